Context: an optimization exercise on an open-source flow, tuned for small area and a short achievable clock period. The choices shown serve that exercise and are no tape-out recipe. At most, simulation tests tie the RTL to the original design; equivalence was not proved. Order is by start time. A run may have started before the one above it ended, and the first run may already hold edits. The series may have gaps, and a smaller design here may also do less where the tests do not look. No functional check of the RTL was part of runs 1 to 13, 20 to 22, 25 and 26. In runs 6 to 32 the design's own scripts or RTL, not TritonCTS, make the clock network. The clock input has no modelled driver; a real chip could not lean on it and would need a root buffer or a full tree.

## flow/design.v

```verilog
module pio_ram_emu_responder (
  input  logic       clk,
  input  logic       rst_n,
  input  logic [1:0] rx_pins,
  output logic [1:0] tx_pins,
  output logic       busy,
  output logic       protocol_err
);
  logic       st_rd_q, st_wr_q;    
  logic [3:0] cnt_q;               
  logic [7:0] addr_q;
  logic [15:0] data_q;
  logic [1:0] tx_q;
  logic       busy_q, err_q;
  logic [15:0] ring [0:15][0:15];   
  logic [3:0]  t_q;                 
  logic        pv_q;
  logic [7:0]  pa_q;
  logic [15:0] pd_q;
  logic [3:0]  dpos_q;              
  logic [15:0] rsel_q;              
  logic [3:0]  psel_q;              
  wire in_frame = st_rd_q | st_wr_q;
  wire idle     = ~in_frame;
  wire cap_e4   = st_rd_q & (cnt_q == 4'd3) & ((rx_pins + t_q[1:0]) == 2'b00);
  wire cap_late = st_rd_q & (cnt_q >= 4'd4) & (cnt_q <= 4'd6) & ((addr_q[1:0] + t_q[1:0]) == 2'b00);
  wire cap      = cap_e4 | cap_late;
  wire [7:0] rd_addr = (cnt_q == 4'd3) ? {addr_q[5:0], rx_pins} : addr_q;
  wire hit      = pv_q & (pa_q == rd_addr);
  logic [15:0] port_val;
  always_comb begin
    port_val = '0;
    for (int r = 0; r < 16; r++)
      for (int p = 0; p < 4; p++)
        port_val = port_val | ({16{rsel_q[r] & psel_q[p]}} & ring[r][4*p]);
  end
  wire commit = pv_q & (dpos_q[2:0] == 3'd7);
  wire cport  = ~dpos_q[3];         
  wire wr_end = st_wr_q & (cnt_q == 4'd11);
  always_ff @(posedge clk) begin
    t_q <= t_q + 4'd1;
    for (int r = 0; r < 16; r++)
      for (int p = 0; p < 16; p++) begin
        if ((p == 0 || p == 8) && commit && (pa_q[7:4] == 4'(r)) && (cport == (p == 8)))
          ring[r][p] <= pd_q;
        else
          ring[r][p] <= ring[r][(p + 15) % 16];
      end
  end
  always_ff @(posedge clk) begin
    dpos_q <= dpos_q + 4'd1;
    if (commit) pv_q <= 1'b0;
    if (wr_end && rst_n) begin
      pv_q   <= 1'b1;
      pa_q   <= addr_q;
      pd_q   <= {data_q[13:0], rx_pins};
      dpos_q <= addr_q[3:0] + t_q + 4'd1;
    end
  end
  always_ff @(posedge clk) begin
    if (in_frame && cnt_q <= 4'd3) addr_q <= {addr_q[5:0], rx_pins};
    if (cap)                         data_q <= hit ? pd_q : port_val;
    else if (!(st_rd_q && cnt_q <= 4'd6)) data_q <= {data_q[13:0], rx_pins};
    if (cnt_q == 4'd1) begin
      for (int r = 0; r < 16; r++) rsel_q[r] <= ({addr_q[1:0], rx_pins} == 4'(r));
    end
    begin
      logic [1:0] a32, pn;
      a32 = (cnt_q == 4'd2) ? rx_pins : addr_q[1:0];
      if (cnt_q >= 4'd3) a32 = addr_q[3:2];
      if (cnt_q == 4'd3) a32 = addr_q[1:0];
      pn = a32 + t_q[3:2] + 2'd1;
      for (int p = 0; p < 4; p++) psel_q[p] <= (pn == 2'(p));
    end
  end
  always_ff @(posedge clk) begin
    if (!rst_n) begin
      st_rd_q <= 1'b0;
      st_wr_q <= 1'b0;
      cnt_q   <= '0;
      tx_q    <= 2'b00;
      busy_q  <= 1'b0;
      err_q   <= 1'b0;
    end else begin
      tx_q <= 2'b00;
      if (idle) begin
        cnt_q   <= '0;
        st_rd_q <= (rx_pins == 2'b01);
        st_wr_q <= (rx_pins == 2'b10);
        busy_q  <= (rx_pins == 2'b01) | (rx_pins == 2'b10);
        if (rx_pins == 2'b11) err_q <= 1'b1;
      end else begin
        cnt_q <= cnt_q + 4'd1;
        if (st_wr_q && cnt_q == 4'd11) begin
          st_wr_q <= 1'b0;
          busy_q  <= 1'b0;
        end
        if (st_rd_q) begin
          if (cnt_q >= 4'd4 && rx_pins != 2'b00) err_q <= 1'b1;
          if (cnt_q == 4'd6) tx_q <= 2'b01;
          if (cnt_q >= 4'd7 && cnt_q <= 4'd14) tx_q <= data_q[15:14];
          if (cnt_q == 4'd15) begin
            st_rd_q <= 1'b0;
            busy_q  <= 1'b0;
          end
        end
      end
    end
  end
  assign tx_pins      = tx_q;
  assign busy         = busy_q;
  assign protocol_err = err_q;
endmodule
```

## flow/run.sh

```bash
#!/bin/bash
# synth_recipe.tcl (not shown) runs the flow's synth.tcl, then flattens the netlist and writes it again
# the make line also repeats each setting of config.mk as NAME=value (left out here)
make -C /OpenROAD-flow-scripts/flow DESIGN_CONFIG=/design/flow/config.mk WORK_HOME=/design/flow/orfs CLKGATE_MAP_FILE= SYNTH_SCRIPT=/design/flow/synth_recipe.tcl finish
```

## flow/config.mk

```make
export PLATFORM = sky130hd
export DESIGN_NAME = pio_ram_emu_responder
export DESIGN_NICKNAME = pio_ram_emu_responder
export VERILOG_FILES = /design/flow/design.v
export SDC_FILE = /design/flow/constraint.sdc
export NUM_CORES = 4
export LEC_CHECK = 0
export CAP_MARGIN = 20
export CORE_MARGIN = 2
export CORE_UTILIZATION = 40
export SLEW_MARGIN = 20
```

## flow/constraint.sdc

```tcl
create_clock -name core_clock -period 4.0 [get_ports {clk}]
set_input_delay 0.8000 -clock core_clock [delete_from_list [all_inputs] [get_ports {clk}]]
set_output_delay 0.8000 -clock core_clock [all_outputs]
set_load 0.01 [all_outputs]
```

==> results.cfg, run 1 <==
[outcome]
outcome = complete, no violations

[global_route]
grt_pass1_vias = 47040
grt_overflow = 0
antenna_found_initial = 16
grt_max_degree = 56
grt.total_usage_pct = 18.93
grt_pass1_wl_um = 339500

[placed_design]
placedCellCount = 9083
dpl.hpwl_um = 141400
place_ws_ns = 0.3797
place.gp.congestion = 0.8235
io_buffers = 7

[die]
boundaryPins = 8
die_w_um = 500.1
coreArea_mm2 = 0.2453
chipHeight_um = 500.1
die_area_mm2 = 0.2501
rows = 182
start_util_pct = 40.15

[sta]
setup_viol = 0
period_share_pct = 89.72
max_slew_margin_pct = 27.38
fin_crit_ns = 3.589
setup_ws_ns = 0.4111
slew_viol_final = 0
hold_violations = 0
clock_skew_ns = 0.07005
finalSetupTns_ns = 0
whs_ns = 0.2806
tightest_slew_ns = 1.089
fmaxAchievable_mhz = 278.6
rsz0062_at_grt = false

[yosys]
syn-num-nets = 5981
synth_area_mm2 = 0.09846
yosys_warnings = 2
ys_ff_latch = 4183
synthCells = 5960
ys_seq_area_share_pct = 85.70
synth-edff-count = 64
synthDistinctLibCells = 67
synth_ff_type = dfxtp_1
async_flop_share_pct = 0
syn_avg_cell_area_um2 = 16.52

[setup_path]
crit_path_end_kind = register
cpLargestDelayFamily = compound AO/OA/AOI/OAI gates
arrival_ns = 4.32
crit_fanout = 29
required_ns = 4.73
slowest_delay_ns = 0.92
slowest_stage = a2111oi_1
start_kind = register
crit_type = reg2reg
path_cells = buf_4, a22oi_1, a21oi_1, a211oi_1, nand4_1, a2111oi_1, buf_4, a21oi_1
critPathBufInv = 2

[clock_network]
clock_path_buffers = 4
cts_buffers = 381
htree_levels = 5
clock_latency_ns = 0.97
cts_setup_buffers = 0
clk_pin_slew_ns = 0.07
cts_tree = done
root_buffer = clkbuf_16
clkSinkCount = 4183
post_cts_resized = 0
cts_hold_buf = 0

[detailed_routing]
routed_wirelength_um = 241300
drt-wirelength-per-cell_um = 24.74
first_pass_iters = 6
routed_via_density = 4.750
drc_errors = 0
postRouteAntennaNets = 0
drt_iter0_markers = 4166
num_vias = 46320

[finish]
instances_no_fill = 9752
final_layout_size_suffix_gt1_share_pct = 19.87
area_growth_pct = 17.50
fin_nets = 6267

[flow_run]
drv_cap = 0

[hold_path]
hp-class = reg2reg
state kept, by name (all words and copies together) (netlist names):
name     flops
data_q      16
rsel_q      16
addr_q       8
pv_q         1
err_q        1
t_q          4
cnt_q        4
st_wr_q      1
st_rd_q      1
pa_q         8
ring      4096
busy_q       1
psel_q       4
dpos_q       4
pd_q        16
tx_q         2
final timing paths:
path / slack (ns) / startpoint / end / cells after the start
min: 0.28 / ring[162][10] / ring[163][10] / 0
min reg2reg: 0.28 / ring[162][10] / ring[163][10] / 0
max: 0.41 / rsel_q[5] / data_q[9] / 8
max reg2reg: 0.41 / rsel_q[5] / data_q[9] / 8
layout make-up:
type                       count  area, um^2
fill                       20560      129600
timing repair buffer         138        1324
inverter                      24       90.09
clock buffer                 563       11380
tap                         3220        4029
antenna                        1       2.502
clock inverter               105        1222
sequential                  4183       84400
multi-input combinational   1518       13250
cell families (layout without fill, tap and decap cells):
logic type	count (synthesis)	count (layout)	synth area share, %
mux	517	517	5.908
compound gates	673	673	5.371
flops	4183	4183	85.70
other cells	0	1	0
xor+xnor	23	23	0.2198
fa+ha+maj	17	17	0.2236
simple gates	288	288	1.563
buf+inv	259	830	1.015
placed cells by master (no fill, tap or decap), types with 16 or more instances in the layout:
| cell | Yosys | layout |
|---|---|---|
| a21oi_1 | 46 | 46 |
| a221oi_1 | 29 | 29 |
| a222oi_1 | 40 | 40 |
| a22o_1 | 86 | 86 |
| a22oi_1 | 351 | 351 |
| and3_1 | 18 | 18 |
| buf_12 | 0 | 20 |
| buf_4 | 1 | 110 |
| bufinv_16 | 0 | 24 |
| clkbuf_1 | 185 | 76 |
| clkbuf_16 | 0 | 390 |
| clkbuf_8 | 0 | 97 |
| clkinv_2 | 0 | 54 |
| dfxtp_1 | 4119 | 4115 |
| edfxtp_1 | 64 | 64 |
| ha_1 | 16 | 16 |
| inv_1 | 22 | 20 |
| mux2_2 | 513 | 513 |
| nand2_1 | 40 | 24 |
| nand2_2 | 0 | 16 |
| nand3_1 | 73 | 73 |
| nand4_1 | 52 | 52 |
| nor2_1 | 39 | 23 |
| nor2_4 | 0 | 16 |
| o22ai_1 | 19 | 19 |
| xnor2_1 | 17 | 17 |
per-layer routing:
layer,global-route usage (%),part of all wire [%],vias to the layer above,routed length (um)
met1,26.38,46,23360,111100
met5,0,0.036,-,88
met4,6.679,3.1,8,7593
met2,29.23,44,1573,107100
li1,-,-,20960,-
met3,3.817,6.4,414,15380
Yosys cell counts, types with 6 or more instances:
cell type / n / area (um^2)
nand2b_1: 6 / 37.54
ha_1: 16 / 200.2
a221oi_1: 29 / 254.0
a31oi_1: 13 / 81.33
nor4_1: 10 / 62.56
xnor2_1: 17 / 148.9
and2_1: 15 / 93.84
nor2_1: 39 / 146.4
o211ai_1: 6 / 45.04
nor3_1: 12 / 60.06
buf_1: 35 / 131.4
a222oi_1: 40 / 400.4
edfxtp_1: 64 / 1922
nand3_1: 73 / 365.4
nand4_1: 52 / 325.3
o22a_1: 9 / 78.83
clkbuf_1: 185 / 694.4
nor2b_1: 7 / 43.79
o21ai_0: 12 / 60.06
buf_2: 13 / 65.06
o22ai_1: 19 / 118.9
o22ai_2: 10 / 125.1
a22oi_1: 351 / 2635
nand2_1: 40 / 150.1
and3_1: 18 / 112.6
a41oi_1: 8 / 70.07
a22o_1: 86 / 753.2
mux2_2: 513 / 5777
a21oi_1: 46 / 230.2
dfxtp_1: 4119 / 82460
o2111ai_1: 9 / 78.83
inv_1: 22 / 82.58
through the flow:
stage	util [%]	area, um^2
CTS	47.17	115700
finish	47.17	115700
floorplan	-	98460
global route	47.17	115700
global placement	42.02	103100
detailed placement	42.03	103100
Power of run 1 is not shown: the default activity estimate is doubtful for this run.
==> run 2: changes to the inputs <==
--- a/flow/config.mk
+++ b/flow/config.mk
@@ -7,5 +7,8 @@
 export LEC_CHECK = 0
 export CAP_MARGIN = 20
 export CORE_MARGIN = 2
-export CORE_UTILIZATION = 40
+export CORE_UTILIZATION = 65
+export CTS_CLUSTER_DIAMETER = 60
+export CTS_CLUSTER_SIZE = 30
+export SETUP_SLACK_MARGIN = 1.8
 export SLEW_MARGIN = 20
==> run 2 against run 1 <==
  * Setup slack better by 0.82 ns
  * Still clean
  * Via count up 0.89%
  * Routed wire length up 2.7%
  * Core utilization up 27 points
  * Highest routed layer unchanged
  * Clock-buffer cell count down 363
  * Critical endpoint is now data_q[12]
  * Clock skew down 0.045 ns
  * Hold slack better by 0.038 ns
  * Non-clock buffer count up 188
  * Global-route usage up 13 points
  * Register-to-register slack better by 0.82 ns
==> results.cfg, run 2 <==
[yosys]
syn_avg_cell_area_um2 = 16.52
ys_seq_area_share_pct = 85.70
synth-edff-count = 64
synth_ff_type = dfxtp_1
synthTopCellsByCount = dfxtp_1 (4119), mux2_2 (513), a22oi_1 (351)
synthDistinctLibCells = 67
synth_area_leader_cell = dfxtp_1
synthCells = 5960
synth_area_mm2 = 0.09846
yosysMostFrequentCell = dfxtp_1
synth.top_cell.area_share_pct = 83.75
yosys_warnings = 2
synthTopCellsByArea = dfxtp_1 (84%), mux2_2 (5.9%), a22oi_1 (2.7%)
async_flop_share_pct = 0
syn-num-nets = 5981
ys_ff_latch = 4183

[detailed_routing]
num_vias = 46730
drt_iter0_markers = 5014
drc_errors = 0
routed_via_density = 5.601
first_pass_iters = 6
postRouteAntennaNets = 0
drt-wirelength-per-cell_um = 29.71
routed_wirelength_um = 247900

[die]
start_util_pct = 65.58
die_w_um = 393.2
coreArea_mm2 = 0.1501
rows = 142
boundaryPins = 8
die_area_mm2 = 0.1546
chipHeight_um = 393.2

[finish]
fin_nets = 6248
largest_reg_flops = 4096
instances_no_fill = 8343
largest-register = ring
area_growth_pct = 12.50
final_common_cell = dfxtp_1
final_cell_mix = dfxtp_1 (4104), mux2_2 (506), a22oi_1 (309)
fillers = 9415
final_layout_size_suffix_gt1_share_pct = 20.33

[global_route]
antenna_found_initial = 9
grt.total_usage_pct = 31.58
grt_pass1_wl_um = 337100
grt_overflow = 0
grt_max_degree = 46
grt_pass1_vias = 44790

[clock_network]
root_buffer = clkbuf_16
clkSinkCount = 4183
cts_hold_buf = 0
cts_tree = done
cts_buffers = 174
clk_pin_slew_ns = 0.11
clock_latency_ns = 0.83
htree_levels = 4
clock_path_buffers = 3

[outcome]
outcome = complete, no violations

[sta]
finalSetupTns_ns = 0
max_slew_margin_pct = 46.35
whs_ns = 0.3184
fmaxAchievable_mhz = 360.5
period_share_pct = 69.35
rsz0062_at_grt = true
clock_skew_ns = 0.02495
hold_violations = 0
fin_crit_ns = 2.774
tightest_slew_ns = 0.8004
setup_viol = 0
slew_viol_final = 0
setup_ws_ns = 1.226

[placed_design]
dpl.hpwl_um = 139500
placedCellCount = 7882
place.gp.congestion = 0.8441
place_ws_ns = 0.2610
io_buffers = 7

[setup_path]
reg2regPathDepth = 8
start_kind = register
arrival_ns = 3.36
crit_path_end_kind = register
crit_end = data_q[12]
crit_fanout = 4
r2r_slack_ns = 1.23
critPathLaunch = rsel_q[7]
crit_type = reg2reg
timing.rr.end = data_q[12]
required_ns = 4.59
crit-reg2reg-launch = rsel_q[7]

[flow_run]
drv_cap = 0

[hold_path]
hp-class = reg2reg
[run 2: repair_timing]
action,in CTS,in global routing
gates resized for setup,220,87
endpoints found under the setup margin,516,219
setup buffers,116,48
gates cloned,15,6
pin swaps,66,54
[run 2: logic make-up after synthesis]
family	Yosys count	share of synthesized area [%]
flip-flops	4183	85.70
AO/OA/AOI/OAI	673	5.371
multiplexers	517	5.908
AND/OR/NAND/NOR	288	1.563
buffers and inverters	259	1.015
XOR/XNOR	23	0.2198
adder cells (fa/ha/maj)	17	0.2236
[run 2: how the worst min path moves through the flow]
stage,from,end,slack (ns),cells after the start
floorplan,ring[99][0],ring[100][0],0.31,0
CTS,ring[106][10],ring[107][10],0.31,0
global placement,ring[217][11],ring[218][11],0.31,0
global route,ring[6][12],ring[7][12],0.32,0
finish,ring[27][3],ring[28][3],0.32,0
detailed placement,ring[107][12],ring[108][12],0.31,0
[run 2: layout make-up]
| cell class | count | area, um^2 | area share (%) |
|---|---|---|---|
| sequential | 4183 | 84420 | 76.21 |
| inverter | 24 | 126.4 | 0.1141 |
| multi-input combinational | 1518 | 14060 | 12.69 |
| timing repair buffer | 326 | 3995 | 3.607 |
| tap | 2016 | 2522 | 2.277 |
| clock inverter | 74 | 937.1 | 0.8460 |
| clock buffer | 200 | 4712 | 4.254 |
| antenna | 2 | 5.005 | 0.004518 |
[run 2: per-layer routing]
layer	track usage (%)	routed length (um)	part of all wire (%)	vias up
met5	0	21	0.0085	-
met4	10.58	8928	3.6	4
met3	5.567	17490	7.1	404
met2	46.59	106700	43	1735
met1	47.37	114700	46	23820
li1	-	-	-	20770
[run 2: through the flow]
step	cell area [um^2]	utilization (%)
3_5_place_dp	101800	67.79
6_report	110800	73.78
4_1_cts	109800	73.16
2_1_floorplan	98540	-
5_1_grt	110800	73.78
3_3_place_gp	101800	67.78
[run 2: worst max-delay path: stages (launching register included)]
cell        delay (ns)
edfxtp_1          0.48
buf_12            0.20
clkinvlp_4        0.34
o22ai_1           0.17
a221oi_1          0.29
nand4_1           0.20
nor4_4            0.51
buf_4             0.25
a21oi_2           0.06
Power of run 2 is not shown: the default activity estimate is doubtful for this run.
==> run 3: changes to the inputs <==
--- a/flow/config.mk
+++ b/flow/config.mk
@@ -8,7 +8,7 @@
 export CAP_MARGIN = 20
 export CORE_MARGIN = 2
 export CORE_UTILIZATION = 65
-export CTS_CLUSTER_DIAMETER = 60
-export CTS_CLUSTER_SIZE = 30
+export CTS_BUF_LIST = sky130_fd_sc_hd__clkbuf_8
+export CTS_CLUSTER_SIZE = 20
 export SETUP_SLACK_MARGIN = 1.8
 export SLEW_MARGIN = 20
==> run 3 against run 2 <==
  * Still clean
  * Synthesized cell count unchanged
  * Core utilization increased by 3.8 points
  * Clock-buffer cell count increased by 558
  * Die area unchanged
  * Maximum frequency decreased by 2.5%
  * Routed wire length increased by 2.5%
  * Critical path type unchanged
  * Critical endpoint unchanged
==> results.cfg, run 3 <==
[yosys]
synthCells = 5960
syn-num-nets = 5981
synthDistinctLibCells = 67
synthTopCellsByCount = dfxtp_1 (4119), mux2_2 (513), a22oi_1 (351)
ys_seq_area_share_pct = 85.70
syn_avg_cell_area_um2 = 16.52
ys_ff_latch = 4183
synth.top_cell.area_share_pct = 83.75
yosys_warnings = 2
synth_area_leader_cell = dfxtp_1
synthTopCellsByArea = dfxtp_1 (84%), mux2_2 (5.9%), a22oi_1 (2.7%)
synth_ff_type = dfxtp_1
synth-edff-count = 64
async_flop_share_pct = 0
synth_area_mm2 = 0.09846
yosysMostFrequentCell = dfxtp_1

[placed_design]
place.gp.congestion = 0.8441
dpl.hpwl_um = 139500
io_buffers = 7

[setup_path]
crit_type = reg2reg
crit_fanout = 7
path_cells = clkbuf_16, a222oi_1, nor2_1, a221oi_2, nand4_1, nor4_4, buf_4, a21oi_2
crit_path_end_kind = register
slowest_stage = edfxtp_1
start_kind = register
r2r_slack_ns = 1.16
reg2regPathDepth = 8
timing.rr.end = data_q[12]
slowest_delay_ns = 0.52
arrival_ns = 3.57
crit-reg2reg-launch = rsel_q[13]
required_ns = 4.73

[finish]
final_layout_size_suffix_gt1_share_pct = 25.65
largest-register = ring
area_growth_pct = 18.24
final_common_cell = dfxtp_1
fillers = 8861
fin_nets = 6647
largest_reg_flops = 4096
final_cell_mix = dfxtp_1 (4104), clkbuf_8 (758), mux2_2 (501)

[sta]
rsz0062_at_grt = true
slew_viol_final = 0
period_share_pct = 71.12
hold_violations = 0
finalSetupTns_ns = 0
max_slew_margin_pct = 43.29
fmaxAchievable_mhz = 351.5
tightest_slew_ns = 0.8506
fin_crit_ns = 2.845
clock_skew_ns = 0.06696
setup_viol = 0

[die]
start_util_pct = 65.58
boundaryPins = 8
coreArea_mm2 = 0.1501
die_w_um = 393.2
die_area_mm2 = 0.1546
rows = 142
chipHeight_um = 393.2

[hold_path]
hold_path_depth = 0
hp-class = reg2reg
hold_start = ring[34][1]
hold_path_end = ring[35][1]

[clock_network]
root_buffer = clkbuf_8
htree_levels = 6
clk_pin_slew_ns = 0.07
cts_tree = done
cts_hold_buf = 0
clock_latency_ns = 1.03
cts_buffers = 603
clock_path_buffers = 4
clkSinkCount = 4183

[detailed_routing]
routed_wirelength_um = 254000
first_pass_iters = 6
num_vias = 49350
routed_via_density = 5.440
postRouteAntennaNets = 0
drt-wirelength-per-cell_um = 28.00
drt_iter0_markers = 4703
drc_errors = 0

[global_route]
grt_overflow = 0
grt_max_degree = 49
antenna_found_initial = 9
grt_pass1_wl_um = 345300
grt_pass1_vias = 48640
grt.total_usage_pct = 31.99

[outcome]
outcome = complete, no violations

[flow_run]
drv_cap = 0
[run 3: cell counts after synthesis]
Identical to the previous run, type by type.
[run 3: how the worst max path moves through the flow]
stage | start | to | slack, ns
floorplan | rx_pins[1] | data_q[9] | 1.47
CTS | rsel_q[12] | data_q[12] | 1.26
global route | rsel_q[13] | data_q[12] | 1.13
global placement | rsel_q[10] | data_q[12] | 0.21
finish | rsel_q[13] | data_q[12] | 1.16
detailed placement | rx_pins[0] | data_q[0] | 0.26
[run 3: what timing repair did]
item,4_1_cts,5_1_grt
pin swaps,45,51
setup endpoints to repair,502,275
hold endpoints to repair,0,0
setup buffers,91,47
cloned,8,9
resized for setup,187,100
[run 3: logic make-up (layout without fill, tap and decap cells)]
group | after synthesis | after routing | synth area share (%)
compound gates | 673 | 673 | 5.371
fa+ha+maj | 17 | 17 | 0.2236
simple gates | 288 | 288 | 1.563
other cells | 0 | 2 | 0
flops | 4183 | 4183 | 85.70
mux | 517 | 517 | 5.908
xor+xnor | 23 | 23 | 0.2198
buf+inv | 259 | 1352 | 1.015
[run 3: layout make-up]
cell class	count	area, um^2	area share, %
Tap cell	2016	2522	2.167
Timing Repair Buffer	296	3555	3.053
Clock inverter	274	1340	1.151
Multi-Input combinational cell	1518	14020	12.04
Inverter	24	130.1	0.1118
Clock buffer	758	10430	8.961
Sequential cell	4183	84420	72.51
Antenna cell	2	5.005	0.004299
[run 3: critical path, delay by kind of cell (launching register included)]
kind | cells | cell delay (ns)
buffers and inverters | 2 | 0.49
AND/OR/NAND/NOR | 3 | 0.79
flip-flops | 1 | 0.52
AO/OA/AOI/OAI | 3 | 0.73
[run 3: stage by stage]
step	hold WS [ns]	cells	setup WS [ns]	area, um^2	utilization (%)
after global placement	0.3096	7881	0.2104	101800	67.78
final	0.2881	9071	1.155	116400	77.55
after CTS	0.2842	9013	1.259	115400	76.88
after detailed placement	0.3121	7882	0.2610	101800	67.79
after global routing	0.2926	9070	1.134	116400	77.55
after floorplan	0.3096	5960	1.471	98540	-
[run 3: routing by layer]
layer	part of all wire [%]	GRT usage [%]	up-vias
met1	45	46.67	24860
li1	-	-	21860
met2	44	47.76	2180
met5	0.0051	0	-
met3	7.8	6.656	443
met4	3.4	10.99	2
Power of run 3 is not shown: the default activity estimate is doubtful for this run.
==> run 4: changes to the inputs <==
==> flow/design.v (replaced) <==
module pio_ram_emu_responder (
  input  logic       clk,
  input  logic       rst_n,
  input  logic [1:0] rx_pins,
  output logic [1:0] tx_pins,
  output logic       busy,
  output logic       protocol_err
);
  logic        st_rd_q, st_wr_q;   
  logic [3:0]  cnt_q;              
  logic [7:0]  addr_q;             
  logic [15:0] data_q;             
  logic [1:0]  tx_q;
  logic        busy_q, err_q;
  logic [15:0] ring [0:15][0:15];   
  logic [3:0]  t_q;                 
  logic        pv_q;                
  logic [15:0] pd_q;                
  logic [3:0]  pa_q;                
  logic [15:0] pring_q;             
  logic [3:0]  dpos_q;              
  logic        cq_q;                
  logic        cport_q;             
  logic [15:0] rsel_q;              
  logic [3:0]  psel_q;              
  logic [15:0] x_q;                 
  logic        capd_q;              
  logic        hitd_q;              
  wire in_frame = st_rd_q | st_wr_q;
  wire idle     = ~in_frame;
  logic [15:0] port_val;
  always_comb begin
    port_val = '0;
    for (int p = 0; p < 4; p++) begin
      logic [15:0] pv;
      pv = '0;
      for (int r = 0; r < 16; r++) pv = pv | ({16{rsel_q[r]}} & ring[r][4*p]);
      port_val = port_val | ({16{psel_q[p]}} & pv);
    end
  end
  wire [3:0] rd_lo   = (cnt_q == 4'd3) ? {addr_q[1:0], rx_pins} : addr_q[3:0];
  wire       aligned = (rd_lo[1:0] + t_q[1:0]) == 2'b00;
  wire       cap     = st_rd_q & (cnt_q >= 4'd3) & (cnt_q <= 4'd6) & aligned;
  wire       hit     = pv_q & |(pring_q & rsel_q) & (pa_q == rd_lo);
  wire [15:0] w_val  = hitd_q ? pd_q : x_q;
  wire [15:0] src    = capd_q ? w_val : data_q;
  wire wr_end = st_wr_q & (cnt_q == 4'd11);
  always_ff @(posedge clk) begin
    t_q <= t_q + 4'd1;
    for (int r = 0; r < 16; r++)
      for (int p = 0; p < 16; p++) begin
        if ((p == 0 || p == 8) && cq_q && pring_q[r] && (cport_q == (p == 8)))
          ring[r][p] <= pd_q;
        else
          ring[r][p] <= ring[r][(p + 15) % 16];
      end
  end
  always_ff @(posedge clk) begin
    dpos_q  <= dpos_q + 4'd1;
    cq_q    <= pv_q & ~cq_q & (dpos_q[2:0] == 3'd6);
    cport_q <= ~dpos_q[3] ^ (dpos_q[2:0] == 3'd7);
    if (cq_q) pv_q <= 1'b0;
    if (wr_end && rst_n) begin
      logic [3:0] d;
      d = addr_q[3:0] + t_q + 4'd1;
      pv_q    <= 1'b1;
      pd_q    <= {data_q[13:0], rx_pins};
      pa_q    <= addr_q[3:0];
      for (int r = 0; r < 16; r++) pring_q[r] <= (addr_q[7:4] == 4'(r));
      dpos_q  <= d;
      cq_q    <= (d[2:0] == 3'd7);
      cport_q <= ~d[3];
    end
  end
  always_ff @(posedge clk) begin
    if (in_frame && cnt_q <= 4'd3) addr_q <= {addr_q[5:0], rx_pins};
    if (st_rd_q) begin
      if (cnt_q <= 4'd6) data_q <= src;
      else               data_q <= {src[13:0], 2'b00};
    end else begin
      data_q <= {data_q[13:0], rx_pins};
    end
    x_q    <= port_val;
    capd_q <= cap;
    hitd_q <= hit;
    if (cnt_q == 4'd1) begin
      for (int r = 0; r < 16; r++) rsel_q[r] <= ({addr_q[1:0], rx_pins} == 4'(r));
    end
    begin
      logic [1:0] a32, pn;
      if (cnt_q == 4'd2)      a32 = rx_pins;
      else if (cnt_q == 4'd3) a32 = addr_q[1:0];
      else                    a32 = addr_q[3:2];
      pn = a32 + t_q[3:2] + 2'd1;
      for (int p = 0; p < 4; p++) psel_q[p] <= (pn == 2'(p));
    end
  end
  always_ff @(posedge clk) begin
    if (!rst_n) begin
      st_rd_q <= 1'b0;
      st_wr_q <= 1'b0;
      cnt_q   <= '0;
      tx_q    <= 2'b00;
      busy_q  <= 1'b0;
      err_q   <= 1'b0;
    end else begin
      tx_q <= 2'b00;
      if (idle) begin
        cnt_q   <= '0;
        st_rd_q <= (rx_pins == 2'b01);
        st_wr_q <= (rx_pins == 2'b10);
        busy_q  <= (rx_pins == 2'b01) | (rx_pins == 2'b10);
        if (rx_pins == 2'b11) err_q <= 1'b1;
      end else begin
        cnt_q <= cnt_q + 4'd1;
        if (wr_end) begin
          st_wr_q <= 1'b0;
          busy_q  <= 1'b0;
        end
        if (st_rd_q) begin
          if (cnt_q >= 4'd4 && rx_pins != 2'b00) err_q <= 1'b1;
          if (cnt_q == 4'd6) tx_q <= 2'b01;
          if (cnt_q >= 4'd7 && cnt_q <= 4'd14) tx_q <= src[15:14];
          if (cnt_q == 4'd15) begin
            st_rd_q <= 1'b0;
            busy_q  <= 1'b0;
          end
        end
      end
    end
  end
  assign tx_pins      = tx_q;
  assign busy         = busy_q;
  assign protocol_err = err_q;
endmodule
--- a/flow/config.mk
+++ b/flow/config.mk
@@ -8,7 +8,7 @@
 export CAP_MARGIN = 20
 export CORE_MARGIN = 2
 export CORE_UTILIZATION = 65
-export CTS_BUF_LIST = sky130_fd_sc_hd__clkbuf_8
-export CTS_CLUSTER_SIZE = 20
-export SETUP_SLACK_MARGIN = 1.8
+export CTS_CLUSTER_DIAMETER = 60
+export CTS_CLUSTER_SIZE = 30
+export SETUP_SLACK_MARGIN = 2.2
 export SLEW_MARGIN = 20
==> run 4 against run 3 <==
  * Sequential share of layout area increased by 4.0 points
  * Hold slack improved by 0.030 ns
  * Area after synthesis increased by 0.26%
  * Maximum frequency increased by 37%
  * Non-clock buffer count decreased by 20
  * Critical endpoint is now protocol_err
  * Core utilization decreased by 4.1 points
  * Routed wire length decreased by 3.4%
==> results.cfg, run 4 <==
[outcome]
outcome = complete, no violations

[hold_path]
hp-class = reg2reg

[clock_network]
clock_path_buffers = 3
root_buffer = clkbuf_16
clkSinkCount = 4215
clk_pin_slew_ns = 0.11
htree_levels = 4
cts_hold_buf = 0
clock_latency_ns = 0.83
cts_buffers = 174
cts_tree = done

[detailed_routing]
routed_via_density = 5.519
drc_errors = 0
routed_wirelength_um = 245400
postRouteAntennaNets = 0
num_vias = 45630
drt_iter0_markers = 4328
first_pass_iters = 6
drt-wirelength-per-cell_um = 29.68

[setup_path]
crit_type = reg2out
crit_end = protocol_err
timing.rr.end = x_q[6]
slowest_stage = dfxtp_2
path_cells = buf_6
cpLargestDelayFamily = flip-flops
crit_fanout = 2
cp.depth = 1
critPathLaunch = err_q
crit-reg2reg-launch = rsel_q[6]
r2r_slack_ns = 1.95
arrival_ns = 1.27
crit_path_end_kind = primary output
required_ns = 3.20
reg2regPathDepth = 8
critPathBufInv = 1
slowest_delay_ns = 0.36
start_kind = register

[finish]
final_cell_mix = dfxtp_1 (4139), mux2_2 (484), clkbuf_16 (192)
area_growth_pct = 12.60
fin_nets = 6164
fillers = 9532
largest-register = ring
largest_reg_flops = 4096
final_layout_size_suffix_gt1_share_pct = 19.36
final_common_cell = dfxtp_1

[sta]
max_slew_margin_pct = 17.00
clock_skew_ns = 0.02789
hold_violations = 0
slew_viol_final = 0
finalSetupTns_ns = 0
setup_viol = 0
rsz0062_at_grt = true
fin_crit_ns = 2.070
fmaxAchievable_mhz = 483.2
period_share_pct = 51.74
tightest_slew_ns = 1.245

[die]
coreArea_mm2 = 0.1514
die_area_mm2 = 0.1550
chipHeight_um = 393.7
start_util_pct = 65.22
rows = 143
die_w_um = 393.7
boundaryPins = 8

[yosys]
synthTopCellsByArea = dfxtp_1 (84%), mux2_2 (5.5%), edfxtp_1 (1.8%)
syn-num-nets = 5931
synth_area_leader_cell = dfxtp_1
synth_ff_type = dfxtp_1
ys_ff_latch = 4215
synthDistinctLibCells = 48
async_flop_share_pct = 0
ys_seq_area_share_pct = 86.09
synthCells = 5910
synth-edff-count = 60
yosysMostFrequentCell = dfxtp_1
yosys_warnings = 2
synth.top_cell.area_share_pct = 84.26
synthTopCellsByCount = dfxtp_1 (4155), mux2_2 (484), a22o_1 (182)
syn_avg_cell_area_um2 = 16.70
synth_area_mm2 = 0.09871

[global_route]
grt_max_degree = 66
grt.total_usage_pct = 30.37
antenna_found_initial = 16
grt_pass1_vias = 43440
grt_overflow = 0
grt_pass1_wl_um = 326700

[placed_design]
io_buffers = 7
place.gp.congestion = 0.8104
dpl.hpwl_um = 126700

[flow_run]
drv_cap = 0
-- run 4: cell types whose count changed in the layout (fill, tap and decap cells not counted), moves of 85 or more --
cell | before | now
a221oi_2 | 11 | 96
a22oi_1 | 321 | 166
a22o_1 | 86 | 178
clkbuf_16 | 6 | 192
inv_1 | 216 | 10
clkbuf_8 | 758 | 5
-- run 4: worst min-delay path by stage --
stage / from / endpoint / slack (ns) / depth (start not counted)
2_1_floorplan: ring[99][0] / ring[100][0] / 0.31 / 0
3_3_place_gp: ring[41][1] / ring[42][1] / 0.31 / 0
3_5_place_dp: ring[142][12] / ring[143][12] / 0.31 / 0
4_1_cts: ring[245][7] / ring[246][7] / 0.32 / 0
5_1_grt: ring[251][9] / ring[252][9] / 0.31 / 0
6_report: ring[251][9] / ring[252][9] / 0.32 / 0
-- run 4: timing repair --
| item | 4_1_cts | 5_1_grt |
|---|---|---|
| gates resized for setup | 285 | 109 |
| endpoints found under the setup margin | 461 | 196 |
| setup buffers | 91 | 35 |
| gates cloned | 20 | 10 |
| pin swaps | 42 | 56 |
-- run 4: per-layer routing --
metal | up-vias | share of wire, % | track usage, %
met2 | 1598 | 45 | 47.52
met4 | 2 | 3.7 | 9.462
met3 | 402 | 6.6 | 4.063
met5 | - | 0.0033 | 0
li1 | 20510 | - | -
met1 | 23120 | 44 | 44.40
-- run 4: kinds of logic after synthesis --
logic type | count (synthesis) | synth area share [%]
adders and majority gates | 17 | 0.2231
AOI/OAI and AO/OA | 621 | 5.000
buffers and inverters | 231 | 0.9354
DFF | 4215 | 86.09
xor gates and xnor gates | 18 | 0.1597
muxes | 548 | 6.237
and+or+nand+nor | 260 | 1.356
-- run 4: metrics by stage --
step | area (um^2) | utilization [%] | setup slack (ns) | hold WS, ns | instances
after detailed placement | 101700 | 67.19 | 1.062 | 0.3121 | 7841
after floorplan | 98780 | - | 1.920 | 0.3096 | 5910
after CTS | 110100 | 72.73 | 1.880 | 0.3198 | 8218
after global placement | 101700 | 67.15 | 1.071 | 0.3095 | 7838
final | 111100 | 73.43 | 1.930 | 0.3183 | 8267
after global routing | 111100 | 73.42 | 1.869 | 0.3110 | 8263
-- run 4: final cells by class --
class	count	area, um^2	share of cell area (%)
multi-input combinational	1464	14080	12.67
tap	2030	2540	2.285
sequential	4215	85010	76.49
clock buffer	200	4672	4.203
clock inverter	66	840.8	0.7565
antenna	4	10.01	0.009006
inverter	12	48.80	0.04390
timing repair buffer	276	3944	3.548
Power of run 4 is not shown: the default activity estimate is doubtful for this run.
==> run 5: changes to the inputs <==
--- a/flow/design.v
+++ b/flow/design.v
@@ -15,14 +15,15 @@
   logic [15:0] ring [0:15][0:15];   
   logic [3:0]  t_q;                 
   logic        pv_q;                
-  logic [15:0] pd_q;                
+  logic [15:0] pdn_q;               
   logic [3:0]  pa_q;                
   logic [15:0] pring_q;             
   logic [3:0]  dpos_q;              
+  logic        clq_q;               
   logic        cq_q;                
   logic        cport_q;             
   logic [15:0] rsel_q;              
-  logic [3:0]  psel_q;              
+  logic [63:0] sel_q;               
   logic [15:0] x_q;                 
   logic        capd_q;              
   logic        hitd_q;              
@@ -31,44 +32,45 @@
   logic [15:0] port_val;
   always_comb begin
     port_val = '0;
-    for (int p = 0; p < 4; p++) begin
-      logic [15:0] pv;
-      pv = '0;
-      for (int r = 0; r < 16; r++) pv = pv | ({16{rsel_q[r]}} & ring[r][4*p]);
-      port_val = port_val | ({16{psel_q[p]}} & pv);
-    end
+    for (int r = 0; r < 16; r++)
+      for (int p = 0; p < 4; p++)
+        port_val = port_val | ({16{sel_q[4*r+p]}} & ring[r][4*p]);
   end
   wire [3:0] rd_lo   = (cnt_q == 4'd3) ? {addr_q[1:0], rx_pins} : addr_q[3:0];
   wire       aligned = (rd_lo[1:0] + t_q[1:0]) == 2'b00;
   wire       cap     = st_rd_q & (cnt_q >= 4'd3) & (cnt_q <= 4'd6) & aligned;
   wire       hit     = pv_q & |(pring_q & rsel_q) & (pa_q == rd_lo);
-  wire [15:0] w_val  = hitd_q ? pd_q : x_q;
+  wire [15:0] w_val  = hitd_q ? ~pdn_q : x_q;
   wire [15:0] src    = capd_q ? w_val : data_q;
   wire wr_end = st_wr_q & (cnt_q == 4'd11);
   always_ff @(posedge clk) begin
     t_q <= t_q + 4'd1;
     for (int r = 0; r < 16; r++)
       for (int p = 0; p < 16; p++) begin
-        if ((p == 0 || p == 8) && cq_q && pring_q[r] && (cport_q == (p == 8)))
-          ring[r][p] <= pd_q;
+        if (p == 15 || p == 7)
+          ring[r][p] <= ~(ring[r][p-1] | {16{clq_q & pring_q[r] & (cport_q == (p == 7))}});
+        else if (p == 0 || p == 8)
+          ring[r][p] <= ~((pdn_q & {16{cq_q & pring_q[r] & (cport_q == (p == 8))}}) | ring[r][(p + 15) % 16]);
         else
-          ring[r][p] <= ring[r][(p + 15) % 16];
+          ring[r][p] <= ring[r][p-1];
       end
   end
   always_ff @(posedge clk) begin
     dpos_q  <= dpos_q + 4'd1;
-    cq_q    <= pv_q & ~cq_q & (dpos_q[2:0] == 3'd6);
-    cport_q <= ~dpos_q[3] ^ (dpos_q[2:0] == 3'd7);
+    clq_q   <= pv_q & ~clq_q & ~cq_q & (dpos_q[2:0] == 3'd5);
+    cq_q    <= clq_q;
+    if (!clq_q) cport_q <= ~dpos_q[3] ^ (dpos_q[2:0] == 3'd7);
     if (cq_q) pv_q <= 1'b0;
     if (wr_end && rst_n) begin
       logic [3:0] d;
       d = addr_q[3:0] + t_q + 4'd1;
       pv_q    <= 1'b1;
-      pd_q    <= {data_q[13:0], rx_pins};
+      pdn_q   <= ~{data_q[13:0], rx_pins};
       pa_q    <= addr_q[3:0];
       for (int r = 0; r < 16; r++) pring_q[r] <= (addr_q[7:4] == 4'(r));
       dpos_q  <= d;
-      cq_q    <= (d[2:0] == 3'd7);
+      clq_q   <= (d[2:0] == 3'd6);
+      cq_q    <= 1'b0;
       cport_q <= ~d[3];
     end
   end
@@ -92,7 +94,8 @@
       else if (cnt_q == 4'd3) a32 = addr_q[1:0];
       else                    a32 = addr_q[3:2];
       pn = a32 + t_q[3:2] + 2'd1;
-      for (int p = 0; p < 4; p++) psel_q[p] <= (pn == 2'(p));
+      for (int r = 0; r < 16; r++)
+        for (int p = 0; p < 4; p++) sel_q[4*r+p] <= rsel_q[r] & (pn == 2'(p));
     end
   end
   always_ff @(posedge clk) begin
--- a/flow/config.mk
+++ b/flow/config.mk
@@ -8,7 +8,7 @@
 export CAP_MARGIN = 20
 export CORE_MARGIN = 2
 export CORE_UTILIZATION = 65
-export CTS_CLUSTER_DIAMETER = 60
-export CTS_CLUSTER_SIZE = 30
+export CTS_CLUSTER_DIAMETER = 40
+export CTS_CLUSTER_SIZE = 20
 export SETUP_SLACK_MARGIN = 2.2
 export SLEW_MARGIN = 20
==> run 5 against run 4 <==
  * Clock skew up 0.024 ns
  * Design area up 9.4%
  * Hold slack got worse by 0.017 ns
  * Maximum frequency shrank 9.2%
  * Setup slack got worse by 0.21 ns
  * Via count rose by 25%
  * Clock-buffer cell count up 212
  * Routed wire length rose by 36%
  * Non-clock buffer count is 194 higher
  * Sequential share of layout area shrank 5.4 points
  * Die area grew 1.6%
==> results.cfg, run 5 <==
[outcome]
outcome = complete, no violations

[detailed_routing]
routed_wirelength_um = 334600
first_pass_iters = 5
routed_via_density = 5.979
num_vias = 56890
drt-wirelength-per-cell_um = 35.17
drt_iter0_markers = 7759
postRouteAntennaNets = 0
drc_errors = 0

[sta]
fin_crit_ns = 2.278
setup_viol = 0
finalSetupTns_ns = 0
period_share_pct = 56.96
slew_viol_final = 0
tightest_slew_ns = 0.7664
fmaxAchievable_mhz = 438.9
clock_skew_ns = 0.05206
rsz0062_at_grt = true
max_slew_margin_pct = 48.90
hold_violations = 0

[clock_network]
htree_levels = 5
clock_path_buffers = 4
cts_buffers = 354
root_buffer = clkbuf_16
cts_tree = done
clkSinkCount = 4276
cts_hold_buf = 0
clk_pin_slew_ns = 0.08
clock_latency_ns = 0.96

[placed_design]
place.gp.congestion = 0.8792
dpl.hpwl_um = 187200
io_buffers = 7

[setup_path]
crit_fanout = 8
required_ns = 4.86
crit_type = reg2reg
crit-reg2reg-launch = cnt_q[0]
start_kind = register
arrival_ns = 3.14
critPathLaunch = cnt_q[0]
crit_path_end_kind = register

[global_route]
grt_pass1_wl_um = 436600
antenna_found_initial = 32
grt_pass1_vias = 53310
grt_max_degree = 38
grt_overflow = 0
grt.total_usage_pct = 41.49

[finish]
final_common_cell = dfxtp_1
final_cell_mix = dfxtp_1 (4142), nor2_1 (559), a21oi_1 (533)
largest_reg_flops = 4096
reg_top3 = ring: 4096 flops, sel_q: 64 flops
area_growth_pct = 21.22
largest-register = ring
fin_nets = 7217
final_layout_size_suffix_gt1_share_pct = 20.15

[yosys]
synthDistinctLibCells = 58
syn-num-nets = 6742
synthCells = 6721
synth.top_cell.area_share_pct = 84.12
yosys_warnings = 2
synth_area_mm2 = 0.1003
synth-edff-count = 61
synthTopCellsByCount = dfxtp_1 (4215), a21oi_1 (559), nor2_1 (559)
async_flop_share_pct = 0
syn_avg_cell_area_um2 = 14.93
synth_ff_type = dfxtp_1
ys_ff_latch = 4276
synthTopCellsByArea = dfxtp_1 (84%), a21oi_1 (2.8%), a221oi_1 (2.2%)
yosysMostFrequentCell = dfxtp_1
synth_area_leader_cell = dfxtp_1
ys_seq_area_share_pct = 85.94

[die]
chipHeight_um = 396.8
die_w_um = 396.8
die_area_mm2 = 0.1575
coreArea_mm2 = 0.1537
boundaryPins = 8
rows = 144
start_util_pct = 65.27

[flow_run]
drv_cap = 0

[hold_path]
hp-class = reg2reg
hold_start = ring[18][12]
-- run 5: per-layer routing --
| layer | track usage (%) | share of wire (%) |
|---|---|---|
| met5 | 0 | 0.019 |
| met4 | 23.93 | 6.9 |
| met3 | 9.841 | 11 |
| met2 | 60.59 | 43 |
| met1 | 56.95 | 39 |
-- run 5: what timing repair did --
item,CTS,global route
setup endpoints to repair,1167,401
pin swaps,93,46
setup buffers,237,64
gates resized for setup,588,91
cloned,9,6
endpoints found under the hold margin,0,0
-- run 5: critical path: stages, from the launching register on --
cell and delay [ns]:
dfxtp_4 0.35, inv_2 0.06, ha_4 0.12, or3b_4 0.37, o22a_1 0.18, o21ai_2 0.08
ha_4 0.19, xor2_4 0.20, buf_4 0.16, nand3_2 0.24, a21oi_1 0.24
-- run 5: layout make-up --
type,instances,area [um^2]
multi-input combinational,2061,14310
clock buffer,412,9585
fill,8612,32080
antenna,8,20.02
timing repair buffer,470,5906
timing repair inverter,3,41.29
inverter,30,125.1
sequential,4276,86430
clock inverter,211,2628
tap,2044,2557
-- run 5: path summary, 6_finish.rpt --
check	end	slack [ns]	cells past startpoint
min reg2reg	ring[19][12]	0.30	0
max reg2reg	sel_q[54]	1.72	10
min	ring[19][12]	0.30	0
max	sel_q[54]	1.72	10
-- run 5: kinds of logic after synthesis --
group / synth area share (%)
DFF: 85.94
and+or+nand+nor: 4.014
xor gates and xnor gates: 0.1222
AOI/OAI and AO/OA: 7.657
adders and majority gates: 0.2195
muxes: 0.2195
buffers and inverters: 1.825
-- run 5: per-stage QoR --
stage	instance area, um^2	setup slack, ns	util [%]	cells	hold slack [ns]
final	121600	1.722	79.13	9515	0.3017
after global routing	121600	1.639	79.11	9507	0.3001
after CTS	120300	1.788	78.29	9437	0.2998
after detailed placement	102700	0.8667	66.85	8568	0.3121
after global placement	102700	0.8080	66.84	8567	0.3096
after floorplan	100500	1.855	-	6721	0.3096
Power of run 5 is not shown: the default activity estimate is doubtful for this run.
==> run 6: changes to the inputs <==
--- a/flow/design.v
+++ b/flow/design.v
@@ -22,7 +22,9 @@
   logic        clq_q;               
   logic        cq_q;                
   logic        cport_q;             
+  logic [1:0]  clr_q, set_q;        
   logic [15:0] rsel_q;              
+  logic [3:0]  psel_q;              
   logic [63:0] sel_q;               
   logic [15:0] x_q;                 
   logic        capd_q;              
@@ -48,9 +50,9 @@
     for (int r = 0; r < 16; r++)
       for (int p = 0; p < 16; p++) begin
         if (p == 15 || p == 7)
-          ring[r][p] <= ~(ring[r][p-1] | {16{clq_q & pring_q[r] & (cport_q == (p == 7))}});
+          ring[r][p] <= ~(ring[r][p-1] | {16{clr_q[p == 7] & pring_q[r]}});
         else if (p == 0 || p == 8)
-          ring[r][p] <= ~((pdn_q & {16{cq_q & pring_q[r] & (cport_q == (p == 8))}}) | ring[r][(p + 15) % 16]);
+          ring[r][p] <= ~((pdn_q & {16{set_q[p == 8] & pring_q[r]}}) | ring[r][(p + 15) % 16]);
         else
           ring[r][p] <= ring[r][p-1];
       end
@@ -61,6 +63,11 @@
     cq_q    <= clq_q;
     if (!clq_q) cport_q <= ~dpos_q[3] ^ (dpos_q[2:0] == 3'd7);
     if (cq_q) pv_q <= 1'b0;
+    clr_q <= '0;
+    set_q <= '0;
+    if (pv_q & ~clq_q & ~cq_q & (dpos_q[2:0] == 3'd5))
+      clr_q[~dpos_q[3] ^ (dpos_q[2:0] == 3'd7)] <= 1'b1;
+    if (clq_q) set_q[cport_q] <= 1'b1;
     if (wr_end && rst_n) begin
       logic [3:0] d;
       d = addr_q[3:0] + t_q + 4'd1;
@@ -72,6 +79,9 @@
       clq_q   <= (d[2:0] == 3'd6);
       cq_q    <= 1'b0;
       cport_q <= ~d[3];
+      clr_q   <= '0;
+      set_q   <= '0;
+      if (d[2:0] == 3'd6) clr_q[~d[3]] <= 1'b1;
     end
   end
   always_ff @(posedge clk) begin
@@ -89,13 +99,15 @@
       for (int r = 0; r < 16; r++) rsel_q[r] <= ({addr_q[1:0], rx_pins} == 4'(r));
     end
     begin
-      logic [1:0] a32, pn;
-      if (cnt_q == 4'd2)      a32 = rx_pins;
-      else if (cnt_q == 4'd3) a32 = addr_q[1:0];
-      else                    a32 = addr_q[3:2];
-      pn = a32 + t_q[3:2] + 2'd1;
+      logic [1:0] pn;
+      logic [3:0] pnext;
+      pn = rx_pins + t_q[3:2] + 2'd1;
+      if (cnt_q == 4'd2)          for (int p = 0; p < 4; p++) pnext[p] = (pn == 2'(p));
+      else if (t_q[1:0] == 2'd0)  pnext = {psel_q[2:0], psel_q[3]};
+      else                        pnext = psel_q;
+      psel_q <= pnext;
       for (int r = 0; r < 16; r++)
-        for (int p = 0; p < 4; p++) sel_q[4*r+p] <= rsel_q[r] & (pn == 2'(p));
+        for (int p = 0; p < 4; p++) sel_q[4*r+p] <= rsel_q[r] & pnext[p];
     end
   end
   always_ff @(posedge clk) begin
==> flow/flow/run.sh (new file) <==
#!/bin/bash
# ORFS's standard layout, with its clock tree built by flow/mytree.tcl instead of TritonCTS.
set -euo pipefail
here=$(pwd)
export PRE_CTS_TCL="$here/flow/pre_cts.tcl"
bash standard.sh > "$here/standard_flow.log" 2>&1
==> flow/flow/mytree.tcl (new file) <==
# Clock tree built top-down by recursive bisection of the flip-flop locations: the clock
# port drives ct_nroot root buffers; each root drives ct_nmid mid buffers (none if 0);
# each of those drives leaf buffers, each driving a compact cluster of at most
# ct_leaf_max flip-flop clock pins. Every path from the port passes the same number of buffers.
set ct_leaf_max  24
set ct_nroot     4
set ct_nmid      8
set ct_leaf_cell sky130_fd_sc_hd__clkbuf_16
set ct_mid_cell  sky130_fd_sc_hd__clkbuf_16
set ct_root_cell sky130_fd_sc_hd__clkbuf_16

# split a list of {x y payload} into m groups of near-equal size, cutting along the wider side
proc ct_split {pts m} {
  if {$m <= 1} { return [list $pts] }
  set xs [lsort -integer [lmap p $pts {lindex $p 0}]]
  set ys [lsort -integer [lmap p $pts {lindex $p 1}]]
  set k [expr {([lindex $xs end] - [lindex $xs 0]) >= ([lindex $ys end] - [lindex $ys 0]) ? 0 : 1}]
  set s [lsort -integer -index $k $pts]
  set m1 [expr {$m / 2}]
  set n1 [expr {int(round(double([llength $s]) * $m1 / $m))}]
  return [concat [ct_split [lrange $s 0 [expr {$n1 - 1}]] $m1] [ct_split [lrange $s $n1 end] [expr {$m - $m1}]]]
}

proc ct_centroid {pts} {
  set sx 0; set sy 0
  foreach p $pts { set sx [expr {$sx + [lindex $p 0]}]; set sy [expr {$sy + [lindex $p 1]}] }
  set n [llength $pts]
  return [list [expr {$sx / $n}] [expr {$sy / $n}]]
}

set ct_block [ord::get_db_block]
set ct_clk   [$ct_block findNet clk]
set ct_n 0
# a buffer of master cell at the centroid of pts, driving the payloads of pts (iterms), fed by net in
proc ct_buffer {cell pts in} {
  global ct_block ct_n
  lassign [ct_centroid $pts] cx cy
  set b [odb::dbInst_create $ct_block [[ord::get_db] findMaster $cell] "clkbuf_ct_$ct_n"]
  $b setLocation $cx $cy
  $b setPlacementStatus PLACED
  set net [odb::dbNet_create $ct_block "clknet_ct_$ct_n"]
  $net setSigType CLOCK
  incr ct_n
  foreach p $pts { set it [lindex $p 2]; $it disconnect; $it connect $net }
  [$b findITerm X] connect $net
  [$b findITerm A] connect $in
  return [list $cx $cy [$b findITerm A]]
}

set sinks {}
foreach it [$ct_clk getITerms] {
  set bb [[$it getInst] getBBox]
  lappend sinks [list [expr {([$bb xMin] + [$bb xMax]) / 2}] [expr {([$bb yMin] + [$bb yMax]) / 2}] $it]
}
set nmid [expr {max(1, $ct_nmid)}]
set ngroup [expr {$ct_nroot * $nmid}]
set nleaf [expr {([llength $sinks] + $ct_leaf_max - 1) / $ct_leaf_max}]
set nleaf [expr {(($nleaf + $ngroup - 1) / $ngroup) * $ngroup}]
puts "mytree: [llength $sinks] sinks, $ct_nroot roots, $ngroup groups, $nleaf leaves"

# bottom-up over the top-down partition, so each buffer sits at the centroid of what it drives
set tmpnet [odb::dbNet_create $ct_block "clknet_ct_tmp"]
set rootpts {}
foreach rg [ct_split $sinks $ct_nroot] {
  set midpts {}
  foreach mg [ct_split $rg $nmid] {
    set leafpts {}
    foreach lg [ct_split $mg [expr {$nleaf / $ngroup}]] {
      lappend leafpts [ct_buffer $ct_leaf_cell $lg $tmpnet]
    }
    if {$ct_nmid > 0} {
      lappend midpts [ct_buffer $ct_mid_cell $leafpts $tmpnet]
    } else {
      set midpts $leafpts
    }
  }
  lappend rootpts [ct_buffer $ct_root_cell $midpts $tmpnet]
}
foreach p $rootpts { set it [lindex $p 2]; $it disconnect; $it connect $ct_clk }
odb::dbNet_destroy $tmpnet
global_connect
set_propagated_clock [all_clocks]
puts "mytree: made $ct_n buffers"
==> flow/flow/pre_cts.tcl (new file) <==
# Replace TritonCTS with the clock tree in mytree.tcl; the rest of ORFS's CTS step
# (legalisation, timing repair) runs unchanged.
set ::mytree_script [file join [file dirname [file normalize [info script]]] mytree.tcl]
rename clock_tree_synthesis __orfs_clock_tree_synthesis
proc clock_tree_synthesis {args} {
  puts "clock_tree_synthesis replaced by $::mytree_script"
  uplevel #0 [list source $::mytree_script]
}
==> flow/standard.sh (new file) <==
#!/bin/bash
# synth_recipe.tcl (not shown) runs the flow's synth.tcl, then flattens the netlist and writes it again
# the make line also repeats each setting of config.mk as NAME=value (left out here)
make -C /OpenROAD-flow-scripts/flow DESIGN_CONFIG=/design/flow/config.mk WORK_HOME=/design/flow/orfs CLKGATE_MAP_FILE= SYNTH_SCRIPT=/design/flow/synth_recipe.tcl "${@:-finish}"
--- a/flow/config.mk
+++ b/flow/config.mk
@@ -8,7 +8,5 @@
 export CAP_MARGIN = 20
 export CORE_MARGIN = 2
 export CORE_UTILIZATION = 65
-export CTS_CLUSTER_DIAMETER = 40
-export CTS_CLUSTER_SIZE = 20
-export SETUP_SLACK_MARGIN = 2.2
+export SETUP_SLACK_MARGIN = 2.0
 export SLEW_MARGIN = 20
removed: flow/run.sh
==> run 6 against run 5 <==
  * Clock skew fell by 0.014 ns
  * Core utilization is 7.3 points lower
  * Register-to-register slack gained 0.10 ns
  * Design area down 9.3%
  * Highest routed layer unchanged
  * Cell count decreased by 6.9%
  * Maximum frequency up 4.7%
  * Critical endpoint is now ring[199][2]
  * Global-route usage shrank 1.9 points
  * Largest cell class unchanged
==> results.cfg, run 6 <==
[sta]
clock_skew_ns = 0.03818
whs_ns = 0.3179
fmaxAchievable_mhz = 459.4
slew_viol_final = 0
max_slew_margin_pct = 14.55
rsz0062_at_grt = true
hold_violations = 0
setup_viol = 0
period_share_pct = 54.42
finalSetupTns_ns = 0
tightest_slew_ns = 1.282
fin_crit_ns = 2.177

[hold_path]
hold_path_end = ring[78][14]
hold_start = ring[77][14]
hp-class = reg2reg
hold_path_depth = 0

[die]
die_area_mm2 = 0.1572
chipHeight_um = 396.5
start_util_pct = 65.24
die_w_um = 396.5
coreArea_mm2 = 0.1535
boundaryPins = 8
rows = 144

[global_route]
grt.total_usage_pct = 39.54
grt_pass1_vias = 48920
grt_max_degree = 38
met1_usage_pct = 56.02
grtUsageMet2_pct = 56.58
antenna_found_initial = 43
top_usage_layer = met2
grt_pass1_wl_um = 413700
grt_overflow = 0
use_met3_pct = 10.22

[yosys]
synthCells = 6696
yosys_warnings = 2
syn_avg_cell_area_um2 = 14.96
synth-edff-count = 61
synth_ff_type = dfxtp_1
synthTopCellsByArea = dfxtp_1 (84%), a21oi_1 (2.6%), a221oi_1 (2.2%)
async_flop_share_pct = 0
synth.top_cell.area_share_pct = 84.41
ys_ff_latch = 4284
syn-num-nets = 6718
synthTopCellsByCount = dfxtp_1 (4223), nor2_1 (556), a21oi_1 (527)
synth_area_mm2 = 0.1002
synthDistinctLibCells = 51
synth_area_leader_cell = dfxtp_1
yosysMostFrequentCell = dfxtp_1
ys_seq_area_share_pct = 86.24

[setup_path]
arrival_ns = 2.67
crit_fanout = 16
required_ns = 4.50
reg2regPathDepth = 3
crit-reg2reg-launch = clr_q[1]
start_kind = register
crit_path_end_kind = register
crit_type = reg2reg
timing.rr.end = ring[199][2]
r2r_slack_ns = 1.82

[finish]
reg_top3 = ring: 4096 flops, sel_q: 64 flops
fin_nets = 6832
final_layout_size_suffix_gt1_share_pct = 10.02
final_common_cell = dfxtp_1
final_util_pct = 71.84
largest_reg_flops = 4096
area_growth_pct = 10.11
fin_area_mm2 = 0.1103
largest-register = ring
final_cell_mix = dfxtp_1 (4151), nor2_1 (556), a21oi_1 (527)

[outcome]
outcome = complete, no violations

[detailed_routing]
postRouteAntennaNets = 0
drc_errors = 0
num_vias = 53160
first_pass_iters = 6
drt_iter0_markers = 6754
routed_wirelength_um = 318300
drt-wirelength-per-cell_um = 35.92
routed_via_density = 5.999

[placed_design]
placed_area_mm2 = 0.1026
dpl.hpwl_um = 186800
io_buffers = 7
place.gp.congestion = 0.9013

[clock_network]
clk_pin_slew_ns = 0.09
cts_hold_buf = 0
clock_latency_ns = 0.63

[flow_run]
drv_cap = 0
## run 6: changes by cell type in the layout (fill, tap and decap cells not counted), moves of 24 or more
cell and change:
buf_12 -120, a221oi_1 +117, a21oi_2 -27, buf_4 -101, clkinv_8 -36, inv_8 -54
clkinv_2 -24, clkbuf_8 -36, clkbuf_16 -135, and3_4 -32, a221oi_2 -111, inv_6 -34
and2_1 +62
## run 6: worst max path at each step
| stage | startpoint | endpoint | slack, ns |
|---|---|---|---|
| final | clr_q[1] | ring[199][2] | 1.82 |
| after global placement | rx_pins[0] | sel_q[63] | 0.62 |
| after CTS | clr_q[1] | ring[7][15] | 1.70 |
| after floorplan | cnt_q[0] | clr_q[0] | 2.00 |
| after global routing | clr_q[1] | ring[39][5] | 1.93 |
| after detailed placement | rx_pins[0] | sel_q[10] | 0.82 |
## run 6: layer usage
metal | up-vias | part of all wire, % | wire (um)
met4 | 26 | 6.0 | 19240
met1 | 26660 | 41 | 130000
met5 | - | 0.093 | 297
met3 | 851 | 12 | 36970
met2 | 3255 | 41 | 131700
li1 | 22360 | - | -
## run 6: per-stage QoR
| stage | setup WS (ns) | cells |
|---|---|---|
| after detailed placement | 0.8226 | 8538 |
| after floorplan | 1.997 | 6696 |
| after global routing | 1.932 | 8853 |
| after CTS | 1.699 | 8815 |
| after global placement | 0.6210 | 8537 |
| final | 1.823 | 8860 |
## run 6: worst max-delay path, cell delays in order (launching register included)
cell,delay [ns]
dfxtp_2,0.55
and2_2,0.98
buf_4,0.42
nor2_1,0.07
## run 6: kinds of logic after synthesis
family,count (synthesis),share of synthesized area [%]
fa+ha+maj,18,0.2324
buf+inv,378,1.547
mux,26,0.2723
simple gates,882,4.087
xor+xnor,16,0.1399
flops,4284,86.24
compound gates,1092,7.480
## run 6: what timing repair did
| item | CTS | global route |
|---|---|---|
| setup buffers | 48 | 37 |
| endpoints found under the setup margin | 548 | 523 |
| gates resized for setup | 178 | 110 |
| pin swaps | 4 | 10 |
| gates cloned | 1 | 0 |
## run 6: final cells by class
class / instances / area, um^2
sequential: 4284 / 86540
fill: 10240 / 43230
multi-input combinational: 2034 / 12920
buffer: 228 / 5705
tap: 2044 / 2557
timing repair buffer: 232 / 2405
inverter: 29 / 112.6
antenna: 8 / 20.02
timing repair inverter: 1 / 7.507
Power of run 6 is not shown: the default activity estimate is doubtful for this run.
==> run 7: changes to the inputs <==
--- a/flow/config.mk
+++ b/flow/config.mk
@@ -8,5 +8,5 @@
 export CAP_MARGIN = 20
 export CORE_MARGIN = 2
 export CORE_UTILIZATION = 65
-export SETUP_SLACK_MARGIN = 2.0
+export SETUP_SLACK_MARGIN = 1.6
 export SLEW_MARGIN = 20
==> run 7 against run 6 <==
  * Flip-flop and latch count did not move
  * Critical endpoint is now ring[80][4]
  * Largest cell class unchanged
  * Synthesized cell count did not move
  * Hold slack got worse by 0.020 ns
  * Still clean on timing, DRC and antenna
  * Global-route usage fell by 0.13 points
==> results.cfg, run 7 <==
[setup_path]
timing.rr.end = ring[80][4]
reg2regPathDepth = 3
crit_path_end_kind = register
required_ns = 4.45
r2r_slack_ns = 1.42
start_kind = register
crit-reg2reg-launch = set_q[0]
crit_type = reg2reg
arrival_ns = 3.03
crit_fanout = 16

[yosys]
yosys.area_share.xor_xnor_pct = 0.1399
synth.top_cell.area_share_pct = 84.41
synth_area_mm2 = 0.1002
ys_ff_latch = 4284
synth-edff-count = 61
ys_seq_area_share_pct = 86.24
muxShareOfSynthArea_pct = 0.2724
synth_comb_area_leader = compound AO/OA/AOI/OAI gates
yosys_warnings = 2
synth_compound_area_share_pct = 7.480
synth_area_leader_cell = dfxtp_1
synthAdderAreaFrac_pct = 0.2324
synth-simple-area-share_pct = 4.087
synthCells = 6696
synthTopCellsByArea = dfxtp_1 (84%), a21oi_1 (2.6%), a221oi_1 (2.2%)
synthTopCellsByCount = dfxtp_1 (4223), nor2_1 (556), a21oi_1 (527)
async_flop_share_pct = 0
syn-num-nets = 6718
synthDistinctLibCells = 51
synth_ff_type = dfxtp_1
syn_avg_cell_area_um2 = 14.96
yosysMostFrequentCell = dfxtp_1

[sta]
fin_crit_ns = 2.578
setup_ws_ns = 1.422
clock_skew_ns = 0.04352
rsz0062_at_grt = true
fmaxAchievable_mhz = 387.8
period_share_pct = 64.46
max_slew_margin_pct = 14.32
finalSetupTns_ns = 0
slew_viol_final = 0
tightest_slew_ns = 1.285
hold_violations = 0
setup_viol = 0

[finish]
area_growth_pct = 8.405
fin_nets = 6759
fin_area_mm2 = 0.1086
instances_no_fill = 8808
fillers = 10560
largest_reg_flops = 4096
final_layout_size_suffix_gt1_share_pct = 7.810
reg_top3 = ring: 4096 flops, sel_q: 64 flops
final_common_cell = dfxtp_1
largest-register = ring
final_cell_mix = dfxtp_1 (4157), nor2_1 (556), a21oi_1 (527)

[outcome]
outcome = complete, no violations

[clock_network]
clk_pin_slew_ns = 0.09
cts_hold_buf = 0
clock_latency_ns = 0.62

[detailed_routing]
routed_wirelength_um = 317300
drt_iter0_markers = 7431
drt-wirelength-per-cell_um = 36.02
first_pass_iters = 6
routed_via_density = 6.061
drc_errors = 0
num_vias = 53390
postRouteAntennaNets = 0

[placed_design]
place.gp.congestion = 0.9003
io_buffers = 7
dpl.hpwl_um = 185600
place_ws_ns = 0.5634
placedCellCount = 8542
placed_area_mm2 = 0.1026

[global_route]
antenna_found_initial = 50
grt_max_degree = 38
grt_overflow = 0
grt_pass1_vias = 48400
grt.total_usage_pct = 39.42
grt_pass1_wl_um = 412000

[die]
die_w_um = 396.5
start_util_pct = 65.24
rows = 144
chipHeight_um = 396.5
coreArea_mm2 = 0.1535
die_area_mm2 = 0.1572
boundaryPins = 8

[flow_run]
drv_cap = 0

[hold_path]
hp-class = reg2reg
hold_path_depth = 0
hold_path_end = ring[62][1]
hold_start = ring[61][1]
[run 7: area by class of cell]
class                           count  area (um^2)  area share (%)
Buffer                            228         5705           5.255
Sequential cell                  4284        86470           79.65
Multi-Input combinational cell   2034        12410           11.43
Antenna cell                       29        72.57         0.06684
Tap cell                         2044         2557           2.356
Inverter                           29        111.4          0.1026
Timing Repair Buffer              160         1246           1.148
[run 7: logic make-up (layout without fill, tap and decap cells)]
logic type,Yosys count,in the layout
compound gates,1092,1092
xor+xnor,16,16
fa+ha+maj,18,18
buf+inv,378,417
flops,4284,4284
mux,26,26
other cells,0,29
simple gates,882,882
[run 7: metal layers]
| metal | global-route usage [%] | routed length (um) | vias to the layer above |
|---|---|---|---|
| met5 | 0 | 202 | - |
| met2 | 56.04 | 131200 | 3590 |
| met3 | 10.15 | 40060 | 851 |
| met4 | 18.77 | 18740 | 30 |
| met1 | 56.61 | 127100 | 26720 |
| li1 | - | - | 22200 |
[run 7: stage by stage]
step	hold WS (ns)	utilization, %
after floorplan	0.3096	-
final	0.2978	70.73
after CTS	0.3080	70.60
after global routing	0.3240	70.68
after detailed placement	0.3121	66.84
after global placement	0.3095	66.84
[run 7: worst max-delay path by stage]
| stage | startpoint | end | cells past startpoint |
|---|---|---|---|
| floorplan | cnt_q[1] | clr_q[0] | 7 |
| global placement | rx_pins[0] | sel_q[16] | 7 |
| detailed placement | rx_pins[0] | sel_q[45] | 7 |
| CTS | rx_pins[0] | sel_q[45] | 7 |
| global route | set_q[0] | ring[80][4] | 3 |
| finish | set_q[0] | ring[80][4] | 3 |
[run 7: timing repair]
action	4_1_cts	5_1_grt
setup buffers	2	7
pin swaps	1	0
setup endpoints to repair	85	139
gates resized for setup	13	16
[run 7: critical path, stage by stage, from the launching register on]
cell     delay [ns]
dfxtp_1        0.78
and2_2         1.14
buf_4          0.35
a21oi_1        0.08
Power of run 7 is not shown: the default activity estimate is doubtful for this run.
==> run 8: changes to the inputs <==
--- a/flow/design.v
+++ b/flow/design.v
@@ -17,12 +17,12 @@
   logic        pv_q;                
   logic [15:0] pdn_q;               
   logic [3:0]  pa_q;                
-  logic [15:0] pring_q;             
+  logic [3:0]  pring_q;             
   logic [3:0]  dpos_q;              
   logic        clq_q;               
   logic        cq_q;                
   logic        cport_q;             
-  logic [1:0]  clr_q, set_q;        
+  logic [31:0] wclr_q, wset_q;      
   logic [15:0] rsel_q;              
   logic [3:0]  psel_q;              
   logic [63:0] sel_q;               
@@ -41,7 +41,7 @@
   wire [3:0] rd_lo   = (cnt_q == 4'd3) ? {addr_q[1:0], rx_pins} : addr_q[3:0];
   wire       aligned = (rd_lo[1:0] + t_q[1:0]) == 2'b00;
   wire       cap     = st_rd_q & (cnt_q >= 4'd3) & (cnt_q <= 4'd6) & aligned;
-  wire       hit     = pv_q & |(pring_q & rsel_q) & (pa_q == rd_lo);
+  wire       hit     = pv_q & rsel_q[pring_q] & (pa_q == rd_lo);
   wire [15:0] w_val  = hitd_q ? ~pdn_q : x_q;
   wire [15:0] src    = capd_q ? w_val : data_q;
   wire wr_end = st_wr_q & (cnt_q == 4'd11);
@@ -50,9 +50,9 @@
     for (int r = 0; r < 16; r++)
       for (int p = 0; p < 16; p++) begin
         if (p == 15 || p == 7)
-          ring[r][p] <= ~(ring[r][p-1] | {16{clr_q[p == 7] & pring_q[r]}});
+          ring[r][p] <= ~(ring[r][p-1] | {16{wclr_q[2*r + (p == 7)]}});
         else if (p == 0 || p == 8)
-          ring[r][p] <= ~((pdn_q & {16{set_q[p == 8] & pring_q[r]}}) | ring[r][(p + 15) % 16]);
+          ring[r][p] <= ~((pdn_q & {16{wset_q[2*r + (p == 8)]}}) | ring[r][(p + 15) % 16]);
         else
           ring[r][p] <= ring[r][p-1];
       end
@@ -63,25 +63,22 @@
     cq_q    <= clq_q;
     if (!clq_q) cport_q <= ~dpos_q[3] ^ (dpos_q[2:0] == 3'd7);
     if (cq_q) pv_q <= 1'b0;
-    clr_q <= '0;
-    set_q <= '0;
-    if (pv_q & ~clq_q & ~cq_q & (dpos_q[2:0] == 3'd5))
-      clr_q[~dpos_q[3] ^ (dpos_q[2:0] == 3'd7)] <= 1'b1;
-    if (clq_q) set_q[cport_q] <= 1'b1;
+    wset_q <= wclr_q;
+    for (int i = 0; i < 32; i++)
+      wclr_q[i] <= pv_q & ~clq_q & ~cq_q & (dpos_q[2:0] == 3'd5) & ({pring_q, ~dpos_q[3]} == 5'(i));
     if (wr_end && rst_n) begin
       logic [3:0] d;
       d = addr_q[3:0] + t_q + 4'd1;
       pv_q    <= 1'b1;
       pdn_q   <= ~{data_q[13:0], rx_pins};
       pa_q    <= addr_q[3:0];
-      for (int r = 0; r < 16; r++) pring_q[r] <= (addr_q[7:4] == 4'(r));
+      pring_q <= addr_q[7:4];
       dpos_q  <= d;
       clq_q   <= (d[2:0] == 3'd6);
       cq_q    <= 1'b0;
       cport_q <= ~d[3];
-      clr_q   <= '0;
-      set_q   <= '0;
-      if (d[2:0] == 3'd6) clr_q[~d[3]] <= 1'b1;
+      for (int i = 0; i < 32; i++)
+        wclr_q[i] <= (d[2:0] == 3'd6) & ({addr_q[7:4], ~d[3]} == 5'(i));
     end
   end
   always_ff @(posedge clk) begin
==> flow/flow/mytree.tcl (replaced) <==
# Clock tree built top-down by recursive bisection of the flip-flop locations.
# ct_levels lists, from the root down, {fanout cell} for each level above the leaves: the clock
# port drives the first level's buffers, each buffer drives `fanout` of the next level's, and the
# last level's buffers each drive a compact cluster of at most ct_leaf_max flip-flop clock pins
# (their number is rounded up so every cluster has near the same size). Every path from the port
# passes the same number of cells; with inverters the number of levels must be even.
set ct_leaf_max 20
set ct_levels   {{4 sky130_fd_sc_hd__inv_16} {4 sky130_fd_sc_hd__inv_16} {4 sky130_fd_sc_hd__inv_8}}
set ct_leaf_cell sky130_fd_sc_hd__inv_8

proc ct_split {pts m} {
  if {$m <= 1} { return [list $pts] }
  set xs [lsort -integer [lmap p $pts {lindex $p 0}]]
  set ys [lsort -integer [lmap p $pts {lindex $p 1}]]
  set k [expr {([lindex $xs end] - [lindex $xs 0]) >= ([lindex $ys end] - [lindex $ys 0]) ? 0 : 1}]
  set s [lsort -integer -index $k $pts]
  set m1 [expr {$m / 2}]
  set n1 [expr {int(round(double([llength $s]) * $m1 / $m))}]
  return [concat [ct_split [lrange $s 0 [expr {$n1 - 1}]] $m1] [ct_split [lrange $s $n1 end] [expr {$m - $m1}]]]
}
proc ct_centroid {pts} {
  set sx 0; set sy 0
  foreach p $pts { set sx [expr {$sx + [lindex $p 0]}]; set sy [expr {$sy + [lindex $p 1]}] }
  set n [llength $pts]
  return [list [expr {$sx / $n}] [expr {$sy / $n}]]
}
set ct_block [ord::get_db_block]
set ct_clk   [$ct_block findNet clk]
set ct_tmp   [odb::dbNet_create $ct_block "clknet_ct_tmp"]
set ct_n 0
# a cell at the centroid of pts driving their iterms; returns {x y input-iterm}
proc ct_buffer {cell pts} {
  global ct_block ct_n ct_tmp
  lassign [ct_centroid $pts] cx cy
  set b [odb::dbInst_create $ct_block [[ord::get_db] findMaster $cell] "clkbuf_ct_$ct_n"]
  $b setLocation $cx $cy
  $b setPlacementStatus PLACED
  set net [odb::dbNet_create $ct_block "clknet_ct_$ct_n"]
  $net setSigType CLOCK
  incr ct_n
  foreach p $pts { set it [lindex $p 2]; $it disconnect; $it connect $net }
  set out [$b findITerm X]
  if {$out eq "NULL" || $out eq ""} { set out [$b findITerm Y] }
  $out connect $net
  set in [$b findITerm A]
  $in connect $ct_tmp
  return [list $cx $cy $in]
}
# build the subtree for pts at level lv; returns the list of {x y input-iterm} it exposes
proc ct_build {pts lv ngroups_below} {
  global ct_levels ct_leaf_cell ct_leaf_max
  if {$lv == [llength $ct_levels]} {
    # pts are sinks: split into leaf clusters
    set out {}
    foreach g [ct_split $pts $ngroups_below] { lappend out [ct_buffer $ct_leaf_cell $g] }
    return $out
  }
  lassign [lindex $ct_levels $lv] fan cell
  set out {}
  foreach g [ct_split $pts $fan] {
    set below [ct_build $g [expr {$lv + 1}] [expr {$ngroups_below / $fan}]]
    if {$lv == 0} { set out [concat $out [list [ct_buffer $cell $below]]] } else { lappend out [ct_buffer $cell $below] }
  }
  return $out
}
set sinks {}
foreach it [$ct_clk getITerms] {
  set bb [[$it getInst] getBBox]
  lappend sinks [list [expr {([$bb xMin] + [$bb xMax]) / 2}] [expr {([$bb yMin] + [$bb yMax]) / 2}] $it]
}
set ngroup 1
foreach l $ct_levels { set ngroup [expr {$ngroup * [lindex $l 0]}] }
set nleaf [expr {([llength $sinks] + $ct_leaf_max - 1) / $ct_leaf_max}]
set nleaf [expr {(($nleaf + $ngroup - 1) / $ngroup) * $ngroup}]
puts "mytree: [llength $sinks] sinks, $ngroup groups, $nleaf leaves"
# ct_build at level 0 splits the sinks by the root fanout; each root's subtree gets nleaf/4 leaves
set roots [ct_build $sinks 0 $nleaf]
foreach p $roots { set it [lindex $p 2]; $it disconnect; $it connect $ct_clk }
odb::dbNet_destroy $ct_tmp
global_connect
set_propagated_clock [all_clocks]
puts "mytree: made $ct_n cells"
--- a/flow/config.mk
+++ b/flow/config.mk
@@ -8,5 +8,5 @@
 export CAP_MARGIN = 20
 export CORE_MARGIN = 2
 export CORE_UTILIZATION = 65
-export SETUP_SLACK_MARGIN = 1.6
+export SETUP_SLACK_MARGIN = 2.2
 export SLEW_MARGIN = 20
==> run 8 against run 7 <==
  * Clock skew decreased by 0.012 ns
  * Core utilization grew 1.9 points
  * Maximum frequency is 20% higher
  * Hold slack gained 0.020 ns
  * Sequential share of layout area is 1.7 points lower
  * Setup slack improved by 0.43 ns
  * Critical path type unchanged
  * Largest cell class unchanged
  * Highest routed layer unchanged
==> results.cfg, run 8 <==
[sta]
setup_viol = 0
clock_skew_ns = 0.03118
finalSetupTns_ns = 0
fmaxAchievable_mhz = 465.6
max_slew_margin_pct = 17.74
tightest_slew_ns = 1.234
hold_violations = 0
rsz0062_at_grt = true
period_share_pct = 53.69
setup_ws_ns = 1.852
slew_viol_final = 0
fin_crit_ns = 2.148

[hold_path]
hp-class = reg2reg

[global_route]
grt_pass1_vias = 50420
grt.total_usage_pct = 39.96
grt_pass1_wl_um = 422200
grt_overflow = 0
antenna_found_initial = 37
grt_max_degree = 37

[setup_path]
start_kind = register
crit_fanout = 4
required_ns = 4.31
arrival_ns = 2.45
crit_path_end_kind = register
crit_type = reg2reg

[yosys]
synth_ff_type = dfxtp_1
syn-num-nets = 6728
synth_area_leader_cell = dfxtp_1
synth.top_cell.area_share_pct = 84.85
synth-edff-count = 48
syn_avg_cell_area_um2 = 15.07
ys_seq_area_share_pct = 86.28
async_flop_share_pct = 0
yosys_warnings = 2
synthDistinctLibCells = 56
synth_area_mm2 = 0.1010
synthCells = 6707
synthTopCellsByCount = dfxtp_1 (4283), nor2_1 (559), a21oi_1 (544)
ys_ff_latch = 4331
synthTopCellsByArea = dfxtp_1 (85%), a21oi_1 (2.7%), a22o_1 (2.2%)
yosysMostFrequentCell = dfxtp_1

[die]
chipHeight_um = 398.3
die_area_mm2 = 0.1586
coreArea_mm2 = 0.1542
start_util_pct = 65.52
rows = 144
boundaryPins = 8
die_w_um = 398.3

[clock_network]
clock_latency_ns = 0.39
clk_pin_slew_ns = 0.09

[outcome]
outcome = complete, no violations

[finish]
final_common_cell = dfxtp_1
reg_top3 = ring: 4096 flops, sel_q: 64 flops
fin_nets = 7067
largest-register = ring
final_layout_size_suffix_gt1_share_pct = 15.56
final-seq-area_mm2 = 0.08742
final_cell_mix = dfxtp_1 (4147), nor2_1 (559), a21oi_1 (542)
largest_reg_flops = 4096
multi_input_area_mm2 = 0.01380
fillers = 10200
area_growth_pct = 10.92

[detailed_routing]
drc_errors = 0
drt_iter0_markers = 6529
first_pass_iters = 6
num_vias = 54520
postRouteAntennaNets = 0
drt-wirelength-per-cell_um = 35.47
routed_wirelength_um = 322900
routed_via_density = 5.989

[placed_design]
io_buffers = 7
place_ws_ns = 0.8381
place.gp.congestion = 0.8675
dpl.hpwl_um = 179600

[flow_run]
drv_cap = 0
## run 8: cell count changes in the layout (fill, tap and decap cells not counted), sizes merged, moves of 14 or more
cell / change
and2: -61
nand2b: -26
diode: -14
a21oi: +17
mux2i: +14
o22ai: +32
clkbuf: -225
inv: +349
dfxtp: +60
a31oi: -14
buf: +180
## run 8: cell type report
| type | count | area share, % |
|---|---|---|
| tap | 2044 | 2.282 |
| timing repair buffer | 342 | 3.658 |
| multi-input combinational | 1992 | 12.31 |
| antenna | 15 | 0.03349 |
| sequential | 4331 | 77.99 |
| inverter | 379 | 3.722 |
## run 8: per-layer routing
layer  GRT usage, %  share of wire, %
met1          54.53                39
met2          58.86                43
met3          10.01                11
met4          21.92               6.8
met5              0             0.013
## run 8: cell families (layout without fill, tap and decap cells)
group                    Yosys count  after routing  synth area share (%)
AO/OA/AOI/OAI                   1117           1117                 7.547
XOR/XNOR                          18             18                0.1560
adder cells (fa/ha/maj)           17             17                0.2179
buffers and inverters            385            721                 1.732
flip-flops                      4331           4331                 86.28
multiplexers                      44             44                0.4631
other                              0             15                     0
AND/OR/NAND/NOR                  795            796                 3.602
## run 8: repair_timing
| item | 4_1_cts | 5_1_grt |
|---|---|---|
| cloned | 5 | 3 |
| pin swaps | 59 | 50 |
| setup buffers | 139 | 44 |
| hold buffers | 0 | 0 |
| hold endpoints to repair | 0 | 0 |
| setup endpoints to repair | 189 | 149 |
| resized for setup | 420 | 118 |
## run 8: worst paths after layout
kind	startpoint	end	slack [ns]	cells after the start
max	addr_q[0]	wclr_q[3]	1.85	8
max reg2reg	addr_q[0]	wclr_q[3]	1.85	8
min reg2reg	ring[45][2]	ring[46][2]	0.32	0
min	ring[45][2]	ring[46][2]	0.32	0
## run 8: metrics by stage
step,hold WS (ns),instances,instance area (um^2),utilization [%]
after floorplan,0.3096,6707,101200,-
after global placement,0.3095,8556,103400,67.07
after detailed placement,0.3121,8557,103500,67.09
after CTS,0.3212,9041,111000,71.96
after global routing,0.3278,9088,112000,72.65
final,0.3174,9103,112100,72.67
## run 8: worst max-delay path: stages, from the launching register on
cell      delay, ns
edfxtp_1       0.41
inv_2          0.09
ha_4           0.17
fa_2           0.36
xnor2_2        0.24
buf_4          0.16
and4b_2        0.28
nand3b_1       0.18
o22ai_1        0.17
Power of run 8 is not shown: the default activity estimate is doubtful for this run.
==> run 9: changes to the inputs <==
==> flow/flow/mytree.tcl: back to that of run 6 <==
--- a/flow/config.mk
+++ b/flow/config.mk
@@ -8,5 +8,5 @@
 export CAP_MARGIN = 20
 export CORE_MARGIN = 2
 export CORE_UTILIZATION = 65
-export SETUP_SLACK_MARGIN = 2.2
+export SETUP_SLACK_MARGIN = 2.0
 export SLEW_MARGIN = 20
==> run 9 against run 8 <==
  * Maximum frequency is 4.5% higher
  * Hold slack worse by 0.0034 ns
  * First-iteration DRC count grew 4.8%
  * Global-route usage down 1.2 points
  * Register-to-register slack improved by 0.09 ns
  * Via count fell by 3.5%
  * Routed wire length shrank 2.9%
  * Flip-flop and latch count did not move
  * Core utilization is 0.83 points lower
  * Die area unchanged
==> results.cfg, run 9 <==
[outcome]
outcome = complete, no violations

[sta]
tightest_slew_ns = 1.301
period_share_pct = 51.37
slew_viol_final = 0
setup_viol = 0
rsz0062_at_grt = true
finalSetupTns_ns = 0
fmaxAchievable_mhz = 486.6
hold_violations = 0
clock_skew_ns = 0.02456
max_slew_margin_pct = 13.25
fin_crit_ns = 2.055

[setup_path]
slowest_delay_ns = 0.47
crit_fanout = 5
crit_type = reg2reg
crit_path_end_kind = register
arrival_ns = 2.57
required_ns = 4.51
slowest_stage = and4b_4
path_cells = inv_2, ha_4, fa_2, and4b_4, nand4b_4, o22ai_2
start_kind = register

[yosys]
synth-edff-count = 48
yosys_warnings = 2
async_flop_share_pct = 0
syn_avg_cell_area_um2 = 15.07
synthTopCellsByCount = dfxtp_1 (4283), nor2_1 (559), a21oi_1 (544)
synthCells = 6707
synth_area_mm2 = 0.1010
synth_area_leader_cell = dfxtp_1
ys_ff_latch = 4331
synthDistinctLibCells = 56
ys_seq_area_share_pct = 86.28
synth_ff_type = dfxtp_1
synthTopCellsByArea = dfxtp_1 (85%), a21oi_1 (2.7%), a22o_1 (2.2%)
syn-num-nets = 6728
yosysMostFrequentCell = dfxtp_1
synth.top_cell.area_share_pct = 84.85

[finish]
final_util_pct = 71.85
largest_reg_flops = 4096
reg_top3 = ring: 4096 flops, sel_q: 64 flops
area_growth_pct = 9.662
fin_area_mm2 = 0.1108
fillers = 10250
final_cell_mix = dfxtp_1 (4146), nor2_1 (559), a21oi_1 (542)
final-seq-area_mm2 = 0.08741
fin_nets = 6814
final_common_cell = dfxtp_1
final_layout_size_suffix_gt1_share_pct = 10.10
largest-register = ring
multi_input_area_mm2 = 0.01287

[global_route]
grt_max_degree = 34
antenna_found_initial = 30
grt_pass1_vias = 48680
grt.total_usage_pct = 38.79
grt_pass1_wl_um = 410700
grt_overflow = 0

[die]
die_w_um = 398.3
chipHeight_um = 398.3
rows = 144
die_area_mm2 = 0.1586
coreArea_mm2 = 0.1542
boundaryPins = 8
start_util_pct = 65.52

[clock_network]
cts_hold_buf = 0
clk_pin_slew_ns = 0.09
clock_latency_ns = 0.61

[detailed_routing]
drt-wirelength-per-cell_um = 35.44
drc_errors = 0
first_pass_iters = 6
postRouteAntennaNets = 0
routed_via_density = 5.947
drt_iter0_markers = 6841
num_vias = 52600
routed_wirelength_um = 313500

[placed_design]
dpl.hpwl_um = 179900
io_buffers = 7
placed_area_mm2 = 0.1034
place.gp.congestion = 0.8742

[flow_run]
drv_cap = 0

[hold_path]
hp-class = reg2reg
==> run 9: final timing paths <==
path / slack [ns] / endpoint / startpoint / cells past startpoint
setup / recovery: 1.95 / wclr_q[21] / addr_q[0] / 6
hold / removal: 0.31 / ring[78][2] / ring[77][2] / 0
setup reg to reg: 1.95 / wclr_q[21] / addr_q[0] / 6
hold reg to reg: 0.31 / ring[78][2] / ring[77][2] / 0
==> run 9: cell type report <==
type	instances	area share (%)
inverter	39	0.1321
timing repair buffer	201	1.883
tap	2044	2.308
multi-input combinational	1992	11.62
antenna	10	0.02258
sequential	4331	78.89
buffer	228	5.149
==> run 9: cell families (layout without fill, tap and decap cells) <==
group | after synthesis | after routing | share of synthesized area (%)
AND/OR/NAND/NOR | 795 | 796 | 3.602
adder cells (fa/ha/maj) | 17 | 17 | 0.2179
flip-flops | 4331 | 4331 | 86.28
other | 0 | 10 | 0
buffers and inverters | 385 | 468 | 1.732
XOR/XNOR | 18 | 18 | 0.1560
multiplexers | 44 | 44 | 0.4631
AO/OA/AOI/OAI | 1117 | 1117 | 7.547
==> run 9: timing repair <==
action,in CTS,in global routing
gates resized for setup,162,104
endpoints found under the setup margin,156,80
pin swaps,14,10
setup buffers,35,16
cloned,1,0
==> run 9: metrics by stage <==
stage          hold WS [ns]  cells  worst slack (ns)
5_1_grt              0.3247   8835             1.883
3_5_place_dp         0.3121   8555            0.9110
4_1_cts              0.3185   8819             1.920
2_1_floorplan        0.3096   6707             1.814
6_report             0.3140   8845             1.945
3_3_place_gp         0.3096   8553            0.9937
==> run 9: worst max-delay path, delay by kind of cell, from the launching register on <==
family | cells | cell delay (ns)
AOI/OAI and AO/OA | 1 | 0.21
adders and majority gates | 2 | 0.58
buffers and inverters | 1 | 0.11
DFF | 1 | 0.43
and+or+nand+nor | 2 | 0.62
==> run 9: routing by layer <==
layer / GRT usage [%] / up-vias / part of all wire, %
li1: - / 22370 / -
met1: 53.10 / 26530 / 40
met2: 58.84 / 2938 / 44
met3: 9.381 / 749 / 11
met4: 17.43 / 14 / 5.4
met5: 1.423 / - / 0.099
Power of run 9 is not shown: the default activity estimate is doubtful for this run.
==> run 10: changes to the inputs <==
==> flow/design.v (replaced) <==
module pio_ram_emu_responder (
  input  logic       clk,
  input  logic       rst_n,
  input  logic [1:0] rx_pins,
  output logic [1:0] tx_pins,
  output logic       busy,
  output logic       protocol_err
);
  logic        st_rd_q, st_wr_q;   
  logic [3:0]  cnt_q;              
  logic [7:0]  addr_q;             
  logic [3:0]  apos_q;             
  logic        wr_last_q;          
  logic [15:0] data_q;             
  logic [1:0]  tx_q;
  logic        busy_q, err_q;
  logic [15:0] ring [0:15][0:15];   
  logic [3:0]  t_q;                 
  logic        pv_q;                
  logic [15:0] pdn_q;               
  logic [3:0]  pa_q;                
  logic [3:0]  pring_q;             
  logic [3:0]  dpos_q;              
  logic        clq_q;               
  logic        cq_q;                
  logic        cport_q;             
  logic [31:0] wclr_q, wset_q;      
  logic [15:0] rsel_q;              
  logic [3:0]  psel_q;              
  logic [15:0] y_q [0:3];           
  wire in_frame = st_rd_q | st_wr_q;
  wire idle     = ~in_frame;
  logic [15:0] port_in [0:3];
  logic [15:0] port_val;
  always_comb begin
    for (int p = 0; p < 4; p++) begin
      port_in[p] = '0;
      for (int r = 0; r < 16; r++) port_in[p] = port_in[p] | ({16{rsel_q[r]}} & ring[r][4*p]);
    end
    port_val = '0;
    for (int p = 0; p < 4; p++) port_val = port_val | ({16{psel_q[p]}} & y_q[p]);
  end
  wire [3:0] u       = t_q - 4'd1;
  wire [3:0] rd_lo   = (cnt_q == 4'd3) ? {addr_q[1:0], rx_pins} : addr_q[3:0];
  wire       aligned = (cnt_q == 4'd3) ? ((rx_pins + u[1:0]) == 2'b00) : (apos_q[1:0] == 2'd1);
  wire       cap     = st_rd_q & (cnt_q >= 4'd3) & (cnt_q <= 4'd6) & aligned;
  wire       hit     = pv_q & rsel_q[pring_q] & (pa_q == rd_lo);
  wire wr_end = wr_last_q;
  always_ff @(posedge clk) begin
    t_q <= t_q + 4'd1;
    for (int r = 0; r < 16; r++)
      for (int p = 0; p < 16; p++) begin
        if (p == 15 || p == 7)
          ring[r][p] <= ~(ring[r][p-1] | {16{wclr_q[2*r + (p == 7)]}});
        else if (p == 0 || p == 8)
          ring[r][p] <= ~((pdn_q & {16{wset_q[2*r + (p == 8)]}}) | ring[r][(p + 15) % 16]);
        else
          ring[r][p] <= ring[r][p-1];
      end
  end
  always_ff @(posedge clk) begin
    dpos_q  <= dpos_q + 4'd1;
    clq_q   <= pv_q & ~clq_q & ~cq_q & (dpos_q[2:0] == 3'd5);
    cq_q    <= clq_q;
    if (!clq_q) cport_q <= ~dpos_q[3] ^ (dpos_q[2:0] == 3'd7);
    if (cq_q) pv_q <= 1'b0;
    wset_q <= wclr_q;
    for (int i = 0; i < 32; i++)
      wclr_q[i] <= pv_q & ~clq_q & ~cq_q & (dpos_q[2:0] == 3'd5) & ({pring_q, ~dpos_q[3]} == 5'(i));
    if (wr_end) begin
      pdn_q   <= ~{data_q[13:0], rx_pins};
      pa_q    <= addr_q[3:0];
      pring_q <= addr_q[7:4];
    end
    if (wr_end && rst_n) begin
      pv_q    <= 1'b1;
      dpos_q  <= apos_q + 4'd1;
      clq_q   <= (apos_q[2:0] == 3'd5);
      cq_q    <= 1'b0;
      cport_q <= ~apos_q[3] ^ (apos_q[2:0] == 3'd7);
      for (int i = 0; i < 32; i++)
        wclr_q[i] <= (apos_q[2:0] == 3'd5) & ({addr_q[7:4], ~apos_q[3]} == 5'(i));
    end
  end
  always_ff @(posedge clk) begin
    if (in_frame && cnt_q <= 4'd3) addr_q <= {addr_q[5:0], rx_pins};
    if (cnt_q == 4'd3) apos_q <= {addr_q[1:0], rx_pins} + t_q + 4'd1;
    else               apos_q <= apos_q + 4'd1;
    if (cap)                              data_q <= hit ? ~pdn_q : port_val;
    else if (!(st_rd_q && cnt_q <= 4'd6)) data_q <= {data_q[13:0], rx_pins};
    for (int p = 0; p < 4; p++) y_q[p] <= port_in[p];
    if (cnt_q == 4'd1) begin
      for (int r = 0; r < 16; r++) rsel_q[r] <= ({addr_q[1:0], rx_pins} == 4'(r));
    end
    begin
      logic [1:0] pn;
      pn = rx_pins + u[3:2] + 2'd1;
      if (cnt_q == 4'd2)       for (int p = 0; p < 4; p++) psel_q[p] <= (pn == 2'(p));
      else if (u[1:0] == 2'd0) psel_q <= {psel_q[2:0], psel_q[3]};
    end
  end
  always_ff @(posedge clk) begin
    if (!rst_n) begin
      st_rd_q <= 1'b0;
      st_wr_q <= 1'b0;
      wr_last_q <= 1'b0;
      cnt_q   <= '0;
      tx_q    <= 2'b00;
      busy_q  <= 1'b0;
      err_q   <= 1'b0;
    end else begin
      tx_q <= 2'b00;
      wr_last_q <= st_wr_q & (cnt_q == 4'd10);
      if (idle) begin
        cnt_q   <= '0;
        st_rd_q <= (rx_pins == 2'b01);
        st_wr_q <= (rx_pins == 2'b10);
        busy_q  <= (rx_pins == 2'b01) | (rx_pins == 2'b10);
        if (rx_pins == 2'b11) err_q <= 1'b1;
      end else begin
        cnt_q <= cnt_q + 4'd1;
        if (wr_end) begin
          st_wr_q <= 1'b0;
          busy_q  <= 1'b0;
        end
        if (st_rd_q) begin
          if (cnt_q >= 4'd4 && rx_pins != 2'b00) err_q <= 1'b1;
          if (cnt_q == 4'd6) tx_q <= 2'b01;
          if (cnt_q >= 4'd7 && cnt_q <= 4'd14) tx_q <= data_q[15:14];
          if (cnt_q == 4'd15) begin
            st_rd_q <= 1'b0;
            busy_q  <= 1'b0;
          end
        end
      end
    end
  end
  assign tx_pins      = tx_q;
  assign busy         = busy_q;
  assign protocol_err = err_q;
endmodule
==> flow/flow/mytree.tcl: back to that of run 8 <==
--- a/flow/config.mk
+++ b/flow/config.mk
@@ -8,5 +8,5 @@
 export CAP_MARGIN = 20
 export CORE_MARGIN = 2
 export CORE_UTILIZATION = 65
-export SETUP_SLACK_MARGIN = 2.0
+export SETUP_SLACK_MARGIN = 2.25
 export SLEW_MARGIN = 20
==> run 10 against run 9 <==
  * Area after synthesis down 0.87%
  * Critical path depth down 1
  * Cell count about the same
  * Routed wire length down 12%
  * Clock skew up 0.012 ns
  * Still clean
  * Global-route usage down 4.4 points
==> results.cfg, run 10 <==
[setup_path]
crit_fanout = 8
timing.rr.end = data_q[1]
crit_path_end_kind = register
crit-reg2reg-launch = psel_q[2]
crit_type = reg2reg
r2r_slack_ns = 1.41
required_ns = 4.13
reg2regPathDepth = 5
start_kind = register
arrival_ns = 2.73

[finish]
reg_top3 = ring: 4096 flops, y_q: 64 flops
largest-register = ring
final_common_cell = dfxtp_1
largest_reg_flops = 4096
multi_input_area_mm2 = 0.01335
fin_nets = 6814
final_layout_size_suffix_gt1_share_pct = 12.01
final_cell_mix = dfxtp_1 (4176), nor2_1 (526), a21oi_1 (518)
area_growth_pct = 9.364
final-seq-area_mm2 = 0.08724
final_util_pct = 71.36
fillers = 10360

[clock_network]
clock_latency_ns = 0.39
cts_hold_buf = 0
clk_pin_slew_ns = 0.10

[die]
chipHeight_um = 396.6
die_w_um = 396.6
start_util_pct = 65.25
rows = 144
die_area_mm2 = 0.1573
coreArea_mm2 = 0.1535
boundaryPins = 8

[sta]
fmaxAchievable_mhz = 385.4
slew_viol_final = 0
period_share_pct = 64.86
setup_viol = 0
fin_crit_ns = 2.594
finalSetupTns_ns = 0
max_slew_margin_pct = 17.82
tightest_slew_ns = 1.233
clock_skew_ns = 0.03634
rsz0062_at_grt = true
hold_violations = 0

[yosys]
synth-edff-count = 68
synthTopCellsByCount = dfxtp_1 (4250), nor2_1 (529), a21oi_1 (520)
async_flop_share_pct = 0
synth_area_mm2 = 0.1002
synth_ff_type = dfxtp_1
ys_seq_area_share_pct = 86.98
yosysMostFrequentCell = dfxtp_1
ys_ff_latch = 4318
syn_avg_cell_area_um2 = 15.20
synth_area_leader_cell = dfxtp_1
synthCells = 6591
syn-num-nets = 6615
synthTopCellsByArea = dfxtp_1 (85%), a21oi_1 (2.6%), a22o_1 (2.4%)
synth.top_cell.area_share_pct = 84.94
yosys_warnings = 4
synthDistinctLibCells = 51

[detailed_routing]
drc_errors = 0
postRouteAntennaNets = 0
drt_iter0_markers = 4739
routed_via_density = 5.752
drt-wirelength-per-cell_um = 31.28
routed_wirelength_um = 276500
first_pass_iters = 5
num_vias = 50840

[outcome]
outcome = complete, no violations

[hold_path]
hp-class = reg2reg
hold_start = ring[253][15]
hold_path_end = ring[254][15]
hold_path_depth = 0

[global_route]
grt_max_degree = 65
grt_overflow = 0
grt_pass1_vias = 48030
antenna_found_initial = 29
grt_pass1_wl_um = 372400
grt.total_usage_pct = 34.43

[placed_design]
place.gp.congestion = 0.8490
io_buffers = 7
dpl.hpwl_um = 152900

[flow_run]
drv_cap = 0
==> run 10: cell types whose count changed after synthesis, moves of 27 or more <==
cell / previous run / this run
and2_1: 71 / 14
buf_1: 10 / 42
buf_2: 67 / 3
buf_6: 29 / 2
clkbuf_1: 239 / 286
dfxtp_1: 4283 / 4250
mux2i_1: 40 / 7
nor2_1: 559 / 529
==> run 10: cell families (layout without fill, tap and decap cells) <==
logic type,after synthesis,after routing,share of synthesized area (%)
buffers and inverters,360,554,1.368
AO/OA/AOI/OAI,1146,1146,7.978
AND/OR/NAND/NOR,713,716,3.042
flip-flops,4318,4318,86.98
XOR/XNOR,22,22,0.2073
other,0,6,0
multiplexers,12,12,0.1711
adder cells (fa/ha/maj),20,20,0.2573
==> run 10: area by class of cell <==
type	count	area share [%]
inverter	367	3.753
sequential	4318	79.64
tap	2044	2.335
antenna	6	0.01371
multi-input combinational	1916	12.19
timing repair buffer	187	2.074
==> run 10: stage by stage <==
step	area, um^2	instances	hold WS [ns]	setup WS (ns)
final	109500	8838	0.3159	1.406
after global routing	109500	8833	0.3243	1.474
after CTS	108800	8819	0.3118	1.585
after detailed placement	102900	8426	0.3121	0.5154
after global placement	102800	8425	0.3095	0.6055
after floorplan	100400	6591	0.3096	1.460
==> run 10: what timing repair did <==
action | CTS | global route
setup endpoints to repair | 177 | 150
gates cloned | 17 | 1
setup buffers | 36 | 12
resized for setup | 233 | 90
pin swaps | 22 | 45
==> run 10: routing by layer <==
metal  part of all wire (%)  vias to the layer above  track usage [%]  routed length, um
li1                       -                    22530                -                  -
met1                     44                    25490            50.79             120800
met2                     44                     2246            52.12             121100
met3                    8.1                      561            5.093              22380
met4                    4.4                        4            12.59              12160
met5                 0.0098                        -                0                 27
==> run 10: how the worst max path moves through the flow <==
stage          startpoint    endpoint  cells past startpoint
2_1_floorplan  rx_pins[1]  data_q[11]                      6
3_3_place_gp   rx_pins[1]  data_q[15]                      6
3_5_place_dp   rx_pins[1]   data_q[0]                      6
4_1_cts        pring_q[0]   data_q[7]                      5
5_1_grt          cnt_q[1]  data_q[12]                      6
6_report        psel_q[2]   data_q[1]                      5
==> run 10: critical path, stage by stage (launching register included) <==
cell and delay (ns):
edfxtp_1 0.78, buf_4 0.35, a221oi_1 0.75, nor3_1 0.16
o41ai_2 0.13, o311ai_4 0.16
Power of run 10 is not shown: the default activity estimate is doubtful for this run.
==> run 11: changes to the inputs <==
--- a/flow/config.mk
+++ b/flow/config.mk
@@ -8,5 +8,5 @@
 export CAP_MARGIN = 20
 export CORE_MARGIN = 2
 export CORE_UTILIZATION = 65
-export SETUP_SLACK_MARGIN = 2.25
+export SETUP_SLACK_MARGIN = 1.9
 export SLEW_MARGIN = 20
==> run 11 against run 10 <==
  * Via count shrank 0.45%
  * Critical path depth is the same
  * Maximum frequency grew 6.3%
  * Clock skew shrank 0.0016 ns
  * Die area is the same
  * Area after synthesis is the same
  * Global-route usage shrank 1.0 points
  * Register-to-register slack gained 0.15 ns
  * Core utilization shrank 1.1 points
  * Sequential share of layout area grew 1.2 points
  * Flip-flop and latch count is the same
  * Still clean on timing, DRC and antenna
  * Synthesized cell count is the same
==> results.cfg, run 11 <==
[finish]
multi_input_area_mm2 = 0.01234
largest_reg_flops = 4096
final-seq-area_mm2 = 0.08723
largest-register = ring
final_layout_size_suffix_gt1_share_pct = 9.597
reg_top3 = ring: 4096 flops, y_q: 64 flops
area_growth_pct = 7.724
final_cell_mix = dfxtp_1 (4180), nor2_1 (529), a21oi_1 (519)
fillers = 10570
fin_nets = 6799
final_common_cell = dfxtp_1

[yosys]
ys_ff_latch = 4318
synthTopCellsByCount = dfxtp_1 (4250), nor2_1 (529), a21oi_1 (520)
ys_seq_area_share_pct = 86.98
yosys_warnings = 4
async_flop_share_pct = 0
syn-num-nets = 6615
yosysMostFrequentCell = dfxtp_1
synth.top_cell.area_share_pct = 84.94
synthCells = 6591
syn_avg_cell_area_um2 = 15.20
synth-edff-count = 68
synth_area_leader_cell = dfxtp_1
synthDistinctLibCells = 51
synth_area_mm2 = 0.1002
synthTopCellsByArea = dfxtp_1 (85%), a21oi_1 (2.6%), a22o_1 (2.4%)
synth_ff_type = dfxtp_1

[die]
boundaryPins = 8
die_w_um = 396.6
coreArea_mm2 = 0.1535
rows = 144
chipHeight_um = 396.6
start_util_pct = 65.25
die_area_mm2 = 0.1573

[sta]
max_slew_margin_pct = 21.39
tightest_slew_ns = 1.179
whs_ns = 0.3210
setup_ws_ns = 1.559
rsz0062_at_grt = true
slew_viol_final = 0
period_share_pct = 61.01
clock_skew_ns = 0.03475
hold_violations = 0
fmaxAchievable_mhz = 409.7
setup_viol = 0
fin_crit_ns = 2.441
finalSetupTns_ns = 0

[detailed_routing]
drc_errors = 0
postRouteAntennaNets = 0
drt_iter0_markers = 5045
routed_wirelength_um = 268100
num_vias = 50610
routed_via_density = 5.736
first_pass_iters = 8
drt-wirelength-per-cell_um = 30.39

[placed_design]
io_buffers = 7
place_ws_ns = 0.5551
dpl.hpwl_um = 153200
place.gp.congestion = 0.8363

[setup_path]
crit_fanout = 8
cpLargestDelayFamily = simple AND/OR/NAND/NOR gates
r2r_slack_ns = 1.56
crit_path_end_kind = register
arrival_ns = 2.65
path_cells = mux4_2, mux2i_1, mux2_4, or4_4, o311ai_2
critPathBufInv = 0
slowest_delay_ns = 0.69
start_kind = register
crit_type = reg2reg
slowest_stage = or4_4
required_ns = 4.21

[global_route]
grt.total_usage_pct = 33.42
grt_pass1_wl_um = 363300
grt_pass1_vias = 47670
grt_overflow = 0
antenna_found_initial = 31
grt_max_degree = 65

[clock_network]
clk_pin_slew_ns = 0.11
clock_latency_ns = 0.39

[flow_run]
drv_cap = 0

[outcome]
outcome = complete, no violations

[hold_path]
hp-class = reg2reg
==> run 11: cell families (layout without fill, tap and decap cells) <==
group	count (synthesis)	after routing	share of synthesized area, %
buf+inv	360	538	1.368
other cells	0	5	0
fa+ha+maj	20	20	0.2573
simple gates	713	717	3.042
compound gates	1146	1146	7.978
mux	12	12	0.1711
xor+xnor	22	22	0.2073
flops	4318	4318	86.98
==> run 11: through the flow <==
stage	util (%)	area, um^2	std cells
detailed placement	66.92	102700	8425
CTS	70.07	107600	8806
floorplan	-	100200	6591
global route	70.29	107900	8817
finish	70.29	107900	8822
global placement	66.91	102700	8425
==> run 11: worst reg2reg max path, delay by kind of cell (launching register included) <==
family	cells	cell delay, ns
flops	1	0.62
mux	3	0.68
simple gates	1	0.69
compound gates	1	0.28
==> run 11: final timing paths <==
check,startpoint,end,cells after the start
setup / recovery,pring_q[2],data_q[6],5
hold / removal,ring[29][2],ring[30][2],0
setup reg to reg,pring_q[2],data_q[6],5
hold reg to reg,ring[29][2],ring[30][2],0
==> run 11: cell type report <==
type | instances | share of cell area, %
Sequential cell | 4318 | 80.84
Antenna cell | 5 | 0.01160
Multi-Input combinational cell | 1917 | 11.44
Tap cell | 2044 | 2.370
Inverter | 367 | 3.810
Timing Repair Buffer | 171 | 1.529
==> run 11: what timing repair did <==
action | 4_1_cts | 5_1_grt
setup endpoints to repair | 120 | 43
gates cloned | 7 | 0
endpoints found under the hold margin | 0 | 0
setup buffers | 34 | 11
resized for setup | 103 | 34
pin swaps | 15 | 10
hold buffers | 0 | 0
==> run 11: per-layer routing <==
| layer | global-route usage (%) | vias up | routed length (um) |
|---|---|---|---|
| met5 | 0 | - | 0 |
| met2 | 51.51 | 2147 | 119900 |
| li1 | - | 22480 | - |
| met3 | 4.806 | 507 | 21310 |
| met4 | 10.76 | 0 | 9656 |
| met1 | 49.17 | 25470 | 117200 |
Power of run 11 is not shown: the default activity estimate is doubtful for this run.
==> run 12: changes to the inputs <==
--- a/flow/design.v
+++ b/flow/design.v
@@ -28,6 +28,9 @@
   logic [15:0] rsel_q;              
   logic [3:0]  psel_q;              
   logic [15:0] y_q [0:3];           
+  logic        rh_q;                
+  logic [1:0]  nu_q;                
+  logic [1:0]  w_q;                 
   wire in_frame = st_rd_q | st_wr_q;
   wire idle     = ~in_frame;
   logic [15:0] port_in [0:3];
@@ -40,11 +43,10 @@
     port_val = '0;
     for (int p = 0; p < 4; p++) port_val = port_val | ({16{psel_q[p]}} & y_q[p]);
   end
-  wire [3:0] u       = t_q - 4'd1;
   wire [3:0] rd_lo   = (cnt_q == 4'd3) ? {addr_q[1:0], rx_pins} : addr_q[3:0];
-  wire       aligned = (cnt_q == 4'd3) ? ((rx_pins + u[1:0]) == 2'b00) : (apos_q[1:0] == 2'd1);
+  wire       aligned = (cnt_q == 4'd3) ? (rx_pins == nu_q) : (apos_q[1:0] == 2'd1);
   wire       cap     = st_rd_q & (cnt_q >= 4'd3) & (cnt_q <= 4'd6) & aligned;
-  wire       hit     = pv_q & rsel_q[pring_q] & (pa_q == rd_lo);
+  wire       hit     = rh_q & (pa_q == rd_lo);
   wire wr_end = wr_last_q;
   always_ff @(posedge clk) begin
     t_q <= t_q + 4'd1;
@@ -67,12 +69,10 @@
     wset_q <= wclr_q;
     for (int i = 0; i < 32; i++)
       wclr_q[i] <= pv_q & ~clq_q & ~cq_q & (dpos_q[2:0] == 3'd5) & ({pring_q, ~dpos_q[3]} == 5'(i));
-    if (wr_end) begin
+    if (wr_end && rst_n) begin
       pdn_q   <= ~{data_q[13:0], rx_pins};
       pa_q    <= addr_q[3:0];
       pring_q <= addr_q[7:4];
-    end
-    if (wr_end && rst_n) begin
       pv_q    <= 1'b1;
       dpos_q  <= apos_q + 4'd1;
       clq_q   <= (apos_q[2:0] == 3'd5);
@@ -89,14 +89,17 @@
     if (cap)                              data_q <= hit ? ~pdn_q : port_val;
     else if (!(st_rd_q && cnt_q <= 4'd6)) data_q <= {data_q[13:0], rx_pins};
     for (int p = 0; p < 4; p++) y_q[p] <= port_in[p];
+    rh_q <= rsel_q[pring_q];
+    nu_q <= -t_q[1:0];
+    w_q  <= t_q[3:2] + 2'd1;
     if (cnt_q == 4'd1) begin
       for (int r = 0; r < 16; r++) rsel_q[r] <= ({addr_q[1:0], rx_pins} == 4'(r));
     end
     begin
       logic [1:0] pn;
-      pn = rx_pins + u[3:2] + 2'd1;
-      if (cnt_q == 4'd2)       for (int p = 0; p < 4; p++) psel_q[p] <= (pn == 2'(p));
-      else if (u[1:0] == 2'd0) psel_q <= {psel_q[2:0], psel_q[3]};
+      pn = rx_pins + w_q;
+      if (cnt_q == 4'd2)         for (int p = 0; p < 4; p++) psel_q[p] <= (pn == 2'(p));
+      else if (t_q[1:0] == 2'd1) psel_q <= {psel_q[2:0], psel_q[3]};
     end
   end
   always_ff @(posedge clk) begin
--- a/flow/config.mk
+++ b/flow/config.mk
@@ -8,5 +8,5 @@
 export CAP_MARGIN = 20
 export CORE_MARGIN = 2
 export CORE_UTILIZATION = 65
-export SETUP_SLACK_MARGIN = 1.9
+export SETUP_SLACK_MARGIN = 2.1
 export SLEW_MARGIN = 20
==> run 12 against run 11 <==
  * Core utilization fell by 0.23 points
  * Die area rose by 0.14%
  * Hold slack got worse by 0.0067 ns
  * Maximum frequency rose by 6.3%
  * Clock skew rose by 0.0013 ns
  * Routed wire length fell by 1.8%
  * Design area fell by 0.21%
  * Setup slack improved by 0.14 ns
  * Sequential share of layout area rose by 0.25 points
  * Area after synthesis rose by 0.14%
==> results.cfg, run 12 <==
[die]
die_w_um = 396.8
chipHeight_um = 396.8
rows = 144
boundaryPins = 8
die_area_mm2 = 0.1575
start_util_pct = 65.27
coreArea_mm2 = 0.1537

[global_route]
met1_usage_pct = 50.35
grtUsageMet2_pct = 47.97
antenna_found_initial = 29
grt_overflow = 0
grt_pass1_vias = 46780
grt.total_usage_pct = 32.56
grt_max_degree = 66
use_met3_pct = 4.527
grt_pass1_wl_um = 355600
top_usage_layer = met1

[yosys]
yosys_warnings = 4
synth_area_leader_cell = dfxtp_1
synth.top_cell.area_share_pct = 84.90
ys_ff_latch = 4322
synth-edff-count = 68
synthTopCellsByArea = dfxtp_1 (85%), a21oi_1 (2.6%), a22o_1 (2.3%)
synthDistinctLibCells = 47
synthCells = 6595
synthTopCellsByCount = dfxtp_1 (4254), nor2_1 (530), a21oi_1 (520)
syn_avg_cell_area_um2 = 15.21
async_flop_share_pct = 0
synth_ff_type = dfxtp_1
syn-num-nets = 6617
synth_area_mm2 = 0.1003
ys_seq_area_share_pct = 86.94
yosysMostFrequentCell = dfxtp_1

[detailed_routing]
postRouteAntennaNets = 0
num_vias = 50260
first_pass_iters = 6
drt-wirelength-per-cell_um = 29.84
drc_errors = 0
routed_wirelength_um = 263200
drt_iter0_markers = 5019
routed_via_density = 5.698

[setup_path]
critPathLaunch = cnt_q[0]
crit_end = data_q[10]
crit_type = reg2reg
arrival_ns = 2.52
crit-reg2reg-launch = cnt_q[0]
crit_path_end_kind = register
required_ns = 4.23
crit_fanout = 16
timing.rr.end = data_q[10]
reg2regPathDepth = 7
r2r_slack_ns = 1.70
start_kind = register

[sta]
whs_ns = 0.3143
max_slew_margin_pct = 18.85
fin_crit_ns = 2.296
setup_ws_ns = 1.704
setup_viol = 0
rsz0062_at_grt = true
finalSetupTns_ns = 0
period_share_pct = 57.41
hold_violations = 0
clock_skew_ns = 0.03607
slew_viol_final = 0
fmaxAchievable_mhz = 435.5
tightest_slew_ns = 1.217

[placed_design]
place.gp.congestion = 0.8456
dpl.hpwl_um = 151900
io_buffers = 7
place_ws_ns = 0.7218

[finish]
reg_top3 = ring: 4096 flops, y_q: 64 flops
fillers = 10530
largest-register = ring
final_layout_size_suffix_gt1_share_pct = 9.525
final_common_cell = dfxtp_1
largest_reg_flops = 4096
fin_nets = 6796
final_cell_mix = dfxtp_1 (4186), nor2_1 (528), a21oi_1 (520)
area_growth_pct = 7.347

[clock_network]
clock_latency_ns = 0.39
cts_hold_buf = 0
clk_pin_slew_ns = 0.09

[outcome]
outcome = complete, no violations

[hold_path]
hp-class = reg2reg
hold_path_depth = 0

[flow_run]
drv_cap = 0
## run 12: cell types whose count changed after synthesis, sizes merged, moves of 15 or more
| cell | delta |
|---|---|
| mux2 | +15 |
| a22o | -15 |
| o311ai | -16 |
| mux2i | +31 |
| o41ai | -16 |
| a22oi | +32 |
## run 12: worst min path at each step
stage,start,endpoint,slack (ns)
final,ring[129][1],ring[130][1],0.31
after global routing,ring[165][4],ring[166][4],0.33
after CTS,ring[129][1],ring[130][1],0.31
after detailed placement,ring[99][5],ring[100][5],0.31
after global placement,ring[61][14],ring[62][14],0.31
after floorplan,ring[99][0],ring[100][0],0.31
## run 12: area by class of cell
class,count,area [um^2],share of cell area [%]
Timing Repair Buffer,166,1622,1.506
Tap cell,2044,2557,2.375
Sequential cell,4322,87310,81.09
Inverter,371,4128,3.833
Antenna cell,5,12.51,0.01162
Multi-Input combinational cell,1913,12050,11.19
## run 12: cell families (layout without fill, tap and decap cells)
| family | Yosys count | count (layout) | share of synthesized area, % |
|---|---|---|---|
| AO/OA/AOI/OAI | 1117 | 1117 | 7.659 |
| XOR/XNOR | 16 | 16 | 0.1397 |
| adder cells (fa/ha/maj) | 18 | 18 | 0.2320 |
| buffers and inverters | 360 | 537 | 1.375 |
| flip-flops | 4322 | 4322 | 86.94 |
| multiplexers | 59 | 59 | 0.6711 |
| other | 0 | 5 | 0 |
| AND/OR/NAND/NOR | 703 | 703 | 2.987 |
## run 12: repair_timing
action / in CTS / in global routing
resized for setup: 49 / 36
setup endpoints to repair: 179 / 47
cloned: 3 / 2
pin swaps: 7 / 5
setup buffers: 26 / 12
## run 12: metrics by stage
step | area [um^2] | utilization [%] | std cells
5_1_grt | 107700 | 70.05 | 8816
3_5_place_dp | 102900 | 66.99 | 8433
6_report | 107700 | 70.06 | 8821
4_1_cts | 107400 | 69.87 | 8802
2_1_floorplan | 100400 | - | 6595
3_3_place_gp | 102900 | 66.94 | 8430
## run 12: critical path: stages, from the launching register on
cell     delay [ns]
dfxtp_4        0.37
ha_4           0.13
or3b_4         0.43
o31a_4         0.33
nor2_4         0.15
buf_12         0.19
mux2_2         0.36
mux2i_1        0.16
## run 12: metal layers
| layer | part of all wire, % | wire length [um] | vias to the layer above |
|---|---|---|---|
| met5 | 0 | 0 | - |
| met4 | 3.3 | 8586 | 0 |
| met3 | 8.3 | 21930 | 444 |
| met2 | 43 | 112500 | 2142 |
| met1 | 46 | 120200 | 25270 |
| li1 | - | - | 22410 |
Power of run 12 is not shown: the default activity estimate is doubtful for this run.
==> run 13: changes to the inputs <==
==> flow/flow/run.sh (replaced) <==
#!/bin/bash
# ORFS's standard layout, with its clock tree built by flow/mytree.tcl instead of TritonCTS
# and a fanout limit for ORFS's buffering (flow/pre_resize.tcl).
set -euo pipefail
here=$(pwd)
export PRE_CTS_TCL="$here/flow/pre_cts.tcl"
export PRE_RESIZE_TCL="$here/flow/pre_resize.tcl"
bash standard.sh > "$here/standard_flow.log" 2>&1
==> flow/flow/pre_resize.tcl (new file) <==
# Ask ORFS's repair_design to split nets with more than 20 loads into buffer trees.
set_max_fanout 20 [current_design]
==> run 13 against run 12 <==
  * Cell count up 1.6%
  * First-iteration DRC count up 9.6%
  * Sequential share of layout area down 2.3 points
  * Register-to-register slack worse by 0.07 ns
  * Critical endpoint is now data_q[6]
  * Hold slack worse by 0.0090 ns
  * Die area unchanged
  * Setup slack worse by 0.074 ns
  * Still clean
  * Routed wire length up 7.8%
  * Flip-flop and latch count unchanged
==> results.cfg, run 13 <==
[sta]
whs_ns = 0.3052
clock_skew_ns = 0.04194
slew_viol_final = 0
finalSetupTns_ns = 0
fin_crit_ns = 2.370
setup_viol = 0
period_share_pct = 59.26
hold_violations = 0
fmaxAchievable_mhz = 421.9
rsz0062_at_grt = true
max_slew_margin_pct = 20.68
tightest_slew_ns = 1.190

[yosys]
synth-edff-count = 68
yosys.area_share.xor_xnor_pct = 0.1397
synth_area_leader_cell = dfxtp_1
synthDistinctLibCells = 47
synth-simple-area-share_pct = 2.987
synth_ff_type = dfxtp_1
synth.top_cell.area_share_pct = 84.90
syn-num-nets = 6617
yosys_warnings = 4
synth_comb_area_leader = compound AO/OA/AOI/OAI gates
ys_seq_area_share_pct = 86.94
ys_ff_latch = 4322
synthCells = 6595
synth_area_mm2 = 0.1003
synthTopCellsByArea = dfxtp_1 (85%), a21oi_1 (2.6%), a22o_1 (2.3%)
synth_compound_area_share_pct = 7.659
synthAdderAreaFrac_pct = 0.2320
yosysMostFrequentCell = dfxtp_1
syn_avg_cell_area_um2 = 15.21
synthTopCellsByCount = dfxtp_1 (4254), nor2_1 (530), a21oi_1 (520)
muxShareOfSynthArea_pct = 0.6711
async_flop_share_pct = 0

[finish]
final_layout_size_suffix_gt1_share_pct = 12.85
fin_nets = 6936
largest_reg_flops = 4096
reg_top3 = ring: 4096 flops, y_q: 64 flops
final_util_pct = 72.12
final-seq-area_mm2 = 0.08731
final_cell_mix = dfxtp_1 (4186), nor2_1 (528), a21oi_1 (520)
multi_input_area_mm2 = 0.01307
fillers = 10100
area_growth_pct = 10.49
fin_area_mm2 = 0.1108
final_common_cell = dfxtp_1
largest-register = ring

[die]
die_w_um = 396.8
rows = 144
start_util_pct = 65.27
chipHeight_um = 396.8
coreArea_mm2 = 0.1537
boundaryPins = 8
die_area_mm2 = 0.1575

[clock_network]
clk_pin_slew_ns = 0.09
cts_hold_buf = 0
clock_latency_ns = 0.40

[setup_path]
slowest_stage = or3b_4
slowest_delay_ns = 0.39
crit_fanout = 5
crit_type = reg2reg
required_ns = 4.23
crit_path_end_kind = register
path_cells = ha_4, or3b_4, o31a_4, nor2_4, buf_12, buf_16, buf_12, buf_16, mux2_4, mux2i_1
start_kind = register
arrival_ns = 2.60

[global_route]
grt_max_degree = 21
grt_pass1_wl_um = 377900
antenna_found_initial = 30
grt.total_usage_pct = 35.05
grt_overflow = 0
grt_pass1_vias = 48150

[placed_design]
placed_area_mm2 = 0.1035
place.gp.congestion = 0.8456
dpl.hpwl_um = 167900
io_buffers = 7

[hold_path]
hp-class = reg2reg

[detailed_routing]
drt_iter0_markers = 5503
first_pass_iters = 6
drt-wirelength-per-cell_um = 31.66
drc_errors = 0
routed_via_density = 5.740
num_vias = 51460
routed_wirelength_um = 283900
postRouteAntennaNets = 0

[outcome]
outcome = complete, no violations

[flow_run]
drv_cap = 0
==> run 13: changes by cell type in the layout (fill, tap and decap cells not counted), sizes merged, moves of 3 or more <==
cell	before	now
buf	161	267
clkdlybuf4s50	0	10
dlygate4sd2	4	13
bufbuf	0	6
clkdlybuf4s15	0	5
diode	5	10
clkbuf	1	4
==> run 13: layer usage <==
| layer | GRT usage, % | vias to the layer above | wire length (um) |
|---|---|---|---|
| met4 | 11.90 | 10 | 11530 |
| met2 | 51.29 | 2430 | 120600 |
| li1 | - | 22730 | - |
| met5 | 0 | - | 58 |
| met1 | 52.65 | 25750 | 125100 |
| met3 | 6.593 | 546 | 26590 |
==> run 13: logic make-up after synthesis <==
kind of cell,Yosys count
DFF,4322
AOI/OAI and AO/OA,1117
and+or+nand+nor,703
buffers and inverters,360
muxes,59
adders and majority gates,18
xor gates and xnor gates,16
==> run 13: timing repair <==
item	4_1_cts	5_1_grt
gates cloned	16	4
pin swaps	10	34
setup buffers	53	36
setup endpoints to repair	448	118
resized for setup	374	120
==> run 13: worst max-delay path, delay by kind of cell (launching register included) <==
kind | cells | cell delay (ns)
DFF | 1 | 0.36
and+or+nand+nor | 2 | 0.49
muxes | 2 | 0.46
adders and majority gates | 1 | 0.13
AOI/OAI and AO/OA | 1 | 0.30
buffers and inverters | 4 | 0.47
==> run 13: area by class of cell <==
cell class / count / share of cell area [%]
Inverter: 371 / 3.721
Multi-Input combinational cell: 1914 / 11.80
Antenna cell: 10 / 0.02258
Timing Repair Buffer: 305 / 3.377
Tap cell: 2044 / 2.307
Sequential cell: 4322 / 78.78
==> run 13: worst paths after layout <==
kind | from | to | slack, ns | depth (start not counted)
worst max-delay path | cnt_q[0] | data_q[6] | 1.63 | 10
worst min-delay path | ring[129][1] | ring[130][1] | 0.31 | 0
worst max register to register | cnt_q[0] | data_q[6] | 1.63 | 10
worst min register to register | ring[129][1] | ring[130][1] | 0.31 | 0
==> run 13: per-stage QoR <==
step                      setup slack (ns)  instances
after detailed placement            -1.463       8507
after global placement              0.7907       8430
final                                1.630       8966
after floorplan                      1.633       6595
after CTS                            1.643       8916
after global routing                 1.573       8956
Power of run 13 is not shown: the default activity estimate is doubtful for this run.
==> run 14: changes to the inputs <==
--- a/flow/design.v
+++ b/flow/design.v
@@ -31,6 +31,11 @@
   logic        rh_q;                
   logic [1:0]  nu_q;                
   logic [1:0]  w_q;                 
+  logic        c3_q;                
+  logic        c46_q;               
+  logic        hold_q;              
+  logic        got_q;               
+  logic        hitd_q;              
   wire in_frame = st_rd_q | st_wr_q;
   wire idle     = ~in_frame;
   logic [15:0] port_in [0:3];
@@ -43,10 +48,9 @@
     port_val = '0;
     for (int p = 0; p < 4; p++) port_val = port_val | ({16{psel_q[p]}} & y_q[p]);
   end
-  wire [3:0] rd_lo   = (cnt_q == 4'd3) ? {addr_q[1:0], rx_pins} : addr_q[3:0];
-  wire       aligned = (cnt_q == 4'd3) ? (rx_pins == nu_q) : (apos_q[1:0] == 2'd1);
-  wire       cap     = st_rd_q & (cnt_q >= 4'd3) & (cnt_q <= 4'd6) & aligned;
-  wire       hit     = rh_q & (pa_q == rd_lo);
+  wire       hit3    = rh_q & (pa_q == {addr_q[1:0], rx_pins});
+  wire       hitl    = rh_q & (pa_q == addr_q[3:0]);
+  wire       al_late = (apos_q[1:0] == 2'd1);
   wire wr_end = wr_last_q;
   always_ff @(posedge clk) begin
     t_q <= t_q + 4'd1;
@@ -86,8 +90,15 @@
     if (in_frame && cnt_q <= 4'd3) addr_q <= {addr_q[5:0], rx_pins};
     if (cnt_q == 4'd3) apos_q <= {addr_q[1:0], rx_pins} + t_q + 4'd1;
     else               apos_q <= apos_q + 4'd1;
-    if (cap)                              data_q <= hit ? ~pdn_q : port_val;
-    else if (!(st_rd_q && cnt_q <= 4'd6)) data_q <= {data_q[13:0], rx_pins};
+    if (c3_q) begin
+      data_q <= port_val;
+      got_q  <= (rx_pins == nu_q);
+      hitd_q <= hit3;
+    end else if (c46_q) begin
+      if (got_q ? hitd_q : al_late) data_q <= (got_q | hitl) ? ~pdn_q : port_val;
+    end else if (!hold_q) begin
+      data_q <= {data_q[13:0], rx_pins};
+    end
     for (int p = 0; p < 4; p++) y_q[p] <= port_in[p];
     rh_q <= rsel_q[pring_q];
     nu_q <= -t_q[1:0];
@@ -107,6 +118,9 @@
       st_rd_q <= 1'b0;
       st_wr_q <= 1'b0;
       wr_last_q <= 1'b0;
+      c3_q    <= 1'b0;
+      c46_q   <= 1'b0;
+      hold_q  <= 1'b0;
       cnt_q   <= '0;
       tx_q    <= 2'b00;
       busy_q  <= 1'b0;
@@ -114,6 +128,9 @@
     end else begin
       tx_q <= 2'b00;
       wr_last_q <= st_wr_q & (cnt_q == 4'd10);
+      c3_q      <= st_rd_q & (cnt_q == 4'd2);
+      c46_q     <= st_rd_q & (cnt_q >= 4'd3) & (cnt_q <= 4'd5);
+      hold_q    <= st_rd_q ? (cnt_q <= 4'd5) : (idle & (rx_pins == 2'b01));
       if (idle) begin
         cnt_q   <= '0;
         st_rd_q <= (rx_pins == 2'b01);
==> flow/flow/run.sh (replaced) <==
#!/bin/bash
# ORFS's standard layout, with its clock tree built by flow/mytree.tcl instead of TritonCTS.
set -euo pipefail
here=$(pwd)
export PRE_CTS_TCL="$here/flow/pre_cts.tcl"
bash standard.sh > "$here/standard_flow.log" 2>&1
removed: flow/flow/pre_resize.tcl
==> run 14 against run 13 <==
  * Die area is essentially flat
  * Flip-flop and latch count grew 5
  * Global-route usage shrank 1.5 points
  * Via count shrank 1.3%
  * Clock skew shrank 0.017 ns
  * Synthesized cell count shrank 0.35%
  * Maximum frequency grew 21%
  * Design area shrank 2.8%
  * Area after synthesis is essentially flat
  * Setup slack gained 0.41 ns
  * Critical endpoint is now data_q[4]
  * Largest cell class unchanged
  * Highest routed layer unchanged
==> results.cfg, run 14 <==
[outcome]
outcome = complete, no violations

[placed_design]
io_buffers = 7
place.gp.congestion = 0.8649
place_ws_ns = 1.197
dpl.hpwl_um = 157500

[flow_run]
drv_cap = 0

[detailed_routing]
drt_iter0_markers = 5625
postRouteAntennaNets = 0
routed_wirelength_um = 271800
num_vias = 50770
drt-wirelength-per-cell_um = 30.87
drc_errors = 0
first_pass_iters = 5
routed_via_density = 5.765

[yosys]
synth_ff_type = dfxtp_1
yosysMostFrequentCell = dfxtp_1
synthDistinctLibCells = 53
syn_avg_cell_area_um2 = 15.26
synth_area_mm2 = 0.1003
yosys_warnings = 4
synthTopCellsByCount = dfxtp_1 (4257), nor2_1 (544), a21oi_1 (519)
synthCells = 6572
async_flop_share_pct = 0
syn-num-nets = 6595
ys_ff_latch = 4327
ys_seq_area_share_pct = 87.07
synth-edff-count = 70
synth_area_leader_cell = dfxtp_1
synthTopCellsByArea = dfxtp_1 (85%), a21oi_1 (2.6%), a221oi_1 (2.4%)
synth.top_cell.area_share_pct = 84.98

[sta]
finalSetupTns_ns = 0
setup_ws_ns = 2.040
max_slew_margin_pct = 14.52
rsz0062_at_grt = true
whs_ns = 0.3189
fmaxAchievable_mhz = 510.1
tightest_slew_ns = 1.282
fin_crit_ns = 1.960
slew_viol_final = 0
period_share_pct = 49.01
setup_viol = 0
hold_violations = 0
clock_skew_ns = 0.02540

[finish]
largest-register = ring
fin_nets = 6777
final_util_pct = 70.10
final_cell_mix = dfxtp_1 (4191), nor2_1 (544), a21oi_1 (519)
final_layout_size_suffix_gt1_share_pct = 9.449
reg_top3 = ring: 4096 flops, y_q: 64 flops
area_growth_pct = 7.420
final_common_cell = dfxtp_1
fillers = 10530
largest_reg_flops = 4096

[die]
die_w_um = 396.8
rows = 144
die_area_mm2 = 0.1575
coreArea_mm2 = 0.1537
boundaryPins = 8
start_util_pct = 65.26
chipHeight_um = 396.8

[hold_path]
hold_start = ring[217][14]
hp-class = reg2reg
hold_path_depth = 0
hold_path_end = ring[218][14]

[global_route]
grt_pass1_vias = 47700
antenna_found_initial = 32
grt_pass1_wl_um = 364600
grt_max_degree = 66
grt_overflow = 0
grt.total_usage_pct = 33.52

[setup_path]
r2r_slack_ns = 2.04
start_kind = register
crit-reg2reg-launch = psel_q[1]
crit_fanout = 5
critPathLaunch = psel_q[1]
slowest_delay_ns = 0.53
arrival_ns = 2.07
crit_type = reg2reg
path_cells = buf_12, buf_8, a22o_1, a221oi_4, a221oi_2
crit_path_end_kind = register
timing.rr.end = data_q[4]
required_ns = 4.10
reg2regPathDepth = 5
slowest_stage = edfxtp_1

[clock_network]
cts_hold_buf = 0
clk_pin_slew_ns = 0.08
clock_latency_ns = 0.38
==> run 14: cell count changes in the layout (fill, tap and decap cells not counted), moves of 23 or more <==
cell and change:
a221oi_2 -91, buf_16 -23, buf_12 -25, a221oi_1 +134, mux2i_1 -31, a22oi_1 -32
buf_4 -41
==> run 14: cell families after synthesis <==
kind of cell | count (synthesis) | share of synthesized area [%]
AO/OA/AOI/OAI | 1130 | 7.890
XOR/XNOR | 23 | 0.2083
adder cells (fa/ha/maj) | 19 | 0.2445
buffers and inverters | 357 | 1.394
flip-flops | 4327 | 87.07
multiplexers | 11 | 0.1722
AND/OR/NAND/NOR | 705 | 3.020
==> run 14: area by class of cell <==
type	instances	area, um^2	share of cell area [%]
diodes	10	25.02	0.02323
inverters	369	4131	3.835
multi-input cells	1888	11900	11.05
flip-flops and latches	4327	87420	81.15
well taps	2044	2557	2.374
repair buffers	168	1692	1.570
==> run 14: critical path, delay by kind of cell, from the launching register on <==
kind                   cells  cell delay [ns]
buffers and inverters      2             0.35
AOI/OAI and AO/OA          3             0.79
DFF                        1             0.53
==> run 14: worst max-delay path by stage <==
stage                       to  slack, ns
finish               data_q[4]       2.04
global route         data_q[4]       2.03
CTS                  data_q[4]       2.01
detailed placement  wclr_q[28]       1.20
global placement     data_q[4]       0.64
floorplan           wclr_q[28]       2.14
==> run 14: timing repair <==
item / in CTS / in global routing
setup buffers: 30 / 6
resized for setup: 46 / 23
pin swaps: 3 / 2
setup endpoints to repair: 155 / 44
cloned: 0 / 4
==> run 14: routing by layer <==
metal	wire length, um	GRT usage [%]	vias to the layer above	part of all wire, %
li1	-	-	22370	-
met1	120400	50.92	25540	44
met2	115800	48.97	2344	43
met3	25120	5.560	514	9.2
met4	10470	11.52	6	3.9
met5	38	0	-	0.014
==> run 14: through the flow <==
step                cell area [um^2]  cells
floorplan                     100400   6572
global placement              102800   8404
detailed placement            103000   8416
CTS                           107500   8786
global route                  107700   8797
finish                        107700   8806
Power of run 14 is not shown: the default activity estimate is doubtful for this run.
==> run 15: changes to the inputs <==
--- a/flow/config.mk
+++ b/flow/config.mk
@@ -7,6 +7,6 @@
 export LEC_CHECK = 0
 export CAP_MARGIN = 20
 export CORE_MARGIN = 2
-export CORE_UTILIZATION = 65
+export CORE_UTILIZATION = 72
 export SETUP_SLACK_MARGIN = 2.1
 export SLEW_MARGIN = 20
==> run 15 against run 14 <==
  * Still clean on timing, DRC and antenna
  * Global-route usage up 2.3 points
  * Highest routed layer unchanged
  * Hold slack worse by 0.0016 ns
  * Critical endpoint is now y_q[2][6]
  * Largest cell class unchanged
  * Clock skew about the same
  * Critical path depth unchanged
==> results.cfg, run 15 <==
[outcome]
outcome = complete, no violations

[yosys]
synthCells = 6572
synthTopCellsByArea = dfxtp_1 (85%), a21oi_1 (2.6%), a221oi_1 (2.4%)
synth-edff-count = 70
synthDistinctLibCells = 53
synth_ff_type = dfxtp_1
yosysMostFrequentCell = dfxtp_1
synth_area_leader_cell = dfxtp_1
ys_ff_latch = 4327
syn_avg_cell_area_um2 = 15.26
synthTopCellsByCount = dfxtp_1 (4257), nor2_1 (544), a21oi_1 (519)
ys_seq_area_share_pct = 87.07
synth_area_mm2 = 0.1003
yosys_warnings = 4
syn-num-nets = 6595
synth.top_cell.area_share_pct = 84.98
async_flop_share_pct = 0

[sta]
setup_viol = 0
max_slew_margin_pct = 15.29
clock_skew_ns = 0.02560
slew_viol_final = 0
finalSetupTns_ns = 0
period_share_pct = 48.02
hold_violations = 0
fmaxAchievable_mhz = 520.6
rsz0062_at_grt = true
fin_crit_ns = 1.921
tightest_slew_ns = 1.271

[detailed_routing]
first_pass_iters = 6
drt-wirelength-per-cell_um = 30.25
drt_iter0_markers = 6149
wl_met3_um = 25510
num_vias = 50980
wl_met2_um = 112000
met1_length_um = 108100
postRouteAntennaNets = 0
routed_wirelength_um = 258000
highest_layer = met5
drc_errors = 0
routed_via_density = 5.978

[global_route]
grt_overflow = 0
grt_pass1_vias = 47840
grt_pass1_wl_um = 352500
grt_max_degree = 66
antenna_found_initial = 27
grt.total_usage_pct = 35.86

[die]
boundaryPins = 8
die_w_um = 377.2
chipHeight_um = 377.2
die_area_mm2 = 0.1423
coreArea_mm2 = 0.1378
start_util_pct = 72.76
rows = 136

[placed_design]
place.gp.congestion = 0.8684
dpl.hpwl_um = 150000
io_buffers = 7

[setup_path]
crit_fanout = 29
required_ns = 4.23
arrival_ns = 2.15
crit_type = reg2reg
start_kind = register
crit_path_end_kind = register

[flow_run]
drv_cap = 0

[finish]
fin_nets = 6752
final_layout_size_suffix_gt1_share_pct = 9.038
area_growth_pct = 6.596
largest_reg_flops = 4096
fillers = 8215
final_cell_mix = dfxtp_1 (4193), nor2_1 (544), a21oi_1 (519)
largest-register = ring
reg_top3 = ring: 4096 flops, y_q: 64 flops
final_common_cell = dfxtp_1

[clock_network]
clock_latency_ns = 0.38
clk_pin_slew_ns = 0.09
cts_hold_buf = 0

[hold_path]
hp-class = reg2reg
==> run 15: cell counts after synthesis <==
No cell type changed its count.
==> run 15: what timing repair did <==
item / CTS / global route
resized for setup: 34 / 19
setup buffers: 18 / 0
setup endpoints to repair: 156 / 66
pin swaps: 2 / 0
gates cloned: 1 / 0
==> run 15: final timing paths <==
check	endpoint	startpoint	slack, ns	cells after the start
setup / recovery	y_q[2][6]	rsel_q[7]	2.08	5
hold / removal	ring[68][1]	ring[67][1]	0.32	0
setup reg to reg	y_q[2][6]	rsel_q[7]	2.08	5
hold reg to reg	ring[68][1]	ring[67][1]	0.32	0
==> run 15: worst max-delay path: stages (launching register included) <==
cell and delay (ns):
edfxtp_1 0.50, buf_6 0.28, buf_4 0.28, a22o_1 0.24, a221oi_1 0.26, nand4_1 0.16
==> run 15: cell families (layout without fill, tap and decap cells) <==
logic type | count (synthesis) | in the layout | share of synthesized area, %
xor+xnor | 23 | 23 | 0.2083
other cells | 0 | 7 | 0
flops | 4327 | 4327 | 87.07
simple gates | 705 | 705 | 3.020
mux | 11 | 11 | 0.1722
buf+inv | 357 | 512 | 1.394
fa+ha+maj | 19 | 19 | 0.2445
compound gates | 1130 | 1130 | 7.890
==> run 15: metal layers <==
layer | up-vias | global-route usage, %
met5 | - | 0
met4 | 4 | 14.55
met3 | 591 | 5.705
met2 | 2667 | 53.57
met1 | 25400 | 52.92
li1 | 22320 | -
==> run 15: stage by stage <==
stage                     setup WS (ns)  cell area (um^2)  hold WS (ns)  std cells  util, %
after floorplan                   2.136            100400        0.3096       6572        -
after detailed placement          1.184            102500        0.3121       8162    74.38
after global placement            1.165            102500        0.3095       8161    74.37
final                             2.079            106900        0.3174       8528    77.56
after CTS                         2.054            106800        0.3179       8521    77.49
after global routing              2.063            106900        0.3242       8521    77.55
==> run 15: final cells by class <==
class	instances	area [um^2]	area share [%]
Sequential cell	4327	87410	81.77
Tap cell	1794	2245	2.100
Timing Repair inverter	1	8.758	0.008193
Timing Repair Buffer	142	1274	1.191
Antenna cell	7	17.52	0.01639
Inverter	369	4129	3.862
Multi-Input combinational cell	1888	11820	11.06
Power of run 15 is not shown: the default activity estimate is doubtful for this run.
==> run 16: changes to the inputs <==
--- a/flow/config.mk
+++ b/flow/config.mk
@@ -8,5 +8,6 @@
 export CAP_MARGIN = 20
 export CORE_MARGIN = 2
 export CORE_UTILIZATION = 72
+export PLACE_DENSITY = 0.85
 export SETUP_SLACK_MARGIN = 2.1
 export SLEW_MARGIN = 20
==> run 16 against run 15 <==
  * Flip-flop and latch count did not move
  * Sequential share of layout area barely moved
  * Design area barely moved
  * Core utilization barely moved
  * Maximum frequency fell by 11%
  * Routed wire length rose by 9.9%
  * Area after synthesis did not move
  * Critical path type unchanged
  * Highest routed layer unchanged
==> results.cfg, run 16 <==
[detailed_routing]
first_pass_iters = 9
num_vias = 54100
drt_iter0_markers = 6963
routed_wirelength_um = 283600
routed_via_density = 6.349
postRouteAntennaNets = 0
drc_errors = 0
drt-wirelength-per-cell_um = 33.28

[clock_network]
clk_pin_slew_ns = 0.08
clock_latency_ns = 0.40

[yosys]
synthTopCellsByArea = dfxtp_1 (85%), a21oi_1 (2.6%), a221oi_1 (2.4%)
yosysMostFrequentCell = dfxtp_1
synthDistinctLibCells = 53
synth_area_mm2 = 0.1003
async_flop_share_pct = 0
synth.top_cell.area_share_pct = 84.98
synth-edff-count = 70
ys_ff_latch = 4327
synth_area_leader_cell = dfxtp_1
yosys_warnings = 4
syn-num-nets = 6595
syn_avg_cell_area_um2 = 15.26
synthTopCellsByCount = dfxtp_1 (4257), nor2_1 (544), a21oi_1 (519)
synth_ff_type = dfxtp_1
synthCells = 6572
ys_seq_area_share_pct = 87.07

[finish]
largest-register = ring
largest_reg_flops = 4096
final_common_cell = dfxtp_1
area_growth_pct = 6.566
fin_nets = 6734
fillers = 6895
final_cell_mix = dfxtp_1 (4197), nor2_1 (543), a21oi_1 (519)
final_layout_size_suffix_gt1_share_pct = 8.824
reg_top3 = ring: 4096 flops, y_q: 64 flops

[global_route]
grt_pass1_vias = 53360
grt.total_usage_pct = 38.00
antenna_found_initial = 19
grt_pass1_wl_um = 377400
grt_overflow = 0
grt_max_degree = 66

[sta]
period_share_pct = 54.03
slew_viol_final = 0
tightest_slew_ns = 1.384
finalSetupTns_ns = 0
hold_violations = 0
rsz0062_at_grt = false
fin_crit_ns = 2.161
clock_skew_ns = 0.03174
setup_ws_ns = 1.839
fmaxAchievable_mhz = 462.7
max_slew_margin_pct = 7.724
setup_viol = 0

[die]
coreArea_mm2 = 0.1378
boundaryPins = 8
start_util_pct = 72.76
rows = 136
die_area_mm2 = 0.1423
die_w_um = 377.2
chipHeight_um = 377.2

[setup_path]
start_kind = register
path_common_cell = buf_4
slowest_stage = edfxtp_1
crit_type = reg2reg
required_ns = 4.09
arrival_ns = 2.25
crit_path_end_kind = register
slowest_delay_ns = 0.63
path_cells = buf_4, buf_4, a221oi_1, a221oi_2
reg2regPathDepth = 4
crit_fanout = 10

[flow_run]
drv_cap = 0

[placed_design]
place.gp.congestion = 0.8860
place_ws_ns = 1.052
io_buffers = 7
dpl.hpwl_um = 155400

[outcome]
outcome = complete, no violations

[hold_path]
hp-class = reg2reg
hold_path_depth = 0
==> run 16: logic make-up (layout without fill, tap and decap cells) <==
logic type	Yosys count	in the layout	share of synthesized area, %
muxes	11	11	0.1722
DFF	4327	4327	87.07
buffers and inverters	357	494	1.394
AOI/OAI and AO/OA	1130	1130	7.890
adders and majority gates	19	19	0.2445
and+or+nand+nor	705	705	3.020
other	0	18	0
xor gates and xnor gates	23	23	0.2083
==> run 16: worst paths after layout <==
kind	start	end	slack (ns)
setup / recovery	psel_q[3]	data_q[13]	1.84
hold / removal	ring[21][2]	ring[22][2]	0.31
setup reg to reg	psel_q[3]	data_q[13]	1.84
hold reg to reg	ring[21][2]	ring[22][2]	0.31
==> run 16: final cells by class <==
class / count / area [um^2] / area share (%)
Sequential cell: 4327 / 87420 / 81.80
Multi-Input combinational cell: 1888 / 11840 / 11.08
Inverter: 369 / 4129 / 3.863
Tap cell: 1794 / 2245 / 2.100
Timing Repair Buffer: 125 / 1200 / 1.123
Antenna cell: 18 / 45.04 / 0.04215
==> run 16: routing by layer <==
metal / track usage, % / up-vias / part of all wire (%)
li1: - / 22250 / -
met1: 48.94 / 26350 / 35
met2: 56.22 / 4142 / 43
met3: 9.706 / 1345 / 13
met4: 27.61 / 18 / 9.2
met5: 0 / - / 0.057
==> run 16: what timing repair did <==
item                       in CTS  in global routing
setup endpoints to repair     162                 45
hold buffers                    0                  0
pin swaps                       1                  0
gates resized for setup        29                 30
setup buffers                  23                  0
cloned                          0                  1
==> run 16: critical path: cells and delay by family, from the launching register on <==
| kind | cells | cell delay [ns] |
|---|---|---|
| AO/OA/AOI/OAI | 2 | 0.75 |
| flip-flops | 1 | 0.63 |
| buffers and inverters | 2 | 0.47 |
==> run 16: stage by stage <==
| step | cells | util (%) | hold slack, ns | area [um^2] |
|---|---|---|---|---|
| detailed placement | 8139 | 74.28 | 0.3121 | 102400 |
| floorplan | 6572 | - | 0.3096 | 100400 |
| global route | 8503 | 77.51 | 0.3130 | 106800 |
| global placement | 8136 | 74.23 | 0.3095 | 102300 |
| finish | 8521 | 77.54 | 0.3101 | 106900 |
| CTS | 8502 | 77.36 | 0.3188 | 106600 |
Power of run 16 is not shown: the default activity estimate is doubtful for this run.
==> run 17: changes to the inputs <==
--- a/flow/config.mk
+++ b/flow/config.mk
@@ -8,6 +8,5 @@
 export CAP_MARGIN = 20
 export CORE_MARGIN = 2
 export CORE_UTILIZATION = 72
-export PLACE_DENSITY = 0.85
-export SETUP_SLACK_MARGIN = 2.1
+export SETUP_SLACK_MARGIN = 2.4
 export SLEW_MARGIN = 20
==> run 17 against run 16 <==
  * Still clean
  * Maximum frequency up 18%
  * Setup slack better by 0.33 ns
  * Register-to-register slack better by 0.33 ns
  * Via count down 3.4%
  * Sequential share of layout area down 2.9 points
  * Routed wire length down 2.0%
  * Cell count up 1.5%
  * Flip-flop and latch count unchanged
  * Critical path depth down 1
  * Critical endpoint is now rh_q
  * Largest cell class unchanged
  * Highest routed layer unchanged
==> results.cfg, run 17 <==
[outcome]
outcome = complete, no violations

[flow_run]
drv_cap = 0

[setup_path]
crit_path_end_kind = register
path_cells = clkbuf_16, mux4_2, mux4_2
slowest_stage = edfxtp_1
slowest_delay_ns = 0.50
arrival_ns = 2.11
r2r_slack_ns = 2.16
start_kind = register
critPathBufInv = 1
path_common_cell = mux4_2
required_ns = 4.28
crit_type = reg2reg
cpLargestDelayFamily = multiplexers
crit_fanout = 6

[die]
die_w_um = 377.2
chipHeight_um = 377.2
coreArea_mm2 = 0.1378
start_util_pct = 72.76
boundaryPins = 8
die_area_mm2 = 0.1423
rows = 136

[global_route]
grt_max_degree = 66
antenna_found_initial = 25
grt_overflow = 0
grt_pass1_vias = 48930
grt_pass1_wl_um = 364800
grt.total_usage_pct = 37.14

[sta]
fin_crit_ns = 1.836
max_slew_margin_pct = 16.43
slew_viol_final = 0
hold_violations = 0
clock_skew_ns = 0.04042
fmaxAchievable_mhz = 544.8
tightest_slew_ns = 1.254
period_share_pct = 45.89
setup_viol = 0
rsz0062_at_grt = true
finalSetupTns_ns = 0

[finish]
fin_area_mm2 = 0.1108
largest-register = ring
reg_top3 = ring: 4096 flops, y_q: 64 flops
final_cell_mix = dfxtp_1 (4183), nor2_1 (543), a21oi_1 (519)
fin_nets = 6875
instances_no_fill = 8652
final_layout_size_suffix_gt1_share_pct = 14.09
largest_reg_flops = 4096
area_growth_pct = 10.52
final_common_cell = dfxtp_1

[detailed_routing]
postRouteAntennaNets = 0
routed_wirelength_um = 278000
drt_iter0_markers = 6317
first_pass_iters = 7
routed_via_density = 6.043
num_vias = 52280
drc_errors = 0
drt-wirelength-per-cell_um = 32.13

[clock_network]
clk_pin_slew_ns = 0.09
clock_latency_ns = 0.39
cts_hold_buf = 0

[yosys]
ys_seq_area_share_pct = 87.07
synthCells = 6572
synth_area_mm2 = 0.1003
synth_area_leader_cell = dfxtp_1
yosysMostFrequentCell = dfxtp_1
synthTopCellsByArea = dfxtp_1 (85%), a21oi_1 (2.6%), a221oi_1 (2.4%)
synth.top_cell.area_share_pct = 84.98
syn_avg_cell_area_um2 = 15.26
syn-num-nets = 6595
async_flop_share_pct = 0
synthDistinctLibCells = 53
synth-edff-count = 70
ys_ff_latch = 4327
yosys_warnings = 4
synth_ff_type = dfxtp_1
synthTopCellsByCount = dfxtp_1 (4257), nor2_1 (544), a21oi_1 (519)

[placed_design]
dpl.hpwl_um = 153400
place.gp.congestion = 0.8760
placed_area_mm2 = 0.1026
placedCellCount = 8162
io_buffers = 7

[hold_path]
hp-class = reg2reg
[run 17: cell counts after synthesis]
No cell type changed its count.
[run 17: worst register-to-register path, stage by stage, from the launching register on]
cell       delay, ns
edfxtp_1        0.50
clkbuf_16       0.24
mux4_2          0.48
mux4_2          0.49
[run 17: routing by layer]
metal | GRT usage (%) | vias to the layer above | part of all wire (%)
li1 | - | 22650 | -
met5 | 0 | - | 0.015
met1 | 54.41 | 26070 | 42
met3 | 6.506 | 691 | 10
met2 | 55.00 | 2862 | 43
met4 | 16.03 | 6 | 5.4
[run 17: logic make-up (layout without fill, tap and decap cells)]
| family | count (synthesis) | in the layout | synth area share (%) |
|---|---|---|---|
| XOR/XNOR | 23 | 23 | 0.2083 |
| adder cells (fa/ha/maj) | 19 | 19 | 0.2445 |
| buffers and inverters | 357 | 635 | 1.394 |
| other | 0 | 8 | 0 |
| AND/OR/NAND/NOR | 705 | 705 | 3.020 |
| multiplexers | 11 | 11 | 0.1722 |
| AO/OA/AOI/OAI | 1130 | 1130 | 7.890 |
| flip-flops | 4327 | 4327 | 87.07 |
[run 17: cell type report]
type                            count  area (um^2)
Sequential cell                  4327        87440
Fill cell                        7665        27000
Multi-Input combinational cell   1888        13530
Inverter                          369         4148
Timing Repair Buffer              265         3453
Tap cell                         1794         2245
Antenna cell                        8        20.02
Timing Repair inverter              1        8.758
[run 17: path summary, 6_finish.rpt]
kind | from | to | cells past startpoint
setup / recovery | rsel_q[15] | rh_q | 3
hold / removal | ring[125][1] | ring[126][1] | 0
setup reg to reg | rsel_q[15] | rh_q | 3
hold reg to reg | ring[125][1] | ring[126][1] | 0
[run 17: metrics by stage]
stage	setup WS (ns)	utilization, %	hold slack [ns]
after CTS	2.157	79.32	0.3203
final	2.164	80.41	0.3161
after global placement	1.234	74.42	0.3095
after global routing	2.144	80.40	0.3270
after detailed placement	1.218	74.47	0.3121
after floorplan	2.149	-	0.3096
[run 17: repair_timing]
item                                    4_1_cts  5_1_grt
pin swaps                                    36       61
setup buffers                                67       43
endpoints found under the setup margin      260      161
gates resized for setup                     322      149
cloned                                       16       16
Power of run 17 is not shown: the default activity estimate is doubtful for this run.
==> run 18: changes to the inputs <==
--- a/flow/design.v
+++ b/flow/design.v
@@ -103,14 +103,22 @@
     rh_q <= rsel_q[pring_q];
     nu_q <= -t_q[1:0];
     w_q  <= t_q[3:2] + 2'd1;
-    if (cnt_q == 4'd1) begin
-      for (int r = 0; r < 16; r++) rsel_q[r] <= ({addr_q[1:0], rx_pins} == 4'(r));
+    begin
+      logic [3:0] ra;
+      case (cnt_q)
+        4'd1:    ra = {addr_q[1:0], rx_pins};
+        4'd2:    ra = addr_q[3:0];
+        4'd3:    ra = addr_q[5:2];
+        default: ra = addr_q[7:4];
+      endcase
+      for (int r = 0; r < 16; r++) rsel_q[r] <= (ra == 4'(r));
     end
     begin
       logic [1:0] pn;
-      pn = rx_pins + w_q;
-      if (cnt_q == 4'd2)         for (int p = 0; p < 4; p++) psel_q[p] <= (pn == 2'(p));
-      else if (t_q[1:0] == 2'd1) psel_q <= {psel_q[2:0], psel_q[3]};
+      logic [3:0] x;
+      x = (cnt_q == 4'd3) ? ({addr_q[1:0], rx_pins} + t_q) : apos_q;
+      pn = (cnt_q == 4'd2) ? (rx_pins + w_q) : x[3:2];
+      for (int p = 0; p < 4; p++) psel_q[p] <= (pn == 2'(p));
     end
   end
   always_ff @(posedge clk) begin
--- a/flow/config.mk
+++ b/flow/config.mk
@@ -8,5 +8,5 @@
 export CAP_MARGIN = 20
 export CORE_MARGIN = 2
 export CORE_UTILIZATION = 72
-export SETUP_SLACK_MARGIN = 2.4
+export SETUP_SLACK_MARGIN = 2.3
 export SLEW_MARGIN = 20
==> run 18 against run 17 <==
  * Maximum frequency fell by 1.1%
  * Critical path depth increased by 2
  * Flip-flop and latch count is the same
  * Clock skew is 0.00073 ns lower
  * Die area is essentially flat
  * Highest routed layer unchanged
  * Sequential share of layout area rose by 2.0 points
  * Largest cell class unchanged
  * Routed wire length down 0.46%
  * Synthesized cell count increased by 0.32%
  * Hold slack got worse by 0.0014 ns
  * Critical endpoint is now data_q[1]
  * Area after synthesis fell by 0.10%
==> results.cfg, run 18 <==
[detailed_routing]
first_pass_iters = 6
postRouteAntennaNets = 0
drt_iter0_markers = 6693
drc_errors = 0
num_vias = 52050
drt-wirelength-per-cell_um = 32.17
routed_via_density = 6.052
routed_wirelength_um = 276700

[placed_design]
place_ws_ns = 0.9443
place.gp.congestion = 0.8667
dpl.hpwl_um = 149900
io_buffers = 7

[yosys]
synthTopCellsByCount = dfxtp_1 (4277), nor2_1 (552), a21oi_1 (526)
ys_ff_latch = 4327
synth.top_cell.area_share_pct = 85.46
synthTopCellsByArea = dfxtp_1 (85%), a21oi_1 (2.6%), a221oi_1 (2.4%)
synthCells = 6593
synth_ff_type = dfxtp_1
synthDistinctLibCells = 59
syn_avg_cell_area_um2 = 15.20
async_flop_share_pct = 0
yosys_warnings = 4
ys_seq_area_share_pct = 86.96
synth_area_leader_cell = dfxtp_1
synth_area_mm2 = 0.1002
yosysMostFrequentCell = dfxtp_1
syn-num-nets = 6616
synth-edff-count = 50

[sta]
slew_viol_final = 0
fmaxAchievable_mhz = 538.6
rsz0062_at_grt = true
tightest_slew_ns = 1.306
hold_violations = 0
setup_viol = 0
clock_skew_ns = 0.03969
max_slew_margin_pct = 12.91
finalSetupTns_ns = 0
period_share_pct = 46.42
fin_crit_ns = 1.857
setup_ws_ns = 2.143

[die]
die_area_mm2 = 0.1422
boundaryPins = 8
coreArea_mm2 = 0.1378
die_w_um = 377.0
chipHeight_um = 377.0
start_util_pct = 72.69
rows = 136

[setup_path]
critPathLaunch = addr_q[0]
timing.rr.end = data_q[1]
crit_path_end_kind = register
crit-reg2reg-launch = addr_q[0]
crit_end = data_q[1]
required_ns = 4.16
arrival_ns = 2.02
reg2regPathDepth = 5
crit_fanout = 4
r2r_slack_ns = 2.14
crit_type = reg2reg
start_kind = register

[flow_run]
drv_cap = 0

[finish]
final_layout_size_suffix_gt1_share_pct = 10.57
fillers = 8032
area_growth_pct = 7.769
fin_nets = 6816
final_cell_mix = dfxtp_1 (4186), nor2_1 (543), a21oi_1 (523)
largest_reg_flops = 4096
reg_top3 = ring: 4096 flops, y_q: 64 flops
largest-register = ring
final_common_cell = dfxtp_1

[global_route]
grt_pass1_wl_um = 372100
grt_pass1_vias = 48720
grt.total_usage_pct = 38.34
antenna_found_initial = 32
grt_overflow = 0
grt_max_degree = 37

[outcome]
outcome = complete, no violations

[clock_network]
clk_pin_slew_ns = 0.09
clock_latency_ns = 0.40
cts_hold_buf = 0

[hold_path]
hold_start = ring[189][10]
hp-class = reg2reg
hold_path_depth = 0
run 18: cell type report:
class / count / area (um^2) / share of cell area (%)
diodes: 15 / 37.54 / 0.03476
inverters: 373 / 4150 / 3.844
multi-input cells: 1902 / 12140 / 11.24
flip-flops and latches: 4327 / 87300 / 80.86
well taps: 1794 / 2245 / 2.079
repair buffers: 189 / 2097 / 1.942
run 18: kinds of logic (layout without fill, tap and decap cells):
group,Yosys count,in the layout,synth area share (%)
buffers and inverters,364,562,1.427
AO/OA/AOI/OAI,1155,1155,8.058
other,0,15,0
multiplexers,10,10,0.1748
adder cells (fa/ha/maj),19,19,0.2448
AND/OR/NAND/NOR,697,697,2.931
flip-flops,4327,4327,86.96
XOR/XNOR,21,21,0.2048
run 18: routing by layer:
metal / up-vias / share of wire (%) / global-route usage, % / wire length, um
met3: 702 / 11 / 7.261 / 30760
met5: - / 0.0047 / 0 / 13
li1: 22510 / - / - / -
met2: 3016 / 43 / 56.65 / 118900
met4: 2 / 6.0 / 18.91 / 16540
met1: 25810 / 40 / 54.89 / 110500
run 18: worst max-delay path, cell delays in order (launching register included):
cell and delay [ns]:
edfxtp_1 0.55, xor2_2 0.22, nor3_2 0.20, a221oi_4 0.11, buf_4 0.19, a222oi_1 0.35
run 18: repair_timing:
item	CTS	global route
endpoints found under the setup margin	210	115
gates resized for setup	112	53
endpoints found under the hold margin	0	0
cloned	3	0
setup buffers	59	28
pin swaps	15	15
run 18: worst min-delay path by stage:
stage / endpoint / slack [ns]
final: ring[190][10] / 0.31
after detailed placement: ring[102][5] / 0.31
after global routing: ring[76][3] / 0.33
after CTS: ring[190][10] / 0.32
after floorplan: ring[100][0] / 0.31
after global placement: ring[11][0] / 0.31
run 18: per-stage QoR:
stage          area (um^2)  hold WS (ns)  util [%]  instances
2_1_floorplan       100300        0.3096         -       6593
3_3_place_gp        102200        0.3095     74.12       8154
3_5_place_dp        102200        0.3121     74.13       8155
4_1_cts             107500        0.3184     77.96       8557
5_1_grt             107900        0.3255     78.31       8585
6_report            108000        0.3147     78.34       8600
Power of run 18 is not shown: the default activity estimate is doubtful for this run.
==> run 19: changes to the inputs <==
--- a/flow/config.mk
+++ b/flow/config.mk
@@ -8,5 +8,5 @@
 export CAP_MARGIN = 20
 export CORE_MARGIN = 2
 export CORE_UTILIZATION = 72
-export SETUP_SLACK_MARGIN = 2.3
+export SETUP_SLACK_MARGIN = 2.4
 export SLEW_MARGIN = 20
==> run 19 against run 18 <==
  * Hold slack better by 0.0036 ns
  * Flip-flop and latch count stayed put
  * Die area unchanged
  * Largest cell class unchanged
  * Critical path type is now in2reg
  * Register-to-register slack better by 0.06 ns
  * First-iteration DRC count is 0.70% higher
  * Maximum frequency rose by 2.8%
  * Core utilization grew 1.8 points
  * Still clean
  * Routed wire length rose by 5.1%
  * Synthesized cell count is the same
==> results.cfg, run 19 <==
[outcome]
outcome = complete, no violations

[sta]
rsz0062_at_grt = true
slew_viol_final = 0
tightest_slew_ns = 1.287
max_slew_margin_pct = 14.22
period_share_pct = 45.15
setup_viol = 0
fmaxAchievable_mhz = 553.7
hold_violations = 0
finalSetupTns_ns = 0
fin_crit_ns = 1.806
clock_skew_ns = 0.04942

[finish]
final_util_pct = 80.09
final_cell_mix = dfxtp_1 (4183), nor2_1 (541), a21oi_1 (520)
largest_reg_flops = 4096
area_growth_pct = 10.18
largest-register = ring
final_layout_size_suffix_gt1_share_pct = 13.98
reg_top3 = ring: 4096 flops, y_q: 64 flops
fin_area_mm2 = 0.1104
fin_nets = 6901
final_common_cell = dfxtp_1
fillers = 7666

[yosys]
yosys_warnings = 4
ys_ff_latch = 4327
synthCells = 6593
synth_area_leader_cell = dfxtp_1
yosysMostFrequentCell = dfxtp_1
ys_seq_area_share_pct = 86.96
async_flop_share_pct = 0
synth-edff-count = 50
synthTopCellsByArea = dfxtp_1 (85%), a21oi_1 (2.6%), a221oi_1 (2.4%)
synthDistinctLibCells = 59
syn_avg_cell_area_um2 = 15.20
synthTopCellsByCount = dfxtp_1 (4277), nor2_1 (552), a21oi_1 (526)
synth_ff_type = dfxtp_1
synth.top_cell.area_share_pct = 85.46
synth_area_mm2 = 0.1002
syn-num-nets = 6616

[global_route]
grt.total_usage_pct = 39.14
grt_max_degree = 34
antenna_found_initial = 21
grt_overflow = 0
grt_pass1_wl_um = 378500
grt_pass1_vias = 49370

[setup_path]
timing.rr.end = data_q[9]
path_cells = buf_12, ha_4, inv_2, fa_2, xor2_4, buf_4, inv_2, a21oi_2, o21ai_0
required_ns = 4.27
path_common_cell = inv_2
r2r_slack_ns = 2.20
crit_type = in2reg
slowest_stage = fa_2
reg2regPathDepth = 4
slowest_delay_ns = 0.37
critPathBufInv = 4
crit_path_end_kind = register
crit_fanout = 5
crit-reg2reg-launch = psel_q[1]
start_kind = input port
arrival_ns = 2.08
cpLargestDelayFamily = adder cells

[die]
rows = 136
die_w_um = 377.0
chipHeight_um = 377.0
boundaryPins = 8
die_area_mm2 = 0.1422
start_util_pct = 72.69
coreArea_mm2 = 0.1378

[detailed_routing]
drc_errors = 0
num_vias = 52960
wl_met2_um = 123700
highest_layer = met5
first_pass_iters = 9
routed_via_density = 6.104
wl_met3_um = 31070
met1_length_um = 113900
routed_wirelength_um = 290800
drt_iter0_markers = 6740
postRouteAntennaNets = 0
drt-wirelength-per-cell_um = 33.52

[clock_network]
clock_latency_ns = 0.41
cts_hold_buf = 0
clk_pin_slew_ns = 0.09

[placed_design]
place.gp.congestion = 0.8547
dpl.hpwl_um = 149200
placed_area_mm2 = 0.1022
io_buffers = 7

[hold_path]
hold_start = ring[251][7]
hold_path_end = ring[252][7]
hp-class = reg2reg
hold_path_depth = 0

[flow_run]
drv_cap = 0
[run 19: final cells by class]
class	instances	area (um^2)	share of cell area, %
Sequential cell	4327	87340	79.11
Multi-Input combinational cell	1903	13390	12.13
Inverter	373	4165	3.773
Timing Repair Buffer	272	3226	2.922
Tap cell	1794	2245	2.033
Antenna cell	6	15.01	0.01360
Timing Repair inverter	1	11.26	0.01020
[run 19: layer usage]
metal  global-route usage (%)  vias up
li1                         -    22730
met1                    54.45    26240
met2                    57.99     3097
met3                    7.384      886
met4                    22.82        4
met5                   0.1715        -
[run 19: worst max path at each step]
| stage | start | to | depth (start not counted) |
|---|---|---|---|
| after floorplan | rx_pins[1] | apos_q[2] | 7 |
| after global placement | rx_pins[0] | apos_q[2] | 9 |
| after detailed placement | rx_pins[0] | apos_q[2] | 9 |
| after CTS | rx_pins[0] | apos_q[3] | 8 |
| after global routing | cnt_q[0] | rsel_q[2] | 8 |
| final | rx_pins[0] | psel_q[1] | 9 |
[run 19: logic make-up after synthesis]
kind of cell | share of synthesized area (%)
AOI/OAI and AO/OA | 8.058
xor gates and xnor gates | 0.2048
adders and majority gates | 0.2448
buffers and inverters | 1.427
DFF | 86.96
muxes | 0.1748
and+or+nand+nor | 2.931
[run 19: per-stage QoR]
step	std cells	hold slack [ns]	worst slack, ns
floorplan	6593	0.3096	1.935
global placement	8157	0.3096	0.9566
detailed placement	8157	0.3121	1.056
CTS	8610	0.3209	2.223
global route	8670	0.3251	2.119
finish	8676	0.3183	2.194
[run 19: repair_timing]
action	4_1_cts	5_1_grt
setup endpoints to repair	284	173
gates resized for setup	227	176
pin swaps	35	31
setup buffers	111	49
gates cloned	2	11
Power of run 19 is not shown: the default activity estimate is doubtful for this run.
==> run 20: changes to the inputs <==
==> flow/design.v (replaced) <==
module pio_ram_emu_responder (
  input  logic       clk,
  input  logic       rst_n,
  input  logic [1:0] rx_pins,
  output logic [1:0] tx_pins,
  output logic       busy,
  output logic       protocol_err
);
  logic        st_rd_q, st_wr_q;   
  logic [3:0]  cnt_q;              
  logic [7:0]  addr_q;             
  logic [15:0] data_q;             
  logic [1:0]  tx_q;
  logic        busy_q, err_q;
  logic        wr_last_q;          
  logic        c3_q;               
  logic        c46_q;              
  logic        hold_q;             
  logic [15:0] ring [0:15][0:15];  
  logic [3:0]  t_q;                
  logic [3:0]  apos_q;             
  logic        pv_q;               
  logic [15:0] pdn_q;              
  logic [3:0]  pa_q;               
  logic [3:0]  pring_q;            
  logic [3:0]  dpos_q;             
  logic        clq_q;              
  logic        cq_q;               
  logic [31:0] wclr_q, wset_q;     
  logic [15:0] rsel_q;             
  logic [3:0]  psel_q;             
  logic [15:0] y_q [0:3];          
  logic        rh_q;               
  logic [1:0]  nu_q;               
  logic [1:0]  w_q;                
  logic [1:0]  nt_q;               
  logic        al_q;               
  logic        got_q;              
  logic        hitd_q;             
  wire in_frame = st_rd_q | st_wr_q;
  wire idle     = ~in_frame;
  logic [15:0] port_in [0:3];
  logic [15:0] port_val;
  always_comb begin
    for (int p = 0; p < 4; p++) begin
      port_in[p] = '0;
      for (int r = 0; r < 16; r++) port_in[p] = port_in[p] | ({16{rsel_q[r]}} & ring[r][4*p]);
    end
    port_val = '0;
    for (int p = 0; p < 4; p++) port_val = port_val | ({16{psel_q[p]}} & y_q[p]);
  end
  always_ff @(posedge clk) begin
    t_q <= t_q + 4'd1;
    for (int r = 0; r < 16; r++)
      for (int p = 0; p < 16; p++) begin
        if (p == 15 || p == 7)
          ring[r][p] <= ~(ring[r][p-1] | {16{wclr_q[2*r + (p == 7)]}});
        else if (p == 0 || p == 8)
          ring[r][p] <= ~((pdn_q & {16{wset_q[2*r + (p == 8)]}}) | ring[r][(p + 15) % 16]);
        else
          ring[r][p] <= ring[r][p-1];
      end
  end
  always_ff @(posedge clk) begin
    dpos_q <= dpos_q + 4'd1;
    clq_q  <= pv_q & ~clq_q & ~cq_q & (dpos_q[2:0] == 3'd5);
    cq_q   <= clq_q;
    wset_q <= wclr_q;
    for (int i = 0; i < 32; i++)
      wclr_q[i] <= pv_q & ~clq_q & ~cq_q & (dpos_q[2:0] == 3'd5) & ({pring_q, ~dpos_q[3]} == 5'(i));
    if (cq_q) pv_q <= 1'b0;
    if (wr_last_q) begin
      if (rst_n) begin
        pdn_q   <= ~{data_q[13:0], rx_pins};
        pa_q    <= addr_q[3:0];
        pring_q <= addr_q[7:4];
        pv_q    <= 1'b1;
      end
      dpos_q <= apos_q + 4'd1;
    end
  end
  always_ff @(posedge clk) begin
    if (in_frame) begin
      case (cnt_q)
        4'd0: addr_q[7:6] <= rx_pins;
        4'd1: addr_q[5:4] <= rx_pins;
        4'd2: addr_q[3:2] <= rx_pins;
        4'd3: addr_q[1:0] <= rx_pins;
        default: ;
      endcase
    end
    if (cnt_q == 4'd4) apos_q <= addr_q[3:0] + t_q + 4'd1;
    else               apos_q <= apos_q + 4'd1;
    for (int r = 0; r < 16; r++)
      rsel_q[r] <= (((cnt_q == 4'd1) ? {addr_q[7:6], rx_pins} : addr_q[7:4]) == 4'(r));
    begin
      logic [1:0] pn;
      logic [3:0] s4;
      logic       cy;
      s4 = addr_q[3:0] + t_q;
      cy = (t_q[1:0] != 2'd0) && (rx_pins >= nt_q);    
      case (cnt_q)
        4'd2:    pn = rx_pins + w_q;                      
        4'd3:    pn = cy ? addr_q[3:2] + t_q[3:2] + 2'd1 : addr_q[3:2] + t_q[3:2];
        4'd4:    pn = s4[3:2];
        default: pn = apos_q[3:2];
      endcase
      for (int p = 0; p < 4; p++) psel_q[p] <= (pn == 2'(p));
    end
    for (int p = 0; p < 4; p++) y_q[p] <= port_in[p];
    rh_q <= rsel_q[pring_q];
    nu_q <= -t_q[1:0];
    w_q  <= t_q[3:2] + 2'd1;
    nt_q <= 2'd3 - t_q[1:0];
    al_q <= (((cnt_q == 4'd3) ? rx_pins : addr_q[1:0]) + t_q[1:0]) == 2'd0;
    if (c3_q) begin
      data_q <= port_val;
      got_q  <= (rx_pins == nu_q);
      hitd_q <= rh_q & (pa_q == {addr_q[3:2], rx_pins});
    end else if (c46_q) begin
      if (got_q ? hitd_q : al_q) data_q <= (got_q | hitd_q) ? ~pdn_q : port_val;
    end else if (!hold_q) begin
      data_q <= {data_q[13:0], rx_pins};
    end
  end
  always_ff @(posedge clk) begin
    if (!rst_n) begin
      st_rd_q   <= 1'b0;
      st_wr_q   <= 1'b0;
      cnt_q     <= '0;
      tx_q      <= 2'b00;
      busy_q    <= 1'b0;
      err_q     <= 1'b0;
      wr_last_q <= 1'b0;
      c3_q      <= 1'b0;
      c46_q     <= 1'b0;
      hold_q    <= 1'b0;
    end else begin
      tx_q      <= 2'b00;
      wr_last_q <= st_wr_q & (cnt_q == 4'd10);
      c3_q      <= st_rd_q & (cnt_q == 4'd2);
      c46_q     <= st_rd_q & (cnt_q >= 4'd3) & (cnt_q <= 4'd5);
      hold_q    <= st_rd_q ? (cnt_q <= 4'd5) : (idle & (rx_pins == 2'b01));
      if (idle) begin
        cnt_q   <= '0;
        st_rd_q <= (rx_pins == 2'b01);
        st_wr_q <= (rx_pins == 2'b10);
        busy_q  <= (rx_pins == 2'b01) | (rx_pins == 2'b10);
        if (rx_pins == 2'b11) err_q <= 1'b1;
      end else begin
        cnt_q <= cnt_q + 4'd1;
        if (wr_last_q) begin
          st_wr_q <= 1'b0;
          busy_q  <= 1'b0;
        end
        if (st_rd_q) begin
          if (cnt_q >= 4'd4 && rx_pins != 2'b00) err_q <= 1'b1;
          if (cnt_q == 4'd6) tx_q <= 2'b01;
          if (cnt_q >= 4'd7 && cnt_q <= 4'd14) tx_q <= data_q[15:14];
          if (cnt_q == 4'd15) begin
            st_rd_q <= 1'b0;
            busy_q  <= 1'b0;
          end
        end
      end
    end
  end
  assign tx_pins      = tx_q;
  assign busy         = busy_q;
  assign protocol_err = err_q;
endmodule
==> run 20 against run 19 <==
  * Critical path depth decreased by 1
  * Cell count decreased by 0.51%
  * Synthesized cell count increased by 0.30%
  * Setup slack got worse by 0.056 ns
  * Register-to-register slack got worse by 0.05 ns
  * Die area about the same
  * Via count decreased by 1.9%
  * Sequential share of layout area increased by 1.1 points
  * Area after synthesis about the same
  * Hold slack got worse by 0.0029 ns
  * Design area decreased by 1.3%
==> results.cfg, run 20 <==
[placed_design]
place.gp.congestion = 0.8614
place_ws_ns = 1.210
dpl.hpwl_um = 147700
placed_area_mm2 = 0.1021
io_buffers = 7

[setup_path]
crit_path_end_kind = register
critPathLaunch = rx_pins[1]
r2r_slack_ns = 2.15
cpLargestDelayFamily = compound AO/OA/AOI/OAI gates
required_ns = 4.29
path_cells = buf_6, buf_6, ha_4, o21bai_4, or3_1, a21oi_2, o22ai_2, a21boi_2
path_common_cell = buf_6
critPathBufInv = 2
slowest_stage = or3_1
cp.depth = 8
crit_fanout = 3
crit-reg2reg-launch = addr_q[1]
crit_type = in2reg
reg2regPathDepth = 7
slowest_delay_ns = 0.37
crit_end = psel_q[0]
arrival_ns = 2.15
timing.rr.end = psel_q[2]
start_kind = input port

[sta]
setup_ws_ns = 2.138
slew_viol_final = 0
finalSetupTns_ns = 0
fin_crit_ns = 1.862
period_share_pct = 46.55
fmaxAchievable_mhz = 537.1
hold_violations = 0
clock_skew_ns = 0.04013
tightest_slew_ns = 1.312
max_slew_margin_pct = 12.56
setup_viol = 0
rsz0062_at_grt = true

[detailed_routing]
routed_wirelength_um = 275300
routed_via_density = 6.020
drc_errors = 0
drt-wirelength-per-cell_um = 31.89
num_vias = 51960
drt_iter0_markers = 6415
first_pass_iters = 5
postRouteAntennaNets = 0

[finish]
largest-register = ring
fin_area_mm2 = 0.1089
largest_reg_flops = 4096
reg_top3 = ring: 4096 flops, y_q: 64 flops
final_common_cell = dfxtp_1
final_layout_size_suffix_gt1_share_pct = 11.83
final_cell_mix = dfxtp_1 (4185), nor2_1 (562), a21oi_1 (536)
area_growth_pct = 8.791
fin_nets = 6856

[yosys]
synth-edff-count = 50
ys_ff_latch = 4329
yosys_warnings = 4
async_flop_share_pct = 0
synthCells = 6613
syn-num-nets = 6639
yosysMostFrequentCell = dfxtp_1
syn_avg_cell_area_um2 = 15.14
ys_seq_area_share_pct = 87.06
synth_ff_type = dfxtp_1
synth.top_cell.area_share_pct = 85.56
synthTopCellsByArea = dfxtp_1 (86%), a21oi_1 (2.7%), a22o_1 (2.5%)
synthDistinctLibCells = 48
synthTopCellsByCount = dfxtp_1 (4279), nor2_1 (573), a21oi_1 (538)
synth_area_leader_cell = dfxtp_1
synth_area_mm2 = 0.1001

[global_route]
grt_pass1_vias = 49380
grt_pass1_wl_um = 373000
grt_overflow = 0
grtUsageMet2_pct = 56.40
use_met3_pct = 7.416
met1_usage_pct = 55.11
grt_max_degree = 39
grt.total_usage_pct = 38.29
antenna_found_initial = 25
top_usage_layer = met2

[die]
chipHeight_um = 376.9
die_area_mm2 = 0.1421
die_w_um = 376.9
coreArea_mm2 = 0.1377
rows = 136
start_util_pct = 72.73
boundaryPins = 8

[hold_path]
hp-class = reg2reg
hold_path_depth = 0

[clock_network]
clock_latency_ns = 0.39
clk_pin_slew_ns = 0.08

[flow_run]
drv_cap = 0

[outcome]
outcome = complete, no violations
==> run 20: cell count changes after synthesis, sizes merged, moves of 5 or more <==
cell | before | now
a22o | 272 | 288
inv | 33 | 27
buf | 71 | 51
o21ai | 7 | 20
a21oi | 526 | 538
o22ai | 34 | 1
a222oi | 21 | 0
nor3 | 3 | 8
nand2 | 31 | 42
clkbuf | 260 | 280
nor2 | 552 | 573
==> run 20: how the worst min path moves through the flow <==
stage / slack, ns / endpoint / startpoint
after detailed placement: 0.31 / ring[134][4] / ring[133][4]
after global placement: 0.31 / ring[198][6] / ring[197][6]
after global routing: 0.32 / ring[147][11] / ring[146][11]
after CTS: 0.32 / ring[126][2] / ring[125][2]
after floorplan: 0.31 / ring[100][0] / ring[99][0]
final: 0.32 / ring[220][6] / ring[219][6]
==> run 20: what timing repair did <==
action | in CTS | in global routing
hold buffers | 0 | 0
pin swaps | 17 | 29
setup buffers | 81 | 22
endpoints found under the setup margin | 234 | 184
gates resized for setup | 149 | 127
cloned | 1 | 0
==> run 20: cell families after synthesis <==
| group | after synthesis | synth area share [%] |
|---|---|---|
| DFF | 4329 | 87.06 |
| and+or+nand+nor | 732 | 3.051 |
| AOI/OAI and AO/OA | 1132 | 7.803 |
| xor gates and xnor gates | 26 | 0.2350 |
| muxes | 14 | 0.2050 |
| adders and majority gates | 22 | 0.2824 |
| buffers and inverters | 358 | 1.362 |
==> run 20: stage by stage <==
stage	cells	hold WS [ns]	utilization, %
6_report	8632	0.3154	79.12
5_1_grt	8622	0.3188	79.10
4_1_cts	8600	0.3222	78.48
3_5_place_dp	8178	0.3121	74.20
3_3_place_gp	8176	0.3096	74.17
2_1_floorplan	6613	0.3096	-
==> run 20: layout make-up <==
class	instances	area, um^2
Sequential cell	4329	87360
Fill cell	7779	28740
Multi-Input combinational cell	1926	12740
Inverter	367	4126
Timing Repair Buffer	205	2417
Tap cell	1794	2245
Antenna cell	10	25.02
Timing Repair inverter	1	7.507
==> run 20: per-layer routing <==
layer  share of wire [%]  vias up
li1                    -    22520
met1                  41    25860
met2                  43     2841
met3                  11      738
met4                 6.0        8
met5               0.020        -
==> run 20: worst register-to-register path, delay by kind of cell (launching register included) <==
kind                     cells  cell delay (ns)
AO/OA/AOI/OAI                2             0.29
XOR/XNOR                     1             0.18
adder cells (fa/ha/maj)      1             0.42
buffers and inverters        1             0.15
flip-flops                   1             0.46
AND/OR/NAND/NOR              2             0.29
Power of run 20 is not shown: the default activity estimate is doubtful for this run.
==> run 21: changes to the inputs <==
--- a/flow/design.v
+++ b/flow/design.v
@@ -33,7 +33,6 @@
   logic        rh_q;               
   logic [1:0]  nu_q;               
   logic [1:0]  w_q;                
-  logic [1:0]  nt_q;               
   logic        al_q;               
   logic        got_q;              
   logic        hitd_q;             
@@ -89,29 +88,31 @@
         default: ;
       endcase
     end
-    if (cnt_q == 4'd4) apos_q <= addr_q[3:0] + t_q + 4'd1;
-    else               apos_q <= apos_q + 4'd1;
+    begin
+      logic [3:0] pos_k [0:3];
+      logic [3:0] port_k [0:3];
+      logic [1:0] pn;
+      for (int k = 0; k < 4; k++) begin
+        logic [3:0] s;
+        s = {addr_q[3:2], 2'(k)} + t_q;
+        pos_k[k] = s + 4'd1;
+        for (int p = 0; p < 4; p++) port_k[k][p] = (s[3:2] == 2'(p));
+      end
+      if (cnt_q == 4'd3) apos_q <= pos_k[rx_pins];
+      else               apos_q <= apos_q + 4'd1;
+      pn = rx_pins + w_q;                                  
+      case (cnt_q)
+        4'd2:    for (int p = 0; p < 4; p++) psel_q[p] <= (pn == 2'(p));
+        4'd3:    psel_q <= port_k[rx_pins];
+        default: for (int p = 0; p < 4; p++) psel_q[p] <= (apos_q[3:2] == 2'(p));
+      endcase
+    end
     for (int r = 0; r < 16; r++)
       rsel_q[r] <= (((cnt_q == 4'd1) ? {addr_q[7:6], rx_pins} : addr_q[7:4]) == 4'(r));
-    begin
-      logic [1:0] pn;
-      logic [3:0] s4;
-      logic       cy;
-      s4 = addr_q[3:0] + t_q;
-      cy = (t_q[1:0] != 2'd0) && (rx_pins >= nt_q);    
-      case (cnt_q)
-        4'd2:    pn = rx_pins + w_q;                      
-        4'd3:    pn = cy ? addr_q[3:2] + t_q[3:2] + 2'd1 : addr_q[3:2] + t_q[3:2];
-        4'd4:    pn = s4[3:2];
-        default: pn = apos_q[3:2];
-      endcase
-      for (int p = 0; p < 4; p++) psel_q[p] <= (pn == 2'(p));
-    end
     for (int p = 0; p < 4; p++) y_q[p] <= port_in[p];
     rh_q <= rsel_q[pring_q];
     nu_q <= -t_q[1:0];
     w_q  <= t_q[3:2] + 2'd1;
-    nt_q <= 2'd3 - t_q[1:0];
     al_q <= (((cnt_q == 4'd3) ? rx_pins : addr_q[1:0]) + t_q[1:0]) == 2'd0;
     if (c3_q) begin
       data_q <= port_val;
--- a/flow/flow/mytree.tcl
+++ b/flow/flow/mytree.tcl
@@ -5,7 +5,7 @@
 # (their number is rounded up so every cluster has near the same size). Every path from the port
 # passes the same number of cells; with inverters the number of levels must be even.
 set ct_leaf_max 20
-set ct_levels   {{4 sky130_fd_sc_hd__inv_16} {4 sky130_fd_sc_hd__inv_16} {4 sky130_fd_sc_hd__inv_8}}
+set ct_levels   {{4 sky130_fd_sc_hd__inv_16} {4 sky130_fd_sc_hd__inv_16} {3 sky130_fd_sc_hd__inv_8}}
 set ct_leaf_cell sky130_fd_sc_hd__inv_8
 
 proc ct_split {pts m} {
==> run 21 against run 20 <==
  * Still clean on timing, DRC and antenna
  * Core utilization about the same
  * Flip-flop and latch count decreased by 1
  * First-iteration DRC count decreased by 3.2%
  * Setup slack got worse by 0.10 ns
  * Die area about the same
  * Clock skew increased by 0.0021 ns
  * Cell count increased by 0.19%
  * Area after synthesis about the same
  * Register-to-register slack got worse by 0.12 ns
  * Critical endpoint is now apos_q[3]
  * Largest cell class unchanged
  * Highest routed layer unchanged
==> results.cfg, run 21 <==
[finish]
fin_nets = 6874
final_common_cell = dfxtp_1
final_layout_size_suffix_gt1_share_pct = 11.97
largest-register = ring
largest_reg_flops = 4096
area_growth_pct = 8.793
instances_no_fill = 8648
final_cell_mix = dfxtp_1 (4183), nor2_1 (565), a21oi_1 (537)
reg_top3 = ring: 4096 flops, y_q: 64 flops

[yosys]
synth_area_mm2 = 0.1002
synth_ff_type = dfxtp_1
synth.top_cell.area_share_pct = 85.49
yosysMostFrequentCell = dfxtp_1
synthDistinctLibCells = 48
async_flop_share_pct = 0
ys_ff_latch = 4328
synth-edff-count = 50
ys_seq_area_share_pct = 86.98
synthTopCellsByCount = dfxtp_1 (4278), nor2_1 (569), a21oi_1 (541)
synthCells = 6639
syn_avg_cell_area_um2 = 15.09
synth_area_leader_cell = dfxtp_1
yosys_warnings = 6
synthTopCellsByArea = dfxtp_1 (85%), a21oi_1 (2.7%), a22o_1 (2.5%)
syn-num-nets = 6663

[detailed_routing]
first_pass_iters = 5
routed_wirelength_um = 274100
drt_iter0_markers = 6212
drc_errors = 0
drt-wirelength-per-cell_um = 31.70
num_vias = 51610
routed_via_density = 5.968
postRouteAntennaNets = 0

[sta]
rsz0062_at_grt = true
finalSetupTns_ns = 0
clock_skew_ns = 0.04220
tightest_slew_ns = 1.287
period_share_pct = 49.17
setup_viol = 0
fmaxAchievable_mhz = 508.4
hold_violations = 0
slew_viol_final = 0
max_slew_margin_pct = 14.18
fin_crit_ns = 1.967

[global_route]
antenna_found_initial = 34
grt_pass1_vias = 48550
grt_pass1_wl_um = 370800
grt.total_usage_pct = 38.06
grt_max_degree = 34
grt_overflow = 0

[clock_network]
cts_hold_buf = 0
clk_pin_slew_ns = 0.10
clock_latency_ns = 0.39

[flow_run]
drv_cap = 0

[setup_path]
crit_fanout = 7
start_kind = register
slowest_stage = edfxtp_1
required_ns = 4.27
crit_path_end_kind = register
slowest_delay_ns = 0.51
path_cells = ha_4, buf_6, inv_1, a32oi_1, o221a_2, nor2_2, xnor2_1, a21oi_1
crit_type = reg2reg
arrival_ns = 2.24

[die]
boundaryPins = 8
die_w_um = 377.0
coreArea_mm2 = 0.1378
start_util_pct = 72.68
chipHeight_um = 377.0
die_area_mm2 = 0.1421
rows = 136

[placed_design]
io_buffers = 7
placedCellCount = 8213
place.gp.congestion = 0.8661
dpl.hpwl_um = 149800

[hold_path]
hp-class = reg2reg

[outcome]
outcome = complete, no violations
[run 21: changes by cell type in the layout (fill, tap and decap cells not counted), moves of 8 or more]
cell	previous run	this run
a221oi_2	80	90
buf_4	121	144
nor3_1	2	18
inv_8	320	289
o21ai_1	3	14
a221oi_1	176	166
buf_12	48	56
[run 21: timing repair]
action | in CTS | in global routing
pin swaps | 47 | 32
setup endpoints to repair | 191 | 140
endpoints found under the hold margin | 0 | 0
gates cloned | 1 | 0
gates resized for setup | 199 | 106
setup buffers | 99 | 21
[run 21: cell families after synthesis]
logic type	share of synthesized area [%]
XOR/XNOR	0.2523
AO/OA/AOI/OAI	7.872
adder cells (fa/ha/maj)	0.2573
AND/OR/NAND/NOR	3.095
flip-flops	86.98
buffers and inverters	1.356
multiplexers	0.1823
[run 21: cell type report]
class / count / area, um^2
flip-flops and latches: 4328 / 87340
fillers: 7958 / 28840
multi-input cells: 1950 / 12940
diodes: 6 / 15.01
repair buffers: 235 / 2689
inverters: 335 / 3762
well taps: 1794 / 2245
[run 21: metrics by stage]
step / cell area [um^2] / setup WS (ns) / util, % / hold slack (ns)
after floorplan: 100300 / 1.960 / - / 0.3096
after global placement: 102300 / 0.9463 / 74.19 / 0.3095
after detailed placement: 102300 / 0.9706 / 74.24 / 0.3121
after CTS: 108200 / 2.049 / 78.50 / 0.3206
after global routing: 109000 / 1.951 / 79.06 / 0.3222
final: 109000 / 2.033 / 79.07 / 0.3186
[run 21: path summary, 6_finish.rpt]
kind | from | endpoint | slack [ns] | cells past startpoint
worst max-delay path | addr_q[2] | apos_q[3] | 2.03 | 8
worst min register to register | ring[154][7] | ring[155][7] | 0.32 | 0
worst max register to register | addr_q[2] | apos_q[3] | 2.03 | 8
worst min-delay path | ring[154][7] | ring[155][7] | 0.32 | 0
[run 21: critical path: cells and delay by family, from the launching register on]
kind / cells / cell delay [ns]
DFF: 1 / 0.51
AOI/OAI and AO/OA: 3 / 0.58
xor gates and xnor gates: 1 / 0.17
and+or+nand+nor: 1 / 0.05
adders and majority gates: 1 / 0.36
buffers and inverters: 2 / 0.17
[run 21: routing by layer]
layer | global-route usage, % | share of wire (%) | up-vias
met3 | 7.663 | 10 | 670
li1 | - | - | 22560
met2 | 56.59 | 43 | 2723
met5 | 0 | 0.050 | -
met4 | 16.72 | 5.4 | 20
met1 | 54.74 | 41 | 25640
Power of run 21 is not shown: the default activity estimate is doubtful for this run.
==> run 22: changes to the inputs <==
--- a/flow/config.mk
+++ b/flow/config.mk
@@ -8,5 +8,5 @@
 export CAP_MARGIN = 20
 export CORE_MARGIN = 2
 export CORE_UTILIZATION = 72
-export SETUP_SLACK_MARGIN = 2.4
+export SETUP_SLACK_MARGIN = 2.3
 export SLEW_MARGIN = 20
==> run 22 against run 21 <==
  * Still clean
  * Flip-flop and latch count stayed put
  * Register-to-register slack better by 0.02 ns
  * First-iteration DRC count shrank 1.2%
  * Synthesized cell count did not move
  * Maximum frequency grew 1.3%
  * Hold slack got worse by 0.0032 ns
  * Global-route usage decreased by 0.24 points
  * Design area down 0.94%
  * Die area is the same
  * Highest routed layer unchanged
==> results.cfg, run 22 <==
[outcome]
outcome = complete, no violations

[setup_path]
r2r_slack_ns = 2.06
reg2regPathDepth = 6
crit_fanout = 3
crit-reg2reg-launch = addr_q[2]
arrival_ns = 2.19
timing.rr.end = apos_q[3]
crit_path_end_kind = register
crit_end = apos_q[3]
crit_type = reg2reg
critPathLaunch = addr_q[2]
required_ns = 4.25
start_kind = register

[global_route]
grt.total_usage_pct = 37.82
grt_max_degree = 34
grt_pass1_vias = 48680
antenna_found_initial = 23
grt_pass1_wl_um = 368400
grt_overflow = 0

[finish]
fin_nets = 6832
largest_reg_flops = 4096
final_cell_mix = dfxtp_1 (4185), nor2_1 (565), a21oi_1 (535)
final-seq-area_mm2 = 0.08733
fillers = 8039
largest-register = ring
final_layout_size_suffix_gt1_share_pct = 10.40
area_growth_pct = 7.768
reg_top3 = ring: 4096 flops, y_q: 64 flops
multi_input_area_mm2 = 0.01243
final_common_cell = dfxtp_1

[yosys]
syn_avg_cell_area_um2 = 15.09
synth_area_leader_cell = dfxtp_1
synthDistinctLibCells = 48
synth.top_cell.area_share_pct = 85.49
yosys_warnings = 6
synthTopCellsByCount = dfxtp_1 (4278), nor2_1 (569), a21oi_1 (541)
synth-edff-count = 50
ys_ff_latch = 4328
synth_ff_type = dfxtp_1
synth_area_mm2 = 0.1002
synthTopCellsByArea = dfxtp_1 (85%), a21oi_1 (2.7%), a22o_1 (2.5%)
ys_seq_area_share_pct = 86.98
async_flop_share_pct = 0
yosysMostFrequentCell = dfxtp_1
synthCells = 6639
syn-num-nets = 6663

[die]
start_util_pct = 72.68
chipHeight_um = 377.0
rows = 136
boundaryPins = 8
die_w_um = 377.0
die_area_mm2 = 0.1421
coreArea_mm2 = 0.1378

[detailed_routing]
num_vias = 51420
drt-wirelength-per-cell_um = 31.57
drc_errors = 0
routed_wirelength_um = 271600
first_pass_iters = 7
routed_via_density = 5.975
postRouteAntennaNets = 0
drt_iter0_markers = 6137

[sta]
fin_crit_ns = 1.942
clock_skew_ns = 0.04495
tightest_slew_ns = 1.252
hold_violations = 0
finalSetupTns_ns = 0
rsz0062_at_grt = true
slew_viol_final = 0
fmaxAchievable_mhz = 514.9
max_slew_margin_pct = 16.51
period_share_pct = 48.56
setup_viol = 0

[hold_path]
hp-class = reg2reg
hold_path_depth = 0

[placed_design]
place.gp.congestion = 0.8549
io_buffers = 7
dpl.hpwl_um = 148000

[flow_run]
drv_cap = 0

[clock_network]
cts_hold_buf = 0
clock_latency_ns = 0.38
clk_pin_slew_ns = 0.10
[run 22: how the worst min path moves through the flow]
| stage | endpoint | slack, ns | from |
|---|---|---|---|
| 6_report | ring[131][3] | 0.32 | ring[130][3] |
| 2_1_floorplan | ring[100][0] | 0.31 | ring[99][0] |
| 3_5_place_dp | ring[222][5] | 0.31 | ring[221][5] |
| 5_1_grt | ring[76][5] | 0.33 | ring[75][5] |
| 3_3_place_gp | ring[171][2] | 0.31 | ring[170][2] |
| 4_1_cts | ring[58][8] | 0.32 | ring[57][8] |
[run 22: per-layer routing]
metal	routed length (um)	up-vias	GRT usage, %
met5	46	-	0
met4	14920	6	17.61
met3	27910	654	7.280
met2	117400	2707	56.19
met1	111400	25600	54.23
li1	-	22450	-
[run 22: worst max-delay path: stages, from the launching register on]
cell	delay, ns
edfxtp_1	0.52
fa_2	0.59
a32oi_1	0.06
o221a_2	0.34
nor2_2	0.11
xnor2_1	0.12
a21oi_1	0.08
[run 22: repair_timing]
item	in CTS	in global routing
pin swaps	19	26
cloned	1	0
resized for setup	146	58
setup buffers	64	27
setup endpoints to repair	180	98
[run 22: kinds of logic (layout without fill, tap and decap cells)]
logic type	after synthesis	count (layout)	synth area share, %
adders and majority gates	20	20	0.2573
muxes	12	12	0.1823
AOI/OAI and AO/OA	1144	1144	7.872
other	0	5	0
and+or+nand+nor	746	746	3.095
DFF	4328	4328	86.98
buffers and inverters	361	528	1.356
xor gates and xnor gates	28	28	0.2523
[run 22: final cells by class]
| type | count | share of cell area [%] |
|---|---|---|
| antenna | 5 | 0.01159 |
| inverter | 335 | 3.491 |
| multi-input combinational | 1950 | 11.51 |
| sequential | 4328 | 80.88 |
| tap | 1794 | 2.079 |
| timing repair buffer | 192 | 2.018 |
| timing repair inverter | 1 | 0.006953 |
[run 22: metrics by stage]
| step | cells | setup slack, ns | hold slack, ns | area [um^2] | utilization, % |
|---|---|---|---|---|---|
| after floorplan | 6639 | 1.960 | 0.3096 | 100300 | - |
| after global placement | 8198 | 0.9141 | 0.3095 | 102100 | 74.11 |
| after detailed placement | 8200 | 0.9441 | 0.3121 | 102200 | 74.14 |
| after CTS | 8573 | 2.065 | 0.3234 | 107400 | 77.93 |
| after global routing | 8600 | 1.959 | 0.3294 | 108000 | 78.32 |
| final | 8605 | 2.058 | 0.3154 | 108000 | 78.33 |
Power of run 22 is not shown: the default activity estimate is doubtful for this run.
==> run 23: changes to the inputs <==
==> flow/design.v: back to that of run 18 <==
--- a/flow/config.mk
+++ b/flow/config.mk
@@ -8,5 +8,5 @@
 export CAP_MARGIN = 20
 export CORE_MARGIN = 2
 export CORE_UTILIZATION = 72
-export SETUP_SLACK_MARGIN = 2.3
+export SETUP_SLACK_MARGIN = 2.4
 export SLEW_MARGIN = 20
==> run 23 against run 22 <==
  * Die area about the same
  * Register-to-register slack improved by 0.07 ns
  * First-iteration DRC count increased by 2.4%
  * Routed wire length increased by 6.2%
  * Maximum frequency increased by 3.8%
  * Flip-flop and latch count decreased by 1
  * Area after synthesis about the same
  * Clock skew increased by 0.0052 ns
  * Hold slack got worse by 0.0025 ns
  * Core utilization increased by 1.4 points
  * Critical path type unchanged
  * Highest routed layer unchanged
==> results.cfg, run 23 <==
[outcome]
outcome = complete, no violations

[die]
chipHeight_um = 377.0
die_w_um = 377.0
die_area_mm2 = 0.1422
boundaryPins = 8
coreArea_mm2 = 0.1378
start_util_pct = 72.69
rows = 136

[sta]
tightest_slew_ns = 1.254
whs_ns = 0.3129
fin_crit_ns = 1.871
period_share_pct = 46.78
slew_viol_final = 0
max_slew_margin_pct = 16.41
fmaxAchievable_mhz = 534.4
hold_violations = 0
finalSetupTns_ns = 0
rsz0062_at_grt = true
clock_skew_ns = 0.05018
setup_viol = 0

[finish]
instances_no_fill = 8632
largest-register = ring
largest_reg_flops = 4096
reg_top3 = ring: 4096 flops, y_q: 64 flops
final_cell_mix = dfxtp_1 (4183), nor2_1 (539), a21oi_1 (520)
final_layout_size_suffix_gt1_share_pct = 13.48
area_growth_pct = 9.715
fillers = 7727
fin_nets = 6856
final_common_cell = dfxtp_1

[detailed_routing]
routed_via_density = 6.105
drt_iter0_markers = 6282
postRouteAntennaNets = 0
routed_wirelength_um = 288400
num_vias = 52700
drc_errors = 0
drt-wirelength-per-cell_um = 33.41
first_pass_iters = 6

[yosys]
synthDistinctLibCells = 59
synth.top_cell.area_share_pct = 85.46
syn_avg_cell_area_um2 = 15.20
ys_ff_latch = 4327
ys_seq_area_share_pct = 86.96
synthTopCellsByArea = dfxtp_1 (85%), a21oi_1 (2.6%), a221oi_1 (2.4%)
synthTopCellsByCount = dfxtp_1 (4277), nor2_1 (552), a21oi_1 (526)
synthCells = 6593
synth_ff_type = dfxtp_1
syn-num-nets = 6616
async_flop_share_pct = 0
synth_area_leader_cell = dfxtp_1
synth_area_mm2 = 0.1002
yosys_warnings = 4
yosysMostFrequentCell = dfxtp_1
synth-edff-count = 50

[setup_path]
crit_type = reg2reg
crit_fanout = 7
start_kind = register
required_ns = 4.27
arrival_ns = 2.15
crit_path_end_kind = register

[global_route]
met1_usage_pct = 54.64
use_met3_pct = 7.558
grt_overflow = 0
grt_pass1_wl_um = 380100
top_usage_layer = met2
grtUsageMet2_pct = 58.23
grt_pass1_vias = 49250
grt.total_usage_pct = 39.34
grt_max_degree = 34
antenna_found_initial = 22

[clock_network]
clk_pin_slew_ns = 0.10
clock_latency_ns = 0.40
cts_hold_buf = 0

[placed_design]
place.gp.congestion = 0.8547
io_buffers = 7
placedCellCount = 8157
dpl.hpwl_um = 149200

[hold_path]
hp-class = reg2reg

[flow_run]
drv_cap = 0
## run 23: cell types whose count changed in the layout (fill, tap and decap cells not counted), sizes merged, moves of 17 or more
cell    delta
buf       +65
o22ai     +32
a222oi    +21
nor2      -18
o21ai     -18
nand2     -17
nor3      -17
## run 23: worst paths after layout
| kind | start | slack [ns] | depth (start not counted) | end |
|---|---|---|---|---|
| setup / recovery | cnt_q[0] | 2.13 | 7 | rsel_q[7] |
| hold / removal | ring[218][10] | 0.31 | 0 | ring[219][10] |
| setup reg to reg | cnt_q[0] | 2.13 | 7 | rsel_q[7] |
| hold reg to reg | ring[218][10] | 0.31 | 0 | ring[219][10] |
## run 23: what timing repair did
item	4_1_cts	5_1_grt
setup buffers	122	29
hold endpoints to repair	0	0
endpoints found under the setup margin	285	170
gates resized for setup	236	169
gates cloned	5	4
pin swaps	34	49
## run 23: metal layers
| metal | vias up | wire (um) |
|---|---|---|
| li1 | 22610 | - |
| met1 | 26250 | 114200 |
| met2 | 2982 | 122900 |
| met3 | 855 | 30020 |
| met4 | 8 | 21210 |
| met5 | - | 56 |
## run 23: final cells by class
cell class              count  area (um^2)  area share [%]
diodes                      7        17.52         0.01594
inverters                 341         3795           3.452
multi-input cells        1903        13430           12.22
flip-flops and latches   4327        87340           79.45
well taps                1794         2245           2.042
repair buffers            259         3089           2.810
repair inverters            1        8.758        0.007968
## run 23: worst max-delay path, stage by stage, from the launching register on
cell and delay [ns]:
dfxtp_4 0.39, buf_12 0.13, ha_4 0.18, a222oi_1 0.40
buf_4 0.23, nor2_4 0.05, a32oi_4 0.28, nor2_1 0.09
## run 23: logic make-up after synthesis
| group | synth area share (%) |
|---|---|
| mux | 0.1748 |
| buf+inv | 1.427 |
| xor+xnor | 0.2048 |
| flops | 86.96 |
| simple gates | 2.931 |
| compound gates | 8.058 |
| fa+ha+maj | 0.2448 |
## run 23: through the flow
stage | cell area [um^2] | utilization, % | setup WS (ns)
global placement | 102200 | 74.17 | 0.9566
finish | 109900 | 79.75 | 2.129
detailed placement | 102200 | 74.17 | 1.056
global route | 109900 | 79.74 | 2.098
CTS | 108500 | 78.73 | 2.221
floorplan | 100400 | - | 1.935
Power of run 23 is not shown: the default activity estimate is doubtful for this run.
==> run 24: changes to the inputs <==
--- a/flow/config.mk
+++ b/flow/config.mk
@@ -8,5 +8,5 @@
 export CAP_MARGIN = 20
 export CORE_MARGIN = 2
 export CORE_UTILIZATION = 72
-export SETUP_SLACK_MARGIN = 2.4
+export SETUP_SLACK_MARGIN = 2.3
 export SLEW_MARGIN = 20
==> run 24 against run 23 <==
  * Critical path depth up 1
  * Clock skew down 0.015 ns
  * Core utilization down 1.5 points
  * Global-route usage down 1.0 points
  * First-iteration DRC count down 1.7%
  * Hold slack better by 0.0064 ns
  * Flip-flop and latch count unchanged
  * Critical endpoint is now apos_q[3]
==> results.cfg, run 24 <==
[global_route]
grt_overflow = 0
grt_max_degree = 37
antenna_found_initial = 29
grt.total_usage_pct = 38.32
grt_pass1_wl_um = 372200
grt_pass1_vias = 48500

[yosys]
synth_area_mm2 = 0.1002
ys_ff_latch = 4327
syn-num-nets = 6616
synth_ff_type = dfxtp_1
yosysMostFrequentCell = dfxtp_1
async_flop_share_pct = 0
synth_compound_area_share_pct = 8.058
synthTopCellsByArea = dfxtp_1 (85%), a21oi_1 (2.6%), a221oi_1 (2.4%)
syn_avg_cell_area_um2 = 15.20
synthTopCellsByCount = dfxtp_1 (4277), nor2_1 (552), a21oi_1 (526)
ys_seq_area_share_pct = 86.96
yosys_warnings = 4
synthDistinctLibCells = 59
synth_area_leader_cell = dfxtp_1
synth_comb_area_leader = compound AO/OA/AOI/OAI gates
yosys.area_share.xor_xnor_pct = 0.2048
synth-simple-area-share_pct = 2.931
synthAdderAreaFrac_pct = 0.2448
synth-edff-count = 50
synthCells = 6593
synth.top_cell.area_share_pct = 85.46
muxShareOfSynthArea_pct = 0.1748

[finish]
fin_area_mm2 = 0.1079
final_cell_mix = dfxtp_1 (4184), nor2_1 (545), a21oi_1 (523)
fillers = 8024
final_common_cell = dfxtp_1
area_growth_pct = 7.674
final_layout_size_suffix_gt1_share_pct = 10.64
largest-register = ring
fin_nets = 6794
reg_top3 = ring: 4096 flops, y_q: 64 flops
largest_reg_flops = 4096

[setup_path]
cpLargestDelayFamily = adder cells
start_kind = input port
path_cells = buf_12, ha_4, inv_2, fa_2, xor2_4, nor3b_2, xnor3_1, o21ai_1
required_ns = 4.33
slowest_stage = fa_2
crit_type = in2reg
critPathBufInv = 2
critPathLaunch = rx_pins[0]
crit_fanout = 3
arrival_ns = 2.18
slowest_delay_ns = 0.37
crit_path_end_kind = register
crit-reg2reg-launch = addr_q[0]

[die]
coreArea_mm2 = 0.1378
die_area_mm2 = 0.1422
die_w_um = 377.0
chipHeight_um = 377.0
boundaryPins = 8
rows = 136
start_util_pct = 72.69

[sta]
max_slew_margin_pct = 11.21
tightest_slew_ns = 1.332
setup_ws_ns = 2.149
setup_viol = 0
slew_viol_final = 0
finalSetupTns_ns = 0
fmaxAchievable_mhz = 540.3
period_share_pct = 46.27
fin_crit_ns = 1.851
hold_violations = 0
whs_ns = 0.3192
rsz0062_at_grt = true
clock_skew_ns = 0.03517

[hold_path]
hp-class = reg2reg
hold_start = ring[75][10]

[placed_design]
placed_area_mm2 = 0.1022
place_ws_ns = 0.9443
dpl.hpwl_um = 149900
place.gp.congestion = 0.8667
io_buffers = 7

[detailed_routing]
drc_errors = 0
postRouteAntennaNets = 0
routed_wirelength_um = 277800
routed_via_density = 6.072
drt_iter0_markers = 6175
num_vias = 52100
first_pass_iters = 7
drt-wirelength-per-cell_um = 32.37

[outcome]
outcome = complete, no violations

[clock_network]
cts_hold_buf = 0
clk_pin_slew_ns = 0.10
clock_latency_ns = 0.39

[flow_run]
drv_cap = 0
## run 24: cell counts after synthesis
Identical to the previous run, type by type.
## run 24: worst reg2reg max path, stage by stage (launching register included)
cell,delay [ns]
edfxtp_1,0.53
buf_4,0.21
a222oi_1,0.34
buf_4,0.21
nor3_1,0.06
a31oi_2,0.27
nor2_1,0.09
## run 24: cell families (layout without fill, tap and decap cells)
family / count (synthesis) / count (layout)
flip-flops: 4327 / 4327
AO/OA/AOI/OAI: 1155 / 1155
multiplexers: 10 / 10
other: 0 / 18
buffers and inverters: 364 / 540
adder cells (fa/ha/maj): 19 / 19
AND/OR/NAND/NOR: 697 / 697
XOR/XNOR: 21 / 21
## run 24: cell type report
| class | instances | area [um^2] | area share, % |
|---|---|---|---|
| inverter | 341 | 3804 | 3.526 |
| tap | 1794 | 2245 | 2.081 |
| sequential | 4327 | 87310 | 80.93 |
| multi-input combinational | 1902 | 12310 | 11.42 |
| timing repair inverter | 1 | 11.26 | 0.01044 |
| timing repair buffer | 198 | 2153 | 1.996 |
| antenna | 18 | 45.04 | 0.04175 |
## run 24: metrics by stage
stage | utilization, % | cells
6_report | 78.27 | 8581
2_1_floorplan | - | 6593
3_5_place_dp | 74.13 | 8155
3_3_place_gp | 74.12 | 8154
5_1_grt | 78.23 | 8563
4_1_cts | 77.78 | 8528
## run 24: path summary, 6_finish.rpt
check                       to  slack [ns]  depth (start not counted)
setup / recovery     apos_q[3]        2.15                          8
hold / removal    ring[76][10]        0.32                          0
setup reg to reg    rsel_q[13]        2.15                          6
hold reg to reg   ring[76][10]        0.32                          0
## run 24: what timing repair did
| action | 4_1_cts | 5_1_grt |
|---|---|---|
| setup buffers | 62 | 34 |
| pin swaps | 19 | 15 |
| gates resized for setup | 126 | 68 |
| cloned | 3 | 1 |
| setup endpoints to repair | 210 | 132 |
## run 24: metal layers
layer | GRT usage (%) | routed length (um) | vias up
met2 | 56.31 | 119700 | 2973
met4 | 19.22 | 16190 | 4
li1 | - | - | 22460
met1 | 55.15 | 112900 | 25970
met5 | 0 | 23 | -
met3 | 7.074 | 28960 | 695
Power of run 24 is not shown: the default activity estimate is doubtful for this run.
==> run 25: changes to the inputs <==
==> flow/design.v (replaced) <==
module pio_ram_emu_responder (
  input  logic       clk,
  input  logic       rst_n,
  input  logic [1:0] rx_pins,
  output logic [1:0] tx_pins,
  output logic       busy,
  output logic       protocol_err
);
  logic        st_rd_q, st_wr_q;   
  logic [3:0]  cnt_q;              
  logic [7:0]  addr_q;             
  logic [15:0] data_q;             
  logic [1:0]  tx_q;
  logic        busy_q, err_q;
  logic        wr_last_q;          
  logic        c3_q;               
  logic        c46_q;              
  logic        hold_q;             
  logic [15:0] ring [0:15][0:15];  
  logic [3:0]  t_q;                
  logic [3:0]  apos_q;             
  logic        pv_q;               
  logic [15:0] pdn_q;              
  logic [3:0]  pa_q;               
  logic [3:0]  pring_q;            
  logic [3:0]  dpos_q;             
  logic        clq_q;              
  logic        cq_q;               
  logic [31:0] wclr_q, wset_q;     
  logic [15:0] rsel_q;             
  logic [3:0]  psel_q;             
  logic [15:0] y_q [0:3];          
  logic        rh_q;               
  logic [1:0]  nu_q;               
  logic [1:0]  w_q;                
  logic [1:0]  lk_q [0:3];         
  logic [1:0]  xk_q [0:3];         
  logic [1:0]  yk_q [0:3];         
  logic        al_q;               
  logic        got_q;              
  logic        hitd_q;             
  function automatic logic [1:0] add2(input logic [1:0] a, input logic [1:0] b);
    case ({a, b})
      4'b0000, 4'b0111, 4'b1010, 4'b1101: add2 = 2'd0;
      4'b0001, 4'b0100, 4'b1011, 4'b1110: add2 = 2'd1;
      4'b0010, 4'b0101, 4'b1000, 4'b1111: add2 = 2'd2;
      default:                            add2 = 2'd3;
    endcase
  endfunction
  wire in_frame = st_rd_q | st_wr_q;
  wire idle     = ~in_frame;
  logic [15:0] port_in [0:3];
  logic [15:0] port_val;
  always_comb begin
    for (int p = 0; p < 4; p++) begin
      port_in[p] = '0;
      for (int r = 0; r < 16; r++) port_in[p] = port_in[p] | ({16{rsel_q[r]}} & ring[r][4*p]);
    end
    port_val = '0;
    for (int p = 0; p < 4; p++) port_val = port_val | ({16{psel_q[p]}} & y_q[p]);
  end
  always_ff @(posedge clk) begin
    t_q <= t_q + 4'd1;
    for (int r = 0; r < 16; r++)
      for (int p = 0; p < 16; p++) begin
        if (p == 15 || p == 7)
          ring[r][p] <= ~(ring[r][p-1] | {16{wclr_q[2*r + (p == 7)]}});
        else if (p == 0 || p == 8)
          ring[r][p] <= ~((pdn_q & {16{wset_q[2*r + (p == 8)]}}) | ring[r][(p + 15) % 16]);
        else
          ring[r][p] <= ring[r][p-1];
      end
  end
  always_ff @(posedge clk) begin
    dpos_q <= dpos_q + 4'd1;
    clq_q  <= pv_q & ~clq_q & ~cq_q & (dpos_q[2:0] == 3'd5);
    cq_q   <= clq_q;
    wset_q <= wclr_q;
    for (int i = 0; i < 32; i++)
      wclr_q[i] <= pv_q & ~clq_q & ~cq_q & (dpos_q[2:0] == 3'd5) & ({pring_q, ~dpos_q[3]} == 5'(i));
    if (cq_q) pv_q <= 1'b0;
    if (wr_last_q) begin
      if (rst_n) begin
        pdn_q   <= ~{data_q[13:0], rx_pins};
        pa_q    <= addr_q[3:0];
        pring_q <= addr_q[7:4];
        pv_q    <= 1'b1;
      end
      dpos_q <= apos_q + 4'd1;
    end
  end
  always_ff @(posedge clk) begin
    if (in_frame) begin
      case (cnt_q)
        4'd0: addr_q[7:6] <= rx_pins;
        4'd1: addr_q[5:4] <= rx_pins;
        4'd2: addr_q[3:2] <= rx_pins;
        4'd3: addr_q[1:0] <= rx_pins;
        default: ;
      endcase
    end
    begin
      logic [3:0] pos_k [0:3];
      logic [3:0] port_k [0:3];
      logic [1:0] pn;
      for (int k = 0; k < 4; k++) begin
        pos_k[k] = {add2(addr_q[3:2], xk_q[k]), lk_q[k]};
        for (int p = 0; p < 4; p++) port_k[k][p] = (add2(addr_q[3:2], yk_q[k]) == 2'(p));
      end
      if (cnt_q == 4'd3) apos_q <= pos_k[rx_pins];
      else               apos_q <= apos_q + 4'd1;
      pn = rx_pins + w_q;                                  
      case (cnt_q)
        4'd2:    for (int p = 0; p < 4; p++) psel_q[p] <= (pn == 2'(p));
        4'd3:    psel_q <= port_k[rx_pins];
        default: for (int p = 0; p < 4; p++) psel_q[p] <= (apos_q[3:2] == 2'(p));
      endcase
    end
    for (int r = 0; r < 16; r++)
      rsel_q[r] <= (((cnt_q == 4'd1) ? {addr_q[7:6], rx_pins} : addr_q[7:4]) == 4'(r));
    for (int p = 0; p < 4; p++) y_q[p] <= port_in[p];
    rh_q <= rsel_q[pring_q];
    nu_q <= -t_q[1:0];
    w_q  <= t_q[3:2] + 2'd1;
    for (int k = 0; k < 4; k++) begin
      logic [3:0] a, b;
      a = 4'(k) + t_q + 4'd2;    
      b = 4'(k) + t_q + 4'd1;    
      lk_q[k] <= a[1:0];
      xk_q[k] <= a[3:2];
      yk_q[k] <= b[3:2];
    end
    al_q <= (((cnt_q == 4'd3) ? rx_pins : addr_q[1:0]) + t_q[1:0]) == 2'd0;
    if (c3_q) begin
      data_q <= port_val;
      got_q  <= (rx_pins == nu_q);
      hitd_q <= rh_q & (pa_q == {addr_q[3:2], rx_pins});
    end else if (c46_q) begin
      if (got_q ? hitd_q : al_q) data_q <= (got_q | hitd_q) ? ~pdn_q : port_val;
    end else if (!hold_q) begin
      data_q <= {data_q[13:0], rx_pins};
    end
  end
  always_ff @(posedge clk) begin
    if (!rst_n) begin
      st_rd_q   <= 1'b0;
      st_wr_q   <= 1'b0;
      cnt_q     <= '0;
      tx_q      <= 2'b00;
      busy_q    <= 1'b0;
      err_q     <= 1'b0;
      wr_last_q <= 1'b0;
      c3_q      <= 1'b0;
      c46_q     <= 1'b0;
      hold_q    <= 1'b0;
    end else begin
      tx_q      <= 2'b00;
      wr_last_q <= st_wr_q & (cnt_q == 4'd10);
      c3_q      <= st_rd_q & (cnt_q == 4'd2);
      c46_q     <= st_rd_q & (cnt_q >= 4'd3) & (cnt_q <= 4'd5);
      hold_q    <= st_rd_q ? (cnt_q <= 4'd5) : (idle & (rx_pins == 2'b01));
      if (idle) begin
        cnt_q   <= '0;
        st_rd_q <= (rx_pins == 2'b01);
        st_wr_q <= (rx_pins == 2'b10);
        busy_q  <= (rx_pins == 2'b01) | (rx_pins == 2'b10);
        if (rx_pins == 2'b11) err_q <= 1'b1;
      end else begin
        cnt_q <= cnt_q + 4'd1;
        if (wr_last_q) begin
          st_wr_q <= 1'b0;
          busy_q  <= 1'b0;
        end
        if (st_rd_q) begin
          if (cnt_q >= 4'd4 && rx_pins != 2'b00) err_q <= 1'b1;
          if (cnt_q == 4'd6) tx_q <= 2'b01;
          if (cnt_q >= 4'd7 && cnt_q <= 4'd14) tx_q <= data_q[15:14];
          if (cnt_q == 4'd15) begin
            st_rd_q <= 1'b0;
            busy_q  <= 1'b0;
          end
        end
      end
    end
  end
  assign tx_pins      = tx_q;
  assign busy         = busy_q;
  assign protocol_err = err_q;
endmodule
--- a/flow/config.mk
+++ b/flow/config.mk
@@ -8,5 +8,5 @@
 export CAP_MARGIN = 20
 export CORE_MARGIN = 2
 export CORE_UTILIZATION = 72
-export SETUP_SLACK_MARGIN = 2.3
+export SETUP_SLACK_MARGIN = 2.4
 export SLEW_MARGIN = 20
==> run 25 against run 24 <==
  * Clock skew grew 0.0052 ns
  * Via count grew 0.75%
  * Largest cell class unchanged
  * Area after synthesis grew 0.87%
  * Flip-flop and latch count rose by 18
  * Critical path depth unchanged
  * Core utilization rose by 0.65 points
  * Critical endpoint is now data_q[5]
==> results.cfg, run 25 <==
[yosys]
muxShareOfSynthArea_pct = 0.2526
async_flop_share_pct = 0
synth.top_cell.area_share_pct = 85.08
syn-num-nets = 6754
synthAdderAreaFrac_pct = 0.3219
synth_comb_area_leader = compound AO/OA/AOI/OAI gates
syn_avg_cell_area_um2 = 15.03
synthTopCellsByCount = dfxtp_1 (4295), nor2_1 (569), a21oi_1 (543)
yosys_warnings = 9
synth_compound_area_share_pct = 7.909
ys_seq_area_share_pct = 86.57
yosys.area_share.xor_xnor_pct = 0.4160
yosysMostFrequentCell = dfxtp_1
synth-edff-count = 50
synth_area_mm2 = 0.1011
synthTopCellsByArea = dfxtp_1 (85%), a21oi_1 (2.7%), a22o_1 (2.5%)
synth_ff_type = dfxtp_1
synthDistinctLibCells = 52
synth_area_leader_cell = dfxtp_1
ys_ff_latch = 4345
synth-simple-area-share_pct = 3.130
synthCells = 6724

[setup_path]
crit-reg2reg-launch = psel_q[0]
crit_type = reg2reg
reg2regPathDepth = 8
critPathLaunch = psel_q[0]
crit_fanout = 9
r2r_slack_ns = 2.14
timing.rr.end = data_q[5]
start_kind = register
crit_path_end_kind = register
arrival_ns = 1.98
required_ns = 4.12

[detailed_routing]
routed_via_density = 5.957
num_vias = 52500
highest_layer = met5
postRouteAntennaNets = 0
first_pass_iters = 6
drt-wirelength-per-cell_um = 31.67
wl_met2_um = 121200
drt_iter0_markers = 5747
routed_wirelength_um = 279100
met1_length_um = 111500
drc_errors = 0
wl_met3_um = 29730

[finish]
final_common_cell = dfxtp_1
final_cell_mix = dfxtp_1 (4200), nor2_1 (555), a21oi_1 (542)
fillers = 8056
final_layout_size_suffix_gt1_share_pct = 12.02
fin_nets = 6963
largest_reg_flops = 4096
largest-register = ring
area_growth_pct = 8.831
reg_top3 = ring: 4096 flops, y_q: 64 flops

[global_route]
grt_overflow = 0
grt_pass1_wl_um = 373700
grt.total_usage_pct = 38.10
antenna_found_initial = 26
grt_pass1_vias = 49290
grt_max_degree = 34

[die]
chipHeight_um = 378.7
coreArea_mm2 = 0.1394
rows = 137
die_w_um = 378.7
die_area_mm2 = 0.1434
boundaryPins = 8
start_util_pct = 72.52

[sta]
whs_ns = 0.3101
slew_viol_final = 0
setup_ws_ns = 2.143
rsz0062_at_grt = true
hold_violations = 0
setup_viol = 0
max_slew_margin_pct = 13.21
clock_skew_ns = 0.04039
tightest_slew_ns = 1.302
fin_crit_ns = 1.857
finalSetupTns_ns = 0
period_share_pct = 46.42
fmaxAchievable_mhz = 538.5

[clock_network]
cts_hold_buf = 0
clock_latency_ns = 0.38
clk_pin_slew_ns = 0.10

[hold_path]
hp-class = reg2reg
hold_path_depth = 0
hold_path_end = ring[203][2]
hold_start = ring[202][2]

[outcome]
outcome = complete, no violations

[flow_run]
drv_cap = 0

[placed_design]
io_buffers = 7
place.gp.congestion = 0.8483
dpl.hpwl_um = 149500
place_ws_ns = 1.046
run 25: what timing repair did:
item / in CTS / in global routing
endpoints found under the setup margin: 224 / 143
cloned: 3 / 0
pin swaps: 19 / 39
setup buffers: 105 / 22
gates resized for setup: 182 / 131
run 25: cell type report:
class                   count  area (um^2)  area share (%)
diodes                      6        15.01         0.01365
inverters                 340         3785           3.441
multi-input cells        2004        13450           12.23
flip-flops and latches   4345        87690           79.73
well taps                1876         2347           2.134
repair buffers            241         2689           2.445
repair inverters            1        7.507        0.006826
run 25: metrics by stage:
| stage | cells | instance area (um^2) | util, % |
|---|---|---|---|
| after global placement | 8368 | 103300 | 74.11 |
| after global routing | 8807 | 110000 | 78.91 |
| after floorplan | 6724 | 101300 | - |
| after CTS | 8785 | 109100 | 78.31 |
| final | 8813 | 110000 | 78.92 |
| after detailed placement | 8369 | 103300 | 74.11 |
run 25: layer usage:
layer	global-route usage (%)	vias up
met4	18.13	14
met5	0	-
li1	-	22830
met1	53.83	26090
met2	57.27	2778
met3	7.313	785
run 25: cells by family after synthesis:
family / after synthesis
xor+xnor: 45
fa+ha+maj: 26
mux: 19
compound gates: 1159
simple gates: 755
flops: 4345
buf+inv: 375
run 25: worst max path at each step:
stage / endpoint / slack, ns / depth (start not counted)
6_report: data_q[5] / 2.14 / 8
2_1_floorplan: psel_q[1] / 2.00 / 7
3_5_place_dp: psel_q[0] / 1.05 / 7
4_1_cts: psel_q[1] / 2.17 / 8
5_1_grt: data_q[5] / 2.10 / 8
3_3_place_gp: psel_q[0] / 1.01 / 7
run 25: worst max-delay path, stage by stage (launching register included):
cell and delay (ns):
dfxtp_2 0.34, buf_12 0.17, buf_12 0.20, a22o_1 0.26, a221oi_4 0.24, buf_12 0.16, nand2_1 0.05, o21ai_0 0.08
a21oi_1 0.06
Power of run 25 is not shown: the default activity estimate is doubtful for this run.
==> run 26: changes to the inputs <==
--- a/flow/config.mk
+++ b/flow/config.mk
@@ -8,5 +8,5 @@
 export CAP_MARGIN = 20
 export CORE_MARGIN = 2
 export CORE_UTILIZATION = 72
-export SETUP_SLACK_MARGIN = 2.4
+export SETUP_SLACK_MARGIN = 2.3
 export SLEW_MARGIN = 20
==> run 26 against run 25 <==
  * Cell count shrank 0.20%
  * Critical endpoint is now psel_q[1]
  * Critical path type is now in2reg
  * Still clean on timing, DRC and antenna
  * Maximum frequency grew 0.64%
  * Global-route usage shrank 0.87 points
  * Die area is the same
  * Via count shrank 1.5%
  * Clock skew is essentially flat
  * Largest cell class unchanged
  * Flip-flop and latch count is the same
==> results.cfg, run 26 <==
[die]
die_w_um = 378.7
start_util_pct = 72.52
boundaryPins = 8
chipHeight_um = 378.7
coreArea_mm2 = 0.1394
die_area_mm2 = 0.1434
rows = 137

[detailed_routing]
first_pass_iters = 5
num_vias = 51690
wl_met3_um = 26530
drt-wirelength-per-cell_um = 30.83
drt_iter0_markers = 5466
met1_length_um = 112000
wl_met2_um = 117400
highest_layer = met5
routed_wirelength_um = 271100
drc_errors = 0
postRouteAntennaNets = 0
routed_via_density = 5.877

[sta]
slew_viol_final = 0
max_slew_margin_pct = 16.65
hold_violations = 0
whs_ns = 0.3036
rsz0062_at_grt = true
fin_crit_ns = 1.845
tightest_slew_ns = 1.250
clock_skew_ns = 0.04009
fmaxAchievable_mhz = 542.0
setup_viol = 0
period_share_pct = 46.13
finalSetupTns_ns = 0

[global_route]
grt_pass1_vias = 49050
grt.total_usage_pct = 37.23
antenna_found_initial = 23
grt_max_degree = 35
grt_overflow = 0
grt_pass1_wl_um = 366800

[finish]
largest-register = ring
reg_top3 = ring: 4096 flops, y_q: 64 flops
fillers = 8223
final-seq-area_mm2 = 0.08767
multi_input_area_mm2 = 0.01298
fin_nets = 6949
largest_reg_flops = 4096
final_layout_size_suffix_gt1_share_pct = 10.89
final_cell_mix = dfxtp_1 (4203), nor2_1 (567), a21oi_1 (540)
final_common_cell = dfxtp_1
area_growth_pct = 8.072

[setup_path]
start_kind = input port
path_cells = buf_8, buf_6, ha_4, a21bo_2, mux2i_1, a2111o_1, a22oi_2, nor2b_1
required_ns = 4.32
arrival_ns = 2.17
crit_fanout = 5
slowest_delay_ns = 0.30
crit_path_end_kind = register
slowest_stage = a2111o_1
crit_type = in2reg

[clock_network]
clk_pin_slew_ns = 0.09
clock_latency_ns = 0.39

[yosys]
synthTopCellsByCount = dfxtp_1 (4295), nor2_1 (569), a21oi_1 (543)
syn_avg_cell_area_um2 = 15.03
synthDistinctLibCells = 52
synth_area_leader_cell = dfxtp_1
synth_area_mm2 = 0.1011
ys_seq_area_share_pct = 86.57
ys_ff_latch = 4345
synth-edff-count = 50
syn-num-nets = 6754
yosys_warnings = 9
synthTopCellsByArea = dfxtp_1 (85%), a21oi_1 (2.7%), a22o_1 (2.5%)
async_flop_share_pct = 0
yosysMostFrequentCell = dfxtp_1
synthCells = 6724
synth_ff_type = dfxtp_1
synth.top_cell.area_share_pct = 85.08

[placed_design]
place.gp.congestion = 0.8538
io_buffers = 7
dpl.hpwl_um = 149900

[flow_run]
drv_cap = 0

[outcome]
outcome = complete, no violations

[hold_path]
hp-class = reg2reg
run 26: layout make-up:
type,instances,area share [%]
Tap cell,1876,2.149
Timing Repair inverter,1,0.006874
Antenna cell,2,0.004582
Timing Repair Buffer,227,2.232
Inverter,340,3.460
Sequential cell,4345,80.27
Multi-Input combinational cell,2004,11.88
run 26: per-layer routing:
| layer | track usage (%) | vias up |
|---|---|---|
| met3 | 6.846 | 672 |
| met4 | 17.12 | 8 |
| met5 | 0 | - |
| li1 | - | 22780 |
| met1 | 53.29 | 25790 |
| met2 | 55.71 | 2436 |
run 26: stage by stage:
stage	area, um^2	worst slack, ns	cells	utilization, %
2_1_floorplan	101200	2.005	6724	-
3_3_place_gp	103300	0.9318	8370	74.10
3_5_place_dp	103300	0.9141	8374	74.16
4_1_cts	108500	2.178	8765	77.83
5_1_grt	109200	2.103	8793	78.37
6_report	109200	2.155	8795	78.37
run 26: what timing repair did:
item                       CTS  global route
resized for setup          120            92
setup buffers               82            27
pin swaps                   11            35
setup endpoints to repair  177            91
cloned                       1             1
hold buffers                 0             0
run 26: final timing paths:
check	start	to	slack [ns]	depth (start not counted)
setup / recovery	rx_pins[0]	psel_q[1]	2.15	8
hold / removal	ring[99][2]	ring[100][2]	0.30	0
setup reg to reg	addr_q[3]	psel_q[1]	2.20	6
hold reg to reg	ring[99][2]	ring[100][2]	0.30	0
run 26: kinds of logic after synthesis:
group / Yosys count / synth area share, %
simple gates: 755 / 3.130
flops: 4345 / 86.57
mux: 19 / 0.2526
compound gates: 1159 / 7.909
buf+inv: 375 / 1.405
fa+ha+maj: 26 / 0.3219
xor+xnor: 45 / 0.4160
run 26: critical path: cells and delay by family:
family / cells / cell delay, ns
buffers and inverters: 2 / 0.22
and+or+nand+nor: 1 / 0.15
adders and majority gates: 1 / 0.17
AOI/OAI and AO/OA: 3 / 0.74
muxes: 1 / 0.07
Power of run 26 is not shown: the default activity estimate is doubtful for this run.
==> run 27: changes to the inputs <==
--- a/flow/design.v
+++ b/flow/design.v
@@ -32,7 +32,8 @@
   logic [15:0] y_q [0:3];          
   logic        rh_q;               
   logic [1:0]  nu_q;               
-  logic [1:0]  w_q;                
+  logic [3:0]  woh_q;              
+  logic [1:0]  mt_q;               
   logic [1:0]  lk_q [0:3];         
   logic [1:0]  xk_q [0:3];         
   logic [1:0]  yk_q [0:3];         
@@ -102,26 +103,26 @@
     begin
       logic [3:0] pos_k [0:3];
       logic [3:0] port_k [0:3];
-      logic [1:0] pn;
+      logic [3:0] cand [0:3];
       for (int k = 0; k < 4; k++) begin
         pos_k[k] = {add2(addr_q[3:2], xk_q[k]), lk_q[k]};
         for (int p = 0; p < 4; p++) port_k[k][p] = (add2(addr_q[3:2], yk_q[k]) == 2'(p));
       end
       if (cnt_q == 4'd3) apos_q <= pos_k[rx_pins];
       else               apos_q <= apos_q + 4'd1;
-      pn = rx_pins + w_q;                                  
-      case (cnt_q)
-        4'd2:    for (int p = 0; p < 4; p++) psel_q[p] <= (pn == 2'(p));
-        4'd3:    psel_q <= port_k[rx_pins];
-        default: for (int p = 0; p < 4; p++) psel_q[p] <= (apos_q[3:2] == 2'(p));
-      endcase
+      for (int k = 0; k < 4; k++)
+        cand[k] = (cnt_q == 4'd2) ? {woh_q[(3 - k) % 4], woh_q[(6 - k) % 4], woh_q[(5 - k) % 4], woh_q[(4 - k) % 4]}
+                                  : port_k[k];
+      if (cnt_q == 4'd2 || cnt_q == 4'd3) psel_q <= cand[rx_pins];
+      else for (int p = 0; p < 4; p++) psel_q[p] <= (apos_q[3:2] == 2'(p));
     end
     for (int r = 0; r < 16; r++)
       rsel_q[r] <= (((cnt_q == 4'd1) ? {addr_q[7:6], rx_pins} : addr_q[7:4]) == 4'(r));
     for (int p = 0; p < 4; p++) y_q[p] <= port_in[p];
     rh_q <= rsel_q[pring_q];
     nu_q <= -t_q[1:0];
-    w_q  <= t_q[3:2] + 2'd1;
+    for (int p = 0; p < 4; p++) woh_q[p] <= ((t_q[3:2] + 2'd1) == 2'(p));
+    mt_q <= -(t_q[1:0] + 2'd1);
     for (int k = 0; k < 4; k++) begin
       logic [3:0] a, b;
       a = 4'(k) + t_q + 4'd2;    
@@ -130,7 +131,7 @@
       xk_q[k] <= a[3:2];
       yk_q[k] <= b[3:2];
     end
-    al_q <= (((cnt_q == 4'd3) ? rx_pins : addr_q[1:0]) + t_q[1:0]) == 2'd0;
+    al_q <= (((cnt_q == 4'd3) ? rx_pins : addr_q[1:0]) == mt_q);
     if (c3_q) begin
       data_q <= port_val;
       got_q  <= (rx_pins == nu_q);
--- a/flow/config.mk
+++ b/flow/config.mk
@@ -8,5 +8,5 @@
 export CAP_MARGIN = 20
 export CORE_MARGIN = 2
 export CORE_UTILIZATION = 72
-export SETUP_SLACK_MARGIN = 2.3
+export SETUP_SLACK_MARGIN = 2.4
 export SLEW_MARGIN = 20
==> run 27 against run 26 <==
  * Critical endpoint is now psel_q[3]
  * Global-route usage is 0.13 points higher
  * Cell count is 0.78% higher
  * Area after synthesis is 0.23% higher
  * Critical path depth stayed put
  * Core utilization is 1.1 points higher
  * Register-to-register slack worse by 0.02 ns
  * Maximum frequency is 1.2% higher
  * Clock skew is 0.0067 ns lower
  * Critical path type is now reg2reg
  * Via count is 1.9% higher
  * Setup slack better by 0.022 ns
==> results.cfg, run 27 <==
[sta]
max_slew_margin_pct = 13.64
tightest_slew_ns = 1.295
hold_violations = 0
finalSetupTns_ns = 0
clock_skew_ns = 0.03336
fin_crit_ns = 1.824
slew_viol_final = 0
fmaxAchievable_mhz = 548.4
rsz0062_at_grt = true
setup_viol = 0
period_share_pct = 45.59

[die]
boundaryPins = 8
die_w_um = 379.1
die_area_mm2 = 0.1437
rows = 137
chipHeight_um = 379.1
start_util_pct = 72.59
coreArea_mm2 = 0.1395

[global_route]
grt_pass1_wl_um = 369000
grt.total_usage_pct = 37.36
grt_pass1_vias = 49560
grt_max_degree = 43
antenna_found_initial = 25
grt_overflow = 0

[setup_path]
slowest_stage = or3b_4
critPathLaunch = cnt_q[0]
path_cells = inv_4, ha_4, or3b_4, buf_12, and3_4, o21ai_1, and4_1, a221oi_2
timing.rr.end = psel_q[3]
start_kind = register
arrival_ns = 2.08
r2r_slack_ns = 2.18
crit_path_end_kind = register
required_ns = 4.26
crit_type = reg2reg
crit-reg2reg-launch = cnt_q[0]
slowest_delay_ns = 0.46
crit_fanout = 7
reg2regPathDepth = 8

[hold_path]
hold_start = ring[73][2]
hold_path_end = ring[74][2]
hold_path_depth = 0
hp-class = reg2reg

[yosys]
synth.top_cell.area_share_pct = 84.93
synthTopCellsByCount = dfxtp_1 (4297), nor2_1 (571), a21oi_1 (543)
synth-edff-count = 50
ys_ff_latch = 4347
syn-num-nets = 6784
synthDistinctLibCells = 59
muxShareOfSynthArea_pct = 0.2643
ys_seq_area_share_pct = 86.41
synth_ff_type = dfxtp_1
synthCells = 6751
synth_compound_area_share_pct = 7.948
syn_avg_cell_area_um2 = 15.00
async_flop_share_pct = 0
synthTopCellsByArea = dfxtp_1 (85%), a21oi_1 (2.7%), a22o_1 (2.5%)
synth_area_leader_cell = dfxtp_1
yosys.area_share.xor_xnor_pct = 0.3718
synth-simple-area-share_pct = 3.188
synth_comb_area_leader = compound AO/OA/AOI/OAI gates
yosys_warnings = 10
yosysMostFrequentCell = dfxtp_1
synth_area_mm2 = 0.1013
synthAdderAreaFrac_pct = 0.3582

[finish]
fin_nets = 7019
final_layout_size_suffix_gt1_share_pct = 13.13
reg_top3 = ring: 4096 flops, y_q: 64 flops
final_cell_mix = dfxtp_1 (4201), nor2_1 (562), a21oi_1 (538)
final_common_cell = dfxtp_1
area_growth_pct = 9.494
largest-register = ring
largest_reg_flops = 4096

[placed_design]
dpl.hpwl_um = 150100
place.gp.congestion = 0.8513
io_buffers = 7

[clock_network]
clock_latency_ns = 0.38
clk_pin_slew_ns = 0.10

[detailed_routing]
drt-wirelength-per-cell_um = 31.07
routed_via_density = 5.939
num_vias = 52650
postRouteAntennaNets = 0
routed_wirelength_um = 275400
first_pass_iters = 5
drc_errors = 0
drt_iter0_markers = 5400

[outcome]
outcome = complete, no violations

[flow_run]
drv_cap = 0
run 27: per-layer routing:
metal	wire (um)	vias to the layer above	GRT usage, %
met5	59	-	0
met2	119800	2745	55.90
met3	27290	718	6.411
met1	111300	26190	53.27
met4	16950	8	18.33
li1	-	22990	-
run 27: kinds of logic after synthesis:
family | count (synthesis)
flip-flops | 4347
AO/OA/AOI/OAI | 1169
AND/OR/NAND/NOR | 764
buffers and inverters | 379
XOR/XNOR | 43
adder cells (fa/ha/maj) | 29
multiplexers | 20
run 27: timing repair:
action	CTS	global route
pin swaps	20	33
gates resized for setup	218	169
setup buffers	113	40
hold buffers	0	0
endpoints found under the setup margin	218	173
endpoints found under the hold margin	0	0
cloned	3	2
run 27: through the flow:
step | cell area, um^2 | utilization, % | cells | hold slack (ns) | worst slack [ns]
2_1_floorplan | 101400 | - | 6751 | 0.3096 | 2.149
3_3_place_gp | 103400 | 74.12 | 8393 | 0.3095 | 0.9035
3_5_place_dp | 103400 | 74.13 | 8394 | 0.3121 | 0.8817
4_1_cts | 109500 | 78.49 | 8818 | 0.3196 | 2.189
5_1_grt | 110900 | 79.48 | 8861 | 0.3253 | 2.126
6_report | 110900 | 79.48 | 8864 | 0.3150 | 2.176
run 27: cell type report:
class,count,area (um^2)
Sequential cell,4347,87720
Fill cell,7967,28630
Multi-Input combinational cell,2025,13940
Inverter,346,3820
Timing Repair Buffer,265,3054
Tap cell,1876,2347
Antenna cell,4,10.01
Timing Repair inverter,1,7.507
run 27: worst max-delay path by stage:
stage	end	slack [ns]	cells past startpoint
2_1_floorplan	apos_q[2]	2.15	6
3_5_place_dp	psel_q[0]	0.88	6
6_report	psel_q[3]	2.18	8
4_1_cts	psel_q[2]	2.19	6
3_3_place_gp	psel_q[0]	0.90	6
5_1_grt	psel_q[3]	2.13	8
run 27: critical path: cells and delay by family (launching register included):
family,cells,cell delay [ns]
AO/OA/AOI/OAI,2,0.17
adder cells (fa/ha/maj),1,0.14
buffers and inverters,2,0.22
flip-flops,1,0.36
AND/OR/NAND/NOR,3,0.82
Power of run 27 is not shown: the default activity estimate is doubtful for this run.
==> run 28: changes to the inputs <==
--- a/flow/config.mk
+++ b/flow/config.mk
@@ -8,5 +8,5 @@
 export CAP_MARGIN = 20
 export CORE_MARGIN = 2
 export CORE_UTILIZATION = 72
-export SETUP_SLACK_MARGIN = 2.4
+export SETUP_SLACK_MARGIN = 2.3
 export SLEW_MARGIN = 20
==> run 28 against run 27 <==
  * Routed wire length is 1.1% higher
  * Maximum frequency rose by 3.1%
  * Global-route usage rose by 0.57 points
  * Synthesized cell count unchanged
  * Largest cell class unchanged
  * Hold slack got worse by 0.0056 ns
  * First-iteration DRC count rose by 5.9%
  * Area after synthesis is the same
  * Flip-flop and latch count did not move
  * Cell count down 0.25%
  * Sequential share of layout area rose by 0.61 points
  * Clock skew is 0.0058 ns higher
==> results.cfg, run 28 <==
[sta]
finalSetupTns_ns = 0
hold_violations = 0
slew_viol_final = 0
tightest_slew_ns = 1.318
period_share_pct = 44.24
clock_skew_ns = 0.03919
setup_viol = 0
fmaxAchievable_mhz = 565.1
fin_crit_ns = 1.770
rsz0062_at_grt = true
max_slew_margin_pct = 12.13

[detailed_routing]
num_vias = 52400
drt_iter0_markers = 5716
routed_wirelength_um = 278500
first_pass_iters = 5
postRouteAntennaNets = 0
drt-wirelength-per-cell_um = 31.49
routed_via_density = 5.926
drc_errors = 0

[setup_path]
crit_path_end_kind = register
start_kind = input port
crit_type = in2reg
slowest_delay_ns = 0.33
crit_fanout = 4
path_common_cell = a221o_1
slowest_stage = a221o_1
arrival_ns = 2.03
required_ns = 4.26
path_cells = buf_6, buf_8, ha_4, a221o_1, a221o_1, a21oi_2, a21oi_1

[die]
coreArea_mm2 = 0.1395
boundaryPins = 8
die_w_um = 379.1
rows = 137
die_area_mm2 = 0.1437
start_util_pct = 72.59
chipHeight_um = 379.1

[finish]
fin_area_mm2 = 0.1100
final_common_cell = dfxtp_1
fillers = 8107
final_layout_size_suffix_gt1_share_pct = 11.83
multi_input_area_mm2 = 0.01355
largest_reg_flops = 4096
largest-register = ring
area_growth_pct = 8.632
final-seq-area_mm2 = 0.08771
final_cell_mix = dfxtp_1 (4204), nor2_1 (568), a21oi_1 (539)
reg_top3 = ring: 4096 flops, y_q: 64 flops
final_util_pct = 78.86
fin_nets = 6991

[placed_design]
place.gp.congestion = 0.8740
placed_area_mm2 = 0.1034
io_buffers = 7
dpl.hpwl_um = 152400

[yosys]
synth_area_leader_cell = dfxtp_1
yosysMostFrequentCell = dfxtp_1
synth.top_cell.area_share_pct = 84.93
synth-edff-count = 50
synth_ff_type = dfxtp_1
ys_seq_area_share_pct = 86.41
async_flop_share_pct = 0
synthDistinctLibCells = 59
synthTopCellsByArea = dfxtp_1 (85%), a21oi_1 (2.7%), a22o_1 (2.5%)
syn_avg_cell_area_um2 = 15.00
synthCells = 6751
yosys_warnings = 10
ys_ff_latch = 4347
syn-num-nets = 6784
synthTopCellsByCount = dfxtp_1 (4297), nor2_1 (571), a21oi_1 (543)
synth_area_mm2 = 0.1013

[global_route]
grt_max_degree = 35
antenna_found_initial = 23
grt_pass1_vias = 49060
grt_overflow = 0
grt.total_usage_pct = 37.92
grt_pass1_wl_um = 371900

[hold_path]
hp-class = reg2reg

[clock_network]
clock_latency_ns = 0.38
clk_pin_slew_ns = 0.09

[outcome]
outcome = complete, no violations

[flow_run]
drv_cap = 0
==> run 28: repair_timing <==
item                       in CTS  in global routing
hold endpoints to repair        0                  0
gates cloned                    6                  1
resized for setup             161                141
setup endpoints to repair     173                134
pin swaps                      15                 31
setup buffers                  82                 39
hold buffers                    0                  0
==> run 28: worst paths after layout <==
kind	start	to	slack [ns]	depth (start not counted)
setup / recovery	rx_pins[0]	apos_q[2]	2.23	7
hold / removal	ring[130][2]	ring[131][2]	0.31	0
setup reg to reg	rsel_q[10]	y_q[2][6]	2.24	3
hold reg to reg	ring[130][2]	ring[131][2]	0.31	0
==> run 28: routing by layer <==
| layer | global-route usage [%] | up-vias | routed length [um] |
|---|---|---|---|
| met5 | 0 | - | 57 |
| met4 | 20.85 | 8 | 19760 |
| met3 | 6.869 | 808 | 25750 |
| met1 | 51.83 | 25880 | 111200 |
| li1 | - | 22950 | - |
| met2 | 57.91 | 2751 | 121600 |
==> run 28: cell type report <==
type                    count  area share [%]
well taps                1876           2.133
flip-flops and latches   4347           79.71
repair buffers            234           2.346
repair inverters            1        0.006823
inverters                 346           3.464
multi-input cells        2028           12.32
diodes                     10         0.02274
==> run 28: worst max-delay path: cells and delay by family <==
family | cells | cell delay (ns)
AO/OA/AOI/OAI | 4 | 0.80
adder cells (fa/ha/maj) | 1 | 0.17
buffers and inverters | 2 | 0.25
==> run 28: through the flow <==
step	hold WS, ns	std cells	worst slack, ns
floorplan	0.3096	6751	2.149
global placement	0.3096	8394	1.061
detailed placement	0.3121	8396	1.128
CTS	0.3162	8792	2.102
global route	0.3176	8836	2.204
finish	0.3094	8842	2.230
==> run 28: logic make-up (layout without fill, tap and decap cells) <==
family | count (synthesis) | in the layout | synth area share, %
muxes | 20 | 20 | 0.2644
buffers and inverters | 379 | 581 | 1.460
AOI/OAI and AO/OA | 1169 | 1169 | 7.948
DFF | 4347 | 4347 | 86.41
and+or+nand+nor | 764 | 767 | 3.188
other | 0 | 10 | 0
adders and majority gates | 29 | 29 | 0.3582
xor gates and xnor gates | 43 | 43 | 0.3718
Power of run 28 is not shown: the default activity estimate is doubtful for this run.
==> run 29: changes to the inputs <==
--- a/flow/config.mk
+++ b/flow/config.mk
@@ -7,6 +7,6 @@
 export LEC_CHECK = 0
 export CAP_MARGIN = 20
 export CORE_MARGIN = 2
-export CORE_UTILIZATION = 72
+export CORE_UTILIZATION = 68
 export SETUP_SLACK_MARGIN = 2.3
 export SLEW_MARGIN = 20
==> run 29 against run 28 <==
  * Cell count increased by 0.79%
  * Hold slack improved by 0.0070 ns
  * Routed wire length increased by 2.0%
  * Register-to-register slack got worse by 0.04 ns
  * Via count increased by 0.94%
  * Sequential share of layout area increased by 0.19 points
  * Maximum frequency decreased by 1.9%
  * Critical path depth unchanged
  * Die area increased by 5.8%
==> results.cfg, run 29 <==
[yosys]
synthTopCellsByCount = dfxtp_1 (4297), nor2_1 (571), a21oi_1 (543)
syn_avg_cell_area_um2 = 15.00
synth-edff-count = 50
muxShareOfSynthArea_pct = 0.2643
yosys.area_share.xor_xnor_pct = 0.3718
ys_ff_latch = 4347
synth_comb_area_leader = compound AO/OA/AOI/OAI gates
syn-num-nets = 6784
async_flop_share_pct = 0
synth_ff_type = dfxtp_1
yosysMostFrequentCell = dfxtp_1
synthTopCellsByArea = dfxtp_1 (85%), a21oi_1 (2.7%), a22o_1 (2.5%)
synthAdderAreaFrac_pct = 0.3582
synth.top_cell.area_share_pct = 84.93
synth_compound_area_share_pct = 7.948
synth_area_mm2 = 0.1013
synth-simple-area-share_pct = 3.188
synth_area_leader_cell = dfxtp_1
synthDistinctLibCells = 59
ys_seq_area_share_pct = 86.41
yosys_warnings = 10
synthCells = 6751

[setup_path]
r2r_slack_ns = 2.20
reg2regPathDepth = 7
timing.rr.end = psel_q[0]
arrival_ns = 2.08
crit-reg2reg-launch = cnt_q[0]
start_kind = register
required_ns = 4.28
crit_fanout = 8
crit_path_end_kind = register
crit_type = reg2reg

[clock_network]
cts_hold_buf = 0
clk_pin_slew_ns = 0.10
clock_latency_ns = 0.39

[sta]
clock_skew_ns = 0.03616
slew_viol_final = 0
finalSetupTns_ns = 0
max_slew_margin_pct = 11.21
rsz0062_at_grt = true
setup_ws_ns = 2.196
tightest_slew_ns = 1.332
setup_viol = 0
hold_violations = 0
fmaxAchievable_mhz = 554.4
period_share_pct = 45.09
fin_crit_ns = 1.804

[outcome]
outcome = complete, no violations

[global_route]
antenna_found_initial = 22
grt_pass1_vias = 49420
grt_pass1_wl_um = 382900
grt_overflow = 0
grt.total_usage_pct = 36.71
grt_max_degree = 38

[detailed_routing]
drt_iter0_markers = 6042
first_pass_iters = 5
drt-wirelength-per-cell_um = 31.88
routed_via_density = 5.935
postRouteAntennaNets = 0
routed_wirelength_um = 284100
num_vias = 52890
drc_errors = 0

[die]
die_w_um = 389.9
rows = 141
boundaryPins = 8
coreArea_mm2 = 0.1478
chipHeight_um = 389.9
die_area_mm2 = 0.1521
start_util_pct = 68.51

[hold_path]
hold_path_end = ring[59][10]
hold_path_depth = 0
hp-class = reg2reg
hold_start = ring[58][10]

[finish]
final_cell_mix = dfxtp_1 (4205), nor2_1 (568), a21oi_1 (540)
largest_reg_flops = 4096
reg_top3 = ring: 4096 flops, y_q: 64 flops
area_growth_pct = 8.377
final_common_cell = dfxtp_1
fin_nets = 7003
final_util_pct = 74.25
largest-register = ring
final_layout_size_suffix_gt1_share_pct = 11.58
fin_area_mm2 = 0.1098

[placed_design]
place.gp.congestion = 0.8661
dpl.hpwl_um = 156400
placed_area_mm2 = 0.1035
io_buffers = 7
place_ws_ns = 0.9897

[flow_run]
drv_cap = 0
run 29: cell counts after synthesis:
No cell type changed its count.
run 29: routing by layer:
| layer | routed length (um) | global-route usage, % |
|---|---|---|
| met3 | 28470 | 6.731 |
| met2 | 124600 | 55.68 |
| met5 | 13 | 0 |
| met1 | 118200 | 53.01 |
| met4 | 12760 | 14.00 |
run 29: logic make-up after synthesis:
family	Yosys count
and+or+nand+nor	764
AOI/OAI and AO/OA	1169
xor gates and xnor gates	43
adders and majority gates	29
buffers and inverters	379
muxes	20
DFF	4347
run 29: critical path, stage by stage (launching register included):
cell and delay [ns]:
dfxtp_4 0.38, inv_4 0.06, ha_4 0.17, or3b_4 0.47, o21ai_1 0.19, a31oi_2 0.06, nor3_2 0.25, a21oi_2 0.10
run 29: worst max-delay path by stage:
| stage | start | end | cells past startpoint |
|---|---|---|---|
| finish | cnt_q[0] | psel_q[0] | 7 |
| global route | cnt_q[0] | psel_q[2] | 7 |
| CTS | addr_q[3] | psel_q[2] | 5 |
| detailed placement | rx_pins[1] | psel_q[0] | 6 |
| global placement | rx_pins[1] | apos_q[2] | 7 |
| floorplan | rx_pins[0] | apos_q[2] | 6 |
run 29: repair_timing:
| action | CTS | global route |
|---|---|---|
| setup buffers | 96 | 36 |
| pin swaps | 17 | 18 |
| resized for setup | 147 | 104 |
| cloned | 3 | 0 |
| setup endpoints to repair | 175 | 89 |
run 29: layout make-up:
| class | count | area, um^2 |
|---|---|---|
| antenna | 14 | 35.03 |
| timing repair buffer | 247 | 2535 |
| tap | 1930 | 2415 |
| multi-input combinational | 2027 | 13260 |
| timing repair inverter | 1 | 7.507 |
| sequential | 4347 | 87710 |
| fill | 9440 | 38060 |
| inverter | 346 | 3819 |
run 29: per-stage QoR:
step	cells	hold WS, ns
floorplan	6751	0.3096
global placement	8454	0.3095
detailed placement	8455	0.3121
CTS	8862	0.3093
global route	8898	0.3265
finish	8912	0.3163
Power of run 29 is not shown: the default activity estimate is doubtful for this run.
==> run 30: changes to the inputs <==
--- a/flow/config.mk
+++ b/flow/config.mk
@@ -7,6 +7,6 @@
 export LEC_CHECK = 0
 export CAP_MARGIN = 20
 export CORE_MARGIN = 2
-export CORE_UTILIZATION = 68
-export SETUP_SLACK_MARGIN = 2.3
+export CORE_UTILIZATION = 72
+export SETUP_SLACK_MARGIN = 2.25
 export SLEW_MARGIN = 20
==> run 30 against run 29 <==
  * Setup slack worse by 0.020 ns
  * Routed wire length is 3.1% lower
  * Flip-flop and latch count stayed put
  * Sequential share of layout area is 0.70 points higher
  * Critical path type unchanged
==> results.cfg, run 30 <==
[hold_path]
hold_start = ring[42][12]
hp-class = reg2reg

[flow_run]
drv_cap = 0

[yosys]
yosysMostFrequentCell = dfxtp_1
ys_ff_latch = 4347
synth_ff_type = dfxtp_1
ys_seq_area_share_pct = 86.41
synthCells = 6751
synthTopCellsByCount = dfxtp_1 (4297), nor2_1 (571), a21oi_1 (543)
syn-num-nets = 6784
synth_area_leader_cell = dfxtp_1
synth.top_cell.area_share_pct = 84.93
synth-edff-count = 50
synth_area_mm2 = 0.1013
async_flop_share_pct = 0
synthTopCellsByArea = dfxtp_1 (85%), a21oi_1 (2.7%), a22o_1 (2.5%)
yosys_warnings = 10
syn_avg_cell_area_um2 = 15.00
synthDistinctLibCells = 59

[detailed_routing]
num_vias = 52410
drt-wirelength-per-cell_um = 31.33
drc_errors = 0
routed_via_density = 5.961
first_pass_iters = 6
postRouteAntennaNets = 0
routed_wirelength_um = 275400
drt_iter0_markers = 6535

[setup_path]
required_ns = 4.24
crit_fanout = 8
crit_end = data_q[1]
start_kind = register
crit_type = reg2reg
crit_path_end_kind = register
arrival_ns = 2.06
timing.rr.end = data_q[1]
crit-reg2reg-launch = psel_q[2]
critPathLaunch = psel_q[2]
r2r_slack_ns = 2.18
reg2regPathDepth = 5

[finish]
reg_top3 = ring: 4096 flops, y_q: 64 flops
largest-register = ring
area_growth_pct = 7.436
final_common_cell = dfxtp_1
largest_reg_flops = 4096
final_layout_size_suffix_gt1_share_pct = 10.28
final_cell_mix = dfxtp_1 (4204), nor2_1 (569), a21oi_1 (540)
fin_nets = 6944

[die]
start_util_pct = 72.59
chipHeight_um = 379.1
rows = 137
die_area_mm2 = 0.1437
boundaryPins = 8
die_w_um = 379.1
coreArea_mm2 = 0.1395

[sta]
whs_ns = 0.3135
rsz0062_at_grt = true
finalSetupTns_ns = 0
hold_violations = 0
tightest_slew_ns = 1.266
slew_viol_final = 0
setup_viol = 0
fin_crit_ns = 1.824
max_slew_margin_pct = 15.58
fmaxAchievable_mhz = 548.4
period_share_pct = 45.59
clock_skew_ns = 0.03885

[placed_design]
io_buffers = 7
place.gp.congestion = 0.8466
dpl.hpwl_um = 153200

[global_route]
grt_max_degree = 34
grt.total_usage_pct = 37.77
grt_overflow = 0
grt_pass1_vias = 48990
antenna_found_initial = 30
grt_pass1_wl_um = 370800

[clock_network]
clock_latency_ns = 0.38
clk_pin_slew_ns = 0.10
cts_hold_buf = 0

[outcome]
outcome = complete, no violations
==> run 30: stage by stage <==
step / utilization, % / setup slack (ns) / cell area (um^2) / cells
after floorplan: - / 2.149 / 101400 / 6751
after global placement: 74.02 / 0.8821 / 103300 / 8389
after detailed placement: 74.03 / 0.9152 / 103300 / 8389
after CTS: 77.53 / 2.191 / 108200 / 8758
after global routing: 77.98 / 2.150 / 108800 / 8785
final: 77.99 / 2.176 / 108800 / 8791
==> run 30: cell type report <==
class	count	area, um^2
flip-flops and latches	4347	87710
repair buffers	188	1996
diodes	6	15.01
repair inverters	1	7.507
multi-input cells	2027	12940
inverters	346	3812
fillers	8244	30710
well taps	1876	2347
==> run 30: cell families (layout without fill, tap and decap cells) <==
group	after synthesis	count (layout)	synth area share, %
flip-flops	4347	4347	86.41
AO/OA/AOI/OAI	1169	1169	7.948
AND/OR/NAND/NOR	764	766	3.188
buffers and inverters	379	535	1.460
XOR/XNOR	43	43	0.3718
adder cells (fa/ha/maj)	29	29	0.3582
multiplexers	20	20	0.2644
other	0	6	0
==> run 30: critical path, cell delays in order, from the launching register on <==
cell and delay (ns):
dfxtp_2 0.65, buf_4 0.34, a221oi_1 0.13, buf_4 0.20
a22o_1 0.19, a21oi_1 0.16
==> run 30: worst min-delay path by stage <==
stage / slack (ns) / cells past startpoint / endpoint
after floorplan: 0.31 / 0 / ring[100][0]
after global placement: 0.31 / 0 / ring[3][1]
after detailed placement: 0.31 / 0 / ring[102][8]
after CTS: 0.32 / 0 / ring[43][12]
after global routing: 0.32 / 0 / ring[34][4]
final: 0.31 / 0 / ring[43][12]
==> run 30: timing repair <==
action	4_1_cts	5_1_grt
endpoints found under the setup margin	183	74
gates cloned	3	0
pin swaps	4	9
resized for setup	103	77
setup buffers	58	27
==> run 30: per-layer routing <==
metal / GRT usage [%] / wire [um] / vias up / share of wire [%]
met1: 53.81 / 112800 / 26200 / 41
li1: - / - / 22820 / -
met3: 6.692 / 26870 / 663 / 9.8
met2: 57.14 / 121100 / 2708 / 44
met4: 16.96 / 14580 / 10 / 5.3
met5: 0 / 68 / - / 0.025
Power of run 30 is not shown: the default activity estimate is doubtful for this run.
==> run 31: changes to the inputs <==
--- a/flow/config.mk
+++ b/flow/config.mk
@@ -7,6 +7,6 @@
 export LEC_CHECK = 0
 export CAP_MARGIN = 20
 export CORE_MARGIN = 2
-export CORE_UTILIZATION = 72
-export SETUP_SLACK_MARGIN = 2.25
+export CORE_UTILIZATION = 75
+export SETUP_SLACK_MARGIN = 2.3
 export SLEW_MARGIN = 20
==> run 31 against run 30 <==
  * Still clean on timing, DRC and antenna
  * Via count grew 2.2%
  * Clock skew shrank 0.0038 ns
  * Core utilization grew 3.6 points
  * First-iteration DRC count shrank 2.0%
  * Routed wire length grew 2.2%
  * Critical path depth grew 1
==> results.cfg, run 31 <==
[setup_path]
path_cells = buf_6, a22o_1, a221oi_4, nand2_1, o21ai_0, a21oi_1
required_ns = 4.12
crit_type = reg2reg
crit_end = data_q[0]
r2r_slack_ns = 2.19
critPathBufInv = 1
cpLargestDelayFamily = compound AO/OA/AOI/OAI gates
start_kind = register
slowest_stage = dfxtp_4
arrival_ns = 1.93
cp.depth = 6
critPathLaunch = psel_q[0]
crit_path_end_kind = register
slowest_delay_ns = 0.43
timing.rr.end = data_q[0]
crit_fanout = 6
reg2regPathDepth = 6
crit-reg2reg-launch = psel_q[0]

[yosys]
synth_area_mm2 = 0.1013
synthCells = 6751
synth.top_cell.area_share_pct = 84.93
syn-num-nets = 6784
yosys_warnings = 10
synth_area_leader_cell = dfxtp_1
async_flop_share_pct = 0
ys_seq_area_share_pct = 86.41
synthTopCellsByCount = dfxtp_1 (4297), nor2_1 (571), a21oi_1 (543)
syn_avg_cell_area_um2 = 15.00
synthTopCellsByArea = dfxtp_1 (85%), a21oi_1 (2.7%), a22o_1 (2.5%)
synthDistinctLibCells = 59
synth-edff-count = 50
yosysMostFrequentCell = dfxtp_1
ys_ff_latch = 4347
synth_ff_type = dfxtp_1

[global_route]
antenna_found_initial = 31
grt.total_usage_pct = 39.73
grt_overflow = 0
grt_pass1_wl_um = 375300
grt_pass1_vias = 50250
grt_max_degree = 42

[die]
start_util_pct = 75.71
die_w_um = 371.5
chipHeight_um = 371.5
coreArea_mm2 = 0.1338
die_area_mm2 = 0.1380
rows = 134
boundaryPins = 8

[sta]
fmaxAchievable_mhz = 553.3
period_share_pct = 45.18
hold_violations = 0
setup_viol = 0
clock_skew_ns = 0.03506
slew_viol_final = 0
rsz0062_at_grt = true
tightest_slew_ns = 1.335
max_slew_margin_pct = 11.00
fin_crit_ns = 1.807
finalSetupTns_ns = 0

[outcome]
outcome = complete, no violations

[clock_network]
clk_pin_slew_ns = 0.10
cts_hold_buf = 0
clock_latency_ns = 0.38

[detailed_routing]
postRouteAntennaNets = 0
routed_wirelength_um = 281600
drt-wirelength-per-cell_um = 32.33
first_pass_iters = 5
routed_via_density = 6.150
drc_errors = 0
num_vias = 53560
drt_iter0_markers = 6404

[finish]
final_common_cell = dfxtp_1
reg_top3 = ring: 4096 flops, y_q: 64 flops
area_growth_pct = 7.738
fin_nets = 6958
final_cell_mix = dfxtp_1 (4204), nor2_1 (568), a21oi_1 (541)
largest_reg_flops = 4096
final_layout_size_suffix_gt1_share_pct = 10.54
largest-register = ring

[hold_path]
hp-class = reg2reg

[placed_design]
io_buffers = 7
place.gp.congestion = 0.8756
dpl.hpwl_um = 152000

[flow_run]
drv_cap = 0
==> run 31: kinds of logic after synthesis <==
family / share of synthesized area, %
AOI/OAI and AO/OA: 7.948
xor gates and xnor gates: 0.3718
adders and majority gates: 0.3582
buffers and inverters: 1.460
DFF: 86.41
muxes: 0.2644
and+or+nand+nor: 3.188
==> run 31: final cells by class <==
type | count | area [um^2]
Antenna cell | 18 | 45.04
Timing Repair inverter | 1 | 7.507
Tap cell | 1768 | 2212
Timing Repair Buffer | 201 | 2257
Fill cell | 7128 | 24670
Inverter | 346 | 3815
Multi-Input combinational cell | 2028 | 13070
Sequential cell | 4347 | 87720
==> run 31: repair_timing <==
item,in CTS,in global routing
resized for setup,131,88
setup buffers,63,40
pin swaps,12,14
gates cloned,4,2
endpoints found under the setup margin,185,93
==> run 31: stage by stage <==
stage	util, %	cell area [um^2]	hold slack (ns)	worst slack [ns]	instances
global route	81.53	109100	0.3261	2.122	8692
floorplan	-	101400	0.3096	2.149	6751
finish	81.56	109100	0.3154	2.193	8709
detailed placement	77.08	103100	0.3121	0.9014	8274
global placement	77.07	103100	0.3096	0.8820	8274
CTS	80.84	108200	0.3206	2.143	8649
==> run 31: metal layers <==
layer / up-vias / GRT usage [%] / wire [um]
li1: 22880 / - / -
met5: - / 0 / 54
met2: 3286 / 57.43 / 118800
met1: 26570 / 56.71 / 111100
met3: 821 / 8.759 / 32890
met4: 8 / 21.08 / 18710
==> run 31: how the worst min path moves through the flow <==
stage,start,endpoint,slack [ns],cells after the start
detailed placement,ring[115][13],ring[116][13],0.31,0
floorplan,ring[99][0],ring[100][0],0.31,0
global route,ring[53][2],ring[54][2],0.33,0
finish,ring[53][2],ring[54][2],0.32,0
global placement,ring[251][14],ring[252][14],0.31,0
CTS,ring[82][14],ring[83][14],0.32,0
==> run 31: worst register-to-register path, cell delays in order, from the launching register on <==
cell	delay, ns
dfxtp_4	0.43
buf_6	0.20
a22o_1	0.25
a221oi_4	0.35
nand2_1	0.12
o21ai_0	0.13
a21oi_1	0.07
Power of run 31 is not shown: the default activity estimate is doubtful for this run.
==> run 32: changes to the inputs <==
--- a/flow/config.mk
+++ b/flow/config.mk
@@ -7,6 +7,7 @@
 export LEC_CHECK = 0
 export CAP_MARGIN = 20
 export CORE_MARGIN = 2
-export CORE_UTILIZATION = 75
+export CORE_UTILIZATION = 72
+export PLACE_DENSITY = 0.7
 export SETUP_SLACK_MARGIN = 2.3
 export SLEW_MARGIN = 20
==> run 32 against run 31 <==
  * Still clean on timing, DRC and antenna
  * Cell count grew 1.5%
  * Setup slack gained 0.038 ns
  * First-iteration DRC count shrank 11%
  * Flip-flop and latch count is the same
  * Via count shrank 2.2%
  * Critical endpoint is now apos_q[2]
  * Largest cell class unchanged
  * Highest routed layer unchanged
==> results.cfg, run 32 <==
[yosys]
ys_seq_area_share_pct = 86.41
synth_area_mm2 = 0.1013
syn_avg_cell_area_um2 = 15.00
synth-edff-count = 50
synth_area_leader_cell = dfxtp_1
yosys_warnings = 10
synth_ff_type = dfxtp_1
ys_ff_latch = 4347
synthTopCellsByCount = dfxtp_1 (4297), nor2_1 (571), a21oi_1 (543)
synth.top_cell.area_share_pct = 84.93
async_flop_share_pct = 0
synthCells = 6751
synthTopCellsByArea = dfxtp_1 (85%), a21oi_1 (2.7%), a22o_1 (2.5%)
synthDistinctLibCells = 59
syn-num-nets = 6784
yosysMostFrequentCell = dfxtp_1

[sta]
period_share_pct = 44.24
fin_crit_ns = 1.770
finalSetupTns_ns = 0
hold_violations = 0
tightest_slew_ns = 1.318
max_slew_margin_pct = 12.13
rsz0062_at_grt = true
whs_ns = 0.3094
slew_viol_final = 0
fmaxAchievable_mhz = 565.1
clock_skew_ns = 0.03919
setup_viol = 0

[global_route]
grt_pass1_wl_um = 371900
grt_overflow = 0
grtUsageMet2_pct = 57.91
met1_usage_pct = 51.83
grt.total_usage_pct = 37.92
top_usage_layer = met2
grt_max_degree = 35
use_met3_pct = 6.869
grt_pass1_vias = 49060
antenna_found_initial = 23

[die]
chipHeight_um = 379.1
rows = 137
die_area_mm2 = 0.1437
coreArea_mm2 = 0.1395
start_util_pct = 72.59
die_w_um = 379.1
boundaryPins = 8

[setup_path]
path_cells = buf_6, buf_8, ha_4, a221o_1, a221o_1, a21oi_2, a21oi_1
arrival_ns = 2.03
required_ns = 4.26
slowest_stage = a221o_1
start_kind = input port
cpLargestDelayFamily = compound AO/OA/AOI/OAI gates
path_common_cell = a221o_1
slowest_delay_ns = 0.33
r2r_slack_ns = 2.24
crit_fanout = 4
critPathBufInv = 2
crit_path_end_kind = register
crit_type = in2reg

[finish]
final_layout_size_suffix_gt1_share_pct = 11.83
reg_top3 = ring: 4096 flops, y_q: 64 flops
largest-register = ring
final_common_cell = dfxtp_1
fin_nets = 6991
area_growth_pct = 8.632
final_cell_mix = dfxtp_1 (4204), nor2_1 (568), a21oi_1 (539)
largest_reg_flops = 4096
instances_no_fill = 8842
fin_area_mm2 = 0.1100

[placed_design]
placedCellCount = 8396
place.gp.congestion = 0.8740
dpl.hpwl_um = 152400
placed_area_mm2 = 0.1034
io_buffers = 7

[detailed_routing]
drt_iter0_markers = 5716
num_vias = 52400
drc_errors = 0
routed_wirelength_um = 278500
routed_via_density = 5.926
first_pass_iters = 5
postRouteAntennaNets = 0
drt-wirelength-per-cell_um = 31.49

[clock_network]
clk_pin_slew_ns = 0.09
clock_latency_ns = 0.38

[outcome]
outcome = complete, no violations

[hold_path]
hp-class = reg2reg

[flow_run]
drv_cap = 0
## run 32: cell counts after synthesis
No cell type changed its count.
## run 32: what timing repair did
| item | 4_1_cts | 5_1_grt |
|---|---|---|
| resized for setup | 161 | 141 |
| cloned | 6 | 1 |
| endpoints found under the setup margin | 173 | 134 |
| pin swaps | 15 | 31 |
| setup buffers | 82 | 39 |
| hold buffers | 0 | 0 |
## run 32: final timing paths
check	to	from	cells after the start
max reg2reg	y_q[2][6]	rsel_q[10]	3
max	apos_q[2]	rx_pins[0]	7
min reg2reg	ring[131][2]	ring[130][2]	0
min	ring[131][2]	ring[130][2]	0
## run 32: cell families (layout without fill, tap and decap cells)
family                     Yosys count  in the layout  share of synthesized area (%)
AOI/OAI and AO/OA                 1169           1169                          7.948
DFF                               4347           4347                          86.41
other                                0             10                              0
and+or+nand+nor                    764            767                          3.188
adders and majority gates           29             29                         0.3582
xor gates and xnor gates            43             43                         0.3718
buffers and inverters              379            581                          1.460
muxes                               20             20                         0.2644
## run 32: per-stage QoR
step / utilization [%] / worst slack [ns]
final: 78.86 / 2.230
after detailed placement: 74.09 / 1.128
after floorplan: - / 2.149
after global routing: 78.85 / 2.204
after global placement: 74.06 / 1.061
after CTS: 78.00 / 2.102
## run 32: metal layers
metal,vias up,share of wire (%)
met2,2751,44
met3,808,9.2
li1,22950,-
met1,25880,40
met4,8,7.1
met5,-,0.020
## run 32: layout make-up
type	count	area, um^2
fillers	8107	29500
flip-flops and latches	4347	87710
repair inverters	1	7.507
multi-input cells	2028	13550
well taps	1876	2347
repair buffers	234	2581
inverters	346	3811
diodes	10	25.02
## run 32: worst register-to-register path: cells and delay by family, from the launching register on
kind	cells	cell delay, ns
compound gates	2	0.91
flops	1	0.52
simple gates	1	0.15
Power of run 32 is not shown: the default activity estimate is doubtful for this run.

[what the ideal ports hide]
In the flow no input, the clock included, has a driving cell. The finished layouts below were timed again as built, in two steps.
Step 1 sets driving cells, clkbuf_16 on the clock port and buf_2 on the other inputs (assumed; they add their load-dependent delay and slew).
Step 2 times the ports against the registers' clock, not the clock port: input delays grow and output delays shrink by t, the midpoint of the rising clock arrivals with the driver on.
Three values: ideal ports, drivers, drivers and shift; two values: the first two.
run	t (ns)	slack for setup (ns)	hold WS [ns]	worst setup path after step 2
run 1	1.020	0.411 / 0.411 / 0.411	0.281 / 0.281 / 0.281	register to register
run 2	0.911	1.226 / 1.226 / 0.743	0.318 / 0.318 / 0.318	input to register
run 3	1.064	1.155 / 1.155 / 0.482	0.288 / 0.288 / 0.288	input to register
run 4	0.905	1.930 / 1.841 / 1.418	0.318 / 0.318 / 0.318	input to register
run 5	1.037	1.722 / 1.722 / 1.158	0.302 / 0.302 / 0.302	input to register
run 6	0.815	1.823 / 1.819 / 1.549	0.318 / 0.317 / 0.317	input to register
run 7	0.801	1.422 / 1.421 / 1.239	0.298 / 0.298 / 0.298	input to register
run 8	0.680	1.852 / 1.852 / 1.565	0.317 / 0.319 / 0.319	input to register
run 9	0.796	1.945 / 1.851 / 1.386	0.314 / 0.314 / 0.314	input to register
run 10	0.657	1.406 / 1.406 / 1.170	0.316 / 0.317 / 0.317	input to register
run 11	0.663	1.559 / 1.560 / 1.173	0.321 / 0.321 / 0.321	input to register
run 12	0.661	1.704 / 1.704 / 1.377	0.314 / 0.314 / 0.314	input to register
run 13	0.660	1.630 / 1.629 / 1.248	0.305 / 0.305 / 0.305	input to register
run 14	0.656	2.040 / 1.897 / 1.729	0.319 / 0.319 / 0.319	input to register
run 15	0.642	2.079 / 1.893 / 1.780	0.317 / 0.318 / 0.318	input to register
run 16	0.675	1.839 / 1.838 / 1.768	0.310 / 0.311 / 0.311	input to register
run 17	0.661	2.164 / 2.048 / 1.871	0.316 / 0.316 / 0.316	input to register
run 18	0.653	2.143 / 2.040 / 1.728	0.315 / 0.315 / 0.315	input to register
run 19	0.660	2.194 / 2.077 / 1.749	0.318 / 0.318 / 0.318	input to register
run 20	0.644	2.138 / 2.089 / 1.735	0.315 / 0.315 / 0.315	input to register
run 21	0.651	2.033 / 2.033 / 1.708	0.319 / 0.319 / 0.319	input to register
run 22	0.649	2.058 / 2.058 / 1.786	0.315 / 0.315 / 0.315	input to register
run 23	0.652	2.129 / 2.064 / 1.744	0.313 / 0.312 / 0.312	input to register
run 24	0.651	2.149 / 2.030 / 1.717	0.319 / 0.319 / 0.319	input to register
run 25	0.644	2.143 / 2.078 / 1.786	0.310 / 0.310 / 0.310	input to register
run 26	0.653	2.155 / 2.058 / 1.748	0.304 / 0.305 / 0.305	input to register
run 27	0.645	2.176 / 2.055 / 1.911	0.315 / 0.314 / 0.314	input to register
run 28	0.655	2.230 / 2.051 / 1.826	0.309 / 0.309 / 0.309	input to register
run 29	0.647	2.196 / 2.049 / 1.851	0.316 / 0.317 / 0.317	input to register
run 30	0.648	2.176 / 2.067 / 1.876	0.314 / 0.315 / 0.315	input to register
run 31	0.645	2.193 / 2.055 / 1.895	0.315 / 0.315 / 0.315	input to register
run 32	0.655	2.230 / 2.051 / 1.826	0.309 / 0.309 / 0.309	input to register
After both steps setup and hold are still met in every run listed. For run 3, which loses most, drivers alone change the setup slack by 0.000 ns; drivers and shift together by -0.673 ns.
